This design comes from an exercise in tuning for a short achievable clock period and few clock cycles on the open sky130 flow, not from production work.
Only simulation tests tie the RTL to the original design; equivalence was not proved.
Order is by start time. A run may have started before the one above it ended, and the first run may already hold edits.
Some runs may be left out. An edit can pass the tests and still lose a function that they never use.

### design/flow/run.sh
#!/bin/bash
# synth_recipe.tcl (not shown) runs the flow's synth.tcl, then flattens the netlist and writes it again
# the make line also repeats each setting of config.mk as NAME=value (left out here)
make -C /OpenROAD-flow-scripts/flow DESIGN_CONFIG=/design/flow/config.mk WORK_HOME=/design/flow/orfs CLKGATE_MAP_FILE= SYNTH_SCRIPT=/design/flow/synth_recipe.tcl finish
### design/flow/config.mk
export PLATFORM = sky130hd
export DESIGN_NAME = retro_top
export DESIGN_NICKNAME = retro_top
export VERILOG_FILES = /design/flow/design.v
export SDC_FILE = /design/flow/constraint.sdc
export NUM_CORES = 4
export LEC_CHECK = 0
export CAP_MARGIN = 20
export CORE_MARGIN = 2
export CORE_UTILIZATION = 30
export PLACE_DENSITY = 0.4
export SLEW_MARGIN = 20
### design/flow/design.v
package retro_pkg;
  localparam int xlen = 32;  
  localparam int reg_idx_w = 5;  
  typedef logic [xlen-1:0] xlen_t;
  typedef logic [reg_idx_w-1:0] reg_idx_t;
  localparam logic [6:0] opc_lui      = 7'b0110111;
  localparam logic [6:0] opc_auipc    = 7'b0010111;
  localparam logic [6:0] opc_jal      = 7'b1101111;
  localparam logic [6:0] opc_jalr     = 7'b1100111;
  localparam logic [6:0] opc_branch   = 7'b1100011;
  localparam logic [6:0] opc_load     = 7'b0000011;
  localparam logic [6:0] opc_store    = 7'b0100011;
  localparam logic [6:0] opc_op_imm   = 7'b0010011;
  localparam logic [6:0] opc_op       = 7'b0110011;
  localparam logic [6:0] opc_misc_mem = 7'b0001111;  
  typedef enum logic [3:0] {
    cls_lui,
    cls_auipc,
    cls_jal,
    cls_jalr,
    cls_branch,
    cls_load,
    cls_store,
    cls_alu_imm,
    cls_alu_reg,
    cls_nop
  } op_class_t;
  typedef enum logic [1:0] {
    sz_byte = 2'd0,
    sz_half = 2'd1,
    sz_word = 2'd2
  } mem_size_t;
  typedef struct packed {
    op_class_t  cls;
    logic [2:0] funct3;
    logic       alt;      
    reg_idx_t   rd;
    xlen_t      rs1_val;
    xlen_t      rs2_val;
    xlen_t      imm;      
    xlen_t      pc;
  } dec_inst_t;
  typedef struct packed {
    logic     we;
    reg_idx_t rd;
    xlen_t    value;
  } wb_t;
  typedef struct packed {
    logic  taken;
    xlen_t target;
  } redirect_t;
  typedef struct packed {
    logic      is_store;
    mem_size_t size;
    logic      is_unsigned;
    xlen_t     addr;    
    xlen_t     data;    
    reg_idx_t  rd;      
  } mem_req_t;
endpackage
`timescale 1ns/10ps
module fetch_seq #(
  parameter int          addr_width = 16,
  parameter logic [31:0] start_addr = 32'h0000_0000
) (
  input  logic                  clk,
  input  logic                  rst_n,
  input  logic                  hold,
  input  logic [7:0]            data_in,
  input  logic                  busy,        
  input  retro_pkg::redirect_t             redirect,
  output logic [addr_width-1:0] pc_addr,
  output retro_pkg::xlen_t                 inst_word,
  output retro_pkg::xlen_t                 inst_pc,
  output logic                  inst_valid
);
  retro_pkg::xlen_t      pc;         
  logic [1:0] phase;      
  retro_pkg::xlen_t      byte_addr;
  logic       capture;
  assign byte_addr = pc + retro_pkg::xlen_t'(phase);
  assign pc_addr   = byte_addr[addr_width-1:0];
  assign capture = !hold && !busy && !redirect.taken;
  always_ff @(posedge clk or negedge rst_n) begin
    if (!rst_n) begin
      pc         <= start_addr;
      phase      <= 2'd0;
      inst_valid <= 1'b0;
    end else if (!hold) begin
      inst_valid <= 1'b0;
      if (redirect.taken) begin
        pc    <= redirect.target;  
        phase <= 2'd0;
      end else if (busy) begin
        phase <= 2'd0;             
      end else if (phase == 2'd3) begin
        pc         <= pc + 32'd4;
        phase      <= 2'd0;
        inst_valid <= 1'b1;
      end else begin
        phase <= phase + 2'd1;
      end
    end
  end
  always_ff @(posedge clk) begin
    if (capture) begin
      inst_word <= {data_in, inst_word[31:8]};
      if (phase == 2'd3) begin
        inst_pc <= pc;
      end
    end
  end
endmodule
`timescale 1ns/10ps
module inst_decoder (
  input  logic      clk,
  input  logic      rst_n,
  input  logic      hold,
  input  retro_pkg::xlen_t     inst_word,
  input  retro_pkg::xlen_t     inst_pc,
  input  logic      inst_valid,
  input  retro_pkg::xlen_t     rs1_data,
  input  retro_pkg::xlen_t     rs2_data,
  output retro_pkg::reg_idx_t  rs1_idx,
  output retro_pkg::reg_idx_t  rs2_idx,
  output retro_pkg::dec_inst_t dec,
  output logic      dec_valid
);
  logic [6:0] opcode;
  retro_pkg::op_class_t  cls;
  retro_pkg::xlen_t      imm;
  retro_pkg::reg_idx_t   rd;
  retro_pkg::xlen_t      imm_i;
  retro_pkg::xlen_t      imm_s;
  retro_pkg::xlen_t      imm_b;
  retro_pkg::xlen_t      imm_u;
  retro_pkg::xlen_t      imm_j;
  assign opcode  = inst_word[6:0];
  assign rs1_idx = inst_word[19:15];
  assign rs2_idx = inst_word[24:20];
  assign imm_i = {{20{inst_word[31]}}, inst_word[31:20]};
  assign imm_s = {{20{inst_word[31]}}, inst_word[31:25], inst_word[11:7]};
  assign imm_b = {{19{inst_word[31]}}, inst_word[31], inst_word[7],
                  inst_word[30:25], inst_word[11:8], 1'b0};
  assign imm_u = {inst_word[31:12], 12'b0};
  assign imm_j = {{11{inst_word[31]}}, inst_word[31], inst_word[19:12],
                  inst_word[20], inst_word[30:21], 1'b0};
  always_comb begin
    cls = retro_pkg::cls_nop;
    imm = '0;
    rd  = inst_word[11:7];
    case (opcode)
      retro_pkg::opc_lui: begin
        cls = retro_pkg::cls_lui;
        imm = imm_u;
      end
      retro_pkg::opc_auipc: begin
        cls = retro_pkg::cls_auipc;
        imm = imm_u;
      end
      retro_pkg::opc_jal: begin
        cls = retro_pkg::cls_jal;
        imm = imm_j;
      end
      retro_pkg::opc_jalr: begin
        cls = retro_pkg::cls_jalr;
        imm = imm_i;
      end
      retro_pkg::opc_branch: begin
        cls = retro_pkg::cls_branch;
        imm = imm_b;
        rd  = '0;   
      end
      retro_pkg::opc_load: begin
        cls = retro_pkg::cls_load;
        imm = imm_i;
      end
      retro_pkg::opc_store: begin
        cls = retro_pkg::cls_store;
        imm = imm_s;
        rd  = '0;
      end
      retro_pkg::opc_op_imm: begin
        cls = retro_pkg::cls_alu_imm;
        imm = imm_i;  
      end
      retro_pkg::opc_op: begin
        cls = retro_pkg::cls_alu_reg;
      end
      retro_pkg::opc_misc_mem: begin
        rd = '0;      
      end
      default: begin
        rd = '0;      
      end
    endcase
  end
  always_ff @(posedge clk or negedge rst_n) begin
    if (!rst_n) begin
      dec_valid <= 1'b0;
    end else if (!hold) begin
      dec_valid <= inst_valid;
    end
  end
  always_ff @(posedge clk) begin
    if (!hold && inst_valid) begin
      dec.cls     <= cls;
      dec.funct3  <= inst_word[14:12];
      dec.alt     <= inst_word[30];
      dec.rd      <= rd;
      dec.rs1_val <= rs1_data;
      dec.rs2_val <= rs2_data;
      dec.imm     <= imm;
      dec.pc      <= inst_pc;
    end
  end
endmodule
`timescale 1ns/10ps
module reg_file (
  input  logic     clk,
  input  logic     rst_n,
  input  retro_pkg::reg_idx_t rs1_idx,
  input  retro_pkg::reg_idx_t rs2_idx,
  input  retro_pkg::wb_t      exec_wb,
  input  retro_pkg::wb_t      load_wb,
  output retro_pkg::xlen_t    rs1_data,
  output retro_pkg::xlen_t    rs2_data
);
  retro_pkg::xlen_t regs [32];
  always_ff @(posedge clk or negedge rst_n) begin
    if (!rst_n) begin
      for (int i = 0; i < 32; i++) begin
        regs[i] <= '0;
      end
    end else if (exec_wb.we && exec_wb.rd != '0) begin
      regs[exec_wb.rd] <= exec_wb.value;
    end else if (load_wb.we && load_wb.rd != '0) begin
      regs[load_wb.rd] <= load_wb.value;
    end
  end
  assign rs1_data = (rs1_idx == '0) ? '0 : regs[rs1_idx];
  assign rs2_data = (rs2_idx == '0) ? '0 : regs[rs2_idx];
endmodule
`timescale 1ns/10ps
module exec_unit (
  input  logic      clk,
  input  logic      rst_n,
  input  logic      hold,
  input  retro_pkg::dec_inst_t dec,
  input  logic      dec_valid,
  output retro_pkg::wb_t       exec_wb,
  output retro_pkg::redirect_t redirect,
  output retro_pkg::mem_req_t  mem_req,
  output logic      mem_valid
);
  retro_pkg::xlen_t      op_a;
  retro_pkg::xlen_t      op_b;
  logic [4:0] shamt;
  retro_pkg::xlen_t      alu_res;
  logic       cond;
  retro_pkg::xlen_t      target;
  retro_pkg::xlen_t      wb_value;
  logic       writes_rd;
  logic       is_mem;
  assign op_a  = dec.rs1_val;
  assign op_b  = (dec.cls == retro_pkg::cls_alu_reg) ? dec.rs2_val : dec.imm;
  assign shamt = op_b[4:0];
  always_comb begin
    case (dec.funct3)
      3'b000:  alu_res = (dec.cls == retro_pkg::cls_alu_reg && dec.alt) ? op_a - op_b : op_a + op_b;
      3'b001:  alu_res = op_a << shamt;
      3'b010:  alu_res = retro_pkg::xlen_t'($signed(op_a) < $signed(op_b));
      3'b011:  alu_res = retro_pkg::xlen_t'(op_a < op_b);
      3'b100:  alu_res = op_a ^ op_b;
      3'b101:  alu_res = dec.alt ? retro_pkg::xlen_t'($signed(op_a) >>> shamt) : op_a >> shamt;
      3'b110:  alu_res = op_a | op_b;
      default: alu_res = op_a & op_b;
    endcase
  end
  always_comb begin
    case (dec.funct3)
      3'b000:  cond = dec.rs1_val == dec.rs2_val;
      3'b001:  cond = dec.rs1_val != dec.rs2_val;
      3'b100:  cond = $signed(dec.rs1_val) < $signed(dec.rs2_val);
      3'b101:  cond = $signed(dec.rs1_val) >= $signed(dec.rs2_val);
      3'b110:  cond = dec.rs1_val < dec.rs2_val;
      3'b111:  cond = dec.rs1_val >= dec.rs2_val;
      default: cond = 1'b0;
    endcase
  end
  assign target = (dec.cls == retro_pkg::cls_jalr) ? dec.rs1_val + dec.imm : dec.pc + dec.imm;
  always_comb begin
    writes_rd = 1'b1;
    case (dec.cls)
      retro_pkg::cls_lui:            wb_value = dec.imm;
      retro_pkg::cls_auipc:          wb_value = dec.pc + dec.imm;
      retro_pkg::cls_jal, retro_pkg::cls_jalr:  wb_value = dec.pc + 32'd4;  
      retro_pkg::cls_alu_imm, retro_pkg::cls_alu_reg: wb_value = alu_res;
      default: begin
        wb_value  = alu_res;
        writes_rd = 1'b0;
      end
    endcase
  end
  assign is_mem = (dec.cls == retro_pkg::cls_load) || (dec.cls == retro_pkg::cls_store);
  always_ff @(posedge clk or negedge rst_n) begin
    if (!rst_n) begin
      exec_wb   <= '0;
      redirect  <= '0;
      mem_req   <= '0;
      mem_valid <= 1'b0;
    end else if (!hold) begin
      exec_wb.we      <= dec_valid && writes_rd;
      exec_wb.rd      <= dec.rd;
      exec_wb.value   <= wb_value;
      redirect.taken  <= dec_valid && (dec.cls == retro_pkg::cls_jal || dec.cls == retro_pkg::cls_jalr ||
                                       (dec.cls == retro_pkg::cls_branch && cond));
      redirect.target <= {target[31:1], 1'b0};
      mem_valid       <= dec_valid && is_mem;
      mem_req.is_store    <= dec.cls == retro_pkg::cls_store;
      mem_req.size        <= retro_pkg::mem_size_t'(dec.funct3[1:0]);
      mem_req.is_unsigned <= dec.funct3[2];  
      mem_req.addr        <= dec.rs1_val + dec.imm;
      mem_req.data        <= dec.rs2_val;
      mem_req.rd          <= dec.rd;
    end
  end
endmodule
`timescale 1ns/10ps
module lsu #(
  parameter int addr_width = 16
) (
  input  logic                  clk,
  input  logic                  rst_n,
  input  logic                  hold,
  input  logic [7:0]            data_in,
  input  logic [addr_width-1:0] pc_addr,
  input  retro_pkg::mem_req_t              mem_req,
  input  logic                  mem_valid,
  output logic [addr_width-1:0] address,
  output logic [7:0]            data_out,
  output logic                  wren,
  output logic                  busy,
  output retro_pkg::wb_t                   load_wb
);
  retro_pkg::mem_req_t              req;      
  logic [1:0]            cnt;      
  logic [1:0]            last;
  retro_pkg::xlen_t                 acc;
  retro_pkg::xlen_t                 shifted;
  retro_pkg::xlen_t                 load_val;
  logic [addr_width-1:0] xfer_addr;
  always_comb begin
    case (req.size)
      retro_pkg::sz_byte: last = 2'd0;
      retro_pkg::sz_half: last = 2'd1;
      default: last = 2'd3;
    endcase
  end
  assign shifted = {data_in, acc[31:8]};
  always_comb begin
    case (req.size)
      retro_pkg::sz_byte: load_val = {{24{!req.is_unsigned && shifted[31]}}, shifted[31:24]};
      retro_pkg::sz_half: load_val = {{16{!req.is_unsigned && shifted[31]}}, shifted[31:16]};
      default: load_val = shifted;
    endcase
  end
  assign xfer_addr = req.addr[addr_width-1:0] + addr_width'(cnt);
  assign address   = busy ? xfer_addr : pc_addr;
  assign data_out  = req.data[8*cnt +: 8];   
  assign wren      = busy && req.is_store && !hold;
  always_ff @(posedge clk or negedge rst_n) begin
    if (!rst_n) begin
      busy    <= 1'b0;
      cnt     <= 2'd0;
      load_wb <= '0;
    end else if (!hold) begin
      load_wb.we <= 1'b0;
      if (mem_valid) begin
        busy <= 1'b1;
        cnt  <= 2'd0;
      end else if (busy) begin
        if (cnt == last) begin
          busy <= 1'b0;
          if (!req.is_store) begin
            load_wb.we    <= 1'b1;
            load_wb.rd    <= req.rd;
            load_wb.value <= load_val;
          end
        end else begin
          cnt <= cnt + 2'd1;
        end
      end
    end
  end
  always_ff @(posedge clk) begin
    if (!hold) begin
      if (mem_valid) begin
        req <= mem_req;
      end else if (busy && !req.is_store) begin
        acc <= shifted;
      end
    end
  end
endmodule
`timescale 1ns/10ps
module retro_top #(
  parameter int          addr_width = 16,
  parameter logic [31:0] start_addr = 32'h0000_0000
) (
  input  logic                  clk,
  input  logic                  rst_n,
  input  logic                  hold,        
  input  logic [7:0]            data_in,
  output logic [addr_width-1:0] address,
  output logic [7:0]            data_out,
  output logic                  wren
);
  logic [addr_width-1:0] pc_addr;
  retro_pkg::xlen_t                 inst_word;
  retro_pkg::xlen_t                 inst_pc;
  logic                  inst_valid;
  retro_pkg::reg_idx_t              rs1_idx;
  retro_pkg::reg_idx_t              rs2_idx;
  retro_pkg::xlen_t                 rs1_data;
  retro_pkg::xlen_t                 rs2_data;
  retro_pkg::dec_inst_t             dec;
  logic                  dec_valid;
  retro_pkg::wb_t                   exec_wb;
  retro_pkg::wb_t                   load_wb;
  retro_pkg::redirect_t             redirect;
  retro_pkg::mem_req_t              mem_req;
  logic                  mem_valid;
  logic                  busy;
  fetch_seq #(
    .addr_width (addr_width),
    .start_addr (start_addr)
  ) u_fetch (
    .clk        (clk),
    .rst_n      (rst_n),
    .hold       (hold),
    .data_in    (data_in),
    .busy       (busy),
    .redirect   (redirect),
    .pc_addr    (pc_addr),
    .inst_word  (inst_word),
    .inst_pc    (inst_pc),
    .inst_valid (inst_valid)
  );
  inst_decoder u_decode (
    .clk        (clk),
    .rst_n      (rst_n),
    .hold       (hold),
    .inst_word  (inst_word),
    .inst_pc    (inst_pc),
    .inst_valid (inst_valid),
    .rs1_data   (rs1_data),
    .rs2_data   (rs2_data),
    .rs1_idx    (rs1_idx),
    .rs2_idx    (rs2_idx),
    .dec        (dec),
    .dec_valid  (dec_valid)
  );
  reg_file u_regs (
    .clk      (clk),
    .rst_n    (rst_n),
    .rs1_idx  (rs1_idx),
    .rs2_idx  (rs2_idx),
    .exec_wb  (exec_wb),
    .load_wb  (load_wb),
    .rs1_data (rs1_data),
    .rs2_data (rs2_data)
  );
  exec_unit u_exec (
    .clk       (clk),
    .rst_n     (rst_n),
    .hold      (hold),
    .dec       (dec),
    .dec_valid (dec_valid),
    .exec_wb   (exec_wb),
    .redirect  (redirect),
    .mem_req   (mem_req),
    .mem_valid (mem_valid)
  );
  lsu #(
    .addr_width (addr_width)
  ) u_lsu (
    .clk       (clk),
    .rst_n     (rst_n),
    .hold      (hold),
    .data_in   (data_in),
    .pc_addr   (pc_addr),
    .mem_req   (mem_req),
    .mem_valid (mem_valid),
    .address   (address),
    .data_out  (data_out),
    .wren      (wren),
    .busy      (busy),
    .load_wb   (load_wb)
  );
endmodule
### design/flow/constraint.sdc
create_clock -name core_clock -period 8.0 [get_ports {clk}]
set_input_delay 1.6000 -clock core_clock [delete_from_list [all_inputs] [get_ports {clk}]]
set_output_delay 1.6000 -clock core_clock [all_outputs]
set_load 0.01 [all_outputs]
==> results of run 1 <==
routing by layer:
metal / global-route usage / wire length [µm] / up-vias
li1: - / - / 31300
met4: 0.189 / 31800 / 6
met5: 0.00124 / 48 / -
met3: 0.0673 / 38200 / 1230
met2: 0.508 / 201000 / 4206
met1: 0.421 / 183000 / 37300
cell usage after synthesis (19+ instances only):
master	instances
a211oi_1	35
a21o_1	65
xor2_1	57
or3_1	19
nor3_1	127
mux2_2	50
mux4_2	47
nand2b_1	36
a31oi_1	37
a22o_1	302
mux2i_1	130
and2_1	28
nand2_1	574
buf_1	84
o31ai_1	23
ha_1	190
nand3_1	166
nor2b_1	43
nor2_1	1238
a221oi_1	282
o22ai_1	38
xnor2_1	94
clkbuf_1	623
a21oi_1	1317
edfxtp_1	284
nand4_1	157
o21ai_1	22
o211ai_1	34
a222oi_1	68
inv_1	155
a22oi_1	350
o21ai_0	403
o21a_1	22
dfrtp_1	1191
buf_2	20
and3_1	42
final cells by class:
type	instances	area (µm²)	area share
repair buffers	335	2950	0.0324
well taps	3515	4400	0.0482
clock buffers	280	5540	0.0606
multi-input cells	6203	38900	0.427
diodes	7	17.5	0.000192
clock inverters	50	512	0.00561
flip-flops and latches	1475	38300	0.420
inverters	158	593	0.00650
cells by family (layout without fill, tap and decap cells):
logic type | after synthesis | after routing | synth area share
other | 0 | 7 | 0
xor gates and xnor gates | 151 | 151 | 0.0167
adders and majority gates | 193 | 193 | 0.0307
muxes | 228 | 228 | 0.0371
DFF | 1475 | 1475 | 0.483
and+or+nand+nor | 2503 | 2503 | 0.137
AOI/OAI and AO/OA | 3128 | 3128 | 0.253
buffers and inverters | 891 | 823 | 0.0428
per-stage QoR:
step / util / instances / area (µm²)
floorplan: - / 8569 / 79400
global placement: 0.323 / 11700 / 84900
detailed placement: 0.324 / 11700 / 85100
CTS: 0.347 / 12000 / 91200
global route: 0.347 / 12000 / 91300
finish: 0.347 / 12000 / 91300
worst reg2reg max path: stages, from the launching register on:
cell	delay [ns]
edfxtp_1	0.50
nor4b_4	0.59
buf_4	0.38
mux2_2	0.39
ha_1	0.23
fa_1	0.46
a211o_1	0.33
a21oi_1	0.30
a2bb2oi_1	0.43
o211ai_1	0.31
a21oi_1	0.55
o31ai_1	0.18
o221ai_1	0.39
o22ai_1	0.17
or4b_1	0.50
o211ai_1	0.10
worst paths after layout:
path	from	end	slack [ns]	cells after the start
setup / recovery	u_decode.dec[139]$_DFFE_PP_	u_exec.exec_wb[28]$_DFFE_PN0N_	2.08	15
hold reg to reg	u_fetch.inst_pc[11]$_DFFE_PP_	u_decode.dec[11]$_DFFE_PP_	0.42	0
min in group asynchronous	rst_n	u_exec.redirect[7]$_DFFE_PN0N_	0.68	1
setup reg to reg	u_decode.dec[139]$_DFFE_PP_	u_exec.exec_wb[28]$_DFFE_PN0N_	2.08	15
hold / removal	u_fetch.inst_pc[11]$_DFFE_PP_	u_decode.dec[11]$_DFFE_PP_	0.42	0
max in group asynchronous	rst_n	u_regs.regs[24][20]$_DFFE_PN0P_	5.45	3
==> run_results.csv, run 1 <==
group,metric,value,unit
clocking,clock_latency,0.89,ns
floorplan,dieArea,0.269,mm²
setup_path,arrival,6.65,ns
global_route,grt_pass1_vias,71100,
floorplan,io-pin-count,36,
floorplan,num_rows,188,
detailed_routing,firstDrtPassIters,10,
floorplan,initial_utilization,0.302,
setup_path,worst_ep_required_time,8.74,ns
sta,worst_slack,2.08,ns
logic_synthesis,synth.area.top_cells,"dfrtp_1, edfxtp_1, a21oi_1",
sta,max_freq,169,MHz
logic_synthesis,synth_cells,8569,
logic_synthesis,yosys.area.top_type,"dfrtp_1",
sta,fin_crit_sh,0.740,
clocking,cts_buffers,185,
place,routabilityCongestion,0.978,
worst_hold_path,hold_class,"reg -> reg",
logic_synthesis,synth_edf_count,284,
setup_path,slowest_stage,"nor4b_4",
floorplan,die_y,519,µm
clocking,cts_tree,"done",
run,maxCapViolCount,0,
finish,mostFrequentLayoutCells,"a21oi_1, dfrtp_1, nor2_1",
detailed_routing,via_per_inst,6.16,
floorplan,die_w,519,µm
clocking,root_buffer,"clkbuf_16",
clocking,clock_sinks,1475,
sta,relSlewSlack,0.132,
logic_synthesis,synthesis.area,0.0794,mm²
setup_path,crit_fanout,14,
clocking,cts_buffer_depth,4,
detailed_routing,vias,74000,
sta,tightest_slew,1.29,ns
sta,skew,0.111,ns
floorplan,core,0.263,mm²
detailed_routing,drc_errors,0,
global_route,grt-ovfl-total,0,
clocking,cts_resized,0,
place,pre_cts_slack,2.29,ns
detailed_routing,wl_per_cell,37.8,µm
outcome,status,"timing/DRC/antenna clean",
sta,timing.final.max_slew_violations,0,
finish,nets,8562,
setup_path,critical_path_class,"reg -> reg",
sta,setup_viol,0,
place,dp_hpwl,291,mm
clocking,hold_buffers,0,
sta,hold_slack,0.417,ns
sta,grt_setup_unrepaired,"no",
logic_synthesis,syn_area_per_cell,9.27,µm²
clocking,path_clk_slew,0.06,ns
setup_path,max_stage_delay,0.59,ns
finish,largest_reg_flops,992,
clocking,cts_setup_buffers,0,
logic_synthesis,synth_top_area_frac,0.375,
global_route,grt_pass1_wl,617,mm
setup_path,end_kind,"flop",
setup_path,path_delay_family,"compound AO/OA/AOI/OAI gates",
detailed_routing,wl,454,mm
global_route,grt_max_degree,159,
finish,layout_commonest_cell,"a21oi_1",
logic_synthesis,synthArstFlopShare,0.807,
logic_synthesis,synth_ff_type,"dfrtp_1",
setup_path,crit_chain,"nor4b_4 > buf_4 > mux2_2 > ha_1 > fa_1 > a211o_1 > a21oi_1 > a2bb2oi_1 > o211ai_1 > a21oi_1 > o31ai_1 > o221ai_1 > o22ai_1 > or4b_1 > o211ai_1",
finish,fill_cells,26900,
clocking,h-tree-depth,4,
logic_synthesis,yosysSeqAreaShare,0.483,
setup_path,crit_path_start_kind,"flop",
logic_synthesis,yosys_warnings,6,
finish,syn_to_final_growth,15.0,%
sta,tns,0,ns
finish,drive_gt1_frac,0.102,
detailed_routing,first_iter_violations,10500,
global_route,track_usage,0.327,
logic_synthesis,yosys.cell_types.count,89,
sta,period_minus_slack,5.92,ns
sta,hold_viol_final,0,
detailed_routing,drtAntennaViolNets,0,
setup_path,critical_path_buf_inv_count,1,
global_route,antenna_found_initial,18,
place,io_buffers,35,
logic_synthesis,ys_ff_latch,1475,
Testbench counts, summed over its fixed seeds: cycles 81,238.
Power of run 1 is not shown: the default activity estimate is doubtful for this run.
==> inputs of run 2 (changes only) <==
==> design/flow/design.v (replaced) <==
`timescale 1ns/10ps
module retro_top #(
  parameter int          addr_width = 16,
  parameter logic [31:0] start_addr = 32'h0000_0000
) (
  input  logic                  clk,
  input  logic                  rst_n,
  input  logic                  hold,        
  input  logic [7:0]            data_in,
  output logic [addr_width-1:0] address,
  output logic [7:0]            data_out,
  output logic                  wren
);
  localparam int CI = 6;             
  localparam int CN = 1 << CI;       
  localparam int TW = 16 - CI - 2 + 1;  
  localparam int PD = 32;            
  logic [31:0]   rf [1:31];          
  logic [31:0]   c_data [0:CN-1];
  logic [TW-1:0] c_tag  [0:CN-1];
  logic [CN-1:0] c_val;
  logic [15:0]   fa;                 
  logic [15:0]   fba;                
  logic [1:0]    fb;                 
  logic [23:0]   fbuf;               
  logic [31:0]   pc;                 
  logic          ir_v;
  logic [31:0]   ir;
  logic [31:0]   ir_pc;
  logic [31:0]   ir_imm;
  logic          ir_lui, ir_auipc, ir_jal, ir_jalr, ir_br, ir_ld, ir_st, ir_alu, ir_reg;
  logic          d_act;              
  logic [15:0]   d_addr;
  logic [1:0]    d_cnt;
  logic [31:0]   sdata;
  logic [23:0]   lacc;
  logic [CI-1:0] pidx;
  logic [TW-1:0] ptag;
  logic          c_hit;
  logic          byp;                
  logic          f_ok;
  logic [31:0]   f_word;
  logic          pf_go;
  logic          restart;
  logic [15:0]   pf_dist;
  assign pidx  = pc[CI+1:2];
  assign ptag  = {pc[15:CI+2], pc[1]};
  assign c_hit = c_val[pidx] && (c_tag[pidx] == ptag);
  assign pf_dist    = fa - pc[15:0];
  assign restart = !c_hit && (fa != pc[15:0]);
  assign pf_go   = !d_act && !restart && (pf_dist[15:2] < 14'(PD));
  assign byp     = pf_go && (fb == 2'd3) && (fa == pc[15:0]);
  assign f_ok    = c_hit || byp;
  assign f_word  = c_hit ? c_data[pidx] : {data_in, fbuf};
  logic [6:0]  f_op;
  logic [31:0] f_imm;
  logic        f_lui, f_auipc, f_jal, f_jalr, f_br, f_ld, f_st, f_alui, f_alur;
  assign f_op    = f_word[6:0];
  assign f_lui   = f_op == 7'b0110111;
  assign f_auipc = f_op == 7'b0010111;
  assign f_jal   = f_op == 7'b1101111;
  assign f_jalr  = f_op == 7'b1100111;
  assign f_br    = f_op == 7'b1100011;
  assign f_ld    = f_op == 7'b0000011;
  assign f_st    = f_op == 7'b0100011;
  assign f_alui  = f_op == 7'b0010011;
  assign f_alur  = f_op == 7'b0110011;
  always_comb begin
    if (f_lui || f_auipc)
      f_imm = {f_word[31:12], 12'b0};
    else if (f_jal)
      f_imm = {{12{f_word[31]}}, f_word[19:12], f_word[20], f_word[30:21], 1'b0};
    else if (f_br)
      f_imm = {{20{f_word[31]}}, f_word[7], f_word[30:25], f_word[11:8], 1'b0};
    else if (f_st)
      f_imm = {{21{f_word[31]}}, f_word[30:25], f_word[11:7]};
    else
      f_imm = {{21{f_word[31]}}, f_word[30:20]};
  end
  logic [4:0]  rd, rs1, rs2;
  logic [2:0]  f3;
  logic [31:0] rs1v, rs2v;
  logic [31:0] op_b;
  logic [4:0]  shamt;
  logic [31:0] alu;
  logic        cond;
  logic [31:0] target;
  logic        taken;
  logic [31:0] wbv;
  logic        wbe;
  logic [1:0]  last;
  logic        d_fin;
  logic        ex_done;
  logic        ld_we;
  logic [31:0] ld_val;
  logic [31:0] ea;
  assign rd  = ir[11:7];
  assign rs1 = ir[19:15];
  assign rs2 = ir[24:20];
  assign f3  = ir[14:12];
  assign rs1v = (rs1 == 5'd0) ? 32'd0 : rf[rs1];
  assign rs2v = (rs2 == 5'd0) ? 32'd0 : rf[rs2];
  assign op_b  = ir_reg ? rs2v : ir_imm;
  assign shamt = op_b[4:0];
  always_comb begin
    case (f3)
      3'b000:  alu = (ir_reg && ir[30]) ? rs1v - op_b : rs1v + op_b;
      3'b001:  alu = rs1v << shamt;
      3'b010:  alu = {31'd0, $signed(rs1v) < $signed(op_b)};
      3'b011:  alu = {31'd0, rs1v < op_b};
      3'b100:  alu = rs1v ^ op_b;
      3'b101:  alu = ir[30] ? 32'($signed(rs1v) >>> shamt) : rs1v >> shamt;
      3'b110:  alu = rs1v | op_b;
      default: alu = rs1v & op_b;
    endcase
  end
  always_comb begin
    case (f3)
      3'b000:  cond = rs1v == rs2v;
      3'b001:  cond = rs1v != rs2v;
      3'b100:  cond = $signed(rs1v) < $signed(rs2v);
      3'b101:  cond = $signed(rs1v) >= $signed(rs2v);
      3'b110:  cond = rs1v < rs2v;
      3'b111:  cond = rs1v >= rs2v;
      default: cond = 1'b0;
    endcase
  end
  assign target = ir_jalr ? ((rs1v + ir_imm) & ~32'd1) : ir_pc + ir_imm;
  assign taken  = ir_v && (ir_jal || ir_jalr || (ir_br && cond));
  always_comb begin
    wbe = ir_v && (ir_lui || ir_auipc || ir_jal || ir_jalr || ir_alu);
    if (ir_lui)
      wbv = ir_imm;
    else if (ir_auipc)
      wbv = ir_pc + ir_imm;
    else if (ir_jal || ir_jalr)
      wbv = ir_pc + 32'd4;
    else
      wbv = alu;
  end
  assign ea = rs1v + ir_imm;
  always_comb begin
    case (f3[1:0])
      2'd0:    last = 2'd0;
      2'd1:    last = 2'd1;
      default: last = 2'd3;
    endcase
  end
  assign d_fin   = d_act && (d_cnt == last);
  assign ex_done = !(ir_ld || ir_st) || d_fin;
  assign ld_we   = ir_v && ir_ld && d_fin;
  always_comb begin
    case (f3[1:0])
      2'd0:    ld_val = {{24{!f3[2] && data_in[7]}}, data_in};
      2'd1:    ld_val = {{16{!f3[2] && data_in[7]}}, data_in, lacc[7:0]};
      default: ld_val = {data_in, lacc};
    endcase
  end
  assign address  = d_act ? d_addr : fba;
  assign data_out = sdata[7:0];
  assign wren     = d_act && ir_st && !hold;
  always_ff @(posedge clk or negedge rst_n) begin
    if (!rst_n) begin
      for (int i = 1; i < 32; i++) rf[i] <= 32'd0;
    end else if (!hold) begin
      if (wbe && rd != 5'd0)
        rf[rd] <= wbv;
      else if (ld_we && rd != 5'd0)
        rf[rd] <= ld_val;
    end
  end
  always_ff @(posedge clk or negedge rst_n) begin
    if (!rst_n) begin
      c_val <= '0;
      fa    <= start_addr[15:0];
      fba   <= start_addr[15:0];
      fb    <= 2'd0;
      pc    <= start_addr;
      ir_v  <= 1'b0;
      d_act <= 1'b0;
    end else if (!hold) begin
      if (restart) begin
        fa  <= pc[15:0];
        fba <= pc[15:0];
        fb  <= 2'd0;
      end else if (pf_go) begin
        fba <= fba + 16'd1;
        fb  <= fb + 2'd1;
        if (fb == 2'd3) begin
          fa                <= fa + 16'd4;
          c_val[fa[CI+1:2]] <= 1'b1;
        end
      end
      if (taken) begin
        pc   <= target;
        ir_v <= 1'b0;
      end else if (!ir_v || ex_done) begin
        ir_v <= f_ok;
        if (f_ok) pc <= pc + 32'd4;
      end
      if (ir_v && (ir_ld || ir_st)) begin
        if (!d_act)
          d_act <= 1'b1;
        else if (d_cnt == last)
          d_act <= 1'b0;
      end
    end
  end
  always_ff @(posedge clk) begin
    if (!hold) begin
      if (!restart && pf_go) begin
        if (fb == 2'd3) begin
          c_data[fa[CI+1:2]] <= {data_in, fbuf};
          c_tag[fa[CI+1:2]]  <= {fa[15:CI+2], fa[1]};
        end else begin
          fbuf[8*fb +: 8] <= data_in;
        end
      end
      if (!taken && (!ir_v || ex_done) && f_ok) begin
        ir       <= f_word;
        ir_pc    <= pc;
        ir_imm   <= f_imm;
        ir_lui   <= f_lui;
        ir_auipc <= f_auipc;
        ir_jal   <= f_jal;
        ir_jalr  <= f_jalr;
        ir_br    <= f_br;
        ir_ld    <= f_ld;
        ir_st    <= f_st;
        ir_alu   <= f_alui || f_alur;
        ir_reg   <= f_alur;
      end
      if (ir_v && (ir_ld || ir_st)) begin
        if (!d_act) begin
          d_addr <= ea[15:0];
          d_cnt  <= 2'd0;
          sdata  <= rs2v;
        end else begin
          d_addr <= d_addr + 16'd1;
          d_cnt  <= d_cnt + 2'd1;
          sdata  <= {8'd0, sdata[31:8]};
          case (d_cnt)
            2'd0:    lacc[7:0]   <= data_in;
            2'd1:    lacc[15:8]  <= data_in;
            default: lacc[23:16] <= data_in;
          endcase
        end
      end
    end
  end
endmodule
==> run_results.csv, run 2 <==
group,metric,value,unit
clocking,cts_buffer_depth,4,
setup_path,max_stage_delay,0.58,ns
finish,largest_reg_flops,2048,
finish,layout_commonest_cell,"edfxtp_1",
detailed_routing,drtAntennaViolNets,0,
sta,hold_viol_final,0,
setup_path,crit_fanout,37,
outcome,violations,"setup timing",
global_route,grt_max_degree,145,
setup_path,critical_path_class,"reg -> reg",
setup_path,rrSetupSlack,-0.07,ns
global_route,grt_pass1_wl,1240,mm
setup_path,end_kind,"flop",
logic_synthesis,yosys_warnings,2,
detailed_routing,drc_errors,0,
finish,final_core_util,0.352,
setup_path,cp-startpoint,"ir[19]$_DFFE_PP_",
worst_hold_path,hold_class,"reg -> reg",
run,maxCapViolCount,0,
clocking,clock_sinks,3938,
sta,fin_crit_sh,1.01,
logic_synthesis,synth.most_common_cell,"edfxtp_1",
detailed_routing,via_per_inst,6.04,
floorplan,initial_utilization,0.301,
sta,skew,0.0845,ns
finish,drive_gt1_frac,0.229,
setup_path,crit_path_start_kind,"flop",
clocking,cts_buffers,447,
logic_synthesis,synth_cells,13800,
detailed_routing,vias,137000,
detailed_routing,wl_per_cell,41.0,µm
place,dp_hpwl,613,mm
logic_synthesis,yosys.cell_types.count,112,
logic_synthesis,yosysSeqAreaShare,0.606,
setup_path,r2r_end,"rf[31][26]$_DFFE_PN0P_",
sta,timing.final.max_slew_violations,0,
clocking,cts_tree,"done",
logic_synthesis,synthTopCellsByCount,"edfxtp_1, dfrtp_1, nand2_1",
floorplan,core,0.618,mm²
place,io_buffers,35,
sta,max_freq,124,MHz
global_route,track_usage,0.288,
finish,syn_to_final_growth,17.1,%
setup_path,r2r-start,"ir[19]$_DFFE_PP_",
floorplan,die_w,791,µm
floorplan,io-pin-count,36,
setup_path,ff2ff_path_depth,29,
outcome,status,"failed layout checks",
logic_synthesis,synth_ff_type,"edfxtp_1",
logic_synthesis,yosys.area.top_type,"edfxtp_1",
sta,tightest_slew,1.27,ns
finish,fill_cells,59800,
sta,relSlewSlack,0.152,
global_route,antenna_found_initial,84,
logic_synthesis,synth.area.top_cells,"edfxtp_1, dfrtp_1, mux4_2",
floorplan,num_rows,289,
place,routabilityCongestion,1.02,
floorplan,die_y,791,µm
sta,grt_setup_unrepaired,"no",
logic_synthesis,ys_ff_latch,3938,
logic_synthesis,synthesis.area,0.186,mm²
setup_path,path_common_cell,"buf_4",
detailed_routing,firstDrtPassIters,9,
finish,nets,14400,
setup_path,crit_end,"rf[31][26]$_DFFE_PN0P_",
setup_path,slowest_stage,"a2111oi_1",
global_route,grt_pass1_vias,132000,
finish,mostFrequentLayoutCells,"edfxtp_1, dfrtp_1, nand2_1",
clocking,h-tree-depth,5,
setup_path,arrival,8.95,ns
logic_synthesis,synthArstFlopShare,0.285,
logic_synthesis,synth_edf_count,2814,
detailed_routing,wl,930,mm
logic_synthesis,syn_area_per_cell,13.5,µm²
detailed_routing,first_iter_violations,19600,
global_route,grt-ovfl-total,0,
clocking,path_clk_slew,0.07,ns
setup_path,worst_ep_required_time,8.88,ns
clocking,root_buffer,"clkbuf_16",
logic_synthesis,synth_top_area_frac,0.455,
sta,period_minus_slack,8.07,ns
clocking,clock_latency,1.08,ns
sta,setup_viol,59,
floorplan,dieArea,0.626,mm²
sta,worst_slack,-0.0703,ns
## run 2: layer usage
| metal | track usage | share of wire | vias to the layer above |
|---|---|---|---|
| met3 | 0.0583 | 0.080 | 2364 |
| met2 | 0.452 | 0.45 | 7766 |
| met1 | 0.372 | 0.40 | 72000 |
| met5 | 0 | 0.00034 | - |
| li1 | - | - | 54900 |
| met4 | 0.165 | 0.069 | 28 |
## run 2: worst max-delay path: cells and delay by family (launching register included)
family                   cells  cell delay (ns)
AND/OR/NAND/NOR              4             1.13
flip-flops                   1             0.53
XOR/XNOR                     1             0.12
buffers and inverters       11             2.34
adder cells (fa/ha/maj)      2             0.66
AO/OA/AOI/OAI               11             3.01
## run 2: cells by family (layout without fill, tap and decap cells)
group / Yosys count / count (layout) / share of synthesized area
other: 0 / 45 / 0
XOR/XNOR: 129 / 129 / 0.00608
buffers and inverters: 1355 / 2082 / 0.0306
AND/OR/NAND/NOR: 3490 / 3490 / 0.0900
adder cells (fa/ha/maj): 225 / 225 / 0.0153
flip-flops: 3938 / 3938 / 0.606
AO/OA/AOI/OAI: 3204 / 3204 / 0.116
multiplexers: 1428 / 1428 / 0.136
## run 2: layout make-up
class | instances | area, µm² | share of cell area
multi-input combinational | 8476 | 69400 | 0.319
timing repair buffer | 1014 | 9690 | 0.0445
inverter | 252 | 965 | 0.00443
clock buffer | 589 | 12100 | 0.0557
tap | 8148 | 10200 | 0.0468
clock inverter | 227 | 2490 | 0.0115
sequential | 3938 | 113000 | 0.518
antenna | 45 | 113 | 0.000517
## run 2: per-stage QoR
stage	cell area (µm²)	setup slack (ns)	TNS (ns)	instances	hold WS, ns
after floorplan	186000	0.0207	0	13800	0.420
after global routing	218000	0.0199	0	22600	0.481
after global placement	203000	-0.190	-18.76	21800	0.435
after CTS	217000	0.0737	0	22600	0.454
final	218000	-0.0703	-1.15	22700	0.453
after detailed placement	203000	-0.0793	-1.70	21800	0.441
## run 2: repair_timing
action                     CTS  global route
setup endpoints to repair  122           337
gates resized for setup      2            12
hold buffers                 0             0
pin swaps                    0             6
setup buffers                0            10
## run 2: worst min path at each step
stage | startpoint | endpoint | depth (start not counted) | slack [ns]
after floorplan | pc[5]$_DFFE_PN0P_ | ir_pc[5]$_DFFE_PP_ | 0 | 0.42
after global placement | c_val[57]$_DFFE_PN0P_ | c_val[57]$_DFFE_PN0P_ | 1 | 0.44
after detailed placement | c_val[26]$_DFFE_PN0P_ | c_val[26]$_DFFE_PN0P_ | 1 | 0.44
after CTS | c_val[26]$_DFFE_PN0P_ | c_val[26]$_DFFE_PN0P_ | 1 | 0.45
after global routing | c_val[60]$_DFFE_PN0P_ | c_val[60]$_DFFE_PN0P_ | 1 | 0.48
final | c_val[27]$_DFFE_PN0P_ | c_val[27]$_DFFE_PN0P_ | 1 | 0.45
Testbench counts for the RTL of run 2, summed over its fixed seeds: cycles 42,175.
Power of run 2 is not shown: the default activity estimate is doubtful for this run.
==> inputs of run 3 (changes only) <==
==> design/flow/design.v (replaced) <==
`timescale 1ns/10ps
module retro_top #(
  parameter int          addr_width = 16,
  parameter logic [31:0] start_addr = 32'h0000_0000
) (
  input  logic                  clk,
  input  logic                  rst_n,
  input  logic                  hold,        
  input  logic [7:0]            data_in,
  output logic [addr_width-1:0] address,
  output logic [7:0]            data_out,
  output logic                  wren
);
  localparam int CI = 6;                
  localparam int CN = 1 << CI;          
  localparam int TW = 16 - CI - 2 + 1;  
  localparam int PD = 32;               
  logic [31:0]   rf [1:31];             
  logic [31:0]   c_data [0:CN-1];
  logic [TW-1:0] c_tag  [0:CN-1];
  logic [CN-1:0] c_val;
  logic [15:0]   fa;                    
  logic [15:0]   fba;                   
  logic [1:0]    fb;                    
  logic [23:0]   fbuf;                  
  logic          dok;                   
  logic [31:0]   pc;                    
  logic          ir_v;                  
  logic [31:0]   ir;
  logic [31:0]   ir_pc;
  logic          ex_v;                  
  logic [31:0]   ex_a;                  
  logic [31:0]   ex_b;                  
  logic [31:0]   ex_opb;                
  logic          ex_cin;
  logic [31:0]   ex_pcv;                
  logic [31:0]   ex_tgt;                
  logic [4:0]    ex_rd;
  logic [2:0]    ex_f3;
  logic          ex_alt;
  logic          s_sum, s_slt, s_sltu, s_xor, s_or, s_and, s_sll, s_sr, s_pcv;
  logic          ex_jalr, ex_br, ex_ld, ex_st;
  logic          ex_we;                 
  logic          ex_lw;                 
  logic          d_act;                 
  logic [15:0]   d_addr;
  logic [1:0]    d_cnt;
  logic [31:0]   sdata;
  logic [23:0]   lacc;
  logic [CI-1:0] pidx;
  logic [TW-1:0] ptag;
  logic          c_hit;
  logic          pf_bus;                
  logic          byp;
  logic          f_ok;
  logic [31:0]   f_word;
  logic          restart;
  logic [15:0]   pf_dist;
  assign pidx  = pc[CI+1:2];
  assign ptag  = {pc[15:CI+2], pc[1]};
  assign c_hit = c_val[pidx] && (c_tag[pidx] == ptag);
  assign pf_dist = fa - pc[15:0];
  assign restart = !c_hit && (fa != pc[15:0]);
  assign pf_bus  = !d_act && dok;
  assign byp     = pf_bus && (fb == 2'd3) && (fa == pc[15:0]);
  assign f_ok    = c_hit || byp;
  assign f_word  = c_hit ? c_data[pidx] : {data_in, fbuf};
  logic [6:0]  op;
  logic [2:0]  f3;
  logic [4:0]  rd, rs1, rs2;
  logic        d_lui, d_auipc, d_jal, d_jalr, d_br, d_ld, d_st, d_alui, d_alur, d_alu;
  logic [31:0] imm;
  logic [31:0] rs1v, rs2v;
  logic [31:0] opb;
  logic        inv;
  logic        wr_any;
  logic        use1, use2;
  logic        dep;
  assign op  = ir[6:0];
  assign f3  = ir[14:12];
  assign rd  = ir[11:7];
  assign rs1 = ir[19:15];
  assign rs2 = ir[24:20];
  assign d_lui   = op == 7'b0110111;
  assign d_auipc = op == 7'b0010111;
  assign d_jal   = op == 7'b1101111;
  assign d_jalr  = op == 7'b1100111;
  assign d_br    = op == 7'b1100011;
  assign d_ld    = op == 7'b0000011;
  assign d_st    = op == 7'b0100011;
  assign d_alui  = op == 7'b0010011;
  assign d_alur  = op == 7'b0110011;
  assign d_alu   = d_alui || d_alur;
  always_comb begin
    if (d_lui || d_auipc)
      imm = {ir[31:12], 12'b0};
    else if (d_jal)
      imm = {{12{ir[31]}}, ir[19:12], ir[20], ir[30:21], 1'b0};
    else if (d_br)
      imm = {{20{ir[31]}}, ir[7], ir[30:25], ir[11:8], 1'b0};
    else if (d_st)
      imm = {{21{ir[31]}}, ir[30:25], ir[11:7]};
    else
      imm = {{21{ir[31]}}, ir[30:20]};
  end
  assign wr_any = d_lui || d_auipc || d_jal || d_jalr || d_alu;
  assign use1   = !(d_lui || d_auipc || d_jal);
  assign use2   = d_alur || d_br || d_st;
  assign rs1v = (rs1 == 5'd0) ? 32'd0 : rf[rs1];
  assign rs2v = (rs2 == 5'd0) ? 32'd0 : rf[rs2];
  assign inv = d_br || (d_alu && (f3 == 3'b010 || f3 == 3'b011)) ||
               (d_alur && f3 == 3'b000 && ir[30]);
  assign opb = ((d_alur || d_br) ? rs2v : imm) ^ {32{inv}};
  assign dep = ex_v && (ex_we || ex_lw) &&
               ((use1 && rs1 == ex_rd) || (use2 && rs2 == ex_rd));
  logic [32:0] sum;
  logic        lt, ltu, eq;
  logic [4:0]  shamt;
  logic [31:0] alu;
  logic        cond;
  logic [31:0] tgt;
  logic        taken;
  logic [1:0]  last;
  logic        d_fin;
  logic        ex_free;
  logic        ld_we;
  logic [31:0] ld_val;
  assign sum   = {1'b0, ex_a} + {1'b0, ex_opb} + {32'd0, ex_cin};
  assign ltu   = !sum[32];
  assign lt    = (ex_a[31] == ex_opb[31]) ? ex_a[31] : sum[31];
  assign eq    = ex_a == ex_b;
  assign shamt = ex_opb[4:0];
  always_comb begin
    alu = 32'd0;
    if (s_sum)  alu = alu | sum[31:0];
    if (s_slt)  alu = alu | {31'd0, lt};
    if (s_sltu) alu = alu | {31'd0, ltu};
    if (s_xor)  alu = alu | (ex_a ^ ex_opb);
    if (s_or)   alu = alu | (ex_a | ex_opb);
    if (s_and)  alu = alu | (ex_a & ex_opb);
    if (s_sll)  alu = alu | (ex_a << shamt);
    if (s_sr)   alu = alu | 32'($signed({ex_alt && ex_a[31], ex_a}) >>> shamt);
    if (s_pcv)  alu = alu | ex_pcv;
  end
  always_comb begin
    case (ex_f3)
      3'b000:  cond = eq;
      3'b001:  cond = !eq;
      3'b100:  cond = lt;
      3'b101:  cond = !lt;
      3'b110:  cond = ltu;
      3'b111:  cond = !ltu;
      default: cond = 1'b0;
    endcase
  end
  assign tgt   = ex_jalr ? {sum[31:1], 1'b0} : ex_tgt;
  assign taken = ex_v && (ex_jalr || (ex_br && cond));
  always_comb begin
    case (ex_f3[1:0])
      2'd0:    last = 2'd0;
      2'd1:    last = 2'd1;
      default: last = 2'd3;
    endcase
  end
  assign d_fin   = d_act && (d_cnt == last);
  assign ex_free = !ex_v || !(ex_ld || ex_st) || d_fin;
  assign ld_we   = ex_v && ex_lw && d_fin;
  always_comb begin
    case (ex_f3[1:0])
      2'd0:    ld_val = {{24{!ex_f3[2] && data_in[7]}}, data_in};
      2'd1:    ld_val = {{16{!ex_f3[2] && data_in[7]}}, data_in, lacc[7:0]};
      default: ld_val = {data_in, lacc};
    endcase
  end
  logic rd_adv;       
  logic jal_go;       
  logic ir_free;
  logic ex_load;      
  assign ex_load = ir_v && ex_free && !dep;
  assign rd_adv  = ex_load && !taken;
  assign jal_go  = rd_adv && d_jal;
  assign ir_free = !ir_v || ex_load;
  assign address  = d_act ? d_addr : fba;
  assign data_out = sdata[7:0];
  assign wren     = d_act && ex_st && !hold;
  always_ff @(posedge clk or negedge rst_n) begin
    if (!rst_n) begin
      for (int i = 1; i < 32; i++) rf[i] <= 32'd0;
    end else if (!hold) begin
      if (ld_we)
        rf[ex_rd] <= ld_val;
      else if (ex_v && ex_we)
        rf[ex_rd] <= alu;
    end
  end
  always_ff @(posedge clk or negedge rst_n) begin
    if (!rst_n) begin
      c_val <= '0;
      fa    <= start_addr[15:0];
      fba   <= start_addr[15:0];
      fb    <= 2'd0;
      dok   <= 1'b1;
      pc    <= start_addr;
      ir_v  <= 1'b0;
      ex_v  <= 1'b0;
      d_act <= 1'b0;
    end else if (!hold) begin
      if (pf_bus && fb == 2'd3)
        c_val[fa[CI+1:2]] <= 1'b1;
      if (restart) begin
        fa  <= pc[15:0];
        fba <= pc[15:0];
        fb  <= 2'd0;
        dok <= 1'b1;
      end else begin
        if (pf_bus) begin
          fba <= fba + 16'd1;
          fb  <= fb + 2'd1;
          if (fb == 2'd3) fa <= fa + 16'd4;
        end
        dok <= pf_dist[15:2] < 14'(PD - 2);
      end
      if (taken) begin
        pc   <= tgt;
        ir_v <= 1'b0;
      end else if (jal_go) begin
        pc   <= ir_pc + imm;
        ir_v <= 1'b0;
      end else if (ir_free) begin
        ir_v <= f_ok;
        if (f_ok) pc <= pc + 32'd4;
      end
      if (ex_free) ex_v <= rd_adv;
      if (ex_v && (ex_ld || ex_st)) begin
        if (!d_act)
          d_act <= 1'b1;
        else if (d_cnt == last)
          d_act <= 1'b0;
      end
    end
  end
  always_ff @(posedge clk) begin
    if (!hold) begin
      if (pf_bus) begin
        if (fb == 2'd3) begin
          c_data[fa[CI+1:2]] <= {data_in, fbuf};
          c_tag[fa[CI+1:2]]  <= {fa[15:CI+2], fa[1]};
        end else begin
          fbuf[8*fb +: 8] <= data_in;
        end
      end
      if (ir_free && f_ok) begin
        ir    <= f_word;
        ir_pc <= pc;
      end
      if (ex_load) begin
        ex_a    <= rs1v;
        ex_b    <= rs2v;
        ex_opb  <= opb;
        ex_cin  <= inv;
        ex_pcv  <= d_lui ? imm : ir_pc + (d_auipc ? imm : 32'd4);
        ex_tgt  <= ir_pc + imm;
        ex_rd   <= rd;
        ex_f3   <= f3;
        ex_alt  <= ir[30];
        s_sum   <= (d_alu && f3 == 3'b000);
        s_slt   <= (d_alu && f3 == 3'b010);
        s_sltu  <= (d_alu && f3 == 3'b011);
        s_xor   <= (d_alu && f3 == 3'b100);
        s_or    <= (d_alu && f3 == 3'b110);
        s_and   <= (d_alu && f3 == 3'b111);
        s_sll   <= (d_alu && f3 == 3'b001);
        s_sr    <= (d_alu && f3 == 3'b101);
        s_pcv   <= d_lui || d_auipc || d_jal || d_jalr;
        ex_jalr <= d_jalr;
        ex_br   <= d_br;
        ex_ld   <= d_ld;
        ex_st   <= d_st;
        ex_we   <= wr_any && rd != 5'd0;
        ex_lw   <= d_ld && rd != 5'd0;
      end
      if (ex_v && (ex_ld || ex_st)) begin
        if (!d_act) begin
          d_addr <= sum[15:0];
          d_cnt  <= 2'd0;
          sdata  <= ex_b;
        end else begin
          d_addr <= d_addr + 16'd1;
          d_cnt  <= d_cnt + 2'd1;
          sdata  <= {8'd0, sdata[31:8]};
          case (d_cnt)
            2'd0:    lacc[7:0]   <= data_in;
            2'd1:    lacc[15:8]  <= data_in;
            default: lacc[23:16] <= data_in;
          endcase
        end
      end
    end
  end
endmodule
--- a/design/flow/config.mk
+++ b/design/flow/config.mk
@@ -5,8 +5,10 @@
 export SDC_FILE = /design/flow/constraint.sdc
 export NUM_CORES = 4
 export LEC_CHECK = 0
+export ABC_CLOCK_PERIOD_IN_PS = 4000
 export CAP_MARGIN = 20
 export CORE_MARGIN = 2
 export CORE_UTILIZATION = 30
-export PLACE_DENSITY = 0.4
+export PLACE_DENSITY = 0.5
+export SETUP_SLACK_MARGIN = 4.0
 export SLEW_MARGIN = 20
==> run_results.csv, run 3 <==
group,metric,value,unit
floorplan,io-pin-count,36,
global_route,grt_pass1_wl,1020,mm
floorplan,num_rows,285,
clocking,root_buffer,"clkbuf_16",
setup_path,crit_fanout,8,
logic_synthesis,synth_ff_type,"edfxtp_1",
outcome,status,"timing/DRC/antenna clean",
setup_path,worst_ep_required_time,8.79,ns
detailed_routing,first_iter_violations,19200,
logic_synthesis,yosys.cell_types.count,91,
finish,syn_to_final_growth,20.2,%
logic_synthesis,synthTopCellsByCount,"edfxtp_1, nand2_1, dfrtp_1",
sta,hold_slack,0.470,ns
finish,drive_gt1_frac,0.299,
logic_synthesis,yosysSeqAreaShare,0.649,
detailed_routing,drtAntennaViolNets,0,
worst_hold_path,hold_class,"reg -> reg",
finish,regArea,0.117,mm²
detailed_routing,wl_per_cell,36.4,µm
clocking,hold_buffers,0,
setup_path,critical_path_class,"reg -> reg",
sta,tightest_slew,1.32,ns
sta,relSlewSlack,0.117,
floorplan,core,0.602,mm²
floorplan,initial_utilization,0.301,
detailed_routing,drc_errors,0,
sta,period_minus_slack,4.35,ns
logic_synthesis,yosys_warnings,2,
setup_path,end_kind,"flop",
finish,fill_cells,56900,
sta,tns,0,ns
logic_synthesis,synth_top_area_frac,0.493,
clocking,cts_buffer_depth,4,
global_route,antenna_found_initial,52,
finish,largest_reg_flops,2048,
clocking,clock_latency,1.08,ns
sta,grt_setup_unrepaired,"yes",
floorplan,die_w,781,µm
logic_synthesis,syn_area_per_cell,15.2,µm²
global_route,track_usage,0.239,
global_route,grt-ovfl-total,0,
logic_synthesis,synth.most_common_cell,"edfxtp_1",
clocking,cts_buffers,410,
place,routabilityCongestion,0.912,
logic_synthesis,synth_edf_count,2971,
logic_synthesis,ys_ff_latch,4097,
sta,max_freq,230,MHz
place,pre_cts_slack,1.77,ns
run,maxCapViolCount,0,
sta,setup_viol,0,
floorplan,die_y,781,µm
sta,skew,0.101,ns
finish,mostFrequentLayoutCells,"edfxtp_1, dfrtp_1, nand2_1",
clocking,cts_tree,"done",
place,dp_hpwl,428,mm
detailed_routing,via_per_inst,5.98,
logic_synthesis,synth_cells,11900,
setup_path,crit_path_start_kind,"flop",
detailed_routing,firstDrtPassIters,10,
clocking,path_clk_slew,0.07,ns
finish,layout_commonest_cell,"edfxtp_1",
sta,worst_slack,3.65,ns
logic_synthesis,yosys.area.top_type,"edfxtp_1",
sta,timing.final.max_slew_violations,0,
place,io_buffers,35,
detailed_routing,vias,125000,
logic_synthesis,synth.area.top_cells,"edfxtp_1, dfrtp_1, mux4_2",
setup_path,rrSetupSlack,3.65,ns
sta,hold_viol_final,0,
floorplan,dieArea,0.609,mm²
finish,multi_input_area,0.0643,mm²
setup_path,arrival,5.14,ns
finish,nets,12600,
detailed_routing,wl,759,mm
global_route,grt_max_degree,156,
clocking,h-tree-depth,5,
sta,fin_crit_sh,0.543,
logic_synthesis,synthArstFlopShare,0.275,
clocking,clock_sinks,4097,
global_route,grt_pass1_vias,118000,
logic_synthesis,synthesis.area,0.181,mm²
## run 3: cell count changes after synthesis, sizes merged, moves of 194 or more
cell	before	now
nand3	649	212
o21ai	774	373
mux2	432	716
a221oi	45	298
nor2	689	437
buf	382	188
## run 3: cell type report
cell class / instances / share of cell area
timing repair buffer: 990 / 0.0519
inverter: 180 / 0.00336
sequential: 4097 / 0.540
tap: 8036 / 0.0462
clock inverter: 218 / 0.0106
multi-input combinational: 6775 / 0.296
antenna: 41 / 0.000472
clock buffer: 537 / 0.0518
## run 3: repair_timing
action	CTS	global route
gates resized for setup	524	500
setup buffers	261	133
gates cloned	47	27
setup endpoints to repair	2670	976
pin swaps	109	158
## run 3: worst max-delay path: stages, from the launching register on
cell and delay (ns):
edfxtp_1 0.41, nand2_2 0.11, or4_4 0.63, nand2_8 0.13
nor2_4 0.10, a21oi_4 0.18, nor2_2 0.06, ha_1 0.33
and4_4 0.20, a21oi_2 0.14, o221a_2 0.22, o21ai_4 0.09
a2111oi_4 0.41, o41a_1 0.29, nand2_1 0.08, a31oi_1 0.21
xnor2_1 0.19, a21oi_1 0.11, a311oi_1 0.25
## run 3: metrics by stage
stage / utilization / cells / cell area [µm²]
2_1_floorplan: - / 11900 / 181000
3_3_place_gp: 0.322 / 19600 / 194000
3_5_place_dp: 0.322 / 19600 / 194000
4_1_cts: 0.355 / 20700 / 214000
5_1_grt: 0.361 / 20800 / 217000
6_report: 0.362 / 20900 / 218000
## run 3: routing by layer
layer | vias up | track usage | share of wire
li1 | 48300 | - | -
met1 | 66000 | 0.320 | 0.39
met2 | 8281 | 0.361 | 0.44
met3 | 2178 | 0.0603 | 0.10
met4 | 24 | 0.119 | 0.062
met5 | - | 0.000470 | 0.00026
## run 3: cell families (layout without fill, tap and decap cells)
kind of cell / after synthesis / after routing / synth area share
compound gates: 2293 / 2296 / 0.0906
xor+xnor: 206 / 206 / 0.00997
fa+ha+maj: 160 / 160 / 0.0112
buf+inv: 1053 / 1925 / 0.0233
flops: 4097 / 4097 / 0.649
mux: 1701 / 1701 / 0.157
other cells: 2 / 53 / 0.0000415
simple gates: 2394 / 2400 / 0.0594
## run 3: worst paths after layout
| check | startpoint | end | cells after the start |
|---|---|---|---|
| min in group asynchronous | rst_n | rf[27][14]$_DFFE_PN0P_ | 1 |
| max in group asynchronous | rst_n | rf[5][0]$_DFFE_PN0P_ | 3 |
| setup reg to reg | ir[4]$_DFFE_PP_ | ex_pcv[31]$_DFFE_PP_ | 18 |
| hold reg to reg | c_val[36]$_DFFE_PN0P_ | c_val[36]$_DFFE_PN0P_ | 1 |
| setup / recovery | ir[4]$_DFFE_PP_ | ex_pcv[31]$_DFFE_PP_ | 18 |
| hold / removal | c_val[36]$_DFFE_PN0P_ | c_val[36]$_DFFE_PN0P_ | 1 |
Testbench counts for the RTL of run 3, summed over its fixed seeds: cycles 43,190.
Power of run 3 is not shown: the default activity estimate is doubtful for this run.
==> inputs of run 4 (changes only) <==
--- a/design/flow/design.v
+++ b/design/flow/design.v
@@ -14,7 +14,7 @@
   localparam int CI = 6;                
   localparam int CN = 1 << CI;          
   localparam int TW = 16 - CI - 2 + 1;  
-  localparam int PD = 32;               
+  localparam int PD = 56;               
   logic [31:0]   rf [1:31];             
   logic [31:0]   c_data [0:CN-1];
   logic [TW-1:0] c_tag  [0:CN-1];
@@ -42,6 +42,9 @@
   logic          ex_jalr, ex_br, ex_ld, ex_st;
   logic          ex_we;                 
   logic          ex_lw;                 
+  logic          wb_v;                  
+  logic [4:0]    wb_rd;
+  logic [31:0]   wb_val;
   logic          d_act;                 
   logic [15:0]   d_addr;
   logic [1:0]    d_cnt;
@@ -54,17 +57,29 @@
   logic          byp;
   logic          f_ok;
   logic [31:0]   f_word;
-  logic          restart;
+  logic          adv;                   
+  logic          jblock;                
+  logic          rb;                    
+  logic          rb_rs;                 
   logic [15:0]   pf_dist;
   assign pidx  = pc[CI+1:2];
   assign ptag  = {pc[15:CI+2], pc[1]};
   assign c_hit = c_val[pidx] && (c_tag[pidx] == ptag);
   assign pf_dist = fa - pc[15:0];
-  assign restart = !c_hit && (fa != pc[15:0]);
+  assign adv     = (fa != pc[15:0]) || (pf_bus && fb == 2'd3);
+  assign jblock  = ir_v && (d_jal || d_jalr);
   assign pf_bus  = !d_act && dok;
   assign byp     = pf_bus && (fb == 2'd3) && (fa == pc[15:0]);
   assign f_ok    = c_hit || byp;
-  assign f_word  = c_hit ? c_data[pidx] : {data_in, fbuf};
+  logic [31:0] pw;
+  logic        pw_jal, pw_jalr0;
+  logic [15:0] pw_tgt;
+  assign pw       = {data_in, fbuf};
+  assign pw_jal   = fbuf[6:0] == 7'b1101111;
+  assign pw_jalr0 = fbuf[6:0] == 7'b1100111 && fbuf[19:15] == 5'd0;
+  assign pw_tgt   = pw_jal ? fa + {pw[15:12], pw[20], pw[30:21], 1'b0}
+                           : {{4{pw[31]}}, pw[31:21], 1'b0};
+  assign f_word  = byp ? {data_in, fbuf} : c_data[pidx];
   logic [6:0]  op;
   logic [2:0]  f3;
   logic [4:0]  rd, rs1, rs2;
@@ -103,16 +118,26 @@
     else
       imm = {{21{ir[31]}}, ir[30:20]};
   end
+  logic [31:0] imm_u, imm_b, imm_j;
+  assign imm_u = {ir[31:12], 12'b0};
+  assign imm_b = {{20{ir[31]}}, ir[7], ir[30:25], ir[11:8], 1'b0};
+  assign imm_j = {{12{ir[31]}}, ir[19:12], ir[20], ir[30:21], 1'b0};
+  logic [15:0] ea;
+  assign ea = rf1[15:0] + (d_st ? {ir[31:25], ir[11:7]} : ir[31:20]) + (ir[31] ? 16'hF000 : 16'h0000);
   assign wr_any = d_lui || d_auipc || d_jal || d_jalr || d_alu;
   assign use1   = !(d_lui || d_auipc || d_jal);
   assign use2   = d_alur || d_br || d_st;
-  assign rs1v = (rs1 == 5'd0) ? 32'd0 : rf[rs1];
-  assign rs2v = (rs2 == 5'd0) ? 32'd0 : rf[rs2];
+  logic [31:0] rf1, rf2;
+  assign rf1  = (rs1 == 5'd0) ? 32'd0 : rf[rs1];
+  assign rf2  = (rs2 == 5'd0) ? 32'd0 : rf[rs2];
+  assign rs1v = (wb_v && wb_rd == rs1) ? wb_val : rf1;
+  assign rs2v = (wb_v && wb_rd == rs2) ? wb_val : rf2;
   assign inv = d_br || (d_alu && (f3 == 3'b010 || f3 == 3'b011)) ||
                (d_alur && f3 == 3'b000 && ir[30]);
-  assign opb = ((d_alur || d_br) ? rs2v : imm) ^ {32{inv}};
-  assign dep = ex_v && (ex_we || ex_lw) &&
-               ((use1 && rs1 == ex_rd) || (use2 && rs2 == ex_rd));
+  assign opb = (d_alur || d_br) ? rs2v : imm;
+  assign dep = (ex_v && (ex_we || ex_lw) &&
+                ((use1 && rs1 == ex_rd) || (use2 && rs2 == ex_rd))) ||
+               (wb_v && (d_ld || d_st) && rs1 == wb_rd);
   logic [32:0] sum;
   logic        lt, ltu, eq;
   logic [4:0]  shamt;
@@ -125,10 +150,15 @@
   logic        ex_free;
   logic        ld_we;
   logic [31:0] ld_val;
-  assign sum   = {1'b0, ex_a} + {1'b0, ex_opb} + {32'd0, ex_cin};
+  logic [31:0] opbx;
+  logic        blt, bltu;
+  assign opbx  = ex_opb ^ {32{ex_cin}};
+  assign sum   = {1'b0, ex_a} + {1'b0, opbx} + {32'd0, ex_cin};
   assign ltu   = !sum[32];
-  assign lt    = (ex_a[31] == ex_opb[31]) ? ex_a[31] : sum[31];
+  assign lt    = (ex_a[31] == opbx[31]) ? ex_a[31] : sum[31];
   assign eq    = ex_a == ex_b;
+  assign bltu  = ex_a < ex_b;
+  assign blt   = $signed(ex_a) < $signed(ex_b);
   assign shamt = ex_opb[4:0];
   always_comb begin
     alu = 32'd0;
@@ -146,10 +176,10 @@
     case (ex_f3)
       3'b000:  cond = eq;
       3'b001:  cond = !eq;
-      3'b100:  cond = lt;
-      3'b101:  cond = !lt;
-      3'b110:  cond = ltu;
-      3'b111:  cond = !ltu;
+      3'b100:  cond = blt;
+      3'b101:  cond = !blt;
+      3'b110:  cond = bltu;
+      3'b111:  cond = !bltu;
       default: cond = 1'b0;
     endcase
   end
@@ -187,10 +217,8 @@
     if (!rst_n) begin
       for (int i = 1; i < 32; i++) rf[i] <= 32'd0;
     end else if (!hold) begin
-      if (ld_we)
-        rf[ex_rd] <= ld_val;
-      else if (ex_v && ex_we)
-        rf[ex_rd] <= alu;
+      if (wb_v)
+        rf[wb_rd] <= wb_val;
     end
   end
   always_ff @(posedge clk or negedge rst_n) begin
@@ -201,42 +229,56 @@
       fb    <= 2'd0;
       dok   <= 1'b1;
       pc    <= start_addr;
+      wb_v  <= 1'b0;
       ir_v  <= 1'b0;
+      rb    <= 1'b0;
+      rb_rs <= 1'b0;
       ex_v  <= 1'b0;
       d_act <= 1'b0;
     end else if (!hold) begin
       if (pf_bus && fb == 2'd3)
         c_val[fa[CI+1:2]] <= 1'b1;
-      if (restart) begin
-        fa  <= pc[15:0];
-        fba <= pc[15:0];
+      if (rb_rs) begin
+        fa  <= ir_pc[15:0];
+        fba <= ir_pc[15:0];
         fb  <= 2'd0;
         dok <= 1'b1;
       end else begin
         if (pf_bus) begin
           fba <= fba + 16'd1;
           fb  <= fb + 2'd1;
-          if (fb == 2'd3) fa <= fa + 16'd4;
+          if (fb == 2'd3) begin
+            if (pw_jal || pw_jalr0) begin
+              fa  <= pw_tgt;
+              fba <= pw_tgt;
+            end else begin
+              fa  <= fa + 16'd4;
+            end
+          end
         end
         dok <= pf_dist[15:2] < 14'(PD - 2);
       end
+      rb    <= 1'b0;
+      rb_rs <= 1'b0;
       if (taken) begin
         pc   <= tgt;
         ir_v <= 1'b0;
       end else if (jal_go) begin
-        pc   <= ir_pc + imm;
+        pc   <= ir_pc + imm_j;
+        ir_v <= 1'b0;
+      end else if (rb) begin
+        pc   <= ir_pc;
         ir_v <= 1'b0;
       end else if (ir_free) begin
-        ir_v <= f_ok;
-        if (f_ok) pc <= pc + 32'd4;
+        ir_v  <= adv && f_ok;
+        rb    <= adv && !f_ok;
+        rb_rs <= adv && !f_ok && !jblock;
+        if (adv) pc <= pc + 32'd4;
       end
       if (ex_free) ex_v <= rd_adv;
-      if (ex_v && (ex_ld || ex_st)) begin
-        if (!d_act)
-          d_act <= 1'b1;
-        else if (d_cnt == last)
-          d_act <= 1'b0;
-      end
+      wb_v <= (ex_v && ex_we) || ld_we;
+      if (ex_free)
+        d_act <= rd_adv && (d_ld || d_st);
     end
   end
   always_ff @(posedge clk) begin
@@ -249,17 +291,19 @@
           fbuf[8*fb +: 8] <= data_in;
         end
       end
-      if (ir_free && f_ok) begin
+      if (ir_free) begin
         ir    <= f_word;
         ir_pc <= pc;
       end
+      wb_rd  <= ex_rd;
+      wb_val <= ex_ld ? ld_val : alu;
       if (ex_load) begin
         ex_a    <= rs1v;
         ex_b    <= rs2v;
         ex_opb  <= opb;
         ex_cin  <= inv;
-        ex_pcv  <= d_lui ? imm : ir_pc + (d_auipc ? imm : 32'd4);
-        ex_tgt  <= ir_pc + imm;
+        ex_pcv  <= d_auipc ? ir_pc + imm_u : d_lui ? imm_u : ir_pc + 32'd4;
+        ex_tgt  <= ir_pc + imm_b;
         ex_rd   <= rd;
         ex_f3   <= f3;
         ex_alt  <= ir[30];
@@ -279,12 +323,12 @@
         ex_we   <= wr_any && rd != 5'd0;
         ex_lw   <= d_ld && rd != 5'd0;
       end
-      if (ex_v && (ex_ld || ex_st)) begin
-        if (!d_act) begin
-          d_addr <= sum[15:0];
-          d_cnt  <= 2'd0;
-          sdata  <= ex_b;
-        end else begin
+      if (ex_load) begin
+        d_addr <= ea;
+        d_cnt  <= 2'd0;
+        sdata  <= rs2v;
+      end else if (d_act) begin
+        begin
           d_addr <= d_addr + 16'd1;
           d_cnt  <= d_cnt + 2'd1;
           sdata  <= {8'd0, sdata[31:8]};
==> run_results.csv, run 4 <==
group,metric,value,unit
outcome,status,"timing/DRC/antenna clean",
logic_synthesis,yosys_warnings,2,
floorplan,die_y,792,µm
clocking,cts_buffer_depth,4,
sta,setup_viol,0,
logic_synthesis,synthesis.area,0.186,mm²
finish,layout_commonest_cell,"edfxtp_1",
detailed_routing,drtAntennaViolNets,0,
place,dp_hpwl,451,mm
global_route,grt-ovfl-total,0,
finish,regArea,0.119,mm²
global_route,grt_pass1_vias,119000,
detailed_routing,first_iter_violations,19800,
sta,skew,0.130,ns
setup_path,rrSetupSlack,3.51,ns
floorplan,num_rows,289,
clocking,hold_buffers,0,
finish,nets,12700,
logic_synthesis,yosys.area.top_type,"edfxtp_1",
setup_path,crit_path_start_kind,"flop",
logic_synthesis,synth_ff_type,"edfxtp_1",
clocking,root_buffer,"clkbuf_16",
setup_path,critical_path_class,"reg -> reg",
floorplan,core,0.619,mm²
place,io_buffers,35,
worst_hold_path,hold_class,"reg -> reg",
sta,fin_crit_sh,0.562,
detailed_routing,drc_errors,0,
clocking,cts_buffers,429,
floorplan,dieArea,0.627,mm²
sta,relSlewSlack,0.151,
clocking,h-tree-depth,5,
detailed_routing,wl,747,mm
detailed_routing,wl_per_cell,35.3,µm
setup_path,crit_fanout,14,
logic_synthesis,synthArstFlopShare,0.273,
sta,max_freq,223,MHz
finish,fill_cells,58800,
detailed_routing,vias,124000,
run,maxCapViolCount,0,
setup_path,max_stage_delay,0.85,ns
finish,multi_input_area,0.0659,mm²
setup_path,path_common_cell,"buf_12",
sta,period_minus_slack,4.49,ns
global_route,grt_pass1_wl,1010,mm
logic_synthesis,synth.area.top_cells,"edfxtp_1, dfrtp_1, mux4_2",
logic_synthesis,synth_edf_count,3008,
global_route,antenna_found_initial,45,
clocking,path_clk_slew,0.06,ns
sta,hold_viol_final,0,
logic_synthesis,ys_ff_latch,4137,
setup_path,r2r-start,"ir[18]$_DFFE_PP_",
detailed_routing,via_per_inst,5.88,
finish,syn_to_final_growth,17.7,%
setup_path,arrival,5.28,ns
setup_path,cp-startpoint,"ir[18]$_DFFE_PP_",
logic_synthesis,synthTopCellsByCount,"edfxtp_1, dfrtp_1, mux2_2",
global_route,track_usage,0.230,
sta,tightest_slew,1.27,ns
clocking,clock_sinks,4137,
global_route,grt_max_degree,168,
detailed_routing,firstDrtPassIters,10,
floorplan,io-pin-count,36,
logic_synthesis,syn_area_per_cell,15.5,µm²
setup_path,slowest_stage,"nor3_1",
floorplan,initial_utilization,0.301,
worst_hold_path,hp-start,"c_val[52]$_DFFE_PN0P_",
floorplan,die_w,792,µm
logic_synthesis,synth_top_area_frac,0.485,
setup_path,crit_chain,"buf_12 > buf_12 > or3b_4 > nor2_4 > buf_12 > buf_16 > buf_4 > a222oi_1 > nand3_1 > nor3_1 > a21oi_1 > ha_1 > a21oi_2 > xnor2_1 > mux2i_1",
sta,tns,0,ns
setup_path,worst_ep_required_time,8.79,ns
logic_synthesis,yosysSeqAreaShare,0.637,
logic_synthesis,synth_cells,12000,
finish,largest_reg_flops,2048,
clocking,cts_tree,"done",
logic_synthesis,yosys.cell_types.count,89,
clocking,clock_latency,1.10,ns
finish,drive_gt1_frac,0.302,
setup_path,end_kind,"flop",
sta,grt_setup_unrepaired,"yes",
place,routabilityCongestion,0.939,
finish,mostFrequentLayoutCells,"edfxtp_1, dfrtp_1, mux2_2",
logic_synthesis,synth.most_common_cell,"edfxtp_1",
sta,timing.final.max_slew_violations,0,
-- run 4: cell count changes after synthesis, sizes merged, moves of 52 or more --
cell    before   now
a22oi      373   697
clkbuf     685   603
a22o       261    84
mux2       716  1036
o31ai       92    40
xor2        81   138
buf        188   260
a221oi     298   143
nand2     1145   634
ha         156   241
inv        174   250
-- run 4: metal layers --
metal	GRT usage	up-vias	share of wire
met5	0.00106	-	0.00043
met4	0.0936	33	0.052
met3	0.0540	1971	0.10
met2	0.344	7565	0.43
met1	0.321	66000	0.41
li1	-	48800	-
-- run 4: kinds of logic after synthesis --
kind of cell               Yosys count  share of synthesized area
buffers and inverters             1115                     0.0245
AOI/OAI and AO/OA                 2292                     0.0847
DFF                               4137                      0.637
and+or+nand+nor                   1937                     0.0485
adders and majority gates          247                     0.0168
muxes                             2020                      0.175
xor gates and xnor gates           283                     0.0133
-- run 4: critical path: cells and delay by family (launching register included) --
kind | cells | cell delay [ns]
compound gates | 3 | 1.00
xor+xnor | 1 | 0.12
fa+ha+maj | 1 | 0.46
buf+inv | 5 | 0.79
flops | 1 | 0.40
mux | 1 | 0.08
simple gates | 4 | 1.26
-- run 4: area by class of cell --
| type | instances | share of cell area |
|---|---|---|
| Sequential cell | 4137 | 0.541 |
| Multi-Input combinational cell | 6789 | 0.301 |
| Clock buffer | 570 | 0.0536 |
| Tap cell | 8293 | 0.0474 |
| Timing Repair Buffer | 868 | 0.0417 |
| Clock inverter | 227 | 0.0108 |
| Inverter | 252 | 0.00444 |
| Antenna cell | 20 | 0.000228 |
-- run 4: repair_timing --
| action | in CTS | in global routing |
|---|---|---|
| pin swaps | 102 | 52 |
| endpoints found under the setup margin | 3229 | 891 |
| gates resized for setup | 457 | 171 |
| cloned | 23 | 11 |
| setup buffers | 262 | 75 |
-- run 4: final timing paths --
path | endpoint | cells past startpoint
min in group asynchronous | pc[20]$_DFFE_PN0P_ | 1
setup reg to reg | d_addr[15]$_DFFE_PP_ | 15
max in group asynchronous | rf[27][21]$_DFFE_PN0P_ | 3
hold reg to reg | c_val[52]$_DFFE_PN0P_ | 1
hold / removal | c_val[52]$_DFFE_PN0P_ | 1
setup / recovery | d_addr[15]$_DFFE_PP_ | 15
-- run 4: stage by stage --
step / util / hold slack, ns / setup WS [ns] / cells / instance area [µm²]
detailed placement: 0.321 / 0.456 / 1.98 / 20000 / 199000
global route: 0.354 / 0.479 / 3.60 / 21100 / 219000
global placement: 0.321 / 0.453 / 1.98 / 20000 / 198000
floorplan: - / 0.423 / 2.97 / 12000 / 186000
finish: 0.354 / 0.468 / 3.51 / 21200 / 219000
CTS: 0.351 / 0.473 / 3.64 / 21000 / 217000
Testbench counts for the RTL of run 4, summed over its fixed seeds: cycles 40,118.
Power of run 4 is not shown: the default activity estimate is doubtful for this run.
==> inputs of run 5 (changes only) <==
--- a/design/flow/design.v
+++ b/design/flow/design.v
@@ -28,6 +28,7 @@
   logic          ir_v;                  
   logic [31:0]   ir;
   logic [31:0]   ir_pc;
+  logic [31:0]   ir_oh1, ir_oh2;        
   logic          ex_v;                  
   logic [31:0]   ex_a;                  
   logic [31:0]   ex_b;                  
@@ -45,7 +46,18 @@
   logic          wb_v;                  
   logic [4:0]    wb_rd;
   logic [31:0]   wb_val;
+  logic [31:0]   dc_data [0:63];        
+  logic [7:0]    dc_tag  [0:63];
+  logic [3:0]    dc_val  [0:63];
+  logic          ex_lk;                 
+  logic          dl_hit;                
+  logic [5:0]    dl_i0, dl_i1;          
+  logic [7:0]    dl_t0, dl_t1;
+  logic [1:0]    dl_sh;
+  logic [31:0]   dl_val;
   logic          d_act;                 
+  logic          a_fet;                 
+  logic          wr_q;                  
   logic [15:0]   d_addr;
   logic [1:0]    d_cnt;
   logic [31:0]   sdata;
@@ -122,14 +134,23 @@
   assign imm_u = {ir[31:12], 12'b0};
   assign imm_b = {{20{ir[31]}}, ir[7], ir[30:25], ir[11:8], 1'b0};
   assign imm_j = {{12{ir[31]}}, ir[19:12], ir[20], ir[30:21], 1'b0};
-  logic [15:0] ea;
-  assign ea = rf1[15:0] + (d_st ? {ir[31:25], ir[11:7]} : ir[31:20]) + (ir[31] ? 16'hF000 : 16'h0000);
+  logic [15:0] ea, ea4, imm_ls, imm_ls4;
+  assign imm_ls  = {{4{ir[31]}}, ir[31:25], d_st ? ir[11:7] : ir[24:20]};
+  assign imm_ls4 = imm_ls + 16'd4;
+  assign ea      = rf1[15:0] + imm_ls;
+  assign ea4     = rf1[15:0] + imm_ls4;    
   assign wr_any = d_lui || d_auipc || d_jal || d_jalr || d_alu;
   assign use1   = !(d_lui || d_auipc || d_jal);
   assign use2   = d_alur || d_br || d_st;
   logic [31:0] rf1, rf2;
-  assign rf1  = (rs1 == 5'd0) ? 32'd0 : rf[rs1];
-  assign rf2  = (rs2 == 5'd0) ? 32'd0 : rf[rs2];
+  always_comb begin
+    rf1 = 32'd0;
+    rf2 = 32'd0;
+    for (int i = 1; i < 32; i++) begin
+      rf1 = rf1 | ({32{ir_oh1[i]}} & rf[i]);
+      rf2 = rf2 | ({32{ir_oh2[i]}} & rf[i]);
+    end
+  end
   assign rs1v = (wb_v && wb_rd == rs1) ? wb_val : rf1;
   assign rs2v = (wb_v && wb_rd == rs2) ? wb_val : rf2;
   assign inv = d_br || (d_alu && (f3 == 3'b010 || f3 == 3'b011)) ||
@@ -193,8 +214,33 @@
     endcase
   end
   assign d_fin   = d_act && (d_cnt == last);
-  assign ex_free = !ex_v || !(ex_ld || ex_st) || d_fin;
-  assign ld_we   = ex_v && ex_lw && d_fin;
+  assign ex_free = !ex_v || !(ex_ld || ex_st) || d_fin || dl_hit;
+  assign ld_we   = ex_v && ex_lw && (d_fin || dl_hit);
+  logic [5:0]  l0, l1;
+  logic [7:0]  t0, t1;
+  logic [3:0]  v0, v1;
+  logic [63:0] dwin;
+  logic [7:0]  dneed;
+  logic        dc_hit;
+  logic [31:0] dword;
+  logic [31:0] dc_ld;
+  assign l0     = dl_i0;
+  assign l1     = dl_i1;
+  assign t0     = dl_t0;
+  assign t1     = dl_t1;
+  assign v0     = (dc_tag[l0] == t0) ? dc_val[l0] : 4'd0;
+  assign v1     = (dc_tag[l1] == t1) ? dc_val[l1] : 4'd0;
+  assign dwin   = {dc_data[l1], dc_data[l0]};
+  assign dneed  = {4'd0, (last == 2'd0) ? 4'b0001 : (last == 2'd1) ? 4'b0011 : 4'b1111} << dl_sh;
+  assign dc_hit = (({v1, v0} & dneed) == dneed);
+  assign dword  = 32'(dwin >> {dl_sh, 3'b000});
+  always_comb begin
+    case (ex_f3[1:0])
+      2'd0:    dc_ld = {{24{!ex_f3[2] && dword[7]}}, dword[7:0]};
+      2'd1:    dc_ld = {{16{!ex_f3[2] && dword[15]}}, dword[15:0]};
+      default: dc_ld = dword;
+    endcase
+  end
   always_comb begin
     case (ex_f3[1:0])
       2'd0:    ld_val = {{24{!ex_f3[2] && data_in[7]}}, data_in};
@@ -210,20 +256,34 @@
   assign rd_adv  = ex_load && !taken;
   assign jal_go  = rd_adv && d_jal;
   assign ir_free = !ir_v || ex_load;
-  assign address  = d_act ? d_addr : fba;
+  assign address  = a_fet ? fba : d_addr;
   assign data_out = sdata[7:0];
-  assign wren     = d_act && ex_st && !hold;
+  assign wren     = wr_q && !hold;
   always_ff @(posedge clk or negedge rst_n) begin
     if (!rst_n) begin
       for (int i = 1; i < 32; i++) rf[i] <= 32'd0;
-    end else if (!hold) begin
-      if (wb_v)
-        rf[wb_rd] <= wb_val;
+    end else if (wb_v) begin
+      rf[wb_rd] <= wb_val;
     end
   end
   always_ff @(posedge clk or negedge rst_n) begin
     if (!rst_n) begin
       c_val <= '0;
+      for (int i = 0; i < 64; i++) dc_val[i] <= 4'd0;
+    end else begin
+      if (pf_bus && fb == 2'd3)
+        c_val[fa[CI+1:2]] <= 1'b1;
+      if (d_act) begin
+        if (dc_tag[d_addr[7:2]] == d_addr[15:8]) begin
+          dc_val[d_addr[7:2]][d_addr[1:0]] <= 1'b1;
+        end else begin
+          dc_val[d_addr[7:2]] <= 4'b0001 << d_addr[1:0];
+        end
+      end
+    end
+  end
+  always_ff @(posedge clk or negedge rst_n) begin
+    if (!rst_n) begin
       fa    <= start_addr[15:0];
       fba   <= start_addr[15:0];
       fb    <= 2'd0;
@@ -235,9 +295,11 @@
       rb_rs <= 1'b0;
       ex_v  <= 1'b0;
       d_act <= 1'b0;
+      a_fet <= 1'b1;
+      wr_q  <= 1'b0;
+      ex_lk <= 1'b0;
+      dl_hit <= 1'b0;
     end else if (!hold) begin
-      if (pf_bus && fb == 2'd3)
-        c_val[fa[CI+1:2]] <= 1'b1;
       if (rb_rs) begin
         fa  <= ir_pc[15:0];
         fba <= ir_pc[15:0];
@@ -277,26 +339,43 @@
       end
       if (ex_free) ex_v <= rd_adv;
       wb_v <= (ex_v && ex_we) || ld_we;
-      if (ex_free)
-        d_act <= rd_adv && (d_ld || d_st);
+      dl_hit <= 1'b0;
+      if (ex_free) begin
+        d_act <= rd_adv && (d_st || (d_ld && f3[1:0] == 2'd0));
+        a_fet <= !(rd_adv && (d_st || (d_ld && f3[1:0] == 2'd0)));
+        wr_q  <= rd_adv && d_st;
+        ex_lk <= rd_adv && d_ld && f3[1:0] != 2'd0;
+      end else if (ex_v && ex_ld && ex_lk) begin
+        d_act  <= !dc_hit;
+        a_fet  <= dc_hit;
+        dl_hit <= dc_hit;
+        ex_lk  <= 1'b0;
+      end
     end
   end
   always_ff @(posedge clk) begin
-    if (!hold) begin
-      if (pf_bus) begin
-        if (fb == 2'd3) begin
-          c_data[fa[CI+1:2]] <= {data_in, fbuf};
-          c_tag[fa[CI+1:2]]  <= {fa[15:CI+2], fa[1]};
-        end else begin
-          fbuf[8*fb +: 8] <= data_in;
-        end
+    if (pf_bus) begin
+      if (fb == 2'd3) begin
+        c_data[fa[CI+1:2]] <= {data_in, fbuf};
+        c_tag[fa[CI+1:2]]  <= {fa[15:CI+2], fa[1]};
+      end else begin
+        fbuf[8*fb +: 8] <= data_in;
       end
+    end
+    if (d_act) begin
+      dc_tag[d_addr[7:2]] <= d_addr[15:8];
+      dc_data[d_addr[7:2]][8*d_addr[1:0] +: 8] <= ex_st ? sdata[7:0] : data_in;
+    end
+    if (!hold) begin
       if (ir_free) begin
-        ir    <= f_word;
-        ir_pc <= pc;
+        ir     <= f_word;
+        ir_pc  <= pc;
+        ir_oh1 <= 32'd1 << f_word[19:15];
+        ir_oh2 <= 32'd1 << f_word[24:20];
       end
       wb_rd  <= ex_rd;
-      wb_val <= ex_ld ? ld_val : alu;
+      wb_val <= ex_ld ? (dl_hit ? dl_val : ld_val) : alu;
+      dl_val <= dc_ld;
       if (ex_load) begin
         ex_a    <= rs1v;
         ex_b    <= rs2v;
@@ -325,6 +404,11 @@
       end
       if (ex_load) begin
         d_addr <= ea;
+        dl_i0  <= ea[7:2];
+        dl_t0  <= ea[15:8];
+        dl_i1  <= ea4[7:2];
+        dl_t1  <= ea4[15:8];
+        dl_sh  <= ea[1:0];
         d_cnt  <= 2'd0;
         sdata  <= rs2v;
       end else if (d_act) begin
==> run_results.csv, run 5 <==
group,metric,value,unit
finish,syn_to_final_growth,17.7,%
logic_synthesis,synth_top_area_frac,0.526,
global_route,grt_max_degree,159,
sta,hold_viol_final,0,
logic_synthesis,yosys_warnings,3,
sta,skew,0.136,ns
setup_path,r2r_end,"d_addr[14]$_DFFE_PP_",
floorplan,die_y,1.05,mm
setup_path,ff2ff_path_depth,15,
finish,nets,20100,
logic_synthesis,synthTopCellsByCount,"edfxtp_1, mux4_2, dfrtp_1",
finish,mostFrequentLayoutCells,"edfxtp_1, mux4_2, dfrtp_1",
clocking,cts_buffers,779,
finish,drive_gt1_frac,0.335,
detailed_routing,wl,1380,mm
sta,relSlewSlack,0.130,
sta,timing.final.max_slew_violations,0,
sta,period_minus_slack,4.56,ns
sta,tns,0,ns
setup_path,rrSetupSlack,3.44,ns
sta,setup_viol,0,
clocking,clock_latency,1.23,ns
clocking,cts_buffer_depth,5,
floorplan,core,1.08,mm²
detailed_routing,via_per_inst,6.01,
logic_synthesis,synthesis.area,0.325,mm²
setup_path,max_stage_delay,0.64,ns
clocking,h-tree-depth,6,
logic_synthesis,yosysSeqAreaShare,0.634,
setup_path,critical_path_buf_inv_count,2,
setup_path,r2r-start,"ir_oh1[28]$_SDFFCE_PN0P_",
setup_path,slowest_stage,"or4_4",
setup_path,arrival,5.49,ns
floorplan,die_w,1.05,mm
logic_synthesis,yosys.area.top_type,"edfxtp_1",
global_route,grt_pass1_vias,204000,
setup_path,critical_path_class,"reg -> reg",
sta,max_freq,219,MHz
clocking,path_clk_slew,0.06,ns
setup_path,crit_chain,"buf_12 > buf_12 > a22oi_1 > nand3_1 > or4_4 > ha_4 > fa_2 > a21oi_4 > a311oi_2 > a221o_1 > or4_4 > a31o_4 > a31oi_4 > xnor2_2 > mux2_2",
sta,tightest_slew,1.29,ns
finish,fill_cells,102000,
sta,fin_crit_sh,0.570,
floorplan,dieArea,1.09,mm²
logic_synthesis,synth_cells,19100,
worst_hold_path,hold_class,"in -> async",
floorplan,io-pin-count,36,
logic_synthesis,yosys.cell_types.count,86,
place,dp_hpwl,837,mm
logic_synthesis,synth.area.top_cells,"edfxtp_1, mux4_2, dfrtp_1",
sta,grt_setup_unrepaired,"yes",
detailed_routing,drtAntennaViolNets,0,
detailed_routing,vias,210000,
global_route,track_usage,0.243,
logic_synthesis,synth_edf_count,5692,
global_route,grt-ovfl-total,0,
logic_synthesis,syn_area_per_cell,17.0,µm²
clocking,clock_sinks,7099,
outcome,status,"timing/DRC/antenna clean",
setup_path,worst_ep_required_time,8.94,ns
setup_path,path_delay_family,"compound AO/OA/AOI/OAI gates",
place,routabilityCongestion,1.03,
logic_synthesis,synth.most_common_cell,"edfxtp_1",
floorplan,initial_utilization,0.301,
setup_path,crit_fanout,13,
logic_synthesis,synthArstFlopShare,0.196,
logic_synthesis,ys_ff_latch,7099,
place,io_buffers,35,
detailed_routing,firstDrtPassIters,10,
clocking,cts_tree,"done",
floorplan,num_rows,382,
global_route,grt_pass1_wl,1830,mm
finish,layout_commonest_cell,"edfxtp_1",
clocking,root_buffer,"clkbuf_16",
logic_synthesis,synth_ff_type,"edfxtp_1",
setup_path,end_kind,"flop",
detailed_routing,wl_per_cell,39.4,µm
detailed_routing,drc_errors,0,
run,maxCapViolCount,0,
detailed_routing,first_iter_violations,33400,
setup_path,crit_path_start_kind,"flop",
global_route,antenna_found_initial,128,
[run 5: per-stage QoR]
stage               utilization  worst slack (ns)  cell area (µm²)  cells  hold WS, ns
finish                    0.354              3.44           383000  34900        0.348
global route              0.354              3.41           383000  34900        0.368
floorplan                     -              3.93           325000  19100        0.423
CTS                       0.351              3.47           380000  34700        0.335
global placement          0.320              2.28           346000  32900        0.432
detailed placement        0.321              2.29           347000  33000        0.438
[run 5: repair_timing]
item                                    4_1_cts  5_1_grt
endpoints found under the setup margin     3007      625
hold buffers                                  0        0
pin swaps                                    89       86
gates resized for setup                     663      300
setup buffers                               276      138
gates cloned                                 66       28
[run 5: per-layer routing]
layer | track usage | vias up | part of all wire
met5 | 0.000174 | - | 0.00047
met4 | 0.119 | 66 | 0.061
met3 | 0.0646 | 3235 | 0.11
met2 | 0.367 | 13400 | 0.44
met1 | 0.325 | 113000 | 0.39
li1 | - | 80000 | -
[run 5: cell families after synthesis]
kind of cell / after synthesis / synth area share
flip-flops: 7099 / 0.634
multiplexers: 3829 / 0.218
AND/OR/NAND/NOR: 3006 / 0.0447
AO/OA/AOI/OAI: 2914 / 0.0642
buffers and inverters: 1663 / 0.0209
XOR/XNOR: 314 / 0.00846
adder cells (fa/ha/maj): 264 / 0.0103
[run 5: worst max-delay path by stage]
stage | depth (start not counted) | slack, ns | endpoint | start
floorplan | 3 | 3.93 | dc_data[0][23]$_DFFE_PP_ | data_in[7]
global placement | 11 | 2.28 | dl_val[16]$_DFFE_PN_ | flop
detailed placement | 11 | 2.29 | dl_val[16]$_DFFE_PN_ | flop
CTS | 16 | 3.47 | d_addr[14]$_DFFE_PP_ | ir_oh1[16]$_SDFFCE_PP0P_
global route | 15 | 3.41 | d_addr[14]$_DFFE_PP_ | ir_oh1[24]$_SDFFCE_PN0P_
finish | 15 | 3.44 | d_addr[14]$_DFFE_PP_ | ir_oh1[28]$_SDFFCE_PN0P_
[run 5: cell type report]
class | count | area [µm²] | share of cell area
diodes | 39 | 97.6 | 0.000255
clock inverters | 450 | 5240 | 0.0137
repair buffers | 1368 | 15500 | 0.0405
well taps | 14400 | 18000 | 0.0471
multi-input cells | 10300 | 116000 | 0.303
clock buffers | 978 | 20800 | 0.0542
flip-flops and latches | 7099 | 206000 | 0.538
inverters | 259 | 1050 | 0.00275
Testbench counts for the RTL of run 5, summed over its fixed seeds: cycles 39,059.
Power of run 5 is not shown: the default activity estimate is doubtful for this run.
==> inputs of run 6 (changes only) <==
--- a/design/flow/design.v
+++ b/design/flow/design.v
@@ -25,15 +25,23 @@
   logic [23:0]   fbuf;                  
   logic          dok;                   
   logic [31:0]   pc;                    
+  logic [CN-1:0] poh;                   
+  logic [CN-1:0] ir_poh;                
+  logic [CN-1:0] ex_toh;                
+  logic [CN-1:0] jt_oh;                 
   logic          ir_v;                  
   logic [31:0]   ir;
   logic [31:0]   ir_pc;
   logic [31:0]   ir_oh1, ir_oh2;        
+  logic [15:0]   ir_ils;                
+  logic          rd_m1;                 
+  logic [15:0]   base_r;                
   logic          ex_v;                  
   logic [31:0]   ex_a;                  
   logic [31:0]   ex_b;                  
   logic [31:0]   ex_opb;                
   logic          ex_cin;
+  logic [4:0]    ex_sh;                 
   logic [31:0]   ex_pcv;                
   logic [31:0]   ex_tgt;                
   logic [4:0]    ex_rd;
@@ -41,6 +49,8 @@
   logic          ex_alt;
   logic          s_sum, s_slt, s_sltu, s_xor, s_or, s_and, s_sll, s_sr, s_pcv;
   logic          ex_jalr, ex_br, ex_ld, ex_st;
+  logic          ex_jr1;                
+  logic [31:1]   jt;                    
   logic          ex_we;                 
   logic          ex_lw;                 
   logic          wb_v;                  
@@ -51,8 +61,8 @@
   logic [3:0]    dc_val  [0:63];
   logic          ex_lk;                 
   logic          dl_hit;                
-  logic [5:0]    dl_i0, dl_i1;          
-  logic [7:0]    dl_t0, dl_t1;
+  logic [63:0]   dl_oh;                 
+  logic [7:0]    dl_t0;
   logic [1:0]    dl_sh;
   logic [31:0]   dl_val;
   logic          d_act;                 
@@ -62,7 +72,6 @@
   logic [1:0]    d_cnt;
   logic [31:0]   sdata;
   logic [23:0]   lacc;
-  logic [CI-1:0] pidx;
   logic [TW-1:0] ptag;
   logic          c_hit;
   logic          pf_bus;                
@@ -74,9 +83,21 @@
   logic          rb;                    
   logic          rb_rs;                 
   logic [15:0]   pf_dist;
-  assign pidx  = pc[CI+1:2];
   assign ptag  = {pc[15:CI+2], pc[1]};
-  assign c_hit = c_val[pidx] && (c_tag[pidx] == ptag);
+  logic [31:0]   c_sel;
+  logic [TW-1:0] t_sel;
+  logic          v_sel;
+  always_comb begin
+    c_sel = 32'd0;
+    t_sel = '0;
+    v_sel = 1'b0;
+    for (int j = 0; j < CN; j++) begin
+      c_sel = c_sel | ({32{poh[j]}} & c_data[j]);
+      t_sel = t_sel | ({TW{poh[j]}} & c_tag[j]);
+      v_sel = v_sel | (poh[j] & c_val[j]);
+    end
+  end
+  assign c_hit = v_sel && (t_sel == ptag);
   assign pf_dist = fa - pc[15:0];
   assign adv     = (fa != pc[15:0]) || (pf_bus && fb == 2'd3);
   assign jblock  = ir_v && (d_jal || d_jalr);
@@ -91,7 +112,7 @@
   assign pw_jalr0 = fbuf[6:0] == 7'b1100111 && fbuf[19:15] == 5'd0;
   assign pw_tgt   = pw_jal ? fa + {pw[15:12], pw[20], pw[30:21], 1'b0}
                            : {{4{pw[31]}}, pw[31:21], 1'b0};
-  assign f_word  = byp ? {data_in, fbuf} : c_data[pidx];
+  assign f_word  = byp ? {data_in, fbuf} : c_sel;
   logic [6:0]  op;
   logic [2:0]  f3;
   logic [4:0]  rd, rs1, rs2;
@@ -134,11 +155,15 @@
   assign imm_u = {ir[31:12], 12'b0};
   assign imm_b = {{20{ir[31]}}, ir[7], ir[30:25], ir[11:8], 1'b0};
   assign imm_j = {{12{ir[31]}}, ir[19:12], ir[20], ir[30:21], 1'b0};
-  logic [15:0] ea, ea4, imm_ls, imm_ls4;
-  assign imm_ls  = {{4{ir[31]}}, ir[31:25], d_st ? ir[11:7] : ir[24:20]};
-  assign imm_ls4 = imm_ls + 16'd4;
-  assign ea      = rf1[15:0] + imm_ls;
-  assign ea4     = rf1[15:0] + imm_ls4;    
+  logic [15:0] ea;
+  logic        d_mem;
+  logic        base_go;
+  assign d_mem   = d_ld || d_st;
+  assign ea      = base_r + ir_ils;
+  assign base_go = ir_v && d_mem && !rd_m1 && !dep;
+  logic [31:0] jal_t, br_t;
+  assign jal_t = ir_pc + imm_j;
+  assign br_t  = ir_pc + imm_b;
   assign wr_any = d_lui || d_auipc || d_jal || d_jalr || d_alu;
   assign use1   = !(d_lui || d_auipc || d_jal);
   assign use2   = d_alur || d_br || d_st;
@@ -155,10 +180,9 @@
   assign rs2v = (wb_v && wb_rd == rs2) ? wb_val : rf2;
   assign inv = d_br || (d_alu && (f3 == 3'b010 || f3 == 3'b011)) ||
                (d_alur && f3 == 3'b000 && ir[30]);
-  assign opb = (d_alur || d_br) ? rs2v : imm;
-  assign dep = (ex_v && (ex_we || ex_lw) &&
-                ((use1 && rs1 == ex_rd) || (use2 && rs2 == ex_rd))) ||
-               (wb_v && (d_ld || d_st) && rs1 == wb_rd);
+  assign opb = ((d_alur || d_br) ? rs2v : imm) ^ {32{inv}};
+  assign dep = ex_v && (ex_we || ex_lw) &&
+               ((use1 && !(d_mem && rd_m1) && rs1 == ex_rd) || (use2 && rs2 == ex_rd));
   logic [32:0] sum;
   logic        lt, ltu, eq;
   logic [4:0]  shamt;
@@ -173,14 +197,14 @@
   logic [31:0] ld_val;
   logic [31:0] opbx;
   logic        blt, bltu;
-  assign opbx  = ex_opb ^ {32{ex_cin}};
+  assign opbx  = ex_opb;
   assign sum   = {1'b0, ex_a} + {1'b0, opbx} + {32'd0, ex_cin};
   assign ltu   = !sum[32];
   assign lt    = (ex_a[31] == opbx[31]) ? ex_a[31] : sum[31];
   assign eq    = ex_a == ex_b;
   assign bltu  = ex_a < ex_b;
   assign blt   = $signed(ex_a) < $signed(ex_b);
-  assign shamt = ex_opb[4:0];
+  assign shamt = ex_sh;
   always_comb begin
     alu = 32'd0;
     if (s_sum)  alu = alu | sum[31:0];
@@ -204,8 +228,8 @@
       default: cond = 1'b0;
     endcase
   end
-  assign tgt   = ex_jalr ? {sum[31:1], 1'b0} : ex_tgt;
-  assign taken = ex_v && (ex_jalr || (ex_br && cond));
+  assign tgt   = ex_jalr ? {jt, 1'b0} : ex_tgt;
+  assign taken = ex_v && ((ex_jalr && !ex_jr1) || (ex_br && cond));
   always_comb begin
     case (ex_f3[1:0])
       2'd0:    last = 2'd0;
@@ -214,23 +238,37 @@
     endcase
   end
   assign d_fin   = d_act && (d_cnt == last);
-  assign ex_free = !ex_v || !(ex_ld || ex_st) || d_fin || dl_hit;
+  assign ex_free = !ex_v || (!(ex_ld || ex_st) && !ex_jr1) || d_fin || dl_hit;
   assign ld_we   = ex_v && ex_lw && (d_fin || dl_hit);
-  logic [5:0]  l0, l1;
-  logic [7:0]  t0, t1;
+  logic [7:0]  t0;
   logic [3:0]  v0, v1;
   logic [63:0] dwin;
   logic [7:0]  dneed;
   logic        dc_hit;
   logic [31:0] dword;
   logic [31:0] dc_ld;
-  assign l0     = dl_i0;
-  assign l1     = dl_i1;
+  logic [7:0]  dtag0, dtag1;
+  logic [3:0]  dval0, dval1;
+  logic [31:0] ddat0, ddat1;
+  always_comb begin
+    dtag0 = 8'd0;  dtag1 = 8'd0;
+    dval0 = 4'd0;  dval1 = 4'd0;
+    ddat0 = 32'd0; ddat1 = 32'd0;
+    for (int i = 0; i < 64; i++) begin
+      dtag0 = dtag0 | ({8{dl_oh[i]}} & dc_tag[i]);
+      dval0 = dval0 | ({4{dl_oh[i]}} & dc_val[i]);
+      ddat0 = ddat0 | ({32{dl_oh[i]}} & dc_data[i]);
+      if (i < 63) begin
+        dtag1 = dtag1 | ({8{dl_oh[i]}} & dc_tag[i + 1]);
+        dval1 = dval1 | ({4{dl_oh[i]}} & dc_val[i + 1]);
+        ddat1 = ddat1 | ({32{dl_oh[i]}} & dc_data[i + 1]);
+      end
+    end
+  end
   assign t0     = dl_t0;
-  assign t1     = dl_t1;
-  assign v0     = (dc_tag[l0] == t0) ? dc_val[l0] : 4'd0;
-  assign v1     = (dc_tag[l1] == t1) ? dc_val[l1] : 4'd0;
-  assign dwin   = {dc_data[l1], dc_data[l0]};
+  assign v0     = (dtag0 == t0) ? dval0 : 4'd0;
+  assign v1     = (dtag1 == t0) ? dval1 : 4'd0;
+  assign dwin   = {ddat1, ddat0};
   assign dneed  = {4'd0, (last == 2'd0) ? 4'b0001 : (last == 2'd1) ? 4'b0011 : 4'b1111} << dl_sh;
   assign dc_hit = (({v1, v0} & dneed) == dneed);
   assign dword  = 32'(dwin >> {dl_sh, 3'b000});
@@ -252,7 +290,7 @@
   logic jal_go;       
   logic ir_free;
   logic ex_load;      
-  assign ex_load = ir_v && ex_free && !dep;
+  assign ex_load = ir_v && ex_free && !dep && !(d_mem && !rd_m1);
   assign rd_adv  = ex_load && !taken;
   assign jal_go  = rd_adv && d_jal;
   assign ir_free = !ir_v || ex_load;
@@ -273,11 +311,12 @@
     end else begin
       if (pf_bus && fb == 2'd3)
         c_val[fa[CI+1:2]] <= 1'b1;
-      if (d_act) begin
-        if (dc_tag[d_addr[7:2]] == d_addr[15:8]) begin
-          dc_val[d_addr[7:2]][d_addr[1:0]] <= 1'b1;
-        end else begin
-          dc_val[d_addr[7:2]] <= 4'b0001 << d_addr[1:0];
+      for (int i = 0; i < 64; i++) begin
+        if (d_act && d_addr[7:2] == 6'(i)) begin
+          if (dc_tag[i] == d_addr[15:8])
+            dc_val[i] <= dc_val[i] | (4'b0001 << d_addr[1:0]);
+          else
+            dc_val[i] <= 4'b0001 << d_addr[1:0];
         end
       end
     end
@@ -289,11 +328,14 @@
       fb    <= 2'd0;
       dok   <= 1'b1;
       pc    <= start_addr;
+      poh   <= CN'(1) << start_addr[CI+1:2];
       wb_v  <= 1'b0;
       ir_v  <= 1'b0;
       rb    <= 1'b0;
       rb_rs <= 1'b0;
       ex_v  <= 1'b0;
+      rd_m1 <= 1'b0;
+      ex_jr1 <= 1'b0;
       d_act <= 1'b0;
       a_fet <= 1'b1;
       wr_q  <= 1'b0;
@@ -324,21 +366,32 @@
       rb_rs <= 1'b0;
       if (taken) begin
         pc   <= tgt;
+        poh  <= ex_jalr ? jt_oh : ex_toh;
         ir_v <= 1'b0;
       end else if (jal_go) begin
-        pc   <= ir_pc + imm_j;
+        pc   <= jal_t;
+        poh  <= CN'(1) << jal_t[CI+1:2];
         ir_v <= 1'b0;
       end else if (rb) begin
         pc   <= ir_pc;
+        poh  <= ir_poh;
         ir_v <= 1'b0;
       end else if (ir_free) begin
         ir_v  <= adv && f_ok;
         rb    <= adv && !f_ok;
         rb_rs <= adv && !f_ok && !jblock;
-        if (adv) pc <= pc + 32'd4;
+        if (adv) begin
+          pc  <= pc + 32'd4;
+          poh <= {poh[CN-2:0], poh[CN-1]};
+        end
       end
+      if (ir_free || taken)
+        rd_m1 <= 1'b0;
+      else if (base_go)
+        rd_m1 <= 1'b1;
       if (ex_free) ex_v <= rd_adv;
-      wb_v <= (ex_v && ex_we) || ld_we;
+      ex_jr1 <= ex_free && rd_adv && d_jalr;
+      wb_v <= (ex_v && ex_we && ex_free) || ld_we;
       dl_hit <= 1'b0;
       if (ex_free) begin
         d_act <= rd_adv && (d_st || (d_ld && f3[1:0] == 2'd0));
@@ -370,19 +423,27 @@
       if (ir_free) begin
         ir     <= f_word;
         ir_pc  <= pc;
+        ir_poh <= poh;
         ir_oh1 <= 32'd1 << f_word[19:15];
         ir_oh2 <= 32'd1 << f_word[24:20];
+        ir_ils <= {{4{f_word[31]}}, f_word[31:25],
+                   (f_word[6:0] == 7'b0100011) ? f_word[11:7] : f_word[24:20]};
       end
       wb_rd  <= ex_rd;
       wb_val <= ex_ld ? (dl_hit ? dl_val : ld_val) : alu;
       dl_val <= dc_ld;
+      jt     <= sum[31:1];
+      if (base_go) base_r <= rs1v[15:0];
+      jt_oh  <= CN'(1) << sum[CI+1:2];
       if (ex_load) begin
         ex_a    <= rs1v;
         ex_b    <= rs2v;
         ex_opb  <= opb;
+        ex_sh   <= d_alur ? rs2v[4:0] : ir[24:20];
         ex_cin  <= inv;
         ex_pcv  <= d_auipc ? ir_pc + imm_u : d_lui ? imm_u : ir_pc + 32'd4;
-        ex_tgt  <= ir_pc + imm_b;
+        ex_tgt  <= br_t;
+        ex_toh  <= CN'(1) << br_t[CI+1:2];
         ex_rd   <= rd;
         ex_f3   <= f3;
         ex_alt  <= ir[30];
@@ -404,10 +465,8 @@
       end
       if (ex_load) begin
         d_addr <= ea;
-        dl_i0  <= ea[7:2];
+        dl_oh  <= 64'd1 << ea[7:2];
         dl_t0  <= ea[15:8];
-        dl_i1  <= ea4[7:2];
-        dl_t1  <= ea4[15:8];
         dl_sh  <= ea[1:0];
         d_cnt  <= 2'd0;
         sdata  <= rs2v;
==> run_results.csv, run 6 <==
group,metric,value,unit
finish,drive_gt1_frac,0.202,
logic_synthesis,synth.most_common_cell,"edfxtp_1",
detailed_routing,drc_errors,0,
setup_path,crit_chain,"buf_12 > a221oi_2 > nand4_1 > nor4_4 > xnor2_2 > nor4_4 > a21boi_1 > o41ai_2 > and4_4 > a211oi_1",
setup_path,crit_path_start_kind,"flop",
detailed_routing,wl,1910,mm
logic_synthesis,synthesis.area,0.319,mm²
setup_path,worst_ep_required_time,8.97,ns
sta,tightest_slew,1.46,ns
logic_synthesis,synthTopCellsByCount,"edfxtp_1, a221oi_1, a22o_1",
global_route,grt_pass1_wl,2390,mm
sta,tns,0,ns
sta,timing.final.max_slew_violations,0,
sta,worst_slack,3.57,ns
logic_synthesis,yosys.cell_types.count,91,
logic_synthesis,synth.area.top_cells,"edfxtp_1, dfrtp_1, a221oi_1",
detailed_routing,first_iter_violations,54800,
logic_synthesis,yosys.area.top_type,"edfxtp_1",
sta,relSlewSlack,0.0293,
place,dp_hpwl,1120,mm
run,maxCapViolCount,0,
global_route,grt_max_degree,160,
setup_path,r2r-start,"dl_oh[14]$_SDFFCE_PP0P_",
clocking,root_buffer,"clkbuf_16",
worst_hold_path,hold_class,"reg -> reg",
floorplan,num_rows,378,
detailed_routing,via_per_inst,6.92,
outcome,status,"timing/DRC/antenna clean",
sta,hold_viol_final,0,
finish,layout_commonest_cell,"edfxtp_1",
detailed_routing,wl_per_cell,50.8,µm
logic_synthesis,ys_ff_latch,7440,
detailed_routing,firstDrtPassIters,13,
clocking,hold_buffers,0,
clocking,cts_buffers,811,
clocking,h-tree-depth,6,
global_route,antenna_found_initial,218,
sta,fin_crit_sh,0.553,
logic_synthesis,syn_area_per_cell,14.6,µm²
finish,fill_cells,101000,
logic_synthesis,yosysSeqAreaShare,0.677,
detailed_routing,drtAntennaViolNets,0,
setup_path,rrSetupSlack,3.57,ns
floorplan,core,1.06,mm²
logic_synthesis,synth_top_area_frac,0.563,
logic_synthesis,yosys_warnings,3,
setup_path,arrival,5.39,ns
setup_path,critical_path_class,"reg -> reg",
floorplan,die_w,1.04,mm
finish,multi_input_area,0.0988,mm²
finish,mostFrequentLayoutCells,"edfxtp_1, a22o_1, a221oi_1",
place,pre_cts_slack,2.51,ns
floorplan,initial_utilization,0.301,
setup_path,max_stage_delay,0.80,ns
sta,grt_setup_unrepaired,"yes",
clocking,clock_latency,1.19,ns
logic_synthesis,synthArstFlopShare,0.196,
floorplan,io-pin-count,36,
place,io_buffers,35,
finish,regArea,0.216,mm²
worst_hold_path,hp-start,"c_val[40]$_DFFE_PN0P_",
worst_hold_path,min_delay_path_depth,1,
sta,skew,0.138,ns
finish,nets,22900,
setup_path,r2r_end,"d_act$_DFFE_PN0P_",
sta,period_minus_slack,4.43,ns
setup_path,path_common_cell,"nor4_4",
clocking,path_clk_slew,0.06,ns
sta,setup_viol,0,
floorplan,dieArea,1.07,mm²
logic_synthesis,synth_edf_count,5985,
setup_path,slowest_stage,"nor4_4",
sta,max_freq,226,MHz
logic_synthesis,synth_ff_type,"edfxtp_1",
place,routabilityCongestion,0.999,
setup_path,crit_fanout,44,
global_route,grt_pass1_vias,234000,
finish,syn_to_final_growth,18.5,%
setup_path,ff2ff_path_depth,10,
detailed_routing,vias,260000,
global_route,grt-ovfl-total,0,
logic_synthesis,synth_cells,21900,
clocking,cts_buffer_depth,5,
worst_hold_path,hold_path_end,"c_val[40]$_DFFE_PN0P_",
clocking,clock_sinks,7440,
global_route,track_usage,0.332,
clocking,cts_tree,"done",
floorplan,die_y,1.04,mm
setup_path,end_kind,"flop",
[run 6: changes by cell type after synthesis, sizes merged, moves of 269 or more]
cell / before / now
xnor2: 180 / 701
edfxtp: 5692 / 5985
a221oi: 272 / 1906
nand4: 187 / 808
mux4: 2489 / 14
a22oi: 492 / 969
a22o: 290 / 1873
nor2: 702 / 971
[run 6: worst max-delay path by stage]
stage / from / to / slack (ns) / cells past startpoint
global route: a_fet$_DFFE_PN1P_ / address[12] / 3.76 / 5
global placement: ex_a[21]$_DFFE_PP_ / poh[8]$_DFFE_PN0P_ / 2.21 / 12
CTS: a_fet$_DFFE_PN1P_ / address[4] / 3.65 / 4
finish: dl_oh[14]$_SDFFCE_PP0P_ / d_act$_DFFE_PN0P_ / 3.57 / 10
detailed placement: dl_oh[5]$_SDFFCE_PP0P_ / dl_val[26]$_DFFE_PN_ / 2.51 / 10
floorplan: hold / dl_oh[0]$_SDFFCE_PP0P_ / 0.74 / 4
[run 6: stage by stage]
stage,hold slack (ns),cells,utilization,cell area [µm²]
detailed placement,0.445,35400,0.323,343000
floorplan,0.423,21900,-,319000
CTS,0.459,37100,0.352,373000
global placement,0.439,35400,0.323,342000
finish,0.461,37600,0.357,378000
global route,0.469,37400,0.356,378000
[run 6: area by class of cell]
| cell class | count | share of cell area |
|---|---|---|
| Timing Repair inverter | 1 | 0.0000199 |
| Antenna cell | 219 | 0.00145 |
| Timing Repair Buffer | 1733 | 0.0465 |
| Tap cell | 14100 | 0.0465 |
| Multi-Input combinational cell | 12500 | 0.261 |
| Clock buffer | 1053 | 0.0584 |
| Clock inverter | 432 | 0.0110 |
| Inverter | 217 | 0.00221 |
| Sequential cell | 7440 | 0.572 |
[run 6: logic make-up (layout without fill, tap and decap cells)]
logic type | Yosys count | count (layout) | synth area share
buf+inv | 1958 | 3436 | 0.0240
mux | 1382 | 1382 | 0.0482
xor+xnor | 811 | 811 | 0.0223
fa+ha+maj | 219 | 219 | 0.00875
other cells | 0 | 219 | 0
compound gates | 6523 | 6523 | 0.163
flops | 7440 | 7440 | 0.677
simple gates | 3542 | 3550 | 0.0560
[run 6: per-layer routing]
metal	vias up	part of all wire	GRT usage
met4	139	0.089	0.224
li1	91200	-	-
met2	27000	0.40	0.464
met5	-	0.0012	0.00340
met3	7323	0.15	0.128
met1	135000	0.36	0.425
[run 6: worst max-delay path, delay by kind of cell, from the launching register on]
kind / cells / cell delay [ns]
buffers and inverters: 1 / 0.25
flip-flops: 1 / 0.50
AO/OA/AOI/OAI: 4 / 1.11
AND/OR/NAND/NOR: 4 / 1.80
XOR/XNOR: 1 / 0.19
[run 6: what timing repair did]
item,4_1_cts,5_1_grt
cloned,13,51
setup endpoints to repair,2994,749
setup buffers,240,218
pin swaps,59,70
resized for setup,406,357
Testbench counts for the RTL of run 6, summed over its fixed seeds: cycles 40,238.
Power of run 6 is not shown: the default activity estimate is doubtful for this run.
==> inputs of run 7 (changes only) <==
--- a/design/flow/design.v
+++ b/design/flow/design.v
@@ -15,10 +15,24 @@
   localparam int CN = 1 << CI;          
   localparam int TW = 16 - CI - 2 + 1;  
   localparam int PD = 56;               
+  function automatic [32:0] add32(input [31:0] a, input [31:0] b, input cin);
+    reg [16:0] lo, hi0, hi1;
+    begin
+      lo  = {1'b0, a[15:0]} + {1'b0, b[15:0]} + {16'd0, cin};
+      hi0 = {1'b0, a[31:16]} + {1'b0, b[31:16]};
+      hi1 = {1'b0, a[31:16]} + {1'b0, b[31:16]} + 17'd1;
+      add32 = {lo[16] ? hi1 : hi0, lo[15:0]};
+    end
+  endfunction
   logic [31:0]   rf [1:31];             
   logic [31:0]   c_data [0:CN-1];
   logic [TW-1:0] c_tag  [0:CN-1];
   logic [CN-1:0] c_val;
+  logic          cw_v;                  
+  logic [CN-1:0] cw_oh;                 
+  logic [31:0]   cw_word;
+  logic [TW-1:0] cw_tag;
+  logic [15:0]   cw_pc;                 
   logic [15:0]   fa;                    
   logic [15:0]   fba;                   
   logic [1:0]    fb;                    
@@ -61,12 +75,13 @@
   logic [3:0]    dc_val  [0:63];
   logic          ex_lk;                 
   logic          dl_hit;                
+  logic          dl_miss;               
   logic [63:0]   dl_oh;                 
   logic [7:0]    dl_t0;
   logic [1:0]    dl_sh;
   logic [31:0]   dl_val;
   logic          d_act;                 
-  logic          a_fet;                 
+  logic [15:0]   baddr;                 
   logic          wr_q;                  
   logic [15:0]   d_addr;
   logic [1:0]    d_cnt;
@@ -85,19 +100,18 @@
   logic [15:0]   pf_dist;
   assign ptag  = {pc[15:CI+2], pc[1]};
   logic [31:0]   c_sel;
-  logic [TW-1:0] t_sel;
   logic          v_sel;
   always_comb begin
     c_sel = 32'd0;
-    t_sel = '0;
     v_sel = 1'b0;
     for (int j = 0; j < CN; j++) begin
       c_sel = c_sel | ({32{poh[j]}} & c_data[j]);
-      t_sel = t_sel | ({TW{poh[j]}} & c_tag[j]);
-      v_sel = v_sel | (poh[j] & c_val[j]);
+      v_sel = v_sel | (poh[j] && c_val[j] && c_tag[j] == ptag);
     end
   end
-  assign c_hit = v_sel && (t_sel == ptag);
+  logic cw_hit;
+  assign cw_hit = cw_v && (cw_pc == pc[15:0]);
+  assign c_hit  = v_sel || cw_hit;
   assign pf_dist = fa - pc[15:0];
   assign adv     = (fa != pc[15:0]) || (pf_bus && fb == 2'd3);
   assign jblock  = ir_v && (d_jal || d_jalr);
@@ -106,13 +120,15 @@
   assign f_ok    = c_hit || byp;
   logic [31:0] pw;
   logic        pw_jal, pw_jalr0;
+  logic        follow;
   logic [15:0] pw_tgt;
-  assign pw       = {data_in, fbuf};
-  assign pw_jal   = fbuf[6:0] == 7'b1101111;
-  assign pw_jalr0 = fbuf[6:0] == 7'b1100111 && fbuf[19:15] == 5'd0;
-  assign pw_tgt   = pw_jal ? fa + {pw[15:12], pw[20], pw[30:21], 1'b0}
+  assign pw       = cw_word;
+  assign pw_jal   = pw[6:0] == 7'b1101111;
+  assign pw_jalr0 = pw[6:0] == 7'b1100111 && pw[19:15] == 5'd0;
+  assign follow   = cw_v && (pw_jal || pw_jalr0);
+  assign pw_tgt   = pw_jal ? cw_pc + {pw[15:12], pw[20], pw[30:21], 1'b0}
                            : {{4{pw[31]}}, pw[31:21], 1'b0};
-  assign f_word  = byp ? {data_in, fbuf} : c_sel;
+  assign f_word  = byp ? {data_in, fbuf} : cw_hit ? cw_word : c_sel;
   logic [6:0]  op;
   logic [2:0]  f3;
   logic [4:0]  rd, rs1, rs2;
@@ -162,8 +178,8 @@
   assign ea      = base_r + ir_ils;
   assign base_go = ir_v && d_mem && !rd_m1 && !dep;
   logic [31:0] jal_t, br_t;
-  assign jal_t = ir_pc + imm_j;
-  assign br_t  = ir_pc + imm_b;
+  assign jal_t = 32'(add32(ir_pc, imm_j, 1'b0));
+  assign br_t  = 32'(add32(ir_pc, imm_b, 1'b0));
   assign wr_any = d_lui || d_auipc || d_jal || d_jalr || d_alu;
   assign use1   = !(d_lui || d_auipc || d_jal);
   assign use2   = d_alur || d_br || d_st;
@@ -198,7 +214,7 @@
   logic [31:0] opbx;
   logic        blt, bltu;
   assign opbx  = ex_opb;
-  assign sum   = {1'b0, ex_a} + {1'b0, opbx} + {32'd0, ex_cin};
+  assign sum   = add32(ex_a, opbx, ex_cin);
   assign ltu   = !sum[32];
   assign lt    = (ex_a[31] == opbx[31]) ? ex_a[31] : sum[31];
   assign eq    = ex_a == ex_b;
@@ -247,27 +263,23 @@
   logic        dc_hit;
   logic [31:0] dword;
   logic [31:0] dc_ld;
-  logic [7:0]  dtag0, dtag1;
   logic [3:0]  dval0, dval1;
   logic [31:0] ddat0, ddat1;
   always_comb begin
-    dtag0 = 8'd0;  dtag1 = 8'd0;
     dval0 = 4'd0;  dval1 = 4'd0;
     ddat0 = 32'd0; ddat1 = 32'd0;
     for (int i = 0; i < 64; i++) begin
-      dtag0 = dtag0 | ({8{dl_oh[i]}} & dc_tag[i]);
-      dval0 = dval0 | ({4{dl_oh[i]}} & dc_val[i]);
+      dval0 = dval0 | ({4{dl_oh[i] && dc_tag[i] == dl_t0}} & dc_val[i]);
       ddat0 = ddat0 | ({32{dl_oh[i]}} & dc_data[i]);
       if (i < 63) begin
-        dtag1 = dtag1 | ({8{dl_oh[i]}} & dc_tag[i + 1]);
-        dval1 = dval1 | ({4{dl_oh[i]}} & dc_val[i + 1]);
+        dval1 = dval1 | ({4{dl_oh[i] && dc_tag[i + 1] == dl_t0}} & dc_val[i + 1]);
         ddat1 = ddat1 | ({32{dl_oh[i]}} & dc_data[i + 1]);
       end
     end
   end
   assign t0     = dl_t0;
-  assign v0     = (dtag0 == t0) ? dval0 : 4'd0;
-  assign v1     = (dtag1 == t0) ? dval1 : 4'd0;
+  assign v0     = dval0;
+  assign v1     = dval1;
   assign dwin   = {ddat1, ddat0};
   assign dneed  = {4'd0, (last == 2'd0) ? 4'b0001 : (last == 2'd1) ? 4'b0011 : 4'b1111} << dl_sh;
   assign dc_hit = (({v1, v0} & dneed) == dneed);
@@ -292,9 +304,30 @@
   logic ex_load;      
   assign ex_load = ir_v && ex_free && !dep && !(d_mem && !rd_m1);
   assign rd_adv  = ex_load && !taken;
-  assign jal_go  = rd_adv && d_jal;
+  assign jal_go  = ex_load && d_jal;    
   assign ir_free = !ir_v || ex_load;
-  assign address  = a_fet ? fba : d_addr;
+  assign address  = baddr;
+  logic [15:0] fba_n, d_addr_n;
+  logic        d_act_n;
+  always_comb begin
+    fba_n = fba;
+    if (rb_rs)
+      fba_n = ir_pc[15:0];
+    else if (follow)
+      fba_n = pw_tgt;
+    else if (pf_bus)
+      fba_n = fba + 16'd1;
+    d_addr_n = d_addr;
+    if (ex_load)
+      d_addr_n = ea;
+    else if (d_act)
+      d_addr_n = d_addr + 16'd1;
+    d_act_n = d_act;
+    if (ex_free)
+      d_act_n = rd_adv && (d_st || (d_ld && f3[1:0] == 2'd0));
+    else if (dl_miss)
+      d_act_n = 1'b1;
+  end
   assign data_out = sdata[7:0];
   assign wren     = wr_q && !hold;
   always_ff @(posedge clk or negedge rst_n) begin
@@ -309,8 +342,8 @@
       c_val <= '0;
       for (int i = 0; i < 64; i++) dc_val[i] <= 4'd0;
     end else begin
-      if (pf_bus && fb == 2'd3)
-        c_val[fa[CI+1:2]] <= 1'b1;
+      for (int i = 0; i < CN; i++)
+        if (cw_v && cw_oh[i]) c_val[i] <= 1'b1;
       for (int i = 0; i < 64; i++) begin
         if (d_act && d_addr[7:2] == 6'(i)) begin
           if (dc_tag[i] == d_addr[15:8])
@@ -334,31 +367,32 @@
       rb    <= 1'b0;
       rb_rs <= 1'b0;
       ex_v  <= 1'b0;
+      cw_v  <= 1'b0;
       rd_m1 <= 1'b0;
       ex_jr1 <= 1'b0;
       d_act <= 1'b0;
-      a_fet <= 1'b1;
+      baddr <= start_addr[15:0];
       wr_q  <= 1'b0;
       ex_lk <= 1'b0;
       dl_hit <= 1'b0;
+      dl_miss <= 1'b0;
     end else if (!hold) begin
+      cw_v    <= pf_bus && fb == 2'd3;
+      fba   <= fba_n;
+      d_act <= d_act_n;
+      baddr <= d_act_n ? d_addr_n : fba_n;
       if (rb_rs) begin
         fa  <= ir_pc[15:0];
-        fba <= ir_pc[15:0];
+        fb  <= 2'd0;
+        dok <= 1'b1;
+      end else if (follow) begin
+        fa  <= pw_tgt;
         fb  <= 2'd0;
         dok <= 1'b1;
       end else begin
         if (pf_bus) begin
-          fba <= fba + 16'd1;
           fb  <= fb + 2'd1;
-          if (fb == 2'd3) begin
-            if (pw_jal || pw_jalr0) begin
-              fa  <= pw_tgt;
-              fba <= pw_tgt;
-            end else begin
-              fa  <= fa + 16'd4;
-            end
-          end
+          if (fb == 2'd3) fa <= fa + 16'd4;
         end
         dok <= pf_dist[15:2] < 14'(PD - 2);
       end
@@ -392,27 +426,25 @@
       if (ex_free) ex_v <= rd_adv;
       ex_jr1 <= ex_free && rd_adv && d_jalr;
       wb_v <= (ex_v && ex_we && ex_free) || ld_we;
-      dl_hit <= 1'b0;
+      dl_hit  <= 1'b0;
+      dl_miss <= 1'b0;
       if (ex_free) begin
-        d_act <= rd_adv && (d_st || (d_ld && f3[1:0] == 2'd0));
-        a_fet <= !(rd_adv && (d_st || (d_ld && f3[1:0] == 2'd0)));
         wr_q  <= rd_adv && d_st;
         ex_lk <= rd_adv && d_ld && f3[1:0] != 2'd0;
       end else if (ex_v && ex_ld && ex_lk) begin
-        d_act  <= !dc_hit;
-        a_fet  <= dc_hit;
-        dl_hit <= dc_hit;
-        ex_lk  <= 1'b0;
+        dl_hit  <= dc_hit;
+        dl_miss <= !dc_hit;
+        ex_lk   <= 1'b0;
       end
     end
   end
   always_ff @(posedge clk) begin
-    if (pf_bus) begin
-      if (fb == 2'd3) begin
-        c_data[fa[CI+1:2]] <= {data_in, fbuf};
-        c_tag[fa[CI+1:2]]  <= {fa[15:CI+2], fa[1]};
-      end else begin
-        fbuf[8*fb +: 8] <= data_in;
+    if (pf_bus && fb != 2'd3)
+      fbuf[8*fb +: 8] <= data_in;
+    for (int i = 0; i < CN; i++) begin
+      if (cw_v && cw_oh[i]) begin
+        c_data[i] <= cw_word;
+        c_tag[i]  <= cw_tag;
       end
     end
     if (d_act) begin
@@ -433,6 +465,10 @@
       wb_val <= ex_ld ? (dl_hit ? dl_val : ld_val) : alu;
       dl_val <= dc_ld;
       jt     <= sum[31:1];
+      cw_oh   <= CN'(1) << fa[CI+1:2];
+      cw_word <= {data_in, fbuf};
+      cw_tag  <= {fa[15:CI+2], fa[1]};
+      cw_pc   <= fa;
       if (base_go) base_r <= rs1v[15:0];
       jt_oh  <= CN'(1) << sum[CI+1:2];
       if (ex_load) begin
@@ -441,7 +477,7 @@
         ex_opb  <= opb;
         ex_sh   <= d_alur ? rs2v[4:0] : ir[24:20];
         ex_cin  <= inv;
-        ex_pcv  <= d_auipc ? ir_pc + imm_u : d_lui ? imm_u : ir_pc + 32'd4;
+        ex_pcv  <= d_auipc ? 32'(add32(ir_pc, imm_u, 1'b0)) : d_lui ? imm_u : ir_pc + 32'd4;
         ex_tgt  <= br_t;
         ex_toh  <= CN'(1) << br_t[CI+1:2];
         ex_rd   <= rd;
@@ -463,8 +499,8 @@
         ex_we   <= wr_any && rd != 5'd0;
         ex_lw   <= d_ld && rd != 5'd0;
       end
+      d_addr <= d_addr_n;
       if (ex_load) begin
-        d_addr <= ea;
         dl_oh  <= 64'd1 << ea[7:2];
         dl_t0  <= ea[15:8];
         dl_sh  <= ea[1:0];
@@ -472,7 +508,6 @@
         sdata  <= rs2v;
       end else if (d_act) begin
         begin
-          d_addr <= d_addr + 16'd1;
           d_cnt  <= d_cnt + 2'd1;
           sdata  <= {8'd0, sdata[31:8]};
           case (d_cnt)
==> run_results.csv, run 7 <==
group,metric,value,unit
outcome,status,"timing/DRC/antenna clean",
logic_synthesis,synthTopCellsByCount,"edfxtp_1, a221oi_1, dfrtp_1",
setup_path,crit_path_start_kind,"flop",
logic_synthesis,syn_area_per_cell,14.4,µm²
global_route,antenna_found_initial,182,
logic_synthesis,synth_cells,22800,
sta,fin_crit_sh,0.519,
finish,syn_to_final_growth,17.4,%
worst_hold_path,hold_class,"in -> async",
logic_synthesis,ys_ff_latch,7569,
clocking,hold_buffers,0,
detailed_routing,first_iter_violations,48300,
global_route,grt_pass1_wl,2260,mm
global_route,grt-ovfl-total,0,
place,dpl.cell_count,36800,
sta,hold_slack,0.406,ns
floorplan,die_w,1.05,mm
sta,setup_viol,0,
logic_synthesis,yosys.area.top_type,"edfxtp_1",
finish,layout_commonest_cell,"edfxtp_1",
clocking,clock_sinks,7569,
setup_path,worst_ep_required_time,8.88,ns
floorplan,dieArea,1.10,mm²
sta,tns,0,ns
sta,timing.final.max_slew_violations,0,
sta,period_minus_slack,4.15,ns
logic_synthesis,yosysSeqAreaShare,0.669,
logic_synthesis,synth.most_common_cell,"edfxtp_1",
logic_synthesis,yosys_warnings,5,
floorplan,die_y,1.05,mm
logic_synthesis,synth_fa_ha_area_frac,0.00884,
logic_synthesis,synth_ff_type,"edfxtp_1",
finish,drive_gt1_frac,0.193,
logic_synthesis,synth_top_area_frac,0.557,
logic_synthesis,synthesis.area,0.329,mm²
global_route,grt_pass1_vias,231000,
detailed_routing,drc_errors,0,
logic_synthesis,synth-simple-area-share,0.0634,
global_route,grt_max_degree,157,
finish,fin_cells,38900,
sta,hold_viol_final,0,
clocking,path_clk_slew,0.06,ns
sta,grt_setup_unrepaired,"yes",
logic_synthesis,synth_edf_count,6097,
clocking,cts_tree,"done",
setup_path,arrival,5.02,ns
place,io_buffers,35,
finish,nets,23800,
setup_path,critical_path_class,"reg -> reg",
run,maxCapViolCount,0,
detailed_routing,via_per_inst,6.46,
clocking,cts_buffer_depth,5,
logic_synthesis,synthXorXnorAreaFrac,0.0515,
detailed_routing,wl,1750,mm
detailed_routing,firstDrtPassIters,13,
setup_path,crit_fanout,16,
detailed_routing,vias,251000,
sta,tightest_slew,1.38,ns
clocking,clock_latency,1.21,ns
logic_synthesis,synth.area.top_cells,"edfxtp_1, dfrtp_1, a221oi_1",
clocking,h-tree-depth,6,
finish,mostFrequentLayoutCells,"edfxtp_1, a221oi_1, a22o_1",
clocking,cts_buffers,816,
logic_synthesis,yosys.cell_types.count,95,
sta,relSlewSlack,0.0782,
sta,skew,0.162,ns
sta,max_freq,241,MHz
floorplan,io-pin-count,36,
logic_synthesis,synth_comb_area_leader,"compound AO/OA/AOI/OAI gates",
logic_synthesis,synth_compound_area_frac,0.137,
place,routabilityCongestion,0.999,
place,dp_hpwl,1080,mm
floorplan,core,1.09,mm²
global_route,track_usage,0.302,
detailed_routing,drtAntennaViolNets,0,
logic_synthesis,synthMuxAreaShare,0.0476,
setup_path,end_kind,"flop",
floorplan,initial_utilization,0.301,
logic_synthesis,synthArstFlopShare,0.194,
floorplan,num_rows,384,
clocking,root_buffer,"clkbuf_16",
detailed_routing,wl_per_cell,45.0,µm
run 7: metrics by stage:
stage,setup WS [ns],instance area [µm²],util
4_1_cts,3.83,383000,0.350
3_5_place_dp,2.49,352000,0.322
5_1_grt,3.88,386000,0.353
3_3_place_gp,2.45,352000,0.322
2_1_floorplan,0.687,329000,-
6_report,3.85,386000,0.353
run 7: critical path, stage by stage, from the launching register on:
cell,delay (ns)
dfrtp_4,0.66
buf_4,0.43
a221oi_2,0.47
nand4_1,0.23
nor4_4,0.53
nand2_1,0.15
o21ai_2,0.13
buf_4,0.15
nor2_1,0.06
a21oi_4,0.27
clkinvlp_4,0.27
buf_4,0.21
mux2_2,0.25
run 7: path summary, 6_finish.rpt:
path	start	to	slack (ns)	cells past startpoint
max	poh[19]$_DFFE_PN0P_	ir_ils[3]$_DFFE_PP_	3.85	12
min	rst_n	rf[7][21]$_DFFE_PN0P_	0.41	1
max reg2reg	poh[19]$_DFFE_PN0P_	ir_ils[3]$_DFFE_PP_	3.85	12
min reg2reg	fbuf[3]$_DFFE_PP_	cw_word[3]$_DFFE_PN_	0.43	0
max in group asynchronous	rst_n	c_val[53]$_DFFE_PN0P_	5.42	3
min in group core_clock	fbuf[3]$_DFFE_PP_	cw_word[3]$_DFFE_PN_	0.43	0
run 7: cell families after synthesis:
family	after synthesis
compound gates	5765
xor+xnor	1931
fa+ha+maj	226
buf+inv	1912
flops	7569
mux	1406
simple gates	4015
run 7: metal layers:
layer,share of wire,track usage
met5,0.00036,0.000598
met4,0.072,0.173
met3,0.14,0.104
met1,0.38,0.402
met2,0.41,0.428
run 7: repair_timing:
| action | in CTS | in global routing |
|---|---|---|
| setup buffers | 204 | 141 |
| setup endpoints to repair | 836 | 423 |
| pin swaps | 53 | 46 |
| cloned | 19 | 11 |
| gates resized for setup | 366 | 213 |
run 7: area by class of cell:
cell class	count	area, µm²
fillers	105000	707000
flip-flops and latches	7569	220000
multi-input cells	13300	105000
clock buffers	1049	22200
well taps	14500	18100
repair buffers	1547	14700
clock inverters	441	4530
inverters	297	1150
diodes	129	323
Testbench counts for the RTL of run 7, summed over its fixed seeds: cycles 40,583.
Power of run 7 is not shown: the default activity estimate is doubtful for this run.
==> inputs of run 8 (changes only) <==
--- a/design/flow/design.v
+++ b/design/flow/design.v
@@ -50,6 +50,8 @@
   logic [15:0]   ir_ils;                
   logic          rd_m1;                 
   logic [15:0]   base_r;                
+  logic          base_v;                
+  logic [4:0]    base_idx;
   logic          ex_v;                  
   logic [31:0]   ex_a;                  
   logic [31:0]   ex_b;                  
@@ -79,7 +81,7 @@
   logic [63:0]   dl_oh;                 
   logic [7:0]    dl_t0;
   logic [1:0]    dl_sh;
-  logic [31:0]   dl_val;
+  logic [63:0]   dl_win;                
   logic          d_act;                 
   logic [15:0]   baddr;                 
   logic          wr_q;                  
@@ -176,7 +178,9 @@
   logic        base_go;
   assign d_mem   = d_ld || d_st;
   assign ea      = base_r + ir_ils;
-  assign base_go = ir_v && d_mem && !rd_m1 && !dep;
+  logic        m_ready;
+  assign m_ready = rd_m1 || (base_v && rs1 == base_idx);
+  assign base_go = ir_v && d_mem && !m_ready && !dep;
   logic [31:0] jal_t, br_t;
   assign jal_t = 32'(add32(ir_pc, imm_j, 1'b0));
   assign br_t  = 32'(add32(ir_pc, imm_b, 1'b0));
@@ -198,7 +202,7 @@
                (d_alur && f3 == 3'b000 && ir[30]);
   assign opb = ((d_alur || d_br) ? rs2v : imm) ^ {32{inv}};
   assign dep = ex_v && (ex_we || ex_lw) &&
-               ((use1 && !(d_mem && rd_m1) && rs1 == ex_rd) || (use2 && rs2 == ex_rd));
+               ((use1 && !(d_mem && m_ready) && rs1 == ex_rd) || (use2 && rs2 == ex_rd));
   logic [32:0] sum;
   logic        lt, ltu, eq;
   logic [4:0]  shamt;
@@ -283,7 +287,7 @@
   assign dwin   = {ddat1, ddat0};
   assign dneed  = {4'd0, (last == 2'd0) ? 4'b0001 : (last == 2'd1) ? 4'b0011 : 4'b1111} << dl_sh;
   assign dc_hit = (({v1, v0} & dneed) == dneed);
-  assign dword  = 32'(dwin >> {dl_sh, 3'b000});
+  assign dword  = 32'(dl_win >> {dl_sh, 3'b000});
   always_comb begin
     case (ex_f3[1:0])
       2'd0:    dc_ld = {{24{!ex_f3[2] && dword[7]}}, dword[7:0]};
@@ -302,7 +306,7 @@
   logic jal_go;       
   logic ir_free;
   logic ex_load;      
-  assign ex_load = ir_v && ex_free && !dep && !(d_mem && !rd_m1);
+  assign ex_load = ir_v && ex_free && !dep && !(d_mem && !m_ready);
   assign rd_adv  = ex_load && !taken;
   assign jal_go  = ex_load && d_jal;    
   assign ir_free = !ir_v || ex_load;
@@ -369,6 +373,7 @@
       ex_v  <= 1'b0;
       cw_v  <= 1'b0;
       rd_m1 <= 1'b0;
+      base_v <= 1'b0;
       ex_jr1 <= 1'b0;
       d_act <= 1'b0;
       baddr <= start_addr[15:0];
@@ -423,6 +428,10 @@
         rd_m1 <= 1'b0;
       else if (base_go)
         rd_m1 <= 1'b1;
+      if (base_go)
+        base_v <= 1'b1;
+      else if (rd_adv && (wr_any || d_ld) && rd == base_idx)
+        base_v <= 1'b0;
       if (ex_free) ex_v <= rd_adv;
       ex_jr1 <= ex_free && rd_adv && d_jalr;
       wb_v <= (ex_v && ex_we && ex_free) || ld_we;
@@ -462,14 +471,17 @@
                    (f_word[6:0] == 7'b0100011) ? f_word[11:7] : f_word[24:20]};
       end
       wb_rd  <= ex_rd;
-      wb_val <= ex_ld ? (dl_hit ? dl_val : ld_val) : alu;
-      dl_val <= dc_ld;
+      wb_val <= ex_ld ? (dl_hit ? dc_ld : ld_val) : alu;
+      dl_win <= dwin;
       jt     <= sum[31:1];
       cw_oh   <= CN'(1) << fa[CI+1:2];
       cw_word <= {data_in, fbuf};
       cw_tag  <= {fa[15:CI+2], fa[1]};
       cw_pc   <= fa;
-      if (base_go) base_r <= rs1v[15:0];
+      if (base_go) begin
+        base_r   <= rs1v[15:0];
+        base_idx <= rs1;
+      end
       jt_oh  <= CN'(1) << sum[CI+1:2];
       if (ex_load) begin
         ex_a    <= rs1v;
==> run_results.csv, run 8 <==
group,metric,value,unit
logic_synthesis,synth.most_common_cell,"edfxtp_1",
setup_path,crit_fanout,55,
detailed_routing,drc_errors,0,
sta,tns,0,ns
sta,hold_slack,0.299,ns
global_route,grt_pass1_vias,229000,
logic_synthesis,synth_cells,22700,
floorplan,core,1.10,mm²
detailed_routing,drtAntennaViolNets,0,
sta,fin_crit_sh,0.523,
setup_path,arrival,5.24,ns
sta,tightest_slew,1.40,ns
finish,nets,23400,
sta,hold_viol_final,0,
finish,fill_cells,105000,
setup_path,worst_ep_required_time,9.06,ns
logic_synthesis,synth_ff_type,"edfxtp_1",
clocking,clock_sinks,7599,
sta,grt_setup_unrepaired,"yes",
sta,period_minus_slack,4.18,ns
setup_path,path_common_cell,"buf_4",
logic_synthesis,yosys_warnings,5,
detailed_routing,vias,248000,
logic_synthesis,synthesis.area,0.330,mm²
detailed_routing,first_iter_violations,48200,
finish,mostFrequentLayoutCells,"edfxtp_1, a221oi_1, a22o_1",
logic_synthesis,ys_ff_latch,7599,
global_route,grt_max_degree,180,
finish,final_core_util,0.351,
finish,layout_commonest_cell,"edfxtp_1",
logic_synthesis,synthArstFlopShare,0.194,
place,dp_hpwl,1050,mm
logic_synthesis,synth_edf_count,6126,
finish,syn_to_final_growth,16.7,%
logic_synthesis,yosys.cell_types.count,96,
setup_path,rrSetupSlack,3.82,ns
floorplan,die_w,1.05,mm
logic_synthesis,synth.area.top_cells,"edfxtp_1, dfrtp_1, a221oi_1",
clocking,path_clk_slew,0.07,ns
clocking,cts_buffers,835,
floorplan,die_y,1.05,mm
sta,timing.final.max_slew_violations,0,
detailed_routing,wl,1730,mm
place,io_buffers,35,
clocking,clock_latency,1.26,ns
outcome,status,"timing/DRC/antenna clean",
setup_path,crit_path_start_kind,"flop",
detailed_routing,via_per_inst,6.44,
setup_path,slowest_stage,"o211ai_1",
setup_path,path_delay_family,"compound AO/OA/AOI/OAI gates",
finish,drive_gt1_frac,0.186,
clocking,cts_tree,"done",
floorplan,dieArea,1.11,mm²
place,routabilityCongestion,1.02,
setup_path,crit_chain,"buf_12 > xor2_1 > nor4_1 > buf_4 > nand2_1 > o211ai_1 > a311o_1 > a211oi_1 > a31oi_1 > nand4_1 > buf_4 > o31ai_1",
run,maxCapViolCount,0,
setup_path,critical_path_class,"reg -> reg",
detailed_routing,firstDrtPassIters,11,
logic_synthesis,syn_area_per_cell,14.5,µm²
floorplan,io-pin-count,36,
worst_hold_path,hold_class,"in -> async",
setup_path,end_kind,"flop",
logic_synthesis,yosysSeqAreaShare,0.669,
sta,max_freq,239,MHz
floorplan,num_rows,385,
sta,skew,0.161,ns
logic_synthesis,synthTopCellsByCount,"edfxtp_1, a221oi_1, a22o_1",
global_route,grt-ovfl-total,0,
setup_path,critical_path_buf_inv_count,3,
logic_synthesis,synth_top_area_frac,0.558,
setup_path,max_stage_delay,0.84,ns
sta,setup_viol,0,
global_route,grt_pass1_wl,2250,mm
clocking,cts_buffer_depth,5,
global_route,track_usage,0.300,
sta,relSlewSlack,0.0651,
floorplan,initial_utilization,0.301,
global_route,antenna_found_initial,177,
detailed_routing,wl_per_cell,45.0,µm
logic_synthesis,yosys.area.top_type,"edfxtp_1",
clocking,h-tree-depth,6,
clocking,root_buffer,"clkbuf_16",
[run 8: cell count changes in the layout (fill, tap and decap cells not counted), moves of 41 or more]
cell / previous run / this run
buf_4: 1241 / 1092
o21ai_1: 93 / 134
nand3_1: 336 / 288
a221oi_1: 1492 / 1659
a22oi_1: 828 / 442
nand2_1: 661 / 618
a22o_1: 1455 / 1639
o21ai_0: 511 / 401
mux2i_1: 289 / 235
o221ai_1: 13 / 88
[run 8: timing repair]
action	in CTS	in global routing
pin swaps	19	26
gates resized for setup	242	144
gates cloned	10	4
setup buffers	147	62
hold buffers	0	0
endpoints found under the setup margin	702	222
[run 8: cells by family after synthesis]
| logic type | after synthesis | synth area share |
|---|---|---|
| DFF | 7599 | 0.669 |
| muxes | 1428 | 0.0495 |
| AOI/OAI and AO/OA | 5641 | 0.136 |
| adders and majority gates | 226 | 0.00880 |
| buffers and inverters | 1938 | 0.0229 |
| and+or+nand+nor | 3909 | 0.0621 |
| xor gates and xnor gates | 1943 | 0.0516 |
[run 8: through the flow]
step	cell area [µm²]	setup slack (ns)	instances
2_1_floorplan	330000	0.717	22700
3_3_place_gp	352000	2.73	36600
3_5_place_dp	353000	2.67	36700
4_1_cts	383000	4.00	38400
5_1_grt	385000	3.91	38400
6_report	385000	3.82	38500
[run 8: cell type report]
type / count / area [µm²] / share of cell area
sequential: 7599 / 221000 / 0.574
timing repair buffer: 1358 / 12900 / 0.0334
clock inverter: 486 / 5120 / 0.0133
antenna: 93 / 233 / 0.000604
multi-input combinational: 13100 / 104000 / 0.270
inverter: 266 / 1010 / 0.00261
tap: 14500 / 18200 / 0.0471
clock buffer: 1060 / 22400 / 0.0582
[run 8: worst paths after layout]
path / startpoint / cells after the start / end
hold / removal: rst_n / 1 / rf[28][23]$_DFFE_PN0P_
min in group core_clock: fbuf[17]$_DFFE_PP_ / 0 / cw_word[17]$_DFFE_PN_
setup / recovery: dl_t0[0]$_DFFE_PP_ / 12 / dl_hit$_DFFE_PN0N_
max in group asynchronous: rst_n / 3 / rf[25][3]$_DFFE_PN0P_
hold reg to reg: fbuf[17]$_DFFE_PP_ / 0 / cw_word[17]$_DFFE_PN_
setup reg to reg: dl_t0[0]$_DFFE_PP_ / 12 / dl_hit$_DFFE_PN0N_
[run 8: metal layers]
layer,part of all wire,GRT usage,vias up
met5,0.00022,0.00192,-
met4,0.082,0.195,56
met3,0.12,0.0812,5482
met2,0.43,0.445,21500
met1,0.37,0.385,129000
li1,-,-,91900
Testbench counts for the RTL of run 8, summed over its fixed seeds: cycles 39,890.
Power of run 8 is not shown: the default activity estimate is doubtful for this run.
==> inputs of run 9 (changes only) <==
--- a/design/flow/design.v
+++ b/design/flow/design.v
@@ -47,7 +47,6 @@
   logic [31:0]   ir;
   logic [31:0]   ir_pc;
   logic [31:0]   ir_oh1, ir_oh2;        
-  logic [15:0]   ir_ils;                
   logic          rd_m1;                 
   logic [15:0]   base_r;                
   logic          base_v;                
@@ -177,6 +176,8 @@
   logic        d_mem;
   logic        base_go;
   assign d_mem   = d_ld || d_st;
+  logic [15:0] ir_ils;                  
+  assign ir_ils  = {{4{ir[31]}}, ir[31:25], d_st ? ir[11:7] : ir[24:20]};
   assign ea      = base_r + ir_ils;
   logic        m_ready;
   assign m_ready = rd_m1 || (base_v && rs1 == base_idx);
@@ -467,8 +468,6 @@
         ir_poh <= poh;
         ir_oh1 <= 32'd1 << f_word[19:15];
         ir_oh2 <= 32'd1 << f_word[24:20];
-        ir_ils <= {{4{f_word[31]}}, f_word[31:25],
-                   (f_word[6:0] == 7'b0100011) ? f_word[11:7] : f_word[24:20]};
       end
       wb_rd  <= ex_rd;
       wb_val <= ex_ld ? (dl_hit ? dc_ld : ld_val) : alu;
==> run_results.csv, run 9 <==
group,metric,value,unit
sta,timing.final.max_slew_violations,0,
sta,period_minus_slack,4.21,ns
floorplan,dieArea,1.11,mm²
place,routabilityCongestion,1.01,
logic_synthesis,yosys.cell_types.count,96,
setup_path,ff2ff_path_depth,6,
logic_synthesis,synth_edf_count,6121,
global_route,track_usage,0.301,
logic_synthesis,yosysSeqAreaShare,0.670,
clocking,path_clk_slew,0.06,ns
setup_path,crit_path_start_kind,"flop",
sta,skew,0.191,ns
logic_synthesis,syn_area_per_cell,14.6,µm²
clocking,clock_latency,1.33,ns
setup_path,max_stage_delay,0.99,ns
floorplan,die_y,1.05,mm
place,dp_hpwl,1050,mm
floorplan,die_w,1.05,mm
global_route,antenna_found_initial,187,
logic_synthesis,synthArstFlopShare,0.194,
setup_path,worst_ep_required_time,8.81,ns
setup_path,arrival,5.02,ns
logic_synthesis,synth.most_common_cell,"edfxtp_1",
clocking,h-tree-depth,6,
setup_path,rrSetupSlack,3.79,ns
detailed_routing,via_per_inst,6.45,
detailed_routing,wl_per_cell,45.4,µm
detailed_routing,drc_errors,0,
clocking,root_buffer,"clkbuf_16",
logic_synthesis,synth_cells,22600,
setup_path,path_common_cell,"buf_4",
logic_synthesis,synth.area.top_cells,"edfxtp_1, dfrtp_1, a221oi_1",
place,io_buffers,35,
setup_path,slowest_stage,"or4_1",
detailed_routing,first_iter_violations,47300,
outcome,status,"timing/DRC/antenna clean",
floorplan,num_rows,384,
global_route,grt-ovfl-total,0,
floorplan,initial_utilization,0.301,
detailed_routing,wl,1740,mm
logic_synthesis,synth_top_area_frac,0.558,
sta,max_freq,237,MHz
sta,tightest_slew,1.33,ns
logic_synthesis,synth_ff_type,"edfxtp_1",
logic_synthesis,synthesis.area,0.329,mm²
sta,setup_viol,0,
global_route,grt_pass1_vias,230000,
detailed_routing,firstDrtPassIters,10,
floorplan,core,1.09,mm²
logic_synthesis,yosys_warnings,5,
logic_synthesis,synthTopCellsByCount,"edfxtp_1, a221oi_1, a22o_1",
sta,grt_setup_unrepaired,"yes",
floorplan,io-pin-count,36,
logic_synthesis,yosys.area.top_type,"edfxtp_1",
setup_path,end_kind,"flop",
clocking,clock_sinks,7594,
clocking,cts_tree,"done",
run,maxCapViolCount,0,
finish,layout_commonest_cell,"edfxtp_1",
finish,mostFrequentLayoutCells,"edfxtp_1, a221oi_1, a22o_1",
clocking,cts_buffer_depth,5,
sta,tns,0,ns
finish,fill_cells,104000,
worst_hold_path,hold_class,"in -> async",
setup_path,critical_path_class,"reg -> reg",
finish,syn_to_final_growth,17.2,%
clocking,hold_buffers,0,
finish,nets,23400,
logic_synthesis,ys_ff_latch,7594,
clocking,cts_buffers,821,
detailed_routing,vias,248000,
global_route,grt_max_degree,160,
finish,drive_gt1_frac,0.193,
setup_path,crit_fanout,17,
sta,relSlewSlack,0.112,
setup_path,crit_chain,"buf_4 > buf_4 > a22o_1 > a221oi_1 > nand4_1 > or4_1",
global_route,grt_pass1_wl,2250,mm
sta,fin_crit_sh,0.526,
sta,hold_viol_final,0,
detailed_routing,drtAntennaViolNets,0,
[run 9: changes by cell type after synthesis, moves of 39 or more]
cell and delta:
nand4_1 -53, nor2_1 +54, a221oi_1 +73, o21ai_1 -67, inv_1 +86, o221ai_1 -63
mux2_2 -39, a22o_1 +41, clkbuf_1 -124, nand2_1 -51
[run 9: metal layers]
| metal | track usage | vias to the layer above | wire [µm] |
|---|---|---|---|
| li1 | - | 91600 | - |
| met1 | 0.391 | 130000 | 649000 |
| met2 | 0.446 | 21200 | 739000 |
| met3 | 0.0917 | 5336 | 227000 |
| met4 | 0.171 | 90 | 128000 |
| met5 | 0.0000427 | - | 670 |
[run 9: worst max-delay path, delay by kind of cell (launching register included)]
| kind | cells | cell delay, ns |
|---|---|---|
| AOI/OAI and AO/OA | 2 | 0.77 |
| buffers and inverters | 2 | 0.92 |
| DFF | 1 | 0.85 |
| and+or+nand+nor | 2 | 1.23 |
[run 9: final timing paths]
kind / endpoint / startpoint
worst max-delay path: dl_win[29]$_DFFE_PN_ / dl_oh[27]$_SDFFCE_PP0P_
worst min-delay path: rf[16][19]$_DFFE_PN0P_ / rst_n
worst max register to register: dl_win[29]$_DFFE_PN_ / dl_oh[27]$_SDFFCE_PP0P_
worst min register to register: cw_word[3]$_DFFE_PN_ / fbuf[3]$_DFFE_PP_
max in group asynchronous: rf[8][11]$_DFFE_PN0P_ / rst_n
min in group core_clock: cw_word[3]$_DFFE_PN_ / fbuf[3]$_DFFE_PP_
[run 9: cell families after synthesis]
logic type,after synthesis,synth area share
xor gates and xnor gates,1943,0.0517
muxes,1392,0.0496
DFF,7594,0.670
AOI/OAI and AO/OA,5658,0.137
and+or+nand+nor,3787,0.0596
buffers and inverters,1958,0.0232
adders and majority gates,226,0.00881
[run 9: what timing repair did]
action,in CTS,in global routing
setup endpoints to repair,738,580
gates resized for setup,284,232
pin swaps,28,72
setup buffers,99,120
gates cloned,18,11
[run 9: area by class of cell]
cell class	count	area [µm²]	area share
Sequential cell	7594	221000	0.572
Multi-Input combinational cell	13000	105000	0.271
Clock buffer	1045	22000	0.0570
Tap cell	14500	18100	0.0469
Timing Repair Buffer	1382	13200	0.0341
Clock inverter	467	5630	0.0146
Inverter	352	1340	0.00346
Antenna cell	104	260	0.000674
[run 9: stage by stage]
stage / worst slack [ns] / hold slack, ns / util / area, µm² / cells
2_1_floorplan: 0.707 / 0.420 / - / 330000 / 22600
3_3_place_gp: 2.44 / 0.431 / 0.322 / 352000 / 36500
3_5_place_dp: 2.46 / 0.435 / 0.323 / 353000 / 36600
4_1_cts: 3.90 / 0.261 / 0.350 / 383000 / 38200
5_1_grt: 3.80 / 0.293 / 0.353 / 386000 / 38300
6_report: 3.79 / 0.279 / 0.353 / 386000 / 38400
Testbench counts for the RTL of run 9, summed over its fixed seeds: cycles 39,890.
Power of run 9 is not shown: the default activity estimate is doubtful for this run.
==> inputs of run 10 (changes only) <==
--- a/design/flow/config.mk
+++ b/design/flow/config.mk
@@ -5,7 +5,7 @@
 export SDC_FILE = /design/flow/constraint.sdc
 export NUM_CORES = 4
 export LEC_CHECK = 0
-export ABC_CLOCK_PERIOD_IN_PS = 4000
+export ABC_CLOCK_PERIOD_IN_PS = 3000
 export CAP_MARGIN = 20
 export CORE_MARGIN = 2
 export CORE_UTILIZATION = 30
==> run_results.csv, run 10 <==
group,metric,value,unit
sta,timing.final.max_slew_violations,0,
finish,drive_gt1_frac,0.193,
run,maxCapViolCount,0,
finish,layout_commonest_cell,"edfxtp_1",
sta,tightest_slew,1.33,ns
setup_path,crit_chain,"buf_4 > buf_4 > a22o_1 > a221oi_1 > nand4_1 > or4_1",
global_route,track_usage,0.301,
detailed_routing,firstDrtPassIters,10,
setup_path,arrival,5.02,ns
sta,hold_slack,0.279,ns
floorplan,dieArea,1.11,mm²
place,routabilityCongestion,1.01,
setup_path,rrSetupSlack,3.79,ns
floorplan,core,1.09,mm²
sta,tns,0,ns
worst_hold_path,hold_class,"in -> async",
finish,mostFrequentLayoutCells,"edfxtp_1, a221oi_1, a22o_1",
logic_synthesis,yosys.cell_types.count,96,
global_route,grt-ovfl-total,0,
setup_path,critical_path_class,"reg -> reg",
detailed_routing,drc_errors,0,
sta,hold_viol_final,0,
logic_synthesis,yosys.area.top_type,"edfxtp_1",
setup_path,r2r_end,"dl_win[29]$_DFFE_PN_",
clocking,clock_sinks,7594,
logic_synthesis,synthTopCellsByCount,"edfxtp_1, a221oi_1, a22o_1",
detailed_routing,wl,1740,mm
setup_path,worst_ep_required_time,8.81,ns
floorplan,initial_utilization,0.301,
detailed_routing,via_per_inst,6.45,
sta,setup_viol,0,
place,dp_hpwl,1050,mm
clocking,cts_buffer_depth,5,
floorplan,num_rows,384,
logic_synthesis,syn_area_per_cell,14.6,µm²
logic_synthesis,synth_ff_type,"edfxtp_1",
setup_path,crit_fanout,17,
logic_synthesis,synthArstFlopShare,0.194,
sta,period_minus_slack,4.21,ns
floorplan,die_w,1.05,mm
clocking,cts_buffers,821,
global_route,grt_pass1_wl,2250,mm
sta,grt_setup_unrepaired,"yes",
clocking,clock_latency,1.33,ns
logic_synthesis,synth.most_common_cell,"edfxtp_1",
sta,skew,0.191,ns
detailed_routing,wl_per_cell,45.4,µm
setup_path,max_stage_delay,0.99,ns
sta,fin_crit_sh,0.526,
floorplan,io-pin-count,36,
global_route,grt_max_degree,160,
setup_path,end_kind,"flop",
detailed_routing,vias,248000,
sta,max_freq,237,MHz
global_route,grt_pass1_vias,230000,
clocking,h-tree-depth,6,
detailed_routing,first_iter_violations,47300,
logic_synthesis,synthesis.area,0.329,mm²
detailed_routing,drtAntennaViolNets,0,
logic_synthesis,ys_ff_latch,7594,
logic_synthesis,synth_edf_count,6121,
finish,syn_to_final_growth,17.2,%
clocking,root_buffer,"clkbuf_16",
setup_path,r2r-start,"dl_oh[27]$_SDFFCE_PP0P_",
setup_path,ff2ff_path_depth,6,
floorplan,die_y,1.05,mm
finish,nets,23400,
outcome,status,"timing/DRC/antenna clean",
logic_synthesis,yosysSeqAreaShare,0.670,
place,io_buffers,35,
setup_path,path_common_cell,"buf_4",
sta,relSlewSlack,0.112,
logic_synthesis,synth.area.top_cells,"edfxtp_1, dfrtp_1, a221oi_1",
global_route,antenna_found_initial,187,
logic_synthesis,synth_cells,22600,
clocking,cts_tree,"done",
clocking,path_clk_slew,0.06,ns
setup_path,slowest_stage,"or4_1",
logic_synthesis,yosys_warnings,5,
setup_path,crit_path_start_kind,"flop",
logic_synthesis,synth_top_area_frac,0.558,
==> run 10: cell counts after synthesis <==
Identical to the previous run, type by type.
==> run 10: how the worst max path moves through the flow <==
| stage | slack, ns | to | from |
|---|---|---|---|
| global placement | 2.44 | dl_hit$_DFFE_PN0N_ | dl_t0[0]$_DFFE_PP_ |
| CTS | 3.90 | baddr[14]$_DFFE_PN0N_ | ir[2]$_DFFE_PP_ |
| global route | 3.80 | dl_t0[4]$_DFFE_PP_ | ir[3]$_DFFE_PP_ |
| finish | 3.79 | dl_win[29]$_DFFE_PN_ | dl_oh[27]$_SDFFCE_PP0P_ |
| detailed placement | 2.46 | dl_hit$_DFFE_PN0N_ | dl_t0[0]$_DFFE_PP_ |
| floorplan | 0.71 | dl_oh[0]$_SDFFCE_PP0P_ | hold |
==> run 10: layout make-up <==
cell class	count	area [µm²]
well taps	14500	18100
diodes	104	260
flip-flops and latches	7594	221000
multi-input cells	13000	105000
fillers	104000	708000
clock buffers	1045	22000
repair buffers	1382	13200
clock inverters	467	5630
inverters	352	1340
==> run 10: cell families after synthesis <==
family | count (synthesis) | synth area share
adder cells (fa/ha/maj) | 226 | 0.00881
AO/OA/AOI/OAI | 5658 | 0.137
AND/OR/NAND/NOR | 3787 | 0.0596
multiplexers | 1392 | 0.0496
buffers and inverters | 1958 | 0.0232
XOR/XNOR | 1943 | 0.0517
flip-flops | 7594 | 0.670
==> run 10: what timing repair did <==
action	4_1_cts	5_1_grt
gates cloned	18	11
pin swaps	28	72
setup buffers	99	120
gates resized for setup	284	232
setup endpoints to repair	738	580
hold buffers	0	0
==> run 10: critical path, delay by kind of cell, from the launching register on <==
| kind | cells | cell delay [ns] |
|---|---|---|
| buffers and inverters | 2 | 0.92 |
| AND/OR/NAND/NOR | 2 | 1.23 |
| flip-flops | 1 | 0.85 |
| AO/OA/AOI/OAI | 2 | 0.77 |
==> run 10: per-layer routing <==
| metal | vias up | part of all wire | track usage |
|---|---|---|---|
| met5 | - | 0.00038 | 0.0000427 |
| met4 | 90 | 0.074 | 0.171 |
| met3 | 5336 | 0.13 | 0.0917 |
| li1 | 91600 | - | - |
| met2 | 21200 | 0.42 | 0.446 |
| met1 | 130000 | 0.37 | 0.391 |
==> run 10: stage by stage <==
step | cells | area (µm²) | worst slack [ns] | util
finish | 38400 | 386000 | 3.79 | 0.353
global route | 38300 | 386000 | 3.80 | 0.353
CTS | 38200 | 383000 | 3.90 | 0.350
detailed placement | 36600 | 353000 | 2.46 | 0.323
global placement | 36500 | 352000 | 2.44 | 0.322
floorplan | 22600 | 330000 | 0.707 | -
Power of run 10 is not shown: the default activity estimate is doubtful for this run.
==> inputs of run 11 (changes only) <==
==> design/flow/config.mk (replaced) <==
export PLATFORM = sky130hd
export DESIGN_NAME = retro_top
export DESIGN_NICKNAME = retro_top
export VERILOG_FILES = /design/flow/design.v
export SDC_FILE = /design/flow/constraint.sdc
export NUM_CORES = 4
export LEC_CHECK = 0
export ABC_CLOCK_PERIOD_IN_PS = 4000
export CAP_MARGIN = 20
export CORE_MARGIN = 2
export CORE_UTILIZATION = 35
export PLACE_DENSITY = 0.55
export SETUP_SLACK_MARGIN = 4.0
export SLEW_MARGIN = 20
==> run_results.csv, run 11 <==
group,metric,value,unit
logic_synthesis,synth_top_area_frac,0.558,
logic_synthesis,synth.most_common_cell,"edfxtp_1",
sta,hold_viol_final,0,
detailed_routing,wl,1660,mm
setup_path,crit_fanout,64,
sta,worst_slack,3.83,ns
setup_path,arrival,5.13,ns
setup_path,worst_ep_required_time,8.96,ns
place,routabilityCongestion,1.05,
logic_synthesis,syn_area_per_cell,14.6,µm²
clocking,clock_sinks,7594,
finish,final_core_util,0.406,
global_route,grt_pass1_wl,2160,mm
sta,timing.final.max_slew_violations,0,
logic_synthesis,yosys.area.top_type,"edfxtp_1",
logic_synthesis,yosys_warnings,5,
sta,fin_crit_sh,0.522,
logic_synthesis,synth.area.top_cells,"edfxtp_1, dfrtp_1, a221oi_1",
logic_synthesis,synthTopCellsByCount,"edfxtp_1, a221oi_1, a22o_1",
floorplan,core,0.939,mm²
detailed_routing,drtAntennaViolNets,0,
sta,skew,0.175,ns
detailed_routing,drc_errors,0,
finish,syn_to_final_growth,15.8,%
finish,fin_cells,36400,
sta,period_minus_slack,4.17,ns
setup_path,critical_path_class,"reg -> reg",
place,pre_cts_slack,2.59,ns
setup_path,crit_chain,"buf_12 > xor2_1 > nor4_4 > nand3_1 > o221ai_1 > nor4_1 > and4_1 > a31oi_1 > nand4_1 > buf_6 > o31ai_1",
logic_synthesis,yosys.cell_types.count,96,
setup_path,ff2ff_path_depth,11,
floorplan,die_y,974,µm
sta,setup_viol,0,
clocking,path_clk_slew,0.06,ns
clocking,h-tree-depth,6,
sta,tightest_slew,1.35,ns
sta,tns,0,ns
logic_synthesis,synth_edf_count,6121,
global_route,grt-ovfl-total,0,
place,dp_hpwl,1010,mm
clocking,hold_buffers,0,
finish,drive_gt1_frac,0.185,
clocking,root_buffer,"clkbuf_16",
floorplan,dieArea,0.949,mm²
finish,nets,23300,
finish,layout_commonest_cell,"edfxtp_1",
logic_synthesis,synth_ff_type,"edfxtp_1",
clocking,cts_buffer_depth,5,
global_route,antenna_found_initial,170,
sta,max_freq,240,MHz
detailed_routing,via_per_inst,6.79,
logic_synthesis,synthArstFlopShare,0.194,
clocking,cts_buffers,817,
global_route,track_usage,0.334,
floorplan,num_rows,356,
sta,grt_setup_unrepaired,"yes",
logic_synthesis,synthesis.area,0.329,mm²
logic_synthesis,yosysSeqAreaShare,0.670,
place,io_buffers,35,
setup_path,slowest_stage,"nand3_1",
floorplan,die_w,974,µm
floorplan,initial_utilization,0.351,
floorplan,io-pin-count,36,
finish,fill_cells,86500,
outcome,status,"timing/DRC/antenna clean",
setup_path,max_stage_delay,0.59,ns
worst_hold_path,min_delay_path_depth,0,
run,maxCapViolCount,0,
global_route,grt_pass1_vias,228000,
setup_path,crit_path_start_kind,"flop",
global_route,grt_max_degree,180,
setup_path,end_kind,"flop",
detailed_routing,vias,247000,
detailed_routing,wl_per_cell,45.6,µm
clocking,clock_latency,1.20,ns
logic_synthesis,synth_cells,22600,
finish,mostFrequentLayoutCells,"edfxtp_1, a221oi_1, a22o_1",
detailed_routing,first_iter_violations,48800,
place,dpl.cell_count,34600,
worst_hold_path,hold_class,"reg -> reg",
logic_synthesis,ys_ff_latch,7594,
detailed_routing,firstDrtPassIters,11,
sta,relSlewSlack,0.0940,
clocking,cts_tree,"done",
## run 11: changes by cell type in the layout (fill, tap and decap cells not counted), sizes merged, moves of 2 or more
cell,change
clkdlybuf4s50,+11
dlygate4sd2,-6
nand3,+2
bufbuf,-4
clkinv,+28
bufinv,-10
inv,-2
diode,+18
clkdlybuf4s15,-3
buf,-83
clkbuf,-28
## run 11: stage by stage
step / hold slack, ns / area (µm²)
floorplan: 0.420 / 330000
global placement: 0.429 / 349000
detailed placement: 0.434 / 350000
CTS: 0.448 / 379000
global route: 0.456 / 381000
finish: 0.448 / 381000
## run 11: path summary, 6_finish.rpt
path                                     from                    end  slack [ns]
hold reg to reg            fbuf[19]$_DFFE_PP_  cw_word[19]$_DFFE_PN_        0.45
max in group asynchronous               rst_n  rf[6][17]$_DFFE_PN0P_        4.92
setup reg to reg           dl_t0[6]$_DFFE_PP_     dl_hit$_DFFE_PN0N_        3.83
setup / recovery           dl_t0[6]$_DFFE_PP_     dl_hit$_DFFE_PN0N_        3.83
hold / removal             fbuf[19]$_DFFE_PP_  cw_word[19]$_DFFE_PN_        0.45
min in group asynchronous               rst_n  c_val[46]$_DFFE_PN0P_        0.55
## run 11: critical path: cells and delay by family, from the launching register on
kind                      cells  cell delay, ns
and+or+nand+nor               5            1.64
xor gates and xnor gates      1            0.22
buffers and inverters         2            0.54
DFF                           1            0.38
AOI/OAI and AO/OA             3            0.90
## run 11: timing repair
item	CTS	global route
pin swaps	23	41
setup buffers	95	77
gates resized for setup	264	158
gates cloned	14	3
endpoints found under the setup margin	793	534
## run 11: metal layers
metal	routed length, µm	vias up	GRT usage
li1	-	91400	-
met1	599000	127000	0.431
met2	696000	22900	0.490
met3	230000	5947	0.107
met4	134000	88	0.205
met5	746	-	0.00415
## run 11: cells by family (layout without fill, tap and decap cells)
kind of cell             after synthesis  after routing  share of synthesized area
buffers and inverters               1958           3150                     0.0232
other                                  0            122                          0
adder cells (fa/ha/maj)              226            226                    0.00881
multiplexers                        1392           1392                     0.0496
AO/OA/AOI/OAI                       5658           5662                      0.137
flip-flops                          7594           7594                      0.670
XOR/XNOR                            1943           1943                     0.0517
AND/OR/NAND/NOR                     3787           3791                     0.0596
## run 11: layout make-up
class,count,area (µm²),area share
Clock inverter,484,4850,0.0127
Clock buffer,1026,21800,0.0572
Timing Repair Buffer,1288,12200,0.0320
Antenna cell,122,305,0.000800
Tap cell,12500,15700,0.0411
Inverter,352,1340,0.00350
Sequential cell,7594,221000,0.579
Multi-Input combinational cell,13000,104000,0.273
Power of run 11 is not shown: the default activity estimate is doubtful for this run.

port drivers added, routing unchanged:
The flow's constraints put no driver on any port. The routed layouts listed below were extracted and timed again, unchanged, in two steps.
Step 1 assumes that a clkbuf_16 drives the clock port and a buf_2 every other input.
Step 2 also shifts input and output timing later by t, the mid clock arrival at the registers, as if the neighbouring blocks saw the same clock.
Three values: ideal, step 1, step 2; two values: the first two.
run | t, ns | slack for setup (ns) | hold slack, ns | worst register clock-pin slew, ns | cell pins on the clock port's net
run 1 | 0.946 | 2.083 / 2.083 / 2.083 | 0.417 / 0.417 / 0.417 | 0.07 / 0.07 | 1
run 2 | 1.164 | -0.070 / -0.070 / -0.070 | 0.453 / 0.431 / 0.453 | 0.07 / 0.07 | 1
run 3 | 1.137 | 3.654 / 3.654 / 2.877 | 0.470 / 0.470 / 0.470 | 0.07 / 0.07 | 1
run 4 | 1.156 | 3.508 / 3.508 / 2.813 | 0.468 / 0.416 / 0.468 | 0.08 / 0.08 | 1
run 5 | 1.315 | 3.443 / 3.443 / 3.229 | 0.348 / 0.304 / 0.452 | 0.07 / 0.07 | 1
run 6 | 1.266 | 3.573 / 3.573 / 3.229 | 0.461 / 0.460 / 0.461 | 0.07 / 0.07 | 1
run 7 | 1.276 | 3.851 / 3.851 / 3.408 | 0.406 / 0.384 / 0.426 | 0.08 / 0.08 | 1
run 8 | 1.320 | 3.819 / 3.819 / 3.445 | 0.299 / 0.227 / 0.451 | 0.08 / 0.08 | 1
run 9 | 1.429 | 3.789 / 3.766 / 2.958 | 0.279 / 0.184 / 0.433 | 0.08 / 0.08 | 1
run 10 | 1.429 | 3.789 / 3.766 / 2.958 | 0.279 / 0.184 / 0.433 | 0.08 / 0.08 | 1
run 11 | 1.276 | 3.826 / 3.826 / 3.329 | 0.448 / 0.448 / 0.448 | 0.07 / 0.07 | 1
